From an optimization exercise on the open Yosys and OpenROAD flow, aimed at small area, a short achievable clock period and few clock cycles per item; shortcuts taken in it are not production practice. Where RTL was checked, it was by simulation tests only, not by an equivalence proof against the original. The runs stand in the order in which they began. Some may have run side by side, so a run need not build on the results above it, and the first need not be the original design. Not every run is shown, and edits may drop behaviour that the tests do not exercise. Function not checked in runs 1 to 3, 6, 9 and 11: the RTL went through the layout flow alone. Power figures rest on the tool's default switching activity, not on a simulated workload.

==> flow/design.v <==
package conv_pkg;
    typedef enum logic [1:0] {
        MODE_CONV,       
        MODE_GAUSS,      
        MODE_ERODE       
    } conv_mode_e;
    typedef logic [8-1:0] pix_t;
    typedef logic signed [8-1:0] coef_t;
    typedef logic signed [19:0] acc_t;
    typedef logic [9-1:0] col_t;
    typedef logic [8-1:0] row_t;
endpackage
`timescale 1ns/10ps
module frame_scanner (
    input  logic                    clk_i,
    input  logic                    rstn_i,
    input  logic                    pix_valid_i,
    input  logic                    stall_i,
    input  logic                    deliver_i,    
    output logic                    busy_o,
    output logic                    step_o,       
    output logic [20-1:0]    sel_o,        
    output logic                    win_valid_o,  
    output logic                    first_row_o,
    output logic                    last_row_o,
    output logic                    first_col_o,
    output logic                    last_col_o
);
    typedef enum logic [1:0] {
        SCAN_FILL,       
        SCAN_RUN,
        SCAN_FLUSH       
    } scan_state_e;
    localparam int M   = 16;
    localparam int CAP = 4 + 1;
    scan_state_e               state_r;
    conv_pkg::col_t            in_col_r;
    conv_pkg::row_t            in_row_r;
    conv_pkg::col_t            c_col_r;    
    conv_pkg::row_t            c_row_r;
    logic [4-1:0]   al_r;       
    logic [3-1:0]   owed_r;     
    logic                      go_r;       
    logic                      busy_r;
    logic                      accept;
    logic                      step;
    logic                      create;
    logic                      in_col_end;
    logic                      in_row_end;
    logic                      c_col_end;
    logic                      c_row_end;
    logic                      empty;
    scan_state_e               state_n;
    conv_pkg::col_t            in_col_n;
    conv_pkg::row_t            in_row_n;
    conv_pkg::col_t            c_col_n;
    conv_pkg::row_t            c_row_n;
    logic [4-1:0]   al_n;
    logic [3-1:0]   owed_n;
    logic                      empty_n;
    logic                      go_n;
    assign in_col_end = (in_col_r == conv_pkg::col_t'(320 - 1));
    assign in_row_end = (in_row_r == conv_pkg::row_t'(240 - 1));
    assign c_col_end  = (c_col_r == conv_pkg::col_t'(320 - 1));
    assign c_row_end  = (c_row_r == conv_pkg::row_t'(240 - 1));
    assign empty      = (state_r == SCAN_FILL) && (in_col_r == '0) && (in_row_r == '0);
    assign busy_o = busy_r;
    assign accept = pix_valid_i && !stall_i && !busy_r;
    assign step   = accept || (state_r == SCAN_FLUSH && go_r);
    assign create = step && (state_r != SCAN_FILL);
    always_comb begin
        state_n  = state_r;
        in_col_n = in_col_r;
        in_row_n = in_row_r;
        c_col_n  = c_col_r;
        c_row_n  = c_row_r;
        if (step) begin
            if (accept) begin
                if (in_col_end) begin
                    in_col_n = '0;
                    in_row_n = in_row_end ? '0 : in_row_r + 1'b1;
                end else begin
                    in_col_n = in_col_r + 1'b1;
                end
            end
            if (state_r != SCAN_FILL) begin
                if (c_col_end) begin
                    c_col_n = '0;
                    c_row_n = c_row_end ? '0 : c_row_r + 1'b1;
                end else begin
                    c_col_n = c_col_r + 1'b1;
                end
            end
            case (state_r)
                SCAN_FILL: begin
                    if (in_row_r == conv_pkg::row_t'(1) && in_col_r == '0) begin
                        state_n = SCAN_RUN;       
                    end
                end
                SCAN_RUN: begin
                    if (in_row_end && in_col_end) begin
                        state_n = SCAN_FLUSH;
                    end
                end
                SCAN_FLUSH: begin
                    if (c_row_end && c_col_end) begin
                        state_n = SCAN_FILL;      
                    end
                end
                default: state_n = SCAN_FILL;
            endcase
        end
        if (empty || step_o) begin
            al_n = '0;
        end else begin
            al_n = al_r + 1'b1;
        end
        owed_n  = owed_r + (3)'(create) - (3)'(deliver_i);
        empty_n = (state_n == SCAN_FILL) && (in_col_n == '0) && (in_row_n == '0);
        go_n    = (empty_n || step || al_n == (4)'(M - 1)) &&
                  (state_n == SCAN_FILL || owed_n < (3)'(CAP));
    end
    always_ff @(posedge clk_i) begin
        if (!rstn_i) begin
            state_r  <= SCAN_FILL;
            in_col_r <= '0;
            in_row_r <= '0;
            c_col_r  <= '0;
            c_row_r  <= '0;
            al_r     <= '0;
            sel_o    <= (20)'(1);
            owed_r   <= '0;
            go_r     <= 1'b1;
            busy_r   <= 1'b0;
            step_o   <= 1'b0;
        end else begin
            state_r  <= state_n;
            in_col_r <= in_col_n;
            in_row_r <= in_row_n;
            c_col_r  <= c_col_n;
            c_row_r  <= c_row_n;
            al_r     <= al_n;
            if (!empty && !step_o && al_r == (4)'(M - 1)) begin
                sel_o <= {sel_o[0], sel_o[20-1:1]};
            end
            owed_r   <= owed_n;
            go_r     <= go_n;
            busy_r   <= !go_n || (state_n == SCAN_FLUSH);
            step_o   <= step;
        end
    end
    always_ff @(posedge clk_i) begin
        if (step) begin
            win_valid_o <= (state_r != SCAN_FILL);
            first_row_o <= (c_row_r == '0);
            last_row_o  <= c_row_end;
            first_col_o <= (c_col_r == '0);
            last_col_o  <= c_col_end;
        end
    end
endmodule
`timescale 1ns/10ps
module line_buffer (
    input  logic                    clk_i,
    input  logic [20-1:0]    sel_i,    
    input  logic                    wr_i,
    input  conv_pkg::pix_t          pix_i,
    output conv_pkg::pix_t          top_o,
    output conv_pkg::pix_t          mid_o
);
    localparam int W  = 320;
    localparam int PW = 8;
    localparam int M  = 16;
    logic [W*PW-1:0] row0_r;    
    logic [W*PW-1:0] row1_r;    
    for (genvar k = 0; k < W; k++) begin : g_pos
        localparam int N = (k + 1) % W;
        if (N % M == 0) begin : g_ap
            logic we;
            assign we = wr_i && sel_i[N / M];
            always_ff @(posedge clk_i) begin
                row0_r[k*PW +: PW] <= we ? row1_r[N*PW +: PW] : row0_r[N*PW +: PW];
                row1_r[k*PW +: PW] <= we ? pix_i : row1_r[N*PW +: PW];
            end
        end else begin : g_sh
            always_ff @(posedge clk_i) begin
                row0_r[k*PW +: PW] <= row0_r[N*PW +: PW];
                row1_r[k*PW +: PW] <= row1_r[N*PW +: PW];
            end
        end
    end
    always_comb begin
        top_o = '0;
        mid_o = '0;
        for (int j = 0; j < 20; j++) begin
            top_o = top_o | (row0_r[j*M*PW +: PW] & {PW{sel_i[j]}});
            mid_o = mid_o | (row1_r[j*M*PW +: PW] & {PW{sel_i[j]}});
        end
    end
endmodule
`timescale 1ns/10ps
module window_regs (
    input  logic                            clk_i,
    input  logic                            rstn_i,
    input  logic                            step_i,
    input  conv_pkg::pix_t                  top_i,
    input  conv_pkg::pix_t                  mid_i,
    input  conv_pkg::pix_t                  bot_i,
    input  logic                            win_valid_i,
    input  logic                            first_row_i,
    input  logic                            last_row_i,
    input  logic                            first_col_i,
    input  logic                            last_col_i,
    output conv_pkg::pix_t [9-1:0] tap_o,
    output logic                            tap_valid_o
);
    conv_pkg::pix_t win_r [3][3];    
    logic           first_row_r;
    logic           last_row_r;
    logic           first_col_r;
    logic           last_col_r;
    always_ff @(posedge clk_i) begin
        if (step_i) begin
            for (int r = 0; r < 3; r++) begin
                win_r[0][r] <= win_r[1][r];
                win_r[1][r] <= win_r[2][r];
            end
            win_r[2][0] <= top_i;
            win_r[2][1] <= mid_i;
            win_r[2][2] <= bot_i;
            first_row_r <= first_row_i;    
            last_row_r  <= last_row_i;
            first_col_r <= first_col_i;
            last_col_r  <= last_col_i;
        end
    end
    always_ff @(posedge clk_i) begin
        if (!rstn_i) begin
            tap_valid_o <= 1'b0;
        end else begin
            tap_valid_o <= step_i && win_valid_i;
        end
    end
    always_comb begin
        logic masked;
        for (int r = 0; r < 3; r++) begin
            for (int c = 0; c < 3; c++) begin
                masked = (r == 0 && first_row_r) || (r == 2 && last_row_r) ||
                         (c == 0 && first_col_r) || (c == 2 && last_col_r);
                tap_o[3*r + c] = masked ? '0 : win_r[c][r];
            end
        end
    end
endmodule
`timescale 1ns/10ps
module conv_engine (
    input  logic                                clk_i,
    input  logic                                rstn_i,
    input  logic                                stall_i,
    input  logic                                cfg_valid_i,
    input  logic [9*8-1:0]  cfg_coef_i,
    input  conv_pkg::conv_mode_e                cfg_mode_i,
    input  logic                                cfg_sat_i,
    input  conv_pkg::pix_t [9-1:0]     tap_i,
    input  logic                                tap_valid_i,
    output logic                                deliver_o,
    output logic                                out_valid_o,
    output conv_pkg::pix_t                      out_pix_o
);
    localparam int F = 4;
    conv_pkg::coef_t      coef_r [9];
    logic                 gauss_r;
    logic                 erode_r;
    logic                 sat_r;
    always_ff @(posedge clk_i) begin
        if (!rstn_i) begin
            for (int k = 0; k < 9; k++) begin
                coef_r[k] <= '0;
            end
            gauss_r <= 1'b0;
            erode_r <= 1'b0;
            sat_r   <= 1'b0;
        end else if (cfg_valid_i && !stall_i) begin
            for (int k = 0; k < 9; k++) begin
                coef_r[k] <= cfg_coef_i[(9 - k) * 8 - 1 -: 8];
            end
            gauss_r <= (cfg_mode_i == conv_pkg::MODE_GAUSS);
            erode_r <= (cfg_mode_i == conv_pkg::MODE_ERODE);
            sat_r   <= cfg_sat_i;
        end
    end
    logic signed [19:0] row_sum [3];
    logic               all_high;
    always_comb begin
        logic signed [8:0] w;
        for (int r = 0; r < 3; r++) begin
            row_sum[r] = '0;
            for (int c = 0; c < 3; c++) begin
                w = {coef_r[3*r + c][7] && !gauss_r, coef_r[3*r + c]};
                row_sum[r] = row_sum[r] + 20'(w * $signed({1'b0, tap_i[3*r + c]}));
            end
        end
        all_high = 1'b1;
        for (int k = 0; k < 9; k++) begin
            if (tap_i[k] < conv_pkg::pix_t'(128)) begin
                all_high = 1'b0;
            end
        end
    end
    logic signed [19:0] row_sum_r [3];
    logic               all_high_r;
    conv_pkg::pix_t     centre_r;
    logic               s1_valid_r;
    always_ff @(posedge clk_i) begin
        for (int r = 0; r < 3; r++) begin
            row_sum_r[r] <= row_sum[r];
        end
        all_high_r <= all_high;
        centre_r   <= tap_i[9/2];
    end
    always_ff @(posedge clk_i) begin
        if (!rstn_i) begin
            s1_valid_r <= 1'b0;
        end else begin
            s1_valid_r <= tap_valid_i;
        end
    end
    logic signed [19:0] sum;
    conv_pkg::pix_t     result;
    always_comb begin
        sum = row_sum_r[0] + row_sum_r[1] + row_sum_r[2];
        if (erode_r) begin
            result = all_high_r ? '1 : centre_r;
        end else if (gauss_r) begin
            result = sum[4 +: 8] +
                     conv_pkg::pix_t'(sum[4-1]);    
        end else if (sat_r && sum < 0) begin
            result = '0;
        end else if (sat_r && sum > 20'sd255) begin
            result = '1;
        end else begin
            result = sum[8-1:0];
        end
    end
    conv_pkg::pix_t          fifo_r [F];
    logic [2-1:0] wptr_r;
    logic [2-1:0] rptr_r;
    logic [2:0]   cnt_r;
    logic                    out_free;
    logic                    pop;
    logic                    push;
    assign out_free  = !out_valid_o || !stall_i;
    assign deliver_o = out_valid_o && !stall_i;
    assign pop       = out_free && (cnt_r != '0);
    assign push      = s1_valid_r && (!out_free || cnt_r != '0);
    always_ff @(posedge clk_i) begin
        if (!rstn_i) begin
            out_valid_o <= 1'b0;
            wptr_r      <= '0;
            rptr_r      <= '0;
            cnt_r       <= '0;
        end else begin
            if (out_free) begin
                out_valid_o <= pop || s1_valid_r;
            end
            if (push) begin
                wptr_r <= wptr_r + 1'b1;
            end
            if (pop) begin
                rptr_r <= rptr_r + 1'b1;
            end
            cnt_r <= cnt_r + (2+1)'(push) - (2+1)'(pop);
        end
    end
    always_ff @(posedge clk_i) begin
        if (out_free) begin
            out_pix_o <= pop ? fifo_r[rptr_r] : result;
        end
        if (push) begin
            fifo_r[wptr_r] <= result;
        end
    end
endmodule
`timescale 1ns/10ps
module conv_top (
    input  logic                                  clk_i,
    input  logic                                  rstn_i,
    input  logic                                  cfg_valid_i,
    input  logic [9*8-1:0]    cfg_coef_i,
    input  conv_pkg::conv_mode_e                  cfg_mode_i,
    input  logic                                  cfg_sat_i,
    input  logic                                  pix_valid_i,
    input  conv_pkg::pix_t                        pix_i,
    input  logic                                  stall_i,
    output logic                                  busy_o,
    output logic                                  out_valid_o,
    output conv_pkg::pix_t                        out_pix_o
);
    logic                               step;
    logic [20-1:0]               sel;
    logic                               deliver;
    logic                               win_valid;
    logic                               first_row;
    logic                               last_row;
    logic                               first_col;
    logic                               last_col;
    conv_pkg::pix_t                     pix_r;
    conv_pkg::pix_t                     top_pix;
    conv_pkg::pix_t                     mid_pix;
    conv_pkg::pix_t [9-1:0]    taps;
    logic                               tap_valid;
    always_ff @(posedge clk_i) begin
        pix_r <= pix_i;
    end
    frame_scanner i_frame_scanner (
        .clk_i       (clk_i),
        .rstn_i      (rstn_i),
        .pix_valid_i (pix_valid_i),
        .stall_i     (stall_i),
        .deliver_i   (deliver),
        .busy_o      (busy_o),
        .step_o      (step),
        .sel_o       (sel),
        .win_valid_o (win_valid),
        .first_row_o (first_row),
        .last_row_o  (last_row),
        .first_col_o (first_col),
        .last_col_o  (last_col)
    );
    line_buffer i_line_buffer (
        .clk_i (clk_i),
        .sel_i (sel),
        .wr_i  (step),
        .pix_i (pix_r),
        .top_o (top_pix),
        .mid_o (mid_pix)
    );
    window_regs i_window_regs (
        .clk_i       (clk_i),
        .rstn_i      (rstn_i),
        .step_i      (step),
        .top_i       (top_pix),
        .mid_i       (mid_pix),
        .bot_i       (pix_r),
        .win_valid_i (win_valid),
        .first_row_i (first_row),
        .last_row_i  (last_row),
        .first_col_i (first_col),
        .last_col_i  (last_col),
        .tap_o       (taps),
        .tap_valid_o (tap_valid)
    );
    conv_engine i_conv_engine (
        .clk_i       (clk_i),
        .rstn_i      (rstn_i),
        .stall_i     (stall_i),
        .cfg_valid_i (cfg_valid_i),
        .cfg_coef_i  (cfg_coef_i),
        .cfg_mode_i  (cfg_mode_i),
        .cfg_sat_i   (cfg_sat_i),
        .tap_i       (taps),
        .tap_valid_i (tap_valid),
        .deliver_o   (deliver),
        .out_valid_o (out_valid_o),
        .out_pix_o   (out_pix_o)
    );
endmodule
==> flow/run.sh <==
#!/bin/bash
# synth_recipe.tcl (not shown) runs the flow's synth.tcl, then flattens the netlist and writes it again
# the make line also repeats each setting of config.mk as NAME=value (left out here)
make -C /OpenROAD-flow-scripts/flow DESIGN_CONFIG=/design/flow/config.mk WORK_HOME=/design/flow/orfs CLKGATE_MAP_FILE= SYNTH_SCRIPT=/design/flow/synth_recipe.tcl finish
==> flow/config.mk <==
export PLATFORM = sky130hd
export DESIGN_NAME = conv_top
export DESIGN_NICKNAME = conv_top
export VERILOG_FILES = /design/flow/design.v
export SDC_FILE = /design/flow/constraint.sdc
export NUM_CORES = 4
export LEC_CHECK = 0
export CAP_MARGIN = 20
export CORE_MARGIN = 2
export CORE_UTILIZATION = 50
export SLEW_MARGIN = 20
==> flow/constraint.sdc <==
create_clock -name core_clock -period 11.0 [get_ports {clk_i}]
set_input_delay 2.2000 -clock core_clock [delete_from_list [all_inputs] [get_ports {clk_i}]]
set_output_delay 2.2000 -clock core_clock [all_outputs]
set_load 0.01 [all_outputs]
==> results.toml, run 1 <==
[outcome]
outcome = "no timing/DRC/antenna violations"

[grt]
grt_pass1_wl_mm = 441
grt_pass1_vias = 73300
overflow = 0
track_usage = 0.189
antenna_found_initial = 16
grt_max_degree = 86

[routing]
dr.pass1.iters = 6
drtAntennaViolNets = 0
wirelength_mm = 288
vias = 70400
viasPerCell = 4.61
post_drt_wl_per_cell_um = 18.9
drc = 0
drt-initial-drc-count = 3994

[yosys]
synth_top_area_cell = "dfxtp_1"
seq_area_frac_synth = 0.732
ys_ff_latch = 5471
synth_edf_count = 121
synth_top_area_share = 0.708
synth_nets = 11700
syn_area_um2 = 151000
synth_cells = 10500
synthArstFlopShare = 0
avgSynthCellArea_um2 = 14.4
synth_warnings = 9
synth_flop_cell = "dfxtp_1"
synth_area_leaders = "dfxtp_1 (71%), fa_1 (8.2%), ha_1 (3.4%)"
synth_cell_types = 85

[finish]
syn2layout_area_growth_pct = 14.3
nets = 12000
drive_above_1_share = 0.108

[timing]
slew_headroom = 0.274
rsz0062_at_grt = "no"
maxSlewViolCount = 0
fin_tns_setup_ns = 0
whs_ns = 0.284
max_freq_mhz = 127
setup_viol = 0
layout_min_cycle_time_ns = 7.90
tightest_slew_ns = 1.09
skew_ns = 0.0593
period_share = 0.719
finalHoldViolations = 0

[placement]
dp_hpwl_mm = 193
place_congestion = 0.846
io_buffer_count = 97

[clocking]
hold_buffers = 0
clkTransAtPathRegs_ns = 0.06
cts.sinks = 5471
clock-root-buffer = "clkbuf_16"
cts_buffers = 473
htreeDepth = 5
cts_resized = 0
cts_tree = "built"
clock_latency_ns = 0.94
clock_path_buffers = 4
post_cts_buffers = 0

[pwr]
vdd_ir_drop_max_mv = 0.143
power.density_nw_per_um2 = 222
pwr-share-clk = 0.436
power_switching_mw = 8.03
total_power_mw = 38.4
intPower_mw = 30.3
swShare = 0.209
leakagePower_nw = 73.4
comb_power_share = 0.035
power_frac_seq = 0.529

[worst_setup_path]
cp_max_fo = 10
crit_path_end_kind = "flop"
critical_path_required_ns = 11.88
max_stage_delay_ns = 0.81
criticalPathCategory = "flop to flop"
startpoint_type = "flop"
cp_num_buf_inv = 4
critPathSlowestCell = "nor2b_1"
crit_arrival_ns = 8.78
cp_top_family = "adder cells"

[die]
initial_core_util = 0.501
rows = 202
die_width_um = 554
fp.dieH_um = 554
fp.coreArea_um2 = 302000
die-area_um2 = 307000
io_pins = 98

[hold_path]
hold_path.class = "flop to flop"

[run]
drv_cap = 0
## Yosys cell counts (12+ instances only)
| cell | count |
|---|---|
| dfxtp_1 | 5350 |
| inv_1 | 1052 |
| fa_1 | 619 |
| nand2_1 | 574 |
| ha_1 | 413 |
| mux2_2 | 324 |
| clkbuf_1 | 213 |
| and2_1 | 210 |
| and3_1 | 175 |
| nor2_1 | 155 |
| xnor2_1 | 152 |
| a21oi_1 | 128 |
| edfxtp_1 | 121 |
| nor2b_1 | 96 |
| a21boi_0 | 88 |
| xor2_1 | 86 |
| o21ai_0 | 80 |
| nand3_1 | 69 |
| a22o_1 | 67 |
| a221oi_1 | 64 |
| nor3_1 | 59 |
| buf_1 | 45 |
| nand4_1 | 37 |
| a21o_1 | 36 |
| a22oi_1 | 35 |
| mux2i_1 | 26 |
| o21a_1 | 25 |
| o21bai_1 | 20 |
| a31o_2 | 16 |
| o211ai_1 | 16 |
| a31oi_1 | 15 |
| a211oi_1 | 13 |
| nand2b_1 | 12 |
## flip-flops by register name (all words and copies together) (netlist names), 3 cells and up, named ones only
register / count
i_line_buffer.row0_r: 2560
i_line_buffer.row1_r: 2560
i_conv_engine.coef_r: 72
i_window_regs.win_r: 72
i_conv_engine.row_sum_r: 60
i_conv_engine.fifo_r: 32
i_frame_scanner.sel_o: 20
i_frame_scanner.c_col_r: 9
i_frame_scanner.in_col_r: 9
i_conv_engine.centre_r: 8
i_conv_engine.out_pix_o: 8
i_frame_scanner.c_row_r: 8
i_frame_scanner.in_row_r: 8
pix_r: 8
i_frame_scanner.al_r: 4
i_conv_engine.cnt_r: 3
i_frame_scanner.owed_r: 3
## logic make-up after synthesis
group / synth area share
AO/OA/AOI/OAI: 0.0313
XOR/XNOR: 0.0138
adder cells (fa/ha/maj): 0.116
buffers and inverters: 0.0329
flip-flops: 0.732
multiplexers: 0.0270
AND/OR/NAND/NOR: 0.0474
## cells in the final DEF, fill, tap and decap left out, types with 64 or more instances in the layout
cell type | netlist | final
clkbuf_8 | 0 | 101
fa_1 | 619 | 619
and2_1 | 210 | 210
clkbuf_16 | 0 | 481
o21ai_0 | 80 | 80
xnor2_1 | 152 | 152
clkbuf_1 | 213 | 111
edfxtp_1 | 121 | 121
a21oi_1 | 128 | 128
nor2b_1 | 96 | 94
nor2_1 | 155 | 151
clkdlybuf4s50_1 | 0 | 96
xor2_1 | 86 | 86
nand2_1 | 574 | 554
ha_1 | 413 | 413
a21boi_0 | 88 | 88
clkinv_2 | 0 | 79
mux2_2 | 324 | 324
dfxtp_1 | 5350 | 5329
a221oi_1 | 64 | 64
inv_1 | 1052 | 1052
and3_1 | 175 | 175
nand3_1 | 69 | 69
a22o_1 | 67 | 67
## routing by layer
layer	routed length, um	vias up	part of all wire	global-route usage
li1	-	34100	-	-
met1	137000	34600	0.47	0.267
met2	131000	1293	0.45	0.301
met3	13100	466	0.045	0.0291
met4	8040	0	0.028	0.0557
met5	0	-	0	0
## power by group through the flow
stage | combinational (mW) | sequential [mW] | clock (mW)
3_3_place_gp | 1.33 | 20.7 | 0
3_5_place_dp | 1.36 | 20.7 | 0
6_report | 1.36 | 20.3 | 16.7
5_1_grt | 1.53 | 20.3 | 18.0
2_1_floorplan | 0.998 | 20.6 | 0
4_1_cts | 1.37 | 20.3 | 17.1
## cell type report
class | instances | area, um^2
Clock inverter | 185 | 2350
Tap cell | 3978 | 4980
Fill cell | 23700 | 129000
Multi-Input combinational cell | 3745 | 35700
Inverter | 1053 | 3950
Clock buffer | 693 | 13800
Timing Repair Buffer | 143 | 1330
Sequential cell | 5471 | 111000
Antenna cell | 8 | 20.0
## metrics by stage
stage | cell area (um^2) | util | setup slack [ns] | cells
6_report | 173000 | 0.573 | 3.10 | 15300
5_1_grt | 173000 | 0.573 | 2.47 | 15300
4_1_cts | 173000 | 0.573 | 2.91 | 15300
3_5_place_dp | 157000 | 0.519 | 3.04 | 14400
3_3_place_gp | 157000 | 0.519 | 3.09 | 14400
2_1_floorplan | 151000 | - | 4.13 | 10500
## worst register-to-register path: cells and delay by family (launching register included)
| family | cells | cell delay [ns] |
|---|---|---|
| flops | 1 | 0.74 |
| simple gates | 5 | 1.43 |
| xor+xnor | 1 | 0.39 |
| fa+ha+maj | 7 | 3.21 |
| compound gates | 12 | 1.83 |
| buf+inv | 4 | 0.24 |
## worst paths after layout
check	slack (ns)	endpoint	cells after the start	from
worst max-delay path	3.10	i_conv_engine.row_sum_r[2][19]	29	i_conv_engine.coef_r[7][7]
worst max register to register	3.10	i_conv_engine.row_sum_r[2][19]	29	i_conv_engine.coef_r[7][7]
worst min-delay path	0.28	i_line_buffer.row0_r[1063]	0	i_line_buffer.row0_r[1071]
worst min register to register	0.28	i_line_buffer.row0_r[1063]	0	i_line_buffer.row0_r[1071]
## Run 2: large edit since run 1, in outline
flow/design.v: 467 -> 3397 lines; modules unchanged: 0
  frame_scanner: edited, 148 -> 174 lines
  line_buffer: edited, 38 -> 38 lines
  window_regs: edited, 53 -> 37 lines
  conv_engine: edited, 128 -> 3034 lines, shown in part
  conv_top: edited, 83 -> 97 lines
==> module frame_scanner as of run 2 <==
module frame_scanner (
    input  logic                    clk_i,
    input  logic                    rstn_i,
    input  logic                    pix_valid_i,
    input  conv_pkg::pix_t          pix_i,
    input  logic                    stall_i,
    input  logic                    deliver_i,    
    output logic                    busy_o,
    output logic                    step_o,       
    output conv_pkg::pix_t          pix_o,        
    output logic [10-1:0]    sel_o,        
    output logic                    win_valid_o,  
    output logic                    mask_top_o,   
    output logic                    mask_bot_o,   
    output logic                    xz_o,         
    output logic                    x319_o        
);
    typedef enum logic [1:0] {
        SCAN_FILL,       
        SCAN_RUN,
        SCAN_FLUSH       
    } scan_state_e;
    localparam int M   = 32;
    localparam int CAP = 4 + 1;
    localparam int Q   = 4;
    conv_pkg::pix_t           q_r [Q];
    logic [2-1:0]   qw_r;
    logic [2-1:0]   qr_r;
    logic [2:0]     qn_r;
    logic [2:0]     qn_n;
    logic                     accept;
    logic                     take;
    scan_state_e               state_r;
    conv_pkg::col_t            in_col_r;   
    conv_pkg::row_t            in_row_r;
    conv_pkg::col_t            c_col_r;    
    conv_pkg::row_t            c_row_r;
    logic [5-1:0]   al_r;       
    logic [3-1:0]   owed_r;     
    logic                      go_r;       
    logic                      busy_r;
    logic                      step;
    logic                      create;
    logic                      in_col_end;
    logic                      in_row_end;
    logic                      c_col_end;
    logic                      c_row_end;
    logic                      empty;
    scan_state_e               state_n;
    conv_pkg::col_t            in_col_n;
    conv_pkg::row_t            in_row_n;
    conv_pkg::col_t            c_col_n;
    conv_pkg::row_t            c_row_n;
    logic [5-1:0]   al_n;
    logic [3-1:0]   owed_n;
    logic                      empty_n;
    logic                      go_n;
    assign in_col_end = (in_col_r == conv_pkg::col_t'(320 - 1));
    assign in_row_end = (in_row_r == conv_pkg::row_t'(240 - 1));
    assign c_col_end  = (c_col_r == conv_pkg::col_t'(320 - 1));
    assign c_row_end  = (c_row_r == conv_pkg::row_t'(240 - 1));
    assign empty      = (state_r == SCAN_FILL) && (in_col_r == '0) && (in_row_r == '0);
    assign busy_o = busy_r;
    assign accept = pix_valid_i && !stall_i && !busy_r;
    assign take   = go_r && (state_r != SCAN_FLUSH) && (qn_r != '0);
    assign step   = take || (go_r && state_r == SCAN_FLUSH);
    assign create = step && (state_r != SCAN_FILL);
    always_comb begin
        state_n  = state_r;
        in_col_n = in_col_r;
        in_row_n = in_row_r;
        c_col_n  = c_col_r;
        c_row_n  = c_row_r;
        if (step) begin
            if (take) begin
                if (in_col_end) begin
                    in_col_n = '0;
                    in_row_n = in_row_end ? '0 : in_row_r + 1'b1;
                end else begin
                    in_col_n = in_col_r + 1'b1;
                end
            end
            if (state_r != SCAN_FILL) begin
                if (c_col_end) begin
                    c_col_n = '0;
                    c_row_n = c_row_end ? '0 : c_row_r + 1'b1;
                end else begin
                    c_col_n = c_col_r + 1'b1;
                end
            end
            case (state_r)
                SCAN_FILL: begin
                    if (in_row_r == conv_pkg::row_t'(1) && in_col_r == '0) begin
                        state_n = SCAN_RUN;       
                    end
                end
                SCAN_RUN: begin
                    if (in_row_end && in_col_end) begin
                        state_n = SCAN_FLUSH;
                    end
                end
                SCAN_FLUSH: begin
                    if (c_row_end && c_col_end) begin
                        state_n = SCAN_FILL;      
                    end
                end
                default: state_n = SCAN_FILL;
            endcase
        end
        if (empty || step_o) begin
            al_n = '0;
        end else begin
            al_n = al_r + 1'b1;
        end
        owed_n  = owed_r + (3)'(create) - (3)'(deliver_i);
        empty_n = (state_n == SCAN_FILL) && (in_col_n == '0) && (in_row_n == '0);
        go_n    = (empty_n || step || al_n == (5)'(M - 1)) &&
                  (state_n == SCAN_FILL || owed_n < (3)'(CAP));
        qn_n    = qn_r + (2+1)'(accept) - (2+1)'(take);
    end
    always_ff @(posedge clk_i) begin
        if (!rstn_i) begin
            state_r  <= SCAN_FILL;
            in_col_r <= '0;
            in_row_r <= '0;
            c_col_r  <= '0;
            c_row_r  <= '0;
            al_r     <= '0;
            sel_o    <= (10)'(1);
            owed_r   <= '0;
            go_r     <= 1'b1;
            busy_r   <= 1'b0;
            step_o   <= 1'b0;
            qw_r     <= '0;
            qr_r     <= '0;
            qn_r     <= '0;
        end else begin
            state_r  <= state_n;
            in_col_r <= in_col_n;
            in_row_r <= in_row_n;
            c_col_r  <= c_col_n;
            c_row_r  <= c_row_n;
            al_r     <= al_n;
            if (!empty && !step_o && al_r == (5)'(M - 1)) begin
                sel_o <= {sel_o[0], sel_o[10-1:1]};
            end
            owed_r   <= owed_n;
            go_r     <= go_n;
            busy_r   <= (qn_n == (2+1)'(Q));
            step_o   <= step;
            if (accept) begin
                qw_r <= qw_r + 1'b1;
            end
            if (take) begin
                qr_r <= qr_r + 1'b1;
            end
            qn_r     <= qn_n;
        end
    end
    always_ff @(posedge clk_i) begin
        if (accept) begin
            q_r[qw_r] <= pix_i;
        end
    end
    always_ff @(posedge clk_i) begin
        pix_o       <= q_r[qr_r];
        win_valid_o <= (state_r != SCAN_FILL);
        mask_top_o  <= (state_r != SCAN_FLUSH) && (in_row_r == conv_pkg::row_t'(1));
        mask_bot_o  <= (state_r == SCAN_FLUSH);
        xz_o        <= (state_r == SCAN_FLUSH) ? c_col_end : (in_col_r == '0);
        x319_o      <= (state_r == SCAN_FLUSH) ? (c_col_r == conv_pkg::col_t'(320 - 2))
                                               : in_col_end;
    end
endmodule
==> module line_buffer, changes in run 2 <==
@@ -1,6 +1,6 @@
 module line_buffer (
     input  logic                    clk_i,
-    input  logic [20-1:0]    sel_i,    
+    input  logic [10-1:0]    sel_i,    
     input  logic                    wr_i,
     input  conv_pkg::pix_t          pix_i,
     output conv_pkg::pix_t          top_o,
@@ -8,7 +8,7 @@
 );
     localparam int W  = 320;
     localparam int PW = 8;
-    localparam int M  = 16;
+    localparam int M  = 32;
     logic [W*PW-1:0] row0_r;    
     logic [W*PW-1:0] row1_r;    
     for (genvar k = 0; k < W; k++) begin : g_pos
@@ -30,7 +30,7 @@
     always_comb begin
         top_o = '0;
         mid_o = '0;
-        for (int j = 0; j < 20; j++) begin
+        for (int j = 0; j < 10; j++) begin
             top_o = top_o | (row0_r[j*M*PW +: PW] & {PW{sel_i[j]}});
             mid_o = mid_o | (row1_r[j*M*PW +: PW] & {PW{sel_i[j]}});
         end
==> module window_regs as of run 2 <==
module window_regs (
    input  logic           clk_i,
    input  logic           rstn_i,
    input  logic           step_i,
    input  conv_pkg::pix_t top_i,
    input  conv_pkg::pix_t mid_i,
    input  conv_pkg::pix_t bot_i,
    input  logic           win_valid_i,
    input  logic           mask_top_i,
    input  logic           mask_bot_i,
    input  logic           xz_i,
    input  logic           x319_i,
    output conv_pkg::pix_t col_top_o,
    output conv_pkg::pix_t col_mid_o,
    output conv_pkg::pix_t col_bot_o,
    output logic           col_xz_o,
    output logic           col_x319_o,
    output logic           col_step_o,
    output logic           col_valid_o
);
    always_ff @(posedge clk_i) begin
        col_top_o <= mask_top_i ? '0 : top_i;
        col_mid_o <= mid_i;
        col_bot_o <= mask_bot_i ? '0 : bot_i;
        col_xz_o  <= xz_i;
        col_x319_o <= x319_i;
    end
    always_ff @(posedge clk_i) begin
        if (!rstn_i) begin
            col_step_o  <= 1'b0;
            col_valid_o <= 1'b0;
        end else begin
            col_step_o  <= step_i;
            col_valid_o <= step_i && win_valid_i;
        end
    end
endmodule
==> module conv_engine, changes in run 2, first 43 of 3001 lines <==
@@ -6,8 +6,13 @@
     input  logic [9*8-1:0]  cfg_coef_i,
     input  conv_pkg::conv_mode_e                cfg_mode_i,
     input  logic                                cfg_sat_i,
-    input  conv_pkg::pix_t [9-1:0]     tap_i,
-    input  logic                                tap_valid_i,
+    input  conv_pkg::pix_t                      col_top_i,    
+    input  conv_pkg::pix_t                      col_mid_i,
+    input  conv_pkg::pix_t                      col_bot_i,
+    input  logic                                col_xz_i,     
+    input  logic                                col_x319_i,   
+    input  logic                                col_step_i,   
+    input  logic                                col_valid_i,  
     output logic                                deliver_o,
     output logic                                out_valid_o,
     output conv_pkg::pix_t                      out_pix_o
@@ -34,54 +39,2955 @@
             sat_r   <= cfg_sat_i;
         end
     end
-    logic signed [19:0] row_sum [3];
-    logic               all_high;
+    logic [7:0] w0, w1, w2, w3, w4, w5, w6, w7, w8;
+    logic [8:0] sgn;
+    assign w0 = coef_r[0];
+    assign w1 = coef_r[1];
+    assign w2 = coef_r[2];
+    assign w3 = coef_r[3];
+    assign w4 = coef_r[4];
+    assign w5 = coef_r[5];
+    assign w6 = coef_r[6];
+    assign w7 = coef_r[7];
+    assign w8 = coef_r[8];
     always_comb begin
-        logic signed [8:0] w;
-        for (int r = 0; r < 3; r++) begin
-            row_sum[r] = '0;
-            for (int c = 0; c < 3; c++) begin
-                w = {coef_r[3*r + c][7] && !gauss_r, coef_r[3*r + c]};
-                row_sum[r] = row_sum[r] + 20'(w * $signed({1'b0, tap_i[3*r + c]}));
-            end
-        end
-        all_high = 1'b1;
==> module conv_top as of run 2 <==
module conv_top (
    input  logic                                  clk_i,
    input  logic                                  rstn_i,
    input  logic                                  cfg_valid_i,
    input  logic [9*8-1:0]    cfg_coef_i,
    input  conv_pkg::conv_mode_e                  cfg_mode_i,
    input  logic                                  cfg_sat_i,
    input  logic                                  pix_valid_i,
    input  conv_pkg::pix_t                        pix_i,
    input  logic                                  stall_i,
    output logic                                  busy_o,
    output logic                                  out_valid_o,
    output conv_pkg::pix_t                        out_pix_o
);
    logic                               step;
    logic [10-1:0]               sel;
    logic                               deliver;
    logic                               win_valid;
    logic                               mask_top;
    logic                               mask_bot;
    logic                               xz;
    logic                               x319;
    logic                               col_x319;
    conv_pkg::pix_t                     pix_r;
    conv_pkg::pix_t                     top_pix;
    conv_pkg::pix_t                     mid_pix;
    conv_pkg::pix_t                     col_top;
    conv_pkg::pix_t                     col_mid;
    conv_pkg::pix_t                     col_bot;
    logic                               col_xz;
    logic                               col_step;
    logic                               col_valid;
    frame_scanner i_frame_scanner (
        .clk_i       (clk_i),
        .rstn_i      (rstn_i),
        .pix_valid_i (pix_valid_i),
        .pix_i       (pix_i),
        .stall_i     (stall_i),
        .deliver_i   (deliver),
        .busy_o      (busy_o),
        .step_o      (step),
        .pix_o       (pix_r),
        .sel_o       (sel),
        .win_valid_o (win_valid),
        .mask_top_o  (mask_top),
        .mask_bot_o  (mask_bot),
        .xz_o        (xz),
        .x319_o      (x319)
    );
    line_buffer i_line_buffer (
        .clk_i (clk_i),
        .sel_i (sel),
        .wr_i  (step),
        .pix_i (pix_r),
        .top_o (top_pix),
        .mid_o (mid_pix)
    );
    window_regs i_window_regs (
        .clk_i       (clk_i),
        .rstn_i      (rstn_i),
        .step_i      (step),
        .top_i       (top_pix),
        .mid_i       (mid_pix),
        .bot_i       (pix_r),
        .win_valid_i (win_valid),
        .mask_top_i  (mask_top),
        .mask_bot_i  (mask_bot),
        .xz_i        (xz),
        .x319_i      (x319),
        .col_top_o   (col_top),
        .col_mid_o   (col_mid),
        .col_bot_o   (col_bot),
        .col_xz_o    (col_xz),
        .col_x319_o  (col_x319),
        .col_step_o  (col_step),
        .col_valid_o (col_valid)
    );
    conv_engine i_conv_engine (
        .clk_i       (clk_i),
        .rstn_i      (rstn_i),
        .stall_i     (stall_i),
        .cfg_valid_i (cfg_valid_i),
        .cfg_coef_i  (cfg_coef_i),
        .cfg_mode_i  (cfg_mode_i),
        .cfg_sat_i   (cfg_sat_i),
        .col_top_i   (col_top),
        .col_mid_i   (col_mid),
        .col_bot_i   (col_bot),
        .col_xz_i    (col_xz),
        .col_x319_i  (col_x319),
        .col_step_i  (col_step),
        .col_valid_i (col_valid),
        .deliver_o   (deliver),
        .out_valid_o (out_valid_o),
        .out_pix_o   (out_pix_o)
    );
endmodule
--- a/flow/config.mk
+++ b/flow/config.mk
@@ -7,5 +7,8 @@
 export LEC_CHECK = 0
 export CAP_MARGIN = 20
 export CORE_MARGIN = 2
-export CORE_UTILIZATION = 50
+export CORE_UTILIZATION = 60
+export CTS_BUF_LIST = sky130_fd_sc_hd__clkbuf_8
+export CTS_CLUSTER_DIAMETER = 40
+export CTS_CLUSTER_SIZE = 16
 export SLEW_MARGIN = 20
==> results.toml, run 2 <==
[routing]
drc = 0
dr.pass1.iters = 5
drt-initial-drc-count = 3574
viasPerCell = 4.71
wirelength_mm = 251
vias = 59000
drtAntennaViolNets = 0
post_drt_wl_per_cell_um = 20.0

[die]
fp.dieH_um = 488
die-area_um2 = 238000
die_width_um = 488
fp.coreArea_um2 = 233000
rows = 177
io_pins = 98
initial_core_util = 0.603

[finish]
nets = 10000
syn2layout_area_growth_pct = 9.53
layout_common_cells = "dfxtp_1 (5349), fa_1 (638), inv_1 (629), clkbuf_8 (505), nand2_1 (462)"
reg_top3 = "i_line_buffer.row0_r: 2560 flops, i_line_buffer.row1_r: 2560 flops, i_conv_engine.coef_r: 72 flops"
fillerInstances = 16400
final_common_cell = "dfxtp_1"
drive_above_1_share = 0.102

[yosys]
ys_top_cells_by_count = "dfxtp_1 (5360), fa_1 (638), inv_1 (588)"
synth_cell_types = 73
synth_cells = 8826
synthArstFlopShare = 0
ys_ff_latch = 5522
syn_area_um2 = 140000
synth_area_leaders = "dfxtp_1 (76%), fa_1 (9.1%), edfxtp_1 (3.5%)"
synth_flop_cell = "dfxtp_1"
seq_area_frac_synth = 0.799
synth_nets = 9641
synth_top_area_cell = "dfxtp_1"
avgSynthCellArea_um2 = 15.9
yosysMostFrequentCell = "dfxtp_1"
synth_warnings = 5
synth_edf_count = 162
synth_top_area_share = 0.765

[pwr]
leakagePower_nw = 62.0
power.density_nw_per_um2 = 230
vdd_ir_drop_max_mv = 0.205

[timing]
max_freq_mhz = 176
setup_slack_ns = 5.31
rsz0062_at_grt = "no"
period_share = 0.517
layout_min_cycle_time_ns = 5.69
tightest_slew_ns = 1.10
fin_tns_setup_ns = 0
maxSlewViolCount = 0
setup_viol = 0
skew_ns = 0.143
finalHoldViolations = 0
whs_ns = 0.262
slew_headroom = 0.258

[grt]
grt_pass1_vias = 60100
overflow = 0
grt_max_degree = 76
track_usage = 0.214
grt_pass1_wl_mm = 373
antenna_found_initial = 40

[clocking]
clock_latency_ns = 1.15
cts_buffers = 464
hold_buffers = 0
post_cts_buffers = 0
clock_path_buffers = 4
clkTransAtPathRegs_ns = 0.09
clock-root-buffer = "clkbuf_8"
htreeDepth = 5
cts_tree = "built"
cts_resized = 0
cts.sinks = 5522

[worst_setup_path]
cp_max_fo = 19
critPathSlowestCell = "dfxtp_1"
cp_common_cell = "fa_1"
path_cells = "nor2b_1 > ha_1 > fa_1 > inv_1 > fa_1 > inv_1 > fa_1 > fa_1 > inv_1 > fa_1 > fa_1 > inv_1 > fa_1 > mux2_2"
startpoint_type = "flop"
critical_path_required_ns = 11.89
max_stage_delay_ns = 1.03
crit_path_end_kind = "flop"
crit_arrival_ns = 6.58
criticalPathCategory = "flop to flop"

[placement]
dp_hpwl_mm = 169
place_congestion = 0.843
io_buffer_count = 97
pre_cts_ws_ns = 5.27

[outcome]
outcome = "no timing/DRC/antenna violations"

[hold_path]
hold_path.class = "flop to flop"

[run]
drv_cap = 0
## run 2: changes by cell type in the layout (fill, tap and decap cells not counted), sizes merged, moves of 61 or more
| cell | delta |
|---|---|
| inv | -398 |
| and3 | -156 |
| nand2 | -107 |
| a21boi | -87 |
| ha | -324 |
| xnor2 | -119 |
| and2 | +117 |
| clkbuf | -188 |
| mux2 | -130 |
| xor2 | -61 |
## run 2: metal layers
metal / GRT usage / up-vias / part of all wire
met5: 0 / - / 0.000092
met4: 0.0581 / 4 / 0.019
met3: 0.0409 / 385 / 0.059
met2: 0.317 / 1444 / 0.44
met1: 0.324 / 29100 / 0.49
li1: - / 28100 / -
## run 2: layout make-up
cell class                 count  area [um^2]  area share
sequential                  5522       112000       0.730
clock buffer                 505         6950      0.0452
tap                         3043         3810      0.0248
antenna                       23         57.6    0.000374
clock inverter               180         1980      0.0129
multi-input combinational   2511        25200       0.164
inverter                     590         2220      0.0144
timing repair buffer         141         1300     0.00847
## run 2: path summary, 6_finish.rpt
path	startpoint	end	cells after the start	slack (ns)
worst min-delay path	i_line_buffer.row1_r[2354]	i_line_buffer.row1_r[2346]	0	0.26
worst max-delay path	i_conv_engine.gauss_r	i_conv_engine.ob_r[11]	14	5.31
worst max register to register	i_conv_engine.gauss_r	i_conv_engine.ob_r[11]	14	5.31
worst min register to register	i_line_buffer.row1_r[2354]	i_line_buffer.row1_r[2346]	0	0.26
## run 2: kinds of logic (layout without fill, tap and decap cells)
family,count (synthesis),count (layout),share of synthesized area
flip-flops,5522,5522,0.799
AND/OR/NAND/NOR,1178,1178,0.0417
buffers and inverters,793,1416,0.0213
adder cells (fa/ha/maj),727,727,0.0990
AO/OA/AOI/OAI,323,323,0.0158
multiplexers,225,225,0.0192
XOR/XNOR,58,58,0.00362
other,0,23,0
## run 2: worst max-delay path, delay by kind of cell (launching register included)
family	cells	cell delay, ns
muxes	1	0.27
adders and majority gates	8	3.59
and+or+nand+nor	1	0.46
buffers and inverters	4	0.23
DFF	1	1.03
## run 2: stage by stage
stage | instances | power (mW) | util | area (um^2)
2_1_floorplan | 8826 | 23.7 | - | 140000
3_3_place_gp | 11800 | 24.7 | 0.622 | 145000
3_5_place_dp | 11800 | 24.8 | 0.622 | 145000
4_1_cts | 12500 | 35.8 | 0.661 | 154000
5_1_grt | 12500 | 37.0 | 0.661 | 154000
6_report | 12500 | 35.4 | 0.661 | 154000
## run 2: power by group
group	internal [mW]	switching, mW	leakage [nW]
registers	20.8	0.608	44.8
clock network	4.91	6.18	4.72
logic	1.18	1.65	12.5
==> run 3, diff against run 2 <==
--- a/flow/config.mk
+++ b/flow/config.mk
@@ -8,7 +8,7 @@
 export CAP_MARGIN = 20
 export CORE_MARGIN = 2
 export CORE_UTILIZATION = 60
-export CTS_BUF_LIST = sky130_fd_sc_hd__clkbuf_8
-export CTS_CLUSTER_DIAMETER = 40
-export CTS_CLUSTER_SIZE = 16
+export CTS_BUF_LIST = sky130_fd_sc_hd__clkbuf_16
+export CTS_CLUSTER_DIAMETER = 50
+export CTS_CLUSTER_SIZE = 24
 export SLEW_MARGIN = 20
==> results.toml, run 3 <==
[clocking]
hold_buffers = 0
cts_resized = 0
clkTransAtPathRegs_ns = 0.09
clock_path_buffers = 4
clock-root-buffer = "clkbuf_16"
cts.sinks = 5522
clock_latency_ns = 1.00
post_cts_buffers = 0
cts_buffers = 361
htreeDepth = 5
cts_tree = "built"

[routing]
route.met3.wl_mm = 12.8
viasPerCell = 4.74
top_layer = "met5"
wirelength_mm = 253
drt-initial-drc-count = 3455
drtAntennaViolNets = 0
wl_met2_mm = 111
dr.pass1.iters = 6
drc = 0
wl_met1_mm = 124
post_drt_wl_per_cell_um = 20.4
vias = 58800

[run]
drv_cap = 0

[worst_setup_path]
startpoint_type = "flop"
crit_path_end_kind = "flop"
criticalPathCategory = "flop to flop"
cp_max_fo = 19
critical_path_required_ns = 11.76
crit_arrival_ns = 6.45

[pwr]
leakagePower_nw = 63.0
power.density_nw_per_um2 = 241
vdd_ir_drop_max_mv = 0.217
total_power_mw = 37.8

[yosys]
synth_top_area_cell = "dfxtp_1"
seq_area_frac_synth = 0.799
synth_area_leaders = "dfxtp_1 (76%), fa_1 (9.1%), edfxtp_1 (3.5%)"
synth_nets = 9641
synth_mux_area_frac = 0.0192
synth_edf_count = 162
yosysMostFrequentCell = "dfxtp_1"
synthSimpleGateAreaFrac = 0.0417
synth_cell_types = 73
synth_warnings = 5
synth_cells = 8826
synth_compound_area_frac = 0.0158
synth_comb_area_leader = "adder cells"
synth_adder_area_share = 0.0990
synth_flop_cell = "dfxtp_1"
synthArstFlopShare = 0
synth_top_area_share = 0.765
avgSynthCellArea_um2 = 15.9
syn_area_um2 = 140000
synth_xor_area_frac = 0.00362
ys_top_cells_by_count = "dfxtp_1 (5360), fa_1 (638), inv_1 (588)"
ys_ff_latch = 5522

[die]
initial_core_util = 0.603
io_pins = 98
die_width_um = 488
fp.coreArea_um2 = 233000
rows = 177
fp.dieH_um = 488
die-area_um2 = 238000

[placement]
io_buffer_count = 97
dp_cells = 11800
place_congestion = 0.843
placed_area_um2 = 145000
dp_hpwl_mm = 169

[grt]
grt_max_degree = 76
overflow = 0
grt_pass1_wl_mm = 377
track_usage = 0.217
antenna_found_initial = 39
grt_pass1_vias = 59800

[finish]
nets = 9942
drive_above_1_share = 0.0948
final_common_cell = "dfxtp_1"
layout_common_cells = "dfxtp_1 (5349), fa_1 (638), inv_1 (604), nand2_1 (462), clkbuf_16 (366)"
reg_top3 = "i_line_buffer.row0_r: 2560 flops, i_line_buffer.row1_r: 2560 flops, i_conv_engine.coef_r: 72 flops"
postLayoutCellArea_um2 = 156000
syn2layout_area_growth_pct = 11.5
final_cells = 12400

[outcome]
outcome = "no timing/DRC/antenna violations"

[timing]
finalHoldViolations = 0
rsz0062_at_grt = "no"
fin_tns_setup_ns = 0
maxSlewViolCount = 0
skew_ns = 0.103
layout_min_cycle_time_ns = 5.69
slew_headroom = 0.259
max_freq_mhz = 176
tightest_slew_ns = 1.11
period_share = 0.518
setup_viol = 0

[hold_path]
hold_path.class = "flop to flop"
-- run 3: worst max-delay path, stage by stage, from the launching register on --
cell and delay [ns]:
dfxtp_1 1.03, nor2b_1 0.47, ha_1 0.42, fa_1 0.55, inv_1 0.05, fa_1 0.38
inv_1 0.07, fa_1 0.43, fa_1 0.53, inv_1 0.06, fa_1 0.37, fa_1 0.49
inv_1 0.05, fa_1 0.42, mux2_2 0.26
-- run 3: path summary, 6_finish.rpt --
| path | start | end | slack (ns) | depth (start not counted) |
|---|---|---|---|---|
| worst max-delay path | i_conv_engine.gauss_r | i_conv_engine.ob_r[11] | 5.31 | 14 |
| worst min-delay path | i_line_buffer.row0_r[361] | i_line_buffer.row0_r[353] | 0.28 | 0 |
| worst max register to register | i_conv_engine.gauss_r | i_conv_engine.ob_r[11] | 5.31 | 14 |
| worst min register to register | i_line_buffer.row0_r[361] | i_line_buffer.row0_r[353] | 0.28 | 0 |
-- run 3: kinds of logic after synthesis --
family          after synthesis
mux                         225
buf+inv                     793
flops                      5522
fa+ha+maj                   727
xor+xnor                     58
simple gates               1178
compound gates              323
-- run 3: area by class of cell --
type,count,area [um^2]
timing repair buffer,141,1300
sequential,5522,112000
clock inverter,231,2560
antenna,22,55.1
clock buffer,366,9160
multi-input combinational,2511,25200
tap,3043,3810
fill,16000,76100
inverter,590,2220
-- run 3: report_power, final --
| part | switching [mW] | internal (mW) |
|---|---|---|
| Clock | 6.83 | 6.64 |
| Sequential | 0.608 | 20.8 |
| Combinational | 1.65 | 1.18 |
| Total | 9.09 | 28.7 |
-- run 3: metrics by stage --
step / utilization / hold WS (ns) / setup WS [ns]
global placement: 0.622 / 0.309 / 5.36
CTS: 0.673 / 0.277 / 5.28
finish: 0.673 / 0.280 / 5.31
detailed placement: 0.622 / 0.312 / 5.27
global route: 0.673 / 0.282 / 5.05
floorplan: - / 0.310 / 6.10
-- run 3: routing by layer --
layer / vias to the layer above / GRT usage
met3: 402 / 0.0387
li1: 28000 / -
met1: 29100 / 0.327
met2: 1305 / 0.327
met4: 4 / 0.0532
met5: - / 0
## Run 4: large edit since run 3, in outline
flow/design.v: 3397 -> 3418 lines; modules unchanged: 1
  frame_scanner: edited, 174 -> 158 lines
  window_regs: edited, 37 -> 52 lines
  conv_engine: edited, 3034 -> 3053 lines, shown in part
  conv_top: edited, 97 -> 100 lines
==> module frame_scanner as of run 4 <==
module frame_scanner (
    input  logic                    clk_i,
    input  logic                    rstn_i,
    input  logic                    pix_valid_i,
    input  conv_pkg::pix_t          pix_i,
    input  logic                    stall_i,
    input  logic                    deliver_i,    
    output logic                    busy_o,
    output logic                    step_o,       
    output conv_pkg::pix_t          pix_o,        
    output logic [10-1:0]    sel_o,        
    output logic                    win_valid_o,  
    output logic                    mask_top_o,   
    output logic                    mask_bot_o,   
    output logic                    xz_o,         
    output logic                    x319_o        
);
    typedef enum logic [1:0] {
        SCAN_FILL,       
        SCAN_RUN,
        SCAN_FLUSH       
    } scan_state_e;
    localparam int M   = 32;
    localparam int CAP = 4 + 1;
    localparam int Q   = 4;
    conv_pkg::pix_t           q_r [Q];
    logic [2-1:0]   qw_r;
    logic [2-1:0]   qr_r;
    logic [2:0]     qn_r;
    logic [2:0]     qn_t;       
    logic                     accept;
    logic                     take;
    scan_state_e               state_r;
    conv_pkg::col_t            col_r;
    conv_pkg::row_t            row_r;
    logic [5-1:0]   al_r;       
    logic [3-1:0]   owed_r;     
    logic [3-1:0]   owed_c;     
    logic                      go_r;       
    logic                      busy_r;
    logic                      step;
    logic                      create;
    logic                      col_end;
    logic                      empty;
    scan_state_e               state_n;
    conv_pkg::col_t            col_n;
    conv_pkg::row_t            row_n;
    logic [5-1:0]   al_n;
    logic                      empty_n;
    logic                      slot_n;
    logic                      go_n;
    assign col_end = (col_r == conv_pkg::col_t'(320 - 1));
    assign empty   = (state_r == SCAN_FILL) && (col_r == '0) && (row_r == '0);
    assign busy_o = busy_r;
    assign accept = pix_valid_i && !stall_i && !busy_r;
    assign take   = go_r && (state_r != SCAN_FLUSH) && (qn_r != '0);
    assign step   = take || (go_r && state_r == SCAN_FLUSH);
    assign create = step && (state_r != SCAN_FILL);
    always_comb begin
        state_n = state_r;
        col_n   = col_r;
        row_n   = row_r;
        if (step) begin
            if (col_end) begin
                col_n = '0;
                row_n = row_r + 1'b1;
            end else begin
                col_n = col_r + 1'b1;
            end
            case (state_r)
                SCAN_FILL: begin
                    if (row_r == conv_pkg::row_t'(1) && col_r == '0) begin
                        state_n = SCAN_RUN;       
                    end
                end
                SCAN_RUN: begin
                    if (row_r == conv_pkg::row_t'(240 - 1) && col_end) begin
                        state_n = SCAN_FLUSH;
                    end
                end
                SCAN_FLUSH: begin
                    if (row_r == conv_pkg::row_t'(240 + 1)) begin
                        state_n = SCAN_FILL;      
                        col_n   = '0;
                        row_n   = '0;
                    end
                end
                default: begin
                    state_n = SCAN_FILL;
                    col_n   = '0;
                    row_n   = '0;
                end
            endcase
        end
        if (empty || step_o) begin
            al_n = '0;
        end else begin
            al_n = al_r + 1'b1;
        end
        owed_c  = owed_r + (3)'(create);
        empty_n = (state_n == SCAN_FILL) && (col_n == '0) && (row_n == '0);
        slot_n  = empty_n || step || al_n == (5)'(M - 1);
        if (deliver_i) begin
            go_n = slot_n && (state_n == SCAN_FILL || owed_c <= (3)'(CAP));
        end else begin
            go_n = slot_n && (state_n == SCAN_FILL || owed_c < (3)'(CAP));
        end
        qn_t    = qn_r - (2+1)'(take);
    end
    always_ff @(posedge clk_i) begin
        if (!rstn_i) begin
            state_r  <= SCAN_FILL;
            col_r    <= '0;
            row_r    <= '0;
            al_r     <= '0;
            sel_o    <= (10)'(1);
            owed_r   <= '0;
            go_r     <= 1'b1;
            busy_r   <= 1'b0;
            step_o   <= 1'b0;
            qw_r     <= '0;
            qr_r     <= '0;
            qn_r     <= '0;
        end else begin
            state_r  <= state_n;
            col_r    <= col_n;
            row_r    <= row_n;
            al_r     <= al_n;
            if (!empty && !step_o && al_r == (5)'(M - 1)) begin
                sel_o <= {sel_o[0], sel_o[10-1:1]};
            end
            owed_r   <= deliver_i ? owed_c - 1'b1 : owed_c;
            go_r     <= go_n;
            busy_r   <= accept ? (qn_t == (2+1)'(Q - 1)) : (qn_t == (2+1)'(Q));
            step_o   <= step;
            if (accept) begin
                qw_r <= qw_r + 1'b1;
            end
            if (take) begin
                qr_r <= qr_r + 1'b1;
            end
            qn_r     <= accept ? qn_t + 1'b1 : qn_t;
        end
    end
    always_ff @(posedge clk_i) begin
        if (accept) begin
            q_r[qw_r] <= pix_i;
        end
    end
    always_ff @(posedge clk_i) begin
        pix_o       <= q_r[qr_r];
        win_valid_o <= (state_r != SCAN_FILL);
        mask_top_o  <= (row_r == conv_pkg::row_t'(1));
        mask_bot_o  <= (state_r == SCAN_FLUSH);
        xz_o        <= (col_r == '0);
        x319_o      <= col_end;
    end
endmodule
==> module window_regs as of run 4 <==
module window_regs (
    input  logic           clk_i,
    input  logic           rstn_i,
    input  logic           step_i,
    input  conv_pkg::pix_t top_i,
    input  conv_pkg::pix_t mid_i,
    input  conv_pkg::pix_t bot_i,
    input  logic           win_valid_i,
    input  logic           mask_top_i,
    input  logic           mask_bot_i,
    input  logic           xz_i,
    input  logic           x319_i,
    output logic [12:0]    col_top_o,
    output logic [12:0]    col_mid_o,
    output logic [12:0]    col_bot_o,
    output conv_pkg::pix_t col_ctr_o,
    output logic           col_xz_o,
    output logic           col_x319_o,
    output logic           col_step_o,
    output logic           col_valid_o
);
    function automatic logic [12:0] booth(input conv_pkg::pix_t p);
        logic [8:0] q;
        logic [3:0] one;
        logic [3:0] two;
        logic [3:0] neg;
        q = {p, 1'b0};
        for (int i = 0; i < 4; i++) begin
            one[i] = q[2*i+1] ^ q[2*i];
            two[i] = (q[2*i+2] && !q[2*i+1] && !q[2*i]) || (!q[2*i+2] && q[2*i+1] && q[2*i]);
            neg[i] = q[2*i+2];
        end
        booth = {p[7], neg, two, one};
    endfunction
    always_ff @(posedge clk_i) begin
        col_top_o <= booth(mask_top_i ? '0 : top_i);
        col_mid_o <= booth(mid_i);
        col_bot_o <= booth(mask_bot_i ? '0 : bot_i);
        col_ctr_o <= mid_i;
        col_xz_o  <= xz_i;
        col_x319_o <= x319_i;
    end
    always_ff @(posedge clk_i) begin
        if (!rstn_i) begin
            col_step_o  <= 1'b0;
            col_valid_o <= 1'b0;
        end else begin
            col_step_o  <= step_i;
            col_valid_o <= step_i && win_valid_i;
        end
    end
endmodule
==> module conv_engine, changes in run 4, first 42 of 3007 lines <==
@@ -6,9 +6,10 @@
     input  logic [9*8-1:0]  cfg_coef_i,
     input  conv_pkg::conv_mode_e                cfg_mode_i,
     input  logic                                cfg_sat_i,
-    input  conv_pkg::pix_t                      col_top_i,    
-    input  conv_pkg::pix_t                      col_mid_i,
-    input  conv_pkg::pix_t                      col_bot_i,
+    input  logic [12:0]                         col_top_i,    
+    input  logic [12:0]                         col_mid_i,
+    input  logic [12:0]                         col_bot_i,
+    input  conv_pkg::pix_t                      col_ctr_i,    
     input  logic                                col_xz_i,     
     input  logic                                col_x319_i,   
     input  logic                                col_step_i,   
@@ -19,6 +20,7 @@
 );
     localparam int F = 4;
     conv_pkg::coef_t      coef_r [9];
+    logic [8:0]           sgn;         
     logic                 gauss_r;
     logic                 erode_r;
     logic                 sat_r;
@@ -26,6 +28,7 @@
         if (!rstn_i) begin
             for (int k = 0; k < 9; k++) begin
                 coef_r[k] <= '0;
+                sgn[k]    <= 1'b0;
             end
             gauss_r <= 1'b0;
             erode_r <= 1'b0;
@@ -33,6 +36,8 @@
         end else if (cfg_valid_i && !stall_i) begin
             for (int k = 0; k < 9; k++) begin
                 coef_r[k] <= cfg_coef_i[(9 - k) * 8 - 1 -: 8];
+                sgn[k]    <= cfg_coef_i[(9 - k) * 8 - 1] &&
+                             (cfg_mode_i != conv_pkg::MODE_GAUSS);
             end
             gauss_r <= (cfg_mode_i == conv_pkg::MODE_GAUSS);
             erode_r <= (cfg_mode_i == conv_pkg::MODE_ERODE);
@@ -40,7 +45,6 @@
         end
     end
==> module conv_top, changes in run 4 <==
@@ -24,9 +24,10 @@
     conv_pkg::pix_t                     pix_r;
     conv_pkg::pix_t                     top_pix;
     conv_pkg::pix_t                     mid_pix;
-    conv_pkg::pix_t                     col_top;
-    conv_pkg::pix_t                     col_mid;
-    conv_pkg::pix_t                     col_bot;
+    logic [12:0]                        col_top;
+    logic [12:0]                        col_mid;
+    logic [12:0]                        col_bot;
+    conv_pkg::pix_t                     col_ctr;
     logic                               col_xz;
     logic                               col_step;
     logic                               col_valid;
@@ -70,6 +71,7 @@
         .col_top_o   (col_top),
         .col_mid_o   (col_mid),
         .col_bot_o   (col_bot),
+        .col_ctr_o   (col_ctr),
         .col_xz_o    (col_xz),
         .col_x319_o  (col_x319),
         .col_step_o  (col_step),
@@ -86,6 +88,7 @@
         .col_top_i   (col_top),
         .col_mid_i   (col_mid),
         .col_bot_i   (col_bot),
+        .col_ctr_i   (col_ctr),
         .col_xz_i    (col_xz),
         .col_x319_i  (col_x319),
         .col_step_i  (col_step),
--- a/flow/config.mk
+++ b/flow/config.mk
@@ -8,7 +8,7 @@
 export CAP_MARGIN = 20
 export CORE_MARGIN = 2
 export CORE_UTILIZATION = 60
-export CTS_BUF_LIST = sky130_fd_sc_hd__clkbuf_16
-export CTS_CLUSTER_DIAMETER = 50
-export CTS_CLUSTER_SIZE = 24
+export CTS_BUF_LIST = sky130_fd_sc_hd__clkbuf_8
+export CTS_CLUSTER_DIAMETER = 40
+export CTS_CLUSTER_SIZE = 16
 export SLEW_MARGIN = 20
==> results.toml, run 4 <==
[outcome]
outcome = "no timing/DRC/antenna violations"

[timing]
skew_ns = 0.124
layout_min_cycle_time_ns = 5.11
slew_headroom = 0.192
period_share = 0.464
finalHoldViolations = 0
max_freq_mhz = 196
fin_tns_setup_ns = 0
tightest_slew_ns = 1.21
rsz0062_at_grt = "no"
whs_ns = 0.263
maxSlewViolCount = 0
setup_viol = 0

[yosys]
ys_ff_latch = 5528
synth_area_leaders = "dfxtp_1 (77%), fa_1 (6.7%), edfxtp_1 (3.5%)"
synthArstFlopShare = 0
synth_top_area_share = 0.769
yosysMostFrequentCell = "dfxtp_1"
synth_flop_cell = "dfxtp_1"
synth_nets = 9438
syn_area_um2 = 140000
synth_warnings = 5
synth_edf_count = 161
seq_area_frac_synth = 0.803
synth_cell_types = 71
synth_cells = 8801
ys_top_cells_by_count = "dfxtp_1 (5367), fa_1 (469), inv_1 (463)"
synth_top_area_cell = "dfxtp_1"
avgSynthCellArea_um2 = 15.9

[routing]
post_drt_wl_per_cell_um = 20.4
dr.pass1.iters = 5
drtAntennaViolNets = 0
wirelength_mm = 254
drt-initial-drc-count = 4035
viasPerCell = 4.82
drc = 0
vias = 60000

[die]
rows = 177
fp.coreArea_um2 = 232000
die-area_um2 = 237000
io_pins = 98
die_width_um = 487
fp.dieH_um = 487
initial_core_util = 0.602

[worst_setup_path]
crit_path_end_kind = "flop"
cp_max_fo = 41
startpoint = "i_window_regs.col_bot_o[11]"
crit-reg2reg-launch = "i_window_regs.col_bot_o[11]"
criticalPathCategory = "flop to flop"
startpoint_type = "flop"
critical_path_required_ns = 11.85
crit_arrival_ns = 5.95

[clocking]
cts_tree = "built"
post_cts_buffers = 0
htreeDepth = 5
cts_resized = 0
clock_latency_ns = 1.09
clkTransAtPathRegs_ns = 0.09
clock_path_buffers = 4
cts_buffers = 470
hold_buffers = 0
cts.sinks = 5528
clock-root-buffer = "clkbuf_8"

[finish]
drive_above_1_share = 0.106
final_common_cell = "dfxtp_1"
fillerInstances = 16300
nets = 9761
syn2layout_area_growth_pct = 9.57
postLayoutCellArea_um2 = 153000
reg_top3 = "i_line_buffer.row0_r: 2560 flops, i_line_buffer.row1_r: 2560 flops, i_conv_engine.coef_r: 72 flops"
layout_common_cells = "dfxtp_1 (5344), inv_1 (524), clkbuf_8 (518), fa_1 (469), a22oi_1 (333)"

[placement]
io_buffer_count = 97
dp_hpwl_mm = 166
placed_area_um2 = 144000
place_congestion = 0.868

[pwr]
power.density_nw_per_um2 = 264
total_power_mw = 40.4
leakagePower_nw = 61.0
vdd_ir_drop_max_mv = 0.175

[grt]
grt_pass1_wl_mm = 376
grt_max_degree = 96
overflow = 0
antenna_found_initial = 19
grt_pass1_vias = 60200
track_usage = 0.215

[hold_path]
min-delay-start = "i_line_buffer.row0_r[2460]"
hold_path.class = "flop to flop"

[run]
drv_cap = 0
[run 4: layout make-up]
class                      count  area (um^2)  share of cell area
antenna                       20         50.0            0.000327
clock buffer                 518         7130              0.0465
clock inverter               209         2010              0.0131
inverter                     465         1750              0.0114
multi-input combinational   2489        24600               0.161
sequential                  5528       112000               0.733
tap                         3043         3810              0.0249
timing repair buffer         170         1520             0.00995
[run 4: critical path: stages, from the launching register on]
cell	delay (ns)
dfxtp_2	0.70
buf_4	0.69
nand2_1	0.17
fa_1	0.56
inv_1	0.05
fa_1	0.48
fa_1	0.55
inv_1	0.05
fa_1	0.37
fa_1	0.48
inv_1	0.05
fa_1	0.42
mux2_2	0.27
[run 4: power by group]
group / internal, mW / switching [mW] / leakage (nW) / total [mW]
Sequential: 21.2 / 0.515 / 44.8 / 21.7
Combinational: 3.20 / 4.33 / 11.3 / 7.53
Clock: 4.97 / 6.18 / 4.86 / 11.1
Total: 29.4 / 11.0 / 61.0 / 40.4
[run 4: metrics by stage]
step	std cells	setup WS, ns	util
4_1_cts	12400	5.90	0.660
6_report	12400	5.89	0.660
5_1_grt	12400	5.70	0.660
2_1_floorplan	8801	6.41	-
3_5_place_dp	11700	6.04	0.620
3_3_place_gp	11700	6.02	0.620
[run 4: cell families after synthesis]
family / share of synthesized area
xor+xnor: 0.0262
fa+ha+maj: 0.0743
simple gates: 0.0224
compound gates: 0.0334
flops: 0.803
buf+inv: 0.0211
mux: 0.0194
[run 4: final timing paths]
| path | end | slack, ns | cells after the start |
|---|---|---|---|
| setup / recovery | i_conv_engine.ob_r[12] | 5.89 | 12 |
| hold / removal | i_line_buffer.row0_r[2452] | 0.26 | 0 |
| setup reg to reg | i_conv_engine.ob_r[12] | 5.89 | 12 |
| hold reg to reg | i_line_buffer.row0_r[2452] | 0.26 | 0 |
[run 4: per-layer routing]
layer / up-vias / part of all wire / GRT usage
li1: 28400 / - / -
met1: 29500 / 0.49 / 0.323
met2: 1564 / 0.42 / 0.314
met3: 438 / 0.058 / 0.0430
met4: 0 / 0.027 / 0.0691
met5: - / 0 / 0
Testbench counts for the RTL of run 4, summed over its fixed seeds: cycles 1,542,548, pixels 1,536,000.
==> run 5, diff against run 4 <==
==> flow/flow/run.sh (new file) <==
#!/bin/bash
set -euo pipefail
bash standard.sh \
  SETUP_SLACK_MARGIN=7.5 \
  "CTS_ARGS=-sink_clustering_enable -repair_clock_nets -dont_use_dummy_load -sink_clustering_size 16 -sink_clustering_max_diameter 40 -buf_list sky130_fd_sc_hd__clkbuf_8" \
  finish > flow_make.log 2>&1
==> flow/standard.sh (new file) <==
#!/bin/bash
# synth_recipe.tcl (not shown) runs the flow's synth.tcl, then flattens the netlist and writes it again
# the make line also repeats each setting of config.mk as NAME=value (left out here)
make -C /OpenROAD-flow-scripts/flow DESIGN_CONFIG=/design/flow/config.mk WORK_HOME=/design/flow/orfs CLKGATE_MAP_FILE= SYNTH_SCRIPT=/design/flow/synth_recipe.tcl "${@:-finish}"
removed: flow/run.sh
==> results.toml, run 5 <==
[worst_setup_path]
r2r_cells = 13
cp_num_buf_inv = 6
r2r_end = "i_conv_engine.r2b_r[11]"
crit_path_end_kind = "flop"
max_stage_delay_ns = 0.55
cp_top_family = "adder cells"
path_cells = "buf_12 > buf_16 > and2_4 > fa_1 > inv_1 > fa_1 > fa_1 > inv_1 > fa_2 > fa_1 > inv_1 > fa_1 > inv_1"
critical_path_required_ns = 11.81
crit_arrival_ns = 4.92
cp_common_cell = "fa_1"
cp.depth = 13
criticalPathCategory = "flop to flop"
reg2reg_slack_ns = 6.89
startpoint_type = "flop"
critPathSlowestCell = "fa_1"
crit-reg2reg-launch = "i_window_regs.col_top_o[11]"
cp_max_fo = 7

[pwr]
intPower_mw = 28.9
swShare = 0.272
pwr-share-clk = 0.234
comb_power_share = 0.218
power.density_nw_per_um2 = 256
power_frac_seq = 0.548
leakagePower_nw = 61.2
power_switching_mw = 10.8
vdd_ir_drop_max_mv = 0.253

[yosys]
avgSynthCellArea_um2 = 15.9
ys_top_cells_by_count = "dfxtp_1 (5367), fa_1 (469), inv_1 (463)"
synth_flop_cell = "dfxtp_1"
seq_area_frac_synth = 0.803
synth_nets = 9438
synth_cells = 8801
synth_top_area_cell = "dfxtp_1"
yosysMostFrequentCell = "dfxtp_1"
synthArstFlopShare = 0
synth_cell_types = 71
syn_area_um2 = 140000
synth_area_leaders = "dfxtp_1 (77%), fa_1 (6.7%), edfxtp_1 (3.5%)"
ys_ff_latch = 5528
synth_edf_count = 161
synth_top_area_share = 0.769
synth_warnings = 5

[die]
rows = 177
io_pins = 98
fp.dieH_um = 487
die-area_um2 = 237000
die_width_um = 487
initial_core_util = 0.602
fp.coreArea_um2 = 232000

[grt]
grt_max_degree = 86
antenna_found_initial = 22
track_usage = 0.225
overflow = 0
grt_pass1_vias = 62400
grt_pass1_wl_mm = 393

[clocking]
cts_tree = "built"
clock_path_buffers = 4
clock_latency_ns = 1.14
clkTransAtPathRegs_ns = 0.09
clock-root-buffer = "clkbuf_8"
cts_buffers = 464
hold_buffers = 0
cts.sinks = 5528
htreeDepth = 5

[hold_path]
min-delay-start = "i_line_buffer.row0_r[23]"
hold_end = "i_line_buffer.row0_r[15]"
hold_depth = 0
hold_path.class = "flop to flop"

[timing]
skew_ns = 0.138
period_share = 0.374
max_freq_mhz = 243
maxSlewViolCount = 0
slew_headroom = 0.262
layout_min_cycle_time_ns = 4.11
rsz0062_at_grt = "yes"
tightest_slew_ns = 1.10
finalHoldViolations = 0
setup_viol = 0
fin_tns_setup_ns = 0

[routing]
dr.pass1.iters = 6
drt-initial-drc-count = 3895
wirelength_mm = 266
drtAntennaViolNets = 0
viasPerCell = 4.94
drc = 0
post_drt_wl_per_cell_um = 21.5
vias = 61000

[run]
drv_cap = 0

[placement]
place_congestion = 0.876
dp_hpwl_mm = 167
dp_cells = 11700
io_buffer_count = 97

[finish]
final_common_cell = "dfxtp_1"
final_cells = 12400
nets = 9935
fillerInstances = 16200
layout_common_cells = "dfxtp_1 (5253), clkbuf_8 (465), inv_1 (400), fa_1 (323), nand2_1 (265)"
syn2layout_area_growth_pct = 11.0
drive_above_1_share = 0.161
reg_top3 = "i_line_buffer.row0_r: 2560 flops, i_line_buffer.row1_r: 2560 flops, i_conv_engine.coef_r: 72 flops"

[outcome]
outcome = "no timing/DRC/antenna violations"
[run 5: cell counts after synthesis]
No cell type changed its count.
[run 5: power by group through the flow]
stage               clock [mW]  sequential (mW)  combinational, mW
floorplan                    0             21.9               5.67
global placement             0             22.2               7.59
detailed placement           0             22.2               7.74
CTS                       9.65             21.8               8.34
global route              10.4             21.8               9.83
finish                    9.29             21.8               8.64
[run 5: through the flow]
| stage | instance area, um^2 | hold WS, ns | util | worst slack (ns) | total power, mW |
|---|---|---|---|---|---|
| after floorplan | 141000 | 0.310 | - | 7.00 | 27.5 |
| after global placement | 145000 | 0.309 | 0.623 | 6.10 | 29.8 |
| after detailed placement | 145000 | 0.312 | 0.623 | 6.05 | 30.0 |
| after CTS | 154000 | 0.178 | 0.664 | 6.87 | 39.8 |
| after global routing | 155000 | 0.181 | 0.668 | 6.76 | 42.1 |
| final | 155000 | 0.195 | 0.668 | 6.89 | 39.7 |
[run 5: timing repair]
action                                  in CTS  in global routing
endpoints found under the setup margin     197                117
resized for setup                          464                198
gates cloned                                26                  4
pin swaps                                  116                108
setup buffers                              114                 32
endpoints found under the hold margin        0                  0
[run 5: cells by family after synthesis]
kind of cell	Yosys count	synth area share
flip-flops	5528	0.803
XOR/XNOR	419	0.0262
AND/OR/NAND/NOR	646	0.0224
buffers and inverters	784	0.0211
multiplexers	228	0.0194
AO/OA/AOI/OAI	647	0.0334
adder cells (fa/ha/maj)	549	0.0743
[run 5: routing by layer]
metal / vias to the layer above / GRT usage / routed length (um)
li1: 28500 / - / -
met1: 29900 / 0.322 / 123000
met2: 1922 / 0.336 / 114000
met3: 674 / 0.0525 / 19000
met4: 0 / 0.0860 / 10000
met5: - / 0 / 0
[run 5: layout make-up]
cell class,instances,area [um^2],share of cell area
diodes,15,37.5,0.000242
inverters,465,1760,0.0114
well taps,3043,3810,0.0245
repair buffers,350,4250,0.0274
flip-flops and latches,5528,113000,0.725
clock buffers,464,6390,0.0412
multi-input cells,2489,26400,0.170
[run 5: worst max-delay path by stage]
stage          slack, ns                      end                        start
6_report            6.89  i_conv_engine.r2b_r[11]  i_window_regs.col_top_o[11]
5_1_grt             6.76   i_conv_engine.ob_r[11]   i_window_regs.col_top_o[1]
4_1_cts             6.87  i_conv_engine.r2b_r[11]   i_window_regs.col_bot_o[6]
3_5_place_dp        6.05     i_conv_engine.sgn[8]                      stall_i
3_3_place_gp        6.10  i_conv_engine.r1b_r[12]  i_window_regs.col_bot_o[11]
2_1_floorplan       7.00   i_conv_engine.ob_r[11]         i_conv_engine.sgn[2]
==> run 6, diff against run 5 <==
--- a/flow/design.v
+++ b/flow/design.v
@@ -224,6 +224,9 @@
     output logic [12:0]    col_top_o,
     output logic [12:0]    col_mid_o,
     output logic [12:0]    col_bot_o,
+    output logic [12:0]    col_top_n_o,    
+    output logic [12:0]    col_mid_n_o,    
+    output logic [12:0]    col_bot_n_o,
     output conv_pkg::pix_t col_ctr_o,
     output logic           col_xz_o,
     output logic           col_x319_o,
@@ -247,6 +250,9 @@
         col_top_o <= booth(mask_top_i ? '0 : top_i);
         col_mid_o <= booth(mid_i);
         col_bot_o <= booth(mask_bot_i ? '0 : bot_i);
+        col_top_n_o <= ~booth(mask_top_i ? '0 : top_i);
+        col_mid_n_o <= ~booth(mid_i);
+        col_bot_n_o <= ~booth(mask_bot_i ? '0 : bot_i);
         col_ctr_o <= mid_i;
         col_xz_o  <= xz_i;
         col_x319_o <= x319_i;
@@ -273,6 +279,9 @@
     input  logic [12:0]                         col_top_i,    
     input  logic [12:0]                         col_mid_i,
     input  logic [12:0]                         col_bot_i,
+    input  logic [12:0]                         col_top_n_i,  
+    input  logic [12:0]                         col_mid_n_i,
+    input  logic [12:0]                         col_bot_n_i,
     input  conv_pkg::pix_t                      col_ctr_i,    
     input  logic                                col_xz_i,     
     input  logic                                col_x319_i,   
@@ -1674,174 +1683,174 @@
     logic v1_w488;
     logic v1_w489;
     logic v1_w490;
-    assign v1_w1 = (((col_top_i[0] & w1[0])) ^ col_top_i[8]);
-    assign v1_w2 = (((col_top_i[0] & w1[1]) | (col_top_i[4] & w1[0])) ^ col_top_i[8]);
-    assign v1_w3 = (((col_top_i[0] & w1[2]) | (col_top_i[4] & w1[1])) ^ col_top_i[8]);
-    assign v1_w4 = (((col_top_i[0] & w1[3]) | (col_top_i[4] & w1[2])) ^ col_top_i[8]);
-    assign v1_w5 = (((col_top_i[0] & w1[4]) | (col_top_i[4] & w1[3])) ^ col_top_i[8]);
-    assign v1_w6 = (((col_top_i[0] & w1[5]) | (col_top_i[4] & w1[4])) ^ col_top_i[8]);
-    assign v1_w7 = (((col_top_i[0] & w1[6]) | (col_top_i[4] & w1[5])) ^ col_top_i[8]);
-    assign v1_w8 = (((col_top_i[0] & w1[7]) | (col_top_i[4] & w1[6])) ^ col_top_i[8]);
-    assign v1_w9 = (((col_top_i[0] & sgn[1]) | (col_top_i[4] & w1[7])) ^ col_top_i[8]);
-    assign v1_w10 = (((col_top_i[0] & sgn[1]) | (col_top_i[4] & sgn[1])) ^ col_top_i[8]);
-    assign v1_w11 = (((col_top_i[1] & w1[0])) ^ col_top_i[9]);
-    assign v1_w12 = (((col_top_i[1] & w1[1]) | (col_top_i[5] & w1[0])) ^ col_top_i[9]);
-    assign v1_w13 = (((col_top_i[1] & w1[2]) | (col_top_i[5] & w1[1])) ^ col_top_i[9]);
-    assign v1_w14 = (((col_top_i[1] & w1[3]) | (col_top_i[5] & w1[2])) ^ col_top_i[9]);
-    assign v1_w15 = (((col_top_i[1] & w1[4]) | (col_top_i[5] & w1[3])) ^ col_top_i[9]);
-    assign v1_w16 = (((col_top_i[1] & w1[5]) | (col_top_i[5] & w1[4])) ^ col_top_i[9]);
-    assign v1_w17 = (((col_top_i[1] & w1[6]) | (col_top_i[5] & w1[5])) ^ col_top_i[9]);
-    assign v1_w18 = (((col_top_i[1] & w1[7]) | (col_top_i[5] & w1[6])) ^ col_top_i[9]);
-    assign v1_w19 = (((col_top_i[1] & sgn[1]) | (col_top_i[5] & w1[7])) ^ col_top_i[9]);
-    assign v1_w20 = (((col_top_i[1] & sgn[1]) | (col_top_i[5] & sgn[1])) ^ col_top_i[9]);
-    assign v1_w21 = (((col_top_i[2] & w1[0])) ^ col_top_i[10]);
-    assign v1_w22 = (((col_top_i[2] & w1[1]) | (col_top_i[6] & w1[0])) ^ col_top_i[10]);
-    assign v1_w23 = (((col_top_i[2] & w1[2]) | (col_top_i[6] & w1[1])) ^ col_top_i[10]);
-    assign v1_w24 = (((col_top_i[2] & w1[3]) | (col_top_i[6] & w1[2])) ^ col_top_i[10]);
-    assign v1_w25 = (((col_top_i[2] & w1[4]) | (col_top_i[6] & w1[3])) ^ col_top_i[10]);
-    assign v1_w26 = (((col_top_i[2] & w1[5]) | (col_top_i[6] & w1[4])) ^ col_top_i[10]);
-    assign v1_w27 = (((col_top_i[2] & w1[6]) | (col_top_i[6] & w1[5])) ^ col_top_i[10]);
-    assign v1_w28 = (((col_top_i[2] & w1[7]) | (col_top_i[6] & w1[6])) ^ col_top_i[10]);
-    assign v1_w29 = (((col_top_i[2] & sgn[1]) | (col_top_i[6] & w1[7])) ^ col_top_i[10]);
-    assign v1_w30 = (((col_top_i[2] & sgn[1]) | (col_top_i[6] & sgn[1])) ^ col_top_i[10]);
-    assign v1_w31 = (((col_top_i[3] & w1[0])) ^ col_top_i[11]);
-    assign v1_w32 = (((col_top_i[3] & w1[1]) | (col_top_i[7] & w1[0])) ^ col_top_i[11]);
-    assign v1_w33 = (((col_top_i[3] & w1[2]) | (col_top_i[7] & w1[1])) ^ col_top_i[11]);
-    assign v1_w34 = (((col_top_i[3] & w1[3]) | (col_top_i[7] & w1[2])) ^ col_top_i[11]);
-    assign v1_w35 = (((col_top_i[3] & w1[4]) | (col_top_i[7] & w1[3])) ^ col_top_i[11]);
-    assign v1_w36 = (((col_top_i[3] & w1[5]) | (col_top_i[7] & w1[4])) ^ col_top_i[11]);
-    assign v1_w37 = (((col_top_i[3] & w1[6]) | (col_top_i[7] & w1[5])) ^ col_top_i[11]);
-    assign v1_w38 = (((col_top_i[3] & w1[7]) | (col_top_i[7] & w1[6])) ^ col_top_i[11]);
-    assign v1_w39 = (((col_top_i[3] & sgn[1]) | (col_top_i[7] & w1[7])) ^ col_top_i[11]);
-    assign v1_w40 = (((col_top_i[3] & sgn[1]) | (col_top_i[7] & sgn[1])) ^ col_top_i[11]);
-    assign v1_w41 = (((col_mid_i[0] & w4[0])) ^ col_mid_i[8]);
-    assign v1_w42 = (((col_mid_i[0] & w4[1]) | (col_mid_i[4] & w4[0])) ^ col_mid_i[8]);
-    assign v1_w43 = (((col_mid_i[0] & w4[2]) | (col_mid_i[4] & w4[1])) ^ col_mid_i[8]);
-    assign v1_w44 = (((col_mid_i[0] & w4[3]) | (col_mid_i[4] & w4[2])) ^ col_mid_i[8]);
-    assign v1_w45 = (((col_mid_i[0] & w4[4]) | (col_mid_i[4] & w4[3])) ^ col_mid_i[8]);
-    assign v1_w46 = (((col_mid_i[0] & w4[5]) | (col_mid_i[4] & w4[4])) ^ col_mid_i[8]);
-    assign v1_w47 = (((col_mid_i[0] & w4[6]) | (col_mid_i[4] & w4[5])) ^ col_mid_i[8]);
-    assign v1_w48 = (((col_mid_i[0] & w4[7]) | (col_mid_i[4] & w4[6])) ^ col_mid_i[8]);
-    assign v1_w49 = (((col_mid_i[0] & sgn[4]) | (col_mid_i[4] & w4[7])) ^ col_mid_i[8]);
-    assign v1_w50 = (((col_mid_i[0] & sgn[4]) | (col_mid_i[4] & sgn[4])) ^ col_mid_i[8]);
-    assign v1_w51 = (((col_mid_i[1] & w4[0])) ^ col_mid_i[9]);
-    assign v1_w52 = (((col_mid_i[1] & w4[1]) | (col_mid_i[5] & w4[0])) ^ col_mid_i[9]);
-    assign v1_w53 = (((col_mid_i[1] & w4[2]) | (col_mid_i[5] & w4[1])) ^ col_mid_i[9]);
-    assign v1_w54 = (((col_mid_i[1] & w4[3]) | (col_mid_i[5] & w4[2])) ^ col_mid_i[9]);
-    assign v1_w55 = (((col_mid_i[1] & w4[4]) | (col_mid_i[5] & w4[3])) ^ col_mid_i[9]);
-    assign v1_w56 = (((col_mid_i[1] & w4[5]) | (col_mid_i[5] & w4[4])) ^ col_mid_i[9]);
-    assign v1_w57 = (((col_mid_i[1] & w4[6]) | (col_mid_i[5] & w4[5])) ^ col_mid_i[9]);
-    assign v1_w58 = (((col_mid_i[1] & w4[7]) | (col_mid_i[5] & w4[6])) ^ col_mid_i[9]);
-    assign v1_w59 = (((col_mid_i[1] & sgn[4]) | (col_mid_i[5] & w4[7])) ^ col_mid_i[9]);
-    assign v1_w60 = (((col_mid_i[1] & sgn[4]) | (col_mid_i[5] & sgn[4])) ^ col_mid_i[9]);
-    assign v1_w61 = (((col_mid_i[2] & w4[0])) ^ col_mid_i[10]);
-    assign v1_w62 = (((col_mid_i[2] & w4[1]) | (col_mid_i[6] & w4[0])) ^ col_mid_i[10]);
-    assign v1_w63 = (((col_mid_i[2] & w4[2]) | (col_mid_i[6] & w4[1])) ^ col_mid_i[10]);
-    assign v1_w64 = (((col_mid_i[2] & w4[3]) | (col_mid_i[6] & w4[2])) ^ col_mid_i[10]);
-    assign v1_w65 = (((col_mid_i[2] & w4[4]) | (col_mid_i[6] & w4[3])) ^ col_mid_i[10]);
-    assign v1_w66 = (((col_mid_i[2] & w4[5]) | (col_mid_i[6] & w4[4])) ^ col_mid_i[10]);
-    assign v1_w67 = (((col_mid_i[2] & w4[6]) | (col_mid_i[6] & w4[5])) ^ col_mid_i[10]);
-    assign v1_w68 = (((col_mid_i[2] & w4[7]) | (col_mid_i[6] & w4[6])) ^ col_mid_i[10]);
-    assign v1_w69 = (((col_mid_i[2] & sgn[4]) | (col_mid_i[6] & w4[7])) ^ col_mid_i[10]);
-    assign v1_w70 = (((col_mid_i[2] & sgn[4]) | (col_mid_i[6] & sgn[4])) ^ col_mid_i[10]);
-    assign v1_w71 = (((col_mid_i[3] & w4[0])) ^ col_mid_i[11]);
-    assign v1_w72 = (((col_mid_i[3] & w4[1]) | (col_mid_i[7] & w4[0])) ^ col_mid_i[11]);
-    assign v1_w73 = (((col_mid_i[3] & w4[2]) | (col_mid_i[7] & w4[1])) ^ col_mid_i[11]);
-    assign v1_w74 = (((col_mid_i[3] & w4[3]) | (col_mid_i[7] & w4[2])) ^ col_mid_i[11]);
-    assign v1_w75 = (((col_mid_i[3] & w4[4]) | (col_mid_i[7] & w4[3])) ^ col_mid_i[11]);
-    assign v1_w76 = (((col_mid_i[3] & w4[5]) | (col_mid_i[7] & w4[4])) ^ col_mid_i[11]);
-    assign v1_w77 = (((col_mid_i[3] & w4[6]) | (col_mid_i[7] & w4[5])) ^ col_mid_i[11]);
-    assign v1_w78 = (((col_mid_i[3] & w4[7]) | (col_mid_i[7] & w4[6])) ^ col_mid_i[11]);
-    assign v1_w79 = (((col_mid_i[3] & sgn[4]) | (col_mid_i[7] & w4[7])) ^ col_mid_i[11]);
-    assign v1_w80 = (((col_mid_i[3] & sgn[4]) | (col_mid_i[7] & sgn[4])) ^ col_mid_i[11]);
-    assign v1_w81 = (((col_bot_i[0] & w7[0])) ^ col_bot_i[8]);
-    assign v1_w82 = (((col_bot_i[0] & w7[1]) | (col_bot_i[4] & w7[0])) ^ col_bot_i[8]);
-    assign v1_w83 = (((col_bot_i[0] & w7[2]) | (col_bot_i[4] & w7[1])) ^ col_bot_i[8]);
-    assign v1_w84 = (((col_bot_i[0] & w7[3]) | (col_bot_i[4] & w7[2])) ^ col_bot_i[8]);
-    assign v1_w85 = (((col_bot_i[0] & w7[4]) | (col_bot_i[4] & w7[3])) ^ col_bot_i[8]);
-    assign v1_w86 = (((col_bot_i[0] & w7[5]) | (col_bot_i[4] & w7[4])) ^ col_bot_i[8]);
-    assign v1_w87 = (((col_bot_i[0] & w7[6]) | (col_bot_i[4] & w7[5])) ^ col_bot_i[8]);
-    assign v1_w88 = (((col_bot_i[0] & w7[7]) | (col_bot_i[4] & w7[6])) ^ col_bot_i[8]);
-    assign v1_w89 = (((col_bot_i[0] & sgn[7]) | (col_bot_i[4] & w7[7])) ^ col_bot_i[8]);
-    assign v1_w90 = (((col_bot_i[0] & sgn[7]) | (col_bot_i[4] & sgn[7])) ^ col_bot_i[8]);
-    assign v1_w91 = (((col_bot_i[1] & w7[0])) ^ col_bot_i[9]);
-    assign v1_w92 = (((col_bot_i[1] & w7[1]) | (col_bot_i[5] & w7[0])) ^ col_bot_i[9]);
-    assign v1_w93 = (((col_bot_i[1] & w7[2]) | (col_bot_i[5] & w7[1])) ^ col_bot_i[9]);
-    assign v1_w94 = (((col_bot_i[1] & w7[3]) | (col_bot_i[5] & w7[2])) ^ col_bot_i[9]);
-    assign v1_w95 = (((col_bot_i[1] & w7[4]) | (col_bot_i[5] & w7[3])) ^ col_bot_i[9]);
-    assign v1_w96 = (((col_bot_i[1] & w7[5]) | (col_bot_i[5] & w7[4])) ^ col_bot_i[9]);
-    assign v1_w97 = (((col_bot_i[1] & w7[6]) | (col_bot_i[5] & w7[5])) ^ col_bot_i[9]);
-    assign v1_w98 = (((col_bot_i[1] & w7[7]) | (col_bot_i[5] & w7[6])) ^ col_bot_i[9]);
-    assign v1_w99 = (((col_bot_i[1] & sgn[7]) | (col_bot_i[5] & w7[7])) ^ col_bot_i[9]);
-    assign v1_w100 = (((col_bot_i[1] & sgn[7]) | (col_bot_i[5] & sgn[7])) ^ col_bot_i[9]);
-    assign v1_w101 = (((col_bot_i[2] & w7[0])) ^ col_bot_i[10]);
-    assign v1_w102 = (((col_bot_i[2] & w7[1]) | (col_bot_i[6] & w7[0])) ^ col_bot_i[10]);
-    assign v1_w103 = (((col_bot_i[2] & w7[2]) | (col_bot_i[6] & w7[1])) ^ col_bot_i[10]);
-    assign v1_w104 = (((col_bot_i[2] & w7[3]) | (col_bot_i[6] & w7[2])) ^ col_bot_i[10]);
-    assign v1_w105 = (((col_bot_i[2] & w7[4]) | (col_bot_i[6] & w7[3])) ^ col_bot_i[10]);
-    assign v1_w106 = (((col_bot_i[2] & w7[5]) | (col_bot_i[6] & w7[4])) ^ col_bot_i[10]);
-    assign v1_w107 = (((col_bot_i[2] & w7[6]) | (col_bot_i[6] & w7[5])) ^ col_bot_i[10]);
-    assign v1_w108 = (((col_bot_i[2] & w7[7]) | (col_bot_i[6] & w7[6])) ^ col_bot_i[10]);
-    assign v1_w109 = (((col_bot_i[2] & sgn[7]) | (col_bot_i[6] & w7[7])) ^ col_bot_i[10]);
-    assign v1_w110 = (((col_bot_i[2] & sgn[7]) | (col_bot_i[6] & sgn[7])) ^ col_bot_i[10]);
-    assign v1_w111 = (((col_bot_i[3] & w7[0])) ^ col_bot_i[11]);
-    assign v1_w112 = (((col_bot_i[3] & w7[1]) | (col_bot_i[7] & w7[0])) ^ col_bot_i[11]);
-    assign v1_w113 = (((col_bot_i[3] & w7[2]) | (col_bot_i[7] & w7[1])) ^ col_bot_i[11]);
-    assign v1_w114 = (((col_bot_i[3] & w7[3]) | (col_bot_i[7] & w7[2])) ^ col_bot_i[11]);
-    assign v1_w115 = (((col_bot_i[3] & w7[4]) | (col_bot_i[7] & w7[3])) ^ col_bot_i[11]);
-    assign v1_w116 = (((col_bot_i[3] & w7[5]) | (col_bot_i[7] & w7[4])) ^ col_bot_i[11]);
-    assign v1_w117 = (((col_bot_i[3] & w7[6]) | (col_bot_i[7] & w7[5])) ^ col_bot_i[11]);
-    assign v1_w118 = (((col_bot_i[3] & w7[7]) | (col_bot_i[7] & w7[6])) ^ col_bot_i[11]);
-    assign v1_w119 = (((col_bot_i[3] & sgn[7]) | (col_bot_i[7] & w7[7])) ^ col_bot_i[11]);
-    assign v1_w120 = (((col_bot_i[3] & sgn[7]) | (col_bot_i[7] & sgn[7])) ^ col_bot_i[11]);
-    assign v1_w121 = col_bot_i[10] ^ col_mid_i[10];
-    assign v1_w122 = col_bot_i[10] & col_mid_i[10];
-    assign v1_w123 = col_bot_i[11] ^ col_mid_i[11] ^ col_top_i[11];
-    assign v1_w124 = (col_bot_i[11] & col_mid_i[11]) | (col_top_i[11] & (col_bot_i[11] ^ col_mid_i[11]));
+    assign v1_w1 = (((~col_top_n_i[0] & w1[0])) ^ ~col_top_n_i[8]);
+    assign v1_w2 = (((~col_top_n_i[0] & w1[1]) | (~col_top_n_i[4] & w1[0])) ^ ~col_top_n_i[8]);
+    assign v1_w3 = (((~col_top_n_i[0] & w1[2]) | (~col_top_n_i[4] & w1[1])) ^ ~col_top_n_i[8]);
+    assign v1_w4 = (((~col_top_n_i[0] & w1[3]) | (~col_top_n_i[4] & w1[2])) ^ ~col_top_n_i[8]);
+    assign v1_w5 = (((~col_top_n_i[0] & w1[4]) | (~col_top_n_i[4] & w1[3])) ^ ~col_top_n_i[8]);
+    assign v1_w6 = (((~col_top_n_i[0] & w1[5]) | (~col_top_n_i[4] & w1[4])) ^ ~col_top_n_i[8]);
+    assign v1_w7 = (((~col_top_n_i[0] & w1[6]) | (~col_top_n_i[4] & w1[5])) ^ ~col_top_n_i[8]);
+    assign v1_w8 = (((~col_top_n_i[0] & w1[7]) | (~col_top_n_i[4] & w1[6])) ^ ~col_top_n_i[8]);
+    assign v1_w9 = (((~col_top_n_i[0] & sgn[1]) | (~col_top_n_i[4] & w1[7])) ^ ~col_top_n_i[8]);
+    assign v1_w10 = (((~col_top_n_i[0] & sgn[1]) | (~col_top_n_i[4] & sgn[1])) ^ ~col_top_n_i[8]);
+    assign v1_w11 = (((~col_top_n_i[1] & w1[0])) ^ ~col_top_n_i[9]);
+    assign v1_w12 = (((~col_top_n_i[1] & w1[1]) | (~col_top_n_i[5] & w1[0])) ^ ~col_top_n_i[9]);
+    assign v1_w13 = (((~col_top_n_i[1] & w1[2]) | (~col_top_n_i[5] & w1[1])) ^ ~col_top_n_i[9]);
+    assign v1_w14 = (((~col_top_n_i[1] & w1[3]) | (~col_top_n_i[5] & w1[2])) ^ ~col_top_n_i[9]);
+    assign v1_w15 = (((~col_top_n_i[1] & w1[4]) | (~col_top_n_i[5] & w1[3])) ^ ~col_top_n_i[9]);
+    assign v1_w16 = (((~col_top_n_i[1] & w1[5]) | (~col_top_n_i[5] & w1[4])) ^ ~col_top_n_i[9]);
+    assign v1_w17 = (((~col_top_n_i[1] & w1[6]) | (~col_top_n_i[5] & w1[5])) ^ ~col_top_n_i[9]);
+    assign v1_w18 = (((~col_top_n_i[1] & w1[7]) | (~col_top_n_i[5] & w1[6])) ^ ~col_top_n_i[9]);
+    assign v1_w19 = (((~col_top_n_i[1] & sgn[1]) | (~col_top_n_i[5] & w1[7])) ^ ~col_top_n_i[9]);
+    assign v1_w20 = (((~col_top_n_i[1] & sgn[1]) | (~col_top_n_i[5] & sgn[1])) ^ ~col_top_n_i[9]);
+    assign v1_w21 = (((~col_top_n_i[2] & w1[0])) ^ ~col_top_n_i[10]);
+    assign v1_w22 = (((~col_top_n_i[2] & w1[1]) | (~col_top_n_i[6] & w1[0])) ^ ~col_top_n_i[10]);
+    assign v1_w23 = (((~col_top_n_i[2] & w1[2]) | (~col_top_n_i[6] & w1[1])) ^ ~col_top_n_i[10]);
+    assign v1_w24 = (((~col_top_n_i[2] & w1[3]) | (~col_top_n_i[6] & w1[2])) ^ ~col_top_n_i[10]);
+    assign v1_w25 = (((~col_top_n_i[2] & w1[4]) | (~col_top_n_i[6] & w1[3])) ^ ~col_top_n_i[10]);
+    assign v1_w26 = (((~col_top_n_i[2] & w1[5]) | (~col_top_n_i[6] & w1[4])) ^ ~col_top_n_i[10]);
+    assign v1_w27 = (((~col_top_n_i[2] & w1[6]) | (~col_top_n_i[6] & w1[5])) ^ ~col_top_n_i[10]);
+    assign v1_w28 = (((~col_top_n_i[2] & w1[7]) | (~col_top_n_i[6] & w1[6])) ^ ~col_top_n_i[10]);
+    assign v1_w29 = (((~col_top_n_i[2] & sgn[1]) | (~col_top_n_i[6] & w1[7])) ^ ~col_top_n_i[10]);
+    assign v1_w30 = (((~col_top_n_i[2] & sgn[1]) | (~col_top_n_i[6] & sgn[1])) ^ ~col_top_n_i[10]);
+    assign v1_w31 = (((~col_top_n_i[3] & w1[0])) ^ ~col_top_n_i[11]);
+    assign v1_w32 = (((~col_top_n_i[3] & w1[1]) | (~col_top_n_i[7] & w1[0])) ^ ~col_top_n_i[11]);
+    assign v1_w33 = (((~col_top_n_i[3] & w1[2]) | (~col_top_n_i[7] & w1[1])) ^ ~col_top_n_i[11]);
+    assign v1_w34 = (((~col_top_n_i[3] & w1[3]) | (~col_top_n_i[7] & w1[2])) ^ ~col_top_n_i[11]);
+    assign v1_w35 = (((~col_top_n_i[3] & w1[4]) | (~col_top_n_i[7] & w1[3])) ^ ~col_top_n_i[11]);
+    assign v1_w36 = (((~col_top_n_i[3] & w1[5]) | (~col_top_n_i[7] & w1[4])) ^ ~col_top_n_i[11]);
+    assign v1_w37 = (((~col_top_n_i[3] & w1[6]) | (~col_top_n_i[7] & w1[5])) ^ ~col_top_n_i[11]);
+    assign v1_w38 = (((~col_top_n_i[3] & w1[7]) | (~col_top_n_i[7] & w1[6])) ^ ~col_top_n_i[11]);
+    assign v1_w39 = (((~col_top_n_i[3] & sgn[1]) | (~col_top_n_i[7] & w1[7])) ^ ~col_top_n_i[11]);
+    assign v1_w40 = (((~col_top_n_i[3] & sgn[1]) | (~col_top_n_i[7] & sgn[1])) ^ ~col_top_n_i[11]);
+    assign v1_w41 = (((~col_mid_n_i[0] & w4[0])) ^ ~col_mid_n_i[8]);
+    assign v1_w42 = (((~col_mid_n_i[0] & w4[1]) | (~col_mid_n_i[4] & w4[0])) ^ ~col_mid_n_i[8]);
+    assign v1_w43 = (((~col_mid_n_i[0] & w4[2]) | (~col_mid_n_i[4] & w4[1])) ^ ~col_mid_n_i[8]);
+    assign v1_w44 = (((~col_mid_n_i[0] & w4[3]) | (~col_mid_n_i[4] & w4[2])) ^ ~col_mid_n_i[8]);
+    assign v1_w45 = (((~col_mid_n_i[0] & w4[4]) | (~col_mid_n_i[4] & w4[3])) ^ ~col_mid_n_i[8]);
+    assign v1_w46 = (((~col_mid_n_i[0] & w4[5]) | (~col_mid_n_i[4] & w4[4])) ^ ~col_mid_n_i[8]);
+    assign v1_w47 = (((~col_mid_n_i[0] & w4[6]) | (~col_mid_n_i[4] & w4[5])) ^ ~col_mid_n_i[8]);
+    assign v1_w48 = (((~col_mid_n_i[0] & w4[7]) | (~col_mid_n_i[4] & w4[6])) ^ ~col_mid_n_i[8]);
+    assign v1_w49 = (((~col_mid_n_i[0] & sgn[4]) | (~col_mid_n_i[4] & w4[7])) ^ ~col_mid_n_i[8]);
+    assign v1_w50 = (((~col_mid_n_i[0] & sgn[4]) | (~col_mid_n_i[4] & sgn[4])) ^ ~col_mid_n_i[8]);
+    assign v1_w51 = (((~col_mid_n_i[1] & w4[0])) ^ ~col_mid_n_i[9]);
+    assign v1_w52 = (((~col_mid_n_i[1] & w4[1]) | (~col_mid_n_i[5] & w4[0])) ^ ~col_mid_n_i[9]);
+    assign v1_w53 = (((~col_mid_n_i[1] & w4[2]) | (~col_mid_n_i[5] & w4[1])) ^ ~col_mid_n_i[9]);
+    assign v1_w54 = (((~col_mid_n_i[1] & w4[3]) | (~col_mid_n_i[5] & w4[2])) ^ ~col_mid_n_i[9]);
+    assign v1_w55 = (((~col_mid_n_i[1] & w4[4]) | (~col_mid_n_i[5] & w4[3])) ^ ~col_mid_n_i[9]);
+    assign v1_w56 = (((~col_mid_n_i[1] & w4[5]) | (~col_mid_n_i[5] & w4[4])) ^ ~col_mid_n_i[9]);
+    assign v1_w57 = (((~col_mid_n_i[1] & w4[6]) | (~col_mid_n_i[5] & w4[5])) ^ ~col_mid_n_i[9]);
+    assign v1_w58 = (((~col_mid_n_i[1] & w4[7]) | (~col_mid_n_i[5] & w4[6])) ^ ~col_mid_n_i[9]);
+    assign v1_w59 = (((~col_mid_n_i[1] & sgn[4]) | (~col_mid_n_i[5] & w4[7])) ^ ~col_mid_n_i[9]);
+    assign v1_w60 = (((~col_mid_n_i[1] & sgn[4]) | (~col_mid_n_i[5] & sgn[4])) ^ ~col_mid_n_i[9]);
+    assign v1_w61 = (((~col_mid_n_i[2] & w4[0])) ^ ~col_mid_n_i[10]);
+    assign v1_w62 = (((~col_mid_n_i[2] & w4[1]) | (~col_mid_n_i[6] & w4[0])) ^ ~col_mid_n_i[10]);
+    assign v1_w63 = (((~col_mid_n_i[2] & w4[2]) | (~col_mid_n_i[6] & w4[1])) ^ ~col_mid_n_i[10]);
+    assign v1_w64 = (((~col_mid_n_i[2] & w4[3]) | (~col_mid_n_i[6] & w4[2])) ^ ~col_mid_n_i[10]);
+    assign v1_w65 = (((~col_mid_n_i[2] & w4[4]) | (~col_mid_n_i[6] & w4[3])) ^ ~col_mid_n_i[10]);
+    assign v1_w66 = (((~col_mid_n_i[2] & w4[5]) | (~col_mid_n_i[6] & w4[4])) ^ ~col_mid_n_i[10]);
+    assign v1_w67 = (((~col_mid_n_i[2] & w4[6]) | (~col_mid_n_i[6] & w4[5])) ^ ~col_mid_n_i[10]);
+    assign v1_w68 = (((~col_mid_n_i[2] & w4[7]) | (~col_mid_n_i[6] & w4[6])) ^ ~col_mid_n_i[10]);
+    assign v1_w69 = (((~col_mid_n_i[2] & sgn[4]) | (~col_mid_n_i[6] & w4[7])) ^ ~col_mid_n_i[10]);
+    assign v1_w70 = (((~col_mid_n_i[2] & sgn[4]) | (~col_mid_n_i[6] & sgn[4])) ^ ~col_mid_n_i[10]);
+    assign v1_w71 = (((~col_mid_n_i[3] & w4[0])) ^ ~col_mid_n_i[11]);
+    assign v1_w72 = (((~col_mid_n_i[3] & w4[1]) | (~col_mid_n_i[7] & w4[0])) ^ ~col_mid_n_i[11]);
+    assign v1_w73 = (((~col_mid_n_i[3] & w4[2]) | (~col_mid_n_i[7] & w4[1])) ^ ~col_mid_n_i[11]);
+    assign v1_w74 = (((~col_mid_n_i[3] & w4[3]) | (~col_mid_n_i[7] & w4[2])) ^ ~col_mid_n_i[11]);
+    assign v1_w75 = (((~col_mid_n_i[3] & w4[4]) | (~col_mid_n_i[7] & w4[3])) ^ ~col_mid_n_i[11]);
+    assign v1_w76 = (((~col_mid_n_i[3] & w4[5]) | (~col_mid_n_i[7] & w4[4])) ^ ~col_mid_n_i[11]);
+    assign v1_w77 = (((~col_mid_n_i[3] & w4[6]) | (~col_mid_n_i[7] & w4[5])) ^ ~col_mid_n_i[11]);
+    assign v1_w78 = (((~col_mid_n_i[3] & w4[7]) | (~col_mid_n_i[7] & w4[6])) ^ ~col_mid_n_i[11]);
+    assign v1_w79 = (((~col_mid_n_i[3] & sgn[4]) | (~col_mid_n_i[7] & w4[7])) ^ ~col_mid_n_i[11]);
+    assign v1_w80 = (((~col_mid_n_i[3] & sgn[4]) | (~col_mid_n_i[7] & sgn[4])) ^ ~col_mid_n_i[11]);
+    assign v1_w81 = (((~col_bot_n_i[0] & w7[0])) ^ ~col_bot_n_i[8]);
+    assign v1_w82 = (((~col_bot_n_i[0] & w7[1]) | (~col_bot_n_i[4] & w7[0])) ^ ~col_bot_n_i[8]);
+    assign v1_w83 = (((~col_bot_n_i[0] & w7[2]) | (~col_bot_n_i[4] & w7[1])) ^ ~col_bot_n_i[8]);
+    assign v1_w84 = (((~col_bot_n_i[0] & w7[3]) | (~col_bot_n_i[4] & w7[2])) ^ ~col_bot_n_i[8]);
+    assign v1_w85 = (((~col_bot_n_i[0] & w7[4]) | (~col_bot_n_i[4] & w7[3])) ^ ~col_bot_n_i[8]);
+    assign v1_w86 = (((~col_bot_n_i[0] & w7[5]) | (~col_bot_n_i[4] & w7[4])) ^ ~col_bot_n_i[8]);
+    assign v1_w87 = (((~col_bot_n_i[0] & w7[6]) | (~col_bot_n_i[4] & w7[5])) ^ ~col_bot_n_i[8]);
+    assign v1_w88 = (((~col_bot_n_i[0] & w7[7]) | (~col_bot_n_i[4] & w7[6])) ^ ~col_bot_n_i[8]);
+    assign v1_w89 = (((~col_bot_n_i[0] & sgn[7]) | (~col_bot_n_i[4] & w7[7])) ^ ~col_bot_n_i[8]);
+    assign v1_w90 = (((~col_bot_n_i[0] & sgn[7]) | (~col_bot_n_i[4] & sgn[7])) ^ ~col_bot_n_i[8]);
+    assign v1_w91 = (((~col_bot_n_i[1] & w7[0])) ^ ~col_bot_n_i[9]);
+    assign v1_w92 = (((~col_bot_n_i[1] & w7[1]) | (~col_bot_n_i[5] & w7[0])) ^ ~col_bot_n_i[9]);
+    assign v1_w93 = (((~col_bot_n_i[1] & w7[2]) | (~col_bot_n_i[5] & w7[1])) ^ ~col_bot_n_i[9]);
+    assign v1_w94 = (((~col_bot_n_i[1] & w7[3]) | (~col_bot_n_i[5] & w7[2])) ^ ~col_bot_n_i[9]);
+    assign v1_w95 = (((~col_bot_n_i[1] & w7[4]) | (~col_bot_n_i[5] & w7[3])) ^ ~col_bot_n_i[9]);
+    assign v1_w96 = (((~col_bot_n_i[1] & w7[5]) | (~col_bot_n_i[5] & w7[4])) ^ ~col_bot_n_i[9]);
+    assign v1_w97 = (((~col_bot_n_i[1] & w7[6]) | (~col_bot_n_i[5] & w7[5])) ^ ~col_bot_n_i[9]);
+    assign v1_w98 = (((~col_bot_n_i[1] & w7[7]) | (~col_bot_n_i[5] & w7[6])) ^ ~col_bot_n_i[9]);
+    assign v1_w99 = (((~col_bot_n_i[1] & sgn[7]) | (~col_bot_n_i[5] & w7[7])) ^ ~col_bot_n_i[9]);
+    assign v1_w100 = (((~col_bot_n_i[1] & sgn[7]) | (~col_bot_n_i[5] & sgn[7])) ^ ~col_bot_n_i[9]);
+    assign v1_w101 = (((~col_bot_n_i[2] & w7[0])) ^ ~col_bot_n_i[10]);
+    assign v1_w102 = (((~col_bot_n_i[2] & w7[1]) | (~col_bot_n_i[6] & w7[0])) ^ ~col_bot_n_i[10]);
+    assign v1_w103 = (((~col_bot_n_i[2] & w7[2]) | (~col_bot_n_i[6] & w7[1])) ^ ~col_bot_n_i[10]);
+    assign v1_w104 = (((~col_bot_n_i[2] & w7[3]) | (~col_bot_n_i[6] & w7[2])) ^ ~col_bot_n_i[10]);
+    assign v1_w105 = (((~col_bot_n_i[2] & w7[4]) | (~col_bot_n_i[6] & w7[3])) ^ ~col_bot_n_i[10]);
+    assign v1_w106 = (((~col_bot_n_i[2] & w7[5]) | (~col_bot_n_i[6] & w7[4])) ^ ~col_bot_n_i[10]);
+    assign v1_w107 = (((~col_bot_n_i[2] & w7[6]) | (~col_bot_n_i[6] & w7[5])) ^ ~col_bot_n_i[10]);
+    assign v1_w108 = (((~col_bot_n_i[2] & w7[7]) | (~col_bot_n_i[6] & w7[6])) ^ ~col_bot_n_i[10]);
+    assign v1_w109 = (((~col_bot_n_i[2] & sgn[7]) | (~col_bot_n_i[6] & w7[7])) ^ ~col_bot_n_i[10]);
+    assign v1_w110 = (((~col_bot_n_i[2] & sgn[7]) | (~col_bot_n_i[6] & sgn[7])) ^ ~col_bot_n_i[10]);
+    assign v1_w111 = (((~col_bot_n_i[3] & w7[0])) ^ ~col_bot_n_i[11]);
+    assign v1_w112 = (((~col_bot_n_i[3] & w7[1]) | (~col_bot_n_i[7] & w7[0])) ^ ~col_bot_n_i[11]);
+    assign v1_w113 = (((~col_bot_n_i[3] & w7[2]) | (~col_bot_n_i[7] & w7[1])) ^ ~col_bot_n_i[11]);
+    assign v1_w114 = (((~col_bot_n_i[3] & w7[3]) | (~col_bot_n_i[7] & w7[2])) ^ ~col_bot_n_i[11]);
+    assign v1_w115 = (((~col_bot_n_i[3] & w7[4]) | (~col_bot_n_i[7] & w7[3])) ^ ~col_bot_n_i[11]);
+    assign v1_w116 = (((~col_bot_n_i[3] & w7[5]) | (~col_bot_n_i[7] & w7[4])) ^ ~col_bot_n_i[11]);
+    assign v1_w117 = (((~col_bot_n_i[3] & w7[6]) | (~col_bot_n_i[7] & w7[5])) ^ ~col_bot_n_i[11]);
+    assign v1_w118 = (((~col_bot_n_i[3] & w7[7]) | (~col_bot_n_i[7] & w7[6])) ^ ~col_bot_n_i[11]);
+    assign v1_w119 = (((~col_bot_n_i[3] & sgn[7]) | (~col_bot_n_i[7] & w7[7])) ^ ~col_bot_n_i[11]);
+    assign v1_w120 = (((~col_bot_n_i[3] & sgn[7]) | (~col_bot_n_i[7] & sgn[7])) ^ ~col_bot_n_i[11]);
+    assign v1_w121 = ~col_bot_n_i[10] ^ ~col_mid_n_i[10];
+    assign v1_w122 = ~col_bot_n_i[10] & ~col_mid_n_i[10];
+    assign v1_w123 = ~col_bot_n_i[11] ^ ~col_mid_n_i[11] ^ ~col_top_n_i[11];
+    assign v1_w124 = (~col_bot_n_i[11] & ~col_mid_n_i[11]) | (~col_top_n_i[11] & (~col_bot_n_i[11] ^ ~col_mid_n_i[11]));
     assign v1_w125 = (r1a_r[6]) ^ (r1b_r[6]) ^ v1_w103;
     assign v1_w126 = ((r1a_r[6]) & (r1b_r[6])) | (v1_w103 & ((r1a_r[6]) ^ (r1b_r[6])));
     assign v1_w127 = (r1a_r[7]) ^ (r1b_r[7]) ^ v1_w104;
     assign v1_w128 = ((r1a_r[7]) & (r1b_r[7])) | (v1_w104 & ((r1a_r[7]) ^ (r1b_r[7])));
     assign v1_w129 = v1_w112 ^ v1_w16;
     assign v1_w130 = v1_w112 & v1_w16;
-    assign v1_w131 = (col_bot_i[12] & w7[0]) ^ (col_mid_i[12] & w4[0]) ^ (col_top_i[12] & w1[0]);
-    assign v1_w132 = ((col_bot_i[12] & w7[0]) & (col_mid_i[12] & w4[0])) | ((col_top_i[12] & w1[0]) & ((col_bot_i[12] & w7[0]) ^ (col_mid_i[12] & w4[0])));
-    assign v1_w133 = (r1a_r[8]) ^ (r1b_r[8]) ^ v1_w105;
-    assign v1_w134 = ((r1a_r[8]) & (r1b_r[8])) | (v1_w105 & ((r1a_r[8]) ^ (r1b_r[8])));
+    assign v1_w131 = (r1a_r[8]) ^ (r1b_r[8]) ^ (~col_bot_n_i[12] & w7[0]);
+    assign v1_w132 = ((r1a_r[8]) & (r1b_r[8])) | ((~col_bot_n_i[12] & w7[0]) & ((r1a_r[8]) ^ (r1b_r[8])));
+    assign v1_w133 = (~col_mid_n_i[12] & w4[0]) ^ (~col_top_n_i[12] & w1[0]) ^ v1_w105;
+    assign v1_w134 = ((~col_mid_n_i[12] & w4[0]) & (~col_top_n_i[12] & w1[0])) | (v1_w105 & ((~col_mid_n_i[12] & w4[0]) ^ (~col_top_n_i[12] & w1[0])));
     assign v1_w135 = v1_w113 ^ v1_w17 ^ v1_w25;
     assign v1_w136 = (v1_w113 & v1_w17) | (v1_w25 & (v1_w113 ^ v1_w17));
-    assign v1_w137 = (col_bot_i[12] & w7[1]) ^ (col_mid_i[12] & w4[1]) ^ (col_top_i[12] & w1[1]);
-    assign v1_w138 = ((col_bot_i[12] & w7[1]) & (col_mid_i[12] & w4[1])) | ((col_top_i[12] & w1[1]) & ((col_bot_i[12] & w7[1]) ^ (col_mid_i[12] & w4[1])));
-    assign v1_w139 = (r1a_r[9]) ^ (r1b_r[9]) ^ v1_w10;
-    assign v1_w140 = ((r1a_r[9]) & (r1b_r[9])) | (v1_w10 & ((r1a_r[9]) ^ (r1b_r[9])));
+    assign v1_w137 = (r1a_r[9]) ^ (r1b_r[9]) ^ (~col_bot_n_i[12] & w7[1]);
+    assign v1_w138 = ((r1a_r[9]) & (r1b_r[9])) | ((~col_bot_n_i[12] & w7[1]) & ((r1a_r[9]) ^ (r1b_r[9])));
+    assign v1_w139 = (~col_mid_n_i[12] & w4[1]) ^ (~col_top_n_i[12] & w1[1]) ^ v1_w10;
+    assign v1_w140 = ((~col_mid_n_i[12] & w4[1]) & (~col_top_n_i[12] & w1[1])) | (v1_w10 & ((~col_mid_n_i[12] & w4[1]) ^ (~col_top_n_i[12] & w1[1])));
     assign v1_w141 = v1_w106 ^ v1_w114 ^ v1_w18;
     assign v1_w142 = (v1_w106 & v1_w114) | (v1_w18 & (v1_w106 ^ v1_w114));
     assign v1_w143 = v1_w26 ^ v1_w34;
     assign v1_w144 = v1_w26 & v1_w34;
-    assign v1_w145 = 1'b1 ^ (col_bot_i[12] & w7[2]) ^ (col_mid_i[12] & w4[2]);
-    assign v1_w146 = (1'b1 & (col_bot_i[12] & w7[2])) | ((col_mid_i[12] & w4[2]) & (1'b1 ^ (col_bot_i[12] & w7[2])));
-    assign v1_w147 = (col_top_i[12] & w1[2]) ^ (r1a_r[10]) ^ (r1b_r[10]);
-    assign v1_w148 = ((col_top_i[12] & w1[2]) & (r1a_r[10])) | ((r1b_r[10]) & ((col_top_i[12] & w1[2]) ^ (r1a_r[10])));
+    assign v1_w145 = 1'b1 ^ (r1a_r[10]) ^ (r1b_r[10]);
+    assign v1_w146 = (1'b1 & (r1a_r[10])) | ((r1b_r[10]) & (1'b1 ^ (r1a_r[10])));
+    assign v1_w147 = (~col_bot_n_i[12] & w7[2]) ^ (~col_mid_n_i[12] & w4[2]) ^ (~col_top_n_i[12] & w1[2]);
+    assign v1_w148 = ((~col_bot_n_i[12] & w7[2]) & (~col_mid_n_i[12] & w4[2])) | ((~col_top_n_i[12] & w1[2]) & ((~col_bot_n_i[12] & w7[2]) ^ (~col_mid_n_i[12] & w4[2])));
     assign v1_w149 = v1_w107 ^ v1_w115 ^ v1_w19;
     assign v1_w150 = (v1_w107 & v1_w115) | (v1_w19 & (v1_w107 ^ v1_w115));
     assign v1_w151 = v1_w27 ^ v1_w35 ^ v1_w59;
     assign v1_w152 = (v1_w27 & v1_w35) | (v1_w59 & (v1_w27 ^ v1_w35));
     assign v1_w153 = v1_w67 ^ v1_w75;
     assign v1_w154 = v1_w67 & v1_w75;
-    assign v1_w155 = (col_bot_i[12] & w7[3]) ^ (col_mid_i[12] & w4[3]) ^ (col_top_i[12] & w1[3]);
-    assign v1_w156 = ((col_bot_i[12] & w7[3]) & (col_mid_i[12] & w4[3])) | ((col_top_i[12] & w1[3]) & ((col_bot_i[12] & w7[3]) ^ (col_mid_i[12] & w4[3])));
-    assign v1_w157 = (r1a_r[11]) ^ (r1b_r[11]) ^ v1_w100;
-    assign v1_w158 = ((r1a_r[11]) & (r1b_r[11])) | (v1_w100 & ((r1a_r[11]) ^ (r1b_r[11])));
+    assign v1_w155 = (r1a_r[11]) ^ (r1b_r[11]) ^ (~col_bot_n_i[12] & w7[3]);
+    assign v1_w156 = ((r1a_r[11]) & (r1b_r[11])) | ((~col_bot_n_i[12] & w7[3]) & ((r1a_r[11]) ^ (r1b_r[11])));
+    assign v1_w157 = (~col_mid_n_i[12] & w4[3]) ^ (~col_top_n_i[12] & w1[3]) ^ v1_w100;
+    assign v1_w158 = ((~col_mid_n_i[12] & w4[3]) & (~col_top_n_i[12] & w1[3])) | (v1_w100 & ((~col_mid_n_i[12] & w4[3]) ^ (~col_top_n_i[12] & w1[3])));
     assign v1_w159 = v1_w108 ^ v1_w116 ^ v1_w20;
     assign v1_w160 = (v1_w108 & v1_w116) | (v1_w20 & (v1_w108 ^ v1_w116));
-    assign v1_w161 = (col_bot_i[12] & w7[4]) ^ (col_mid_i[12] & w4[4]) ^ (col_top_i[12] & w1[4]);
-    assign v1_w162 = ((col_bot_i[12] & w7[4]) & (col_mid_i[12] & w4[4])) | ((col_top_i[12] & w1[4]) & ((col_bot_i[12] & w7[4]) ^ (col_mid_i[12] & w4[4])));
-    assign v1_w163 = (r1a_r[12]) ^ (r1b_r[12]) ^ v1_w109;
-    assign v1_w164 = ((r1a_r[12]) & (r1b_r[12])) | (v1_w109 & ((r1a_r[12]) ^ (r1b_r[12])));
-    assign v1_w165 = col_bot_i[9] ^ col_mid_i[9] ^ col_top_i[9];
-    assign v1_w166 = (col_bot_i[9] & col_mid_i[9]) | (col_top_i[9] & (col_bot_i[9] ^ col_mid_i[9]));
-    assign v1_w167 = col_top_i[10] ^ (r1a_r[4]) ^ (r1b_r[4]);
-    assign v1_w168 = (col_top_i[10] & (r1a_r[4])) | ((r1b_r[4]) & (col_top_i[10] ^ (r1a_r[4])));
+    assign v1_w161 = (r1a_r[12]) ^ (r1b_r[12]) ^ (~col_bot_n_i[12] & w7[4]);
+    assign v1_w162 = ((r1a_r[12]) & (r1b_r[12])) | ((~col_bot_n_i[12] & w7[4]) & ((r1a_r[12]) ^ (r1b_r[12])));
+    assign v1_w163 = (~col_mid_n_i[12] & w4[4]) ^ (~col_top_n_i[12] & w1[4]) ^ v1_w109;
+    assign v1_w164 = ((~col_mid_n_i[12] & w4[4]) & (~col_top_n_i[12] & w1[4])) | (v1_w109 & ((~col_mid_n_i[12] & w4[4]) ^ (~col_top_n_i[12] & w1[4])));
+    assign v1_w165 = ~col_bot_n_i[9] ^ ~col_mid_n_i[9] ^ ~col_top_n_i[9];
+    assign v1_w166 = (~col_bot_n_i[9] & ~col_mid_n_i[9]) | (~col_top_n_i[9] & (~col_bot_n_i[9] ^ ~col_mid_n_i[9]));
+    assign v1_w167 = ~col_top_n_i[10] ^ (r1a_r[4]) ^ (r1b_r[4]);
+    assign v1_w168 = (~col_top_n_i[10] & (r1a_r[4])) | ((r1b_r[4]) & (~col_top_n_i[10] ^ (r1a_r[4])));
     assign v1_w169 = v1_w121 ^ v1_w101 ^ v1_w13;
     assign v1_w170 = (v1_w121 & v1_w101) | (v1_w13 & (v1_w121 ^ v1_w101));
     assign v1_w171 = (r1a_r[5]) ^ (r1b_r[5]) ^ v1_w122;
@@ -1906,26 +1915,26 @@
     assign v1_w230 = (~v1_w20 & ~v1_w60) | (v1_w156 & (~v1_w20 ^ ~v1_w60));
     assign v1_w231 = v1_w161 ^ v1_w158 ^ v1_w160;
     assign v1_w232 = (v1_w161 & v1_w158) | (v1_w160 & (v1_w161 ^ v1_w158));
-    assign v1_w233 = (col_bot_i[12] & w7[5]) ^ (col_mid_i[12] & w4[5]) ^ (col_top_i[12] & w1[5]);
-    assign v1_w234 = ((col_bot_i[12] & w7[5]) & (col_mid_i[12] & w4[5])) | ((col_top_i[12] & w1[5]) & ((col_bot_i[12] & w7[5]) ^ (col_mid_i[12] & w4[5])));
-    assign v1_w235 = (r1a_r[13]) ^ (r1b_r[13]) ^ v1_w110;
-    assign v1_w236 = ((r1a_r[13]) & (r1b_r[13])) | (v1_w110 & ((r1a_r[13]) ^ (r1b_r[13])));
+    assign v1_w233 = (r1a_r[13]) ^ (r1b_r[13]) ^ (~col_bot_n_i[12] & w7[5]);
+    assign v1_w234 = ((r1a_r[13]) & (r1b_r[13])) | ((~col_bot_n_i[12] & w7[5]) & ((r1a_r[13]) ^ (r1b_r[13])));
+    assign v1_w235 = (~col_mid_n_i[12] & w4[5]) ^ (~col_top_n_i[12] & w1[5]) ^ v1_w110;
+    assign v1_w236 = ((~col_mid_n_i[12] & w4[5]) & (~col_top_n_i[12] & w1[5])) | (v1_w110 & ((~col_mid_n_i[12] & w4[5]) ^ (~col_top_n_i[12] & w1[5])));
     assign v1_w237 = v1_w118 ^ v1_w30 ^ v1_w38;
     assign v1_w238 = (v1_w118 & v1_w30) | (v1_w38 & (v1_w118 ^ v1_w30));
     assign v1_w239 = v1_w70 ^ v1_w78 ^ v1_w162;
     assign v1_w240 = (v1_w70 & v1_w78) | (v1_w162 & (v1_w70 ^ v1_w78));
-    assign v1_w241 = (col_bot_i[12] & w7[6]) ^ (col_mid_i[12] & w4[6]) ^ (col_top_i[12] & w1[6]);
-    assign v1_w242 = ((col_bot_i[12] & w7[6]) & (col_mid_i[12] & w4[6])) | ((col_top_i[12] & w1[6]) & ((col_bot_i[12] & w7[6]) ^ (col_mid_i[12] & w4[6])));
-    assign v1_w243 = (r1a_r[14]) ^ (r1b_r[14]) ^ v1_w119;
-    assign v1_w244 = ((r1a_r[14]) & (r1b_r[14])) | (v1_w119 & ((r1a_r[14]) ^ (r1b_r[14])));
+    assign v1_w241 = (r1a_r[14]) ^ (r1b_r[14]) ^ (~col_bot_n_i[12] & w7[6]);
+    assign v1_w242 = ((r1a_r[14]) & (r1b_r[14])) | ((~col_bot_n_i[12] & w7[6]) & ((r1a_r[14]) ^ (r1b_r[14])));
+    assign v1_w243 = (~col_mid_n_i[12] & w4[6]) ^ (~col_top_n_i[12] & w1[6]) ^ v1_w119;
+    assign v1_w244 = ((~col_mid_n_i[12] & w4[6]) & (~col_top_n_i[12] & w1[6])) | (v1_w119 & ((~col_mid_n_i[12] & w4[6]) ^ (~col_top_n_i[12] & w1[6])));
     assign v1_w245 = v1_w39 ^ v1_w79 ^ ~v1_w110;
     assign v1_w246 = (v1_w39 & v1_w79) | (~v1_w110 & (v1_w39 ^ v1_w79));
-    assign v1_w247 = (col_bot_i[12] & w7[7]) ^ (col_mid_i[12] & w4[7]) ^ (col_top_i[12] & w1[7]);
-    assign v1_w248 = ((col_bot_i[12] & w7[7]) & (col_mid_i[12] & w4[7])) | ((col_top_i[12] & w1[7]) & ((col_bot_i[12] & w7[7]) ^ (col_mid_i[12] & w4[7])));
+    assign v1_w247 = (r1a_r[15]) ^ (r1b_r[15]) ^ (~col_bot_n_i[12] & w7[7]);
+    assign v1_w248 = ((r1a_r[15]) & (r1b_r[15])) | ((~col_bot_n_i[12] & w7[7]) & ((r1a_r[15]) ^ (r1b_r[15])));
     assign v1_w249 = 1'b1 ^ (r1a_r[16]);
     assign v1_w250 = 1'b1 & (r1a_r[16]);
-    assign v1_w251 = col_bot_i[8] ^ col_mid_i[8] ^ col_top_i[8];
-    assign v1_w252 = (col_bot_i[8] & col_mid_i[8]) | (col_top_i[8] & (col_bot_i[8] ^ col_mid_i[8]));
+    assign v1_w251 = ~col_bot_n_i[8] ^ ~col_mid_n_i[8] ^ ~col_top_n_i[8];
+    assign v1_w252 = (~col_bot_n_i[8] & ~col_mid_n_i[8]) | (~col_top_n_i[8] & (~col_bot_n_i[8] ^ ~col_mid_n_i[8]));
     assign v1_w253 = (r1a_r[2]) ^ (r1b_r[2]) ^ v1_w11;
     assign v1_w254 = ((r1a_r[2]) & (r1b_r[2])) | (v1_w11 & ((r1a_r[2]) ^ (r1b_r[2])));
     assign v1_w255 = v1_w3 ^ v1_w43;
@@ -2002,16 +2011,16 @@
     assign v1_w326 = (v1_w241 & v1_w236) | (v1_w238 & (v1_w241 ^ v1_w236));
     assign v1_w327 = v1_w243 ^ v1_w245 ^ v1_w240;
     assign v1_w328 = (v1_w243 & v1_w245) | (v1_w240 & (v1_w243 ^ v1_w245));
-    assign v1_w329 = (r1a_r[15]) ^ (r1b_r[15]) ^ v1_w120;
-    assign v1_w330 = ((r1a_r[15]) & (r1b_r[15])) | (v1_w120 & ((r1a_r[15]) ^ (r1b_r[15])));
+    assign v1_w329 = (~col_mid_n_i[12] & w4[7]) ^ (~col_top_n_i[12] & w1[7]) ^ v1_w120;
+    assign v1_w330 = ((~col_mid_n_i[12] & w4[7]) & (~col_top_n_i[12] & w1[7])) | (v1_w120 & ((~col_mid_n_i[12] & w4[7]) ^ (~col_top_n_i[12] & w1[7])));
     assign v1_w331 = v1_w40 ^ v1_w80 ^ v1_w242;
     assign v1_w332 = (v1_w40 & v1_w80) | (v1_w242 & (v1_w40 ^ v1_w80));
     assign v1_w333 = v1_w247 ^ v1_w244 ^ v1_w246;
     assign v1_w334 = (v1_w247 & v1_w244) | (v1_w246 & (v1_w247 ^ v1_w244));
-    assign v1_w335 = (r1b_r[16]) ^ ~(col_bot_i[12] & sgn[7]) ^ ~(col_mid_i[12] & sgn[4]);
-    assign v1_w336 = ((r1b_r[16]) & ~(col_bot_i[12] & sgn[7])) | (~(col_mid_i[12] & sgn[4]) & ((r1b_r[16]) ^ ~(col_bot_i[12] & sgn[7])));
-    assign v1_w337 = ~(col_top_i[12] & sgn[1]) ^ ~v1_w120 ^ ~v1_w40;
-    assign v1_w338 = (~(col_top_i[12] & sgn[1]) & ~v1_w120) | (~v1_w40 & (~(col_top_i[12] & sgn[1]) ^ ~v1_w120));
+    assign v1_w335 = (r1b_r[16]) ^ ~(~col_bot_n_i[12] & sgn[7]) ^ ~(~col_mid_n_i[12] & sgn[4]);
+    assign v1_w336 = ((r1b_r[16]) & ~(~col_bot_n_i[12] & sgn[7])) | (~(~col_mid_n_i[12] & sgn[4]) & ((r1b_r[16]) ^ ~(~col_bot_n_i[12] & sgn[7])));
+    assign v1_w337 = ~(~col_top_n_i[12] & sgn[1]) ^ ~v1_w120 ^ ~v1_w40;
+    assign v1_w338 = (~(~col_top_n_i[12] & sgn[1]) & ~v1_w120) | (~v1_w40 & (~(~col_top_n_i[12] & sgn[1]) ^ ~v1_w120));
     assign v1_w339 = ~v1_w80 ^ v1_w249 ^ v1_w248;
     assign v1_w340 = (~v1_w80 & v1_w249) | (v1_w248 & (~v1_w80 ^ v1_w249));
     assign v1_w341 = (r1a_r[0]) ^ (r1b_r[0]) ^ v1_w1;
@@ -2699,121 +2708,121 @@
     assign v2_w3 = (((col_top_i[0] & w2[2]) | (col_top_i[4] & w2[1])) ^ col_top_i[8]);
     assign v2_w4 = (((col_top_i[0] & w2[3]) | (col_top_i[4] & w2[2])) ^ col_top_i[8]);
     assign v2_w5 = (((col_top_i[0] & w2[4]) | (col_top_i[4] & w2[3])) ^ col_top_i[8]);
-    assign v2_w6 = (((col_top_i[0] & w2[5]) | (col_top_i[4] & w2[4])) ^ col_top_i[8]);
-    assign v2_w7 = (((col_top_i[0] & w2[6]) | (col_top_i[4] & w2[5])) ^ col_top_i[8]);
-    assign v2_w8 = (((col_top_i[0] & w2[7]) | (col_top_i[4] & w2[6])) ^ col_top_i[8]);
-    assign v2_w9 = (((col_top_i[0] & sgn[2]) | (col_top_i[4] & w2[7])) ^ col_top_i[8]);
-    assign v2_w10 = (((col_top_i[0] & sgn[2]) | (col_top_i[4] & sgn[2])) ^ col_top_i[8]);
+    assign v2_w6 = (((~col_top_n_i[0] & w2[5]) | (~col_top_n_i[4] & w2[4])) ^ ~col_top_n_i[8]);
+    assign v2_w7 = (((~col_top_n_i[0] & w2[6]) | (~col_top_n_i[4] & w2[5])) ^ ~col_top_n_i[8]);
+    assign v2_w8 = (((~col_top_n_i[0] & w2[7]) | (~col_top_n_i[4] & w2[6])) ^ ~col_top_n_i[8]);
+    assign v2_w9 = (((~col_top_n_i[0] & sgn[2]) | (~col_top_n_i[4] & w2[7])) ^ ~col_top_n_i[8]);
+    assign v2_w10 = (((~col_top_n_i[0] & sgn[2]) | (~col_top_n_i[4] & sgn[2])) ^ ~col_top_n_i[8]);
     assign v2_w11 = (((col_top_i[1] & w2[0])) ^ col_top_i[9]);
     assign v2_w12 = (((col_top_i[1] & w2[1]) | (col_top_i[5] & w2[0])) ^ col_top_i[9]);
     assign v2_w13 = (((col_top_i[1] & w2[2]) | (col_top_i[5] & w2[1])) ^ col_top_i[9]);
     assign v2_w14 = (((col_top_i[1] & w2[3]) | (col_top_i[5] & w2[2])) ^ col_top_i[9]);
     assign v2_w15 = (((col_top_i[1] & w2[4]) | (col_top_i[5] & w2[3])) ^ col_top_i[9]);
-    assign v2_w16 = (((col_top_i[1] & w2[5]) | (col_top_i[5] & w2[4])) ^ col_top_i[9]);
-    assign v2_w17 = (((col_top_i[1] & w2[6]) | (col_top_i[5] & w2[5])) ^ col_top_i[9]);
-    assign v2_w18 = (((col_top_i[1] & w2[7]) | (col_top_i[5] & w2[6])) ^ col_top_i[9]);
-    assign v2_w19 = (((col_top_i[1] & sgn[2]) | (col_top_i[5] & w2[7])) ^ col_top_i[9]);
-    assign v2_w20 = (((col_top_i[1] & sgn[2]) | (col_top_i[5] & sgn[2])) ^ col_top_i[9]);
+    assign v2_w16 = (((~col_top_n_i[1] & w2[5]) | (~col_top_n_i[5] & w2[4])) ^ ~col_top_n_i[9]);
+    assign v2_w17 = (((~col_top_n_i[1] & w2[6]) | (~col_top_n_i[5] & w2[5])) ^ ~col_top_n_i[9]);
+    assign v2_w18 = (((~col_top_n_i[1] & w2[7]) | (~col_top_n_i[5] & w2[6])) ^ ~col_top_n_i[9]);
+    assign v2_w19 = (((~col_top_n_i[1] & sgn[2]) | (~col_top_n_i[5] & w2[7])) ^ ~col_top_n_i[9]);
+    assign v2_w20 = (((~col_top_n_i[1] & sgn[2]) | (~col_top_n_i[5] & sgn[2])) ^ ~col_top_n_i[9]);
     assign v2_w21 = (((col_top_i[2] & w2[0])) ^ col_top_i[10]);
     assign v2_w22 = (((col_top_i[2] & w2[1]) | (col_top_i[6] & w2[0])) ^ col_top_i[10]);
     assign v2_w23 = (((col_top_i[2] & w2[2]) | (col_top_i[6] & w2[1])) ^ col_top_i[10]);
     assign v2_w24 = (((col_top_i[2] & w2[3]) | (col_top_i[6] & w2[2])) ^ col_top_i[10]);
     assign v2_w25 = (((col_top_i[2] & w2[4]) | (col_top_i[6] & w2[3])) ^ col_top_i[10]);
-    assign v2_w26 = (((col_top_i[2] & w2[5]) | (col_top_i[6] & w2[4])) ^ col_top_i[10]);
-    assign v2_w27 = (((col_top_i[2] & w2[6]) | (col_top_i[6] & w2[5])) ^ col_top_i[10]);
-    assign v2_w28 = (((col_top_i[2] & w2[7]) | (col_top_i[6] & w2[6])) ^ col_top_i[10]);
-    assign v2_w29 = (((col_top_i[2] & sgn[2]) | (col_top_i[6] & w2[7])) ^ col_top_i[10]);
-    assign v2_w30 = (((col_top_i[2] & sgn[2]) | (col_top_i[6] & sgn[2])) ^ col_top_i[10]);
+    assign v2_w26 = (((~col_top_n_i[2] & w2[5]) | (~col_top_n_i[6] & w2[4])) ^ ~col_top_n_i[10]);
+    assign v2_w27 = (((~col_top_n_i[2] & w2[6]) | (~col_top_n_i[6] & w2[5])) ^ ~col_top_n_i[10]);
+    assign v2_w28 = (((~col_top_n_i[2] & w2[7]) | (~col_top_n_i[6] & w2[6])) ^ ~col_top_n_i[10]);
+    assign v2_w29 = (((~col_top_n_i[2] & sgn[2]) | (~col_top_n_i[6] & w2[7])) ^ ~col_top_n_i[10]);
+    assign v2_w30 = (((~col_top_n_i[2] & sgn[2]) | (~col_top_n_i[6] & sgn[2])) ^ ~col_top_n_i[10]);
     assign v2_w31 = (((col_top_i[3] & w2[0])) ^ col_top_i[11]);
     assign v2_w32 = (((col_top_i[3] & w2[1]) | (col_top_i[7] & w2[0])) ^ col_top_i[11]);
     assign v2_w33 = (((col_top_i[3] & w2[2]) | (col_top_i[7] & w2[1])) ^ col_top_i[11]);
     assign v2_w34 = (((col_top_i[3] & w2[3]) | (col_top_i[7] & w2[2])) ^ col_top_i[11]);
     assign v2_w35 = (((col_top_i[3] & w2[4]) | (col_top_i[7] & w2[3])) ^ col_top_i[11]);
-    assign v2_w36 = (((col_top_i[3] & w2[5]) | (col_top_i[7] & w2[4])) ^ col_top_i[11]);
-    assign v2_w37 = (((col_top_i[3] & w2[6]) | (col_top_i[7] & w2[5])) ^ col_top_i[11]);
-    assign v2_w38 = (((col_top_i[3] & w2[7]) | (col_top_i[7] & w2[6])) ^ col_top_i[11]);
-    assign v2_w39 = (((col_top_i[3] & sgn[2]) | (col_top_i[7] & w2[7])) ^ col_top_i[11]);
-    assign v2_w40 = (((col_top_i[3] & sgn[2]) | (col_top_i[7] & sgn[2])) ^ col_top_i[11]);
+    assign v2_w36 = (((~col_top_n_i[3] & w2[5]) | (~col_top_n_i[7] & w2[4])) ^ ~col_top_n_i[11]);
+    assign v2_w37 = (((~col_top_n_i[3] & w2[6]) | (~col_top_n_i[7] & w2[5])) ^ ~col_top_n_i[11]);
+    assign v2_w38 = (((~col_top_n_i[3] & w2[7]) | (~col_top_n_i[7] & w2[6])) ^ ~col_top_n_i[11]);
+    assign v2_w39 = (((~col_top_n_i[3] & sgn[2]) | (~col_top_n_i[7] & w2[7])) ^ ~col_top_n_i[11]);
+    assign v2_w40 = (((~col_top_n_i[3] & sgn[2]) | (~col_top_n_i[7] & sgn[2])) ^ ~col_top_n_i[11]);
     assign v2_w41 = (((col_mid_i[0] & w5[0])) ^ col_mid_i[8]);
     assign v2_w42 = (((col_mid_i[0] & w5[1]) | (col_mid_i[4] & w5[0])) ^ col_mid_i[8]);
     assign v2_w43 = (((col_mid_i[0] & w5[2]) | (col_mid_i[4] & w5[1])) ^ col_mid_i[8]);
     assign v2_w44 = (((col_mid_i[0] & w5[3]) | (col_mid_i[4] & w5[2])) ^ col_mid_i[8]);
     assign v2_w45 = (((col_mid_i[0] & w5[4]) | (col_mid_i[4] & w5[3])) ^ col_mid_i[8]);
-    assign v2_w46 = (((col_mid_i[0] & w5[5]) | (col_mid_i[4] & w5[4])) ^ col_mid_i[8]);
-    assign v2_w47 = (((col_mid_i[0] & w5[6]) | (col_mid_i[4] & w5[5])) ^ col_mid_i[8]);
-    assign v2_w48 = (((col_mid_i[0] & w5[7]) | (col_mid_i[4] & w5[6])) ^ col_mid_i[8]);
-    assign v2_w49 = (((col_mid_i[0] & sgn[5]) | (col_mid_i[4] & w5[7])) ^ col_mid_i[8]);
-    assign v2_w50 = (((col_mid_i[0] & sgn[5]) | (col_mid_i[4] & sgn[5])) ^ col_mid_i[8]);
+    assign v2_w46 = (((~col_mid_n_i[0] & w5[5]) | (~col_mid_n_i[4] & w5[4])) ^ ~col_mid_n_i[8]);
+    assign v2_w47 = (((~col_mid_n_i[0] & w5[6]) | (~col_mid_n_i[4] & w5[5])) ^ ~col_mid_n_i[8]);
+    assign v2_w48 = (((~col_mid_n_i[0] & w5[7]) | (~col_mid_n_i[4] & w5[6])) ^ ~col_mid_n_i[8]);
+    assign v2_w49 = (((~col_mid_n_i[0] & sgn[5]) | (~col_mid_n_i[4] & w5[7])) ^ ~col_mid_n_i[8]);
+    assign v2_w50 = (((~col_mid_n_i[0] & sgn[5]) | (~col_mid_n_i[4] & sgn[5])) ^ ~col_mid_n_i[8]);
     assign v2_w51 = (((col_mid_i[1] & w5[0])) ^ col_mid_i[9]);
     assign v2_w52 = (((col_mid_i[1] & w5[1]) | (col_mid_i[5] & w5[0])) ^ col_mid_i[9]);
     assign v2_w53 = (((col_mid_i[1] & w5[2]) | (col_mid_i[5] & w5[1])) ^ col_mid_i[9]);
     assign v2_w54 = (((col_mid_i[1] & w5[3]) | (col_mid_i[5] & w5[2])) ^ col_mid_i[9]);
     assign v2_w55 = (((col_mid_i[1] & w5[4]) | (col_mid_i[5] & w5[3])) ^ col_mid_i[9]);
-    assign v2_w56 = (((col_mid_i[1] & w5[5]) | (col_mid_i[5] & w5[4])) ^ col_mid_i[9]);
-    assign v2_w57 = (((col_mid_i[1] & w5[6]) | (col_mid_i[5] & w5[5])) ^ col_mid_i[9]);
-    assign v2_w58 = (((col_mid_i[1] & w5[7]) | (col_mid_i[5] & w5[6])) ^ col_mid_i[9]);
-    assign v2_w59 = (((col_mid_i[1] & sgn[5]) | (col_mid_i[5] & w5[7])) ^ col_mid_i[9]);
-    assign v2_w60 = (((col_mid_i[1] & sgn[5]) | (col_mid_i[5] & sgn[5])) ^ col_mid_i[9]);
+    assign v2_w56 = (((~col_mid_n_i[1] & w5[5]) | (~col_mid_n_i[5] & w5[4])) ^ ~col_mid_n_i[9]);
+    assign v2_w57 = (((~col_mid_n_i[1] & w5[6]) | (~col_mid_n_i[5] & w5[5])) ^ ~col_mid_n_i[9]);
+    assign v2_w58 = (((~col_mid_n_i[1] & w5[7]) | (~col_mid_n_i[5] & w5[6])) ^ ~col_mid_n_i[9]);
+    assign v2_w59 = (((~col_mid_n_i[1] & sgn[5]) | (~col_mid_n_i[5] & w5[7])) ^ ~col_mid_n_i[9]);
+    assign v2_w60 = (((~col_mid_n_i[1] & sgn[5]) | (~col_mid_n_i[5] & sgn[5])) ^ ~col_mid_n_i[9]);
     assign v2_w61 = (((col_mid_i[2] & w5[0])) ^ col_mid_i[10]);
     assign v2_w62 = (((col_mid_i[2] & w5[1]) | (col_mid_i[6] & w5[0])) ^ col_mid_i[10]);
     assign v2_w63 = (((col_mid_i[2] & w5[2]) | (col_mid_i[6] & w5[1])) ^ col_mid_i[10]);
     assign v2_w64 = (((col_mid_i[2] & w5[3]) | (col_mid_i[6] & w5[2])) ^ col_mid_i[10]);
     assign v2_w65 = (((col_mid_i[2] & w5[4]) | (col_mid_i[6] & w5[3])) ^ col_mid_i[10]);
-    assign v2_w66 = (((col_mid_i[2] & w5[5]) | (col_mid_i[6] & w5[4])) ^ col_mid_i[10]);
-    assign v2_w67 = (((col_mid_i[2] & w5[6]) | (col_mid_i[6] & w5[5])) ^ col_mid_i[10]);
-    assign v2_w68 = (((col_mid_i[2] & w5[7]) | (col_mid_i[6] & w5[6])) ^ col_mid_i[10]);
-    assign v2_w69 = (((col_mid_i[2] & sgn[5]) | (col_mid_i[6] & w5[7])) ^ col_mid_i[10]);
-    assign v2_w70 = (((col_mid_i[2] & sgn[5]) | (col_mid_i[6] & sgn[5])) ^ col_mid_i[10]);
+    assign v2_w66 = (((~col_mid_n_i[2] & w5[5]) | (~col_mid_n_i[6] & w5[4])) ^ ~col_mid_n_i[10]);
+    assign v2_w67 = (((~col_mid_n_i[2] & w5[6]) | (~col_mid_n_i[6] & w5[5])) ^ ~col_mid_n_i[10]);
+    assign v2_w68 = (((~col_mid_n_i[2] & w5[7]) | (~col_mid_n_i[6] & w5[6])) ^ ~col_mid_n_i[10]);
+    assign v2_w69 = (((~col_mid_n_i[2] & sgn[5]) | (~col_mid_n_i[6] & w5[7])) ^ ~col_mid_n_i[10]);
+    assign v2_w70 = (((~col_mid_n_i[2] & sgn[5]) | (~col_mid_n_i[6] & sgn[5])) ^ ~col_mid_n_i[10]);
     assign v2_w71 = (((col_mid_i[3] & w5[0])) ^ col_mid_i[11]);
     assign v2_w72 = (((col_mid_i[3] & w5[1]) | (col_mid_i[7] & w5[0])) ^ col_mid_i[11]);
     assign v2_w73 = (((col_mid_i[3] & w5[2]) | (col_mid_i[7] & w5[1])) ^ col_mid_i[11]);
     assign v2_w74 = (((col_mid_i[3] & w5[3]) | (col_mid_i[7] & w5[2])) ^ col_mid_i[11]);
     assign v2_w75 = (((col_mid_i[3] & w5[4]) | (col_mid_i[7] & w5[3])) ^ col_mid_i[11]);
-    assign v2_w76 = (((col_mid_i[3] & w5[5]) | (col_mid_i[7] & w5[4])) ^ col_mid_i[11]);
-    assign v2_w77 = (((col_mid_i[3] & w5[6]) | (col_mid_i[7] & w5[5])) ^ col_mid_i[11]);
-    assign v2_w78 = (((col_mid_i[3] & w5[7]) | (col_mid_i[7] & w5[6])) ^ col_mid_i[11]);
-    assign v2_w79 = (((col_mid_i[3] & sgn[5]) | (col_mid_i[7] & w5[7])) ^ col_mid_i[11]);
-    assign v2_w80 = (((col_mid_i[3] & sgn[5]) | (col_mid_i[7] & sgn[5])) ^ col_mid_i[11]);
+    assign v2_w76 = (((~col_mid_n_i[3] & w5[5]) | (~col_mid_n_i[7] & w5[4])) ^ ~col_mid_n_i[11]);
+    assign v2_w77 = (((~col_mid_n_i[3] & w5[6]) | (~col_mid_n_i[7] & w5[5])) ^ ~col_mid_n_i[11]);
+    assign v2_w78 = (((~col_mid_n_i[3] & w5[7]) | (~col_mid_n_i[7] & w5[6])) ^ ~col_mid_n_i[11]);
+    assign v2_w79 = (((~col_mid_n_i[3] & sgn[5]) | (~col_mid_n_i[7] & w5[7])) ^ ~col_mid_n_i[11]);
+    assign v2_w80 = (((~col_mid_n_i[3] & sgn[5]) | (~col_mid_n_i[7] & sgn[5])) ^ ~col_mid_n_i[11]);
     assign v2_w81 = (((col_bot_i[0] & w8[0])) ^ col_bot_i[8]);
     assign v2_w82 = (((col_bot_i[0] & w8[1]) | (col_bot_i[4] & w8[0])) ^ col_bot_i[8]);
     assign v2_w83 = (((col_bot_i[0] & w8[2]) | (col_bot_i[4] & w8[1])) ^ col_bot_i[8]);
     assign v2_w84 = (((col_bot_i[0] & w8[3]) | (col_bot_i[4] & w8[2])) ^ col_bot_i[8]);
     assign v2_w85 = (((col_bot_i[0] & w8[4]) | (col_bot_i[4] & w8[3])) ^ col_bot_i[8]);
-    assign v2_w86 = (((col_bot_i[0] & w8[5]) | (col_bot_i[4] & w8[4])) ^ col_bot_i[8]);
-    assign v2_w87 = (((col_bot_i[0] & w8[6]) | (col_bot_i[4] & w8[5])) ^ col_bot_i[8]);
-    assign v2_w88 = (((col_bot_i[0] & w8[7]) | (col_bot_i[4] & w8[6])) ^ col_bot_i[8]);
-    assign v2_w89 = (((col_bot_i[0] & sgn[8]) | (col_bot_i[4] & w8[7])) ^ col_bot_i[8]);
-    assign v2_w90 = (((col_bot_i[0] & sgn[8]) | (col_bot_i[4] & sgn[8])) ^ col_bot_i[8]);
+    assign v2_w86 = (((~col_bot_n_i[0] & w8[5]) | (~col_bot_n_i[4] & w8[4])) ^ ~col_bot_n_i[8]);
+    assign v2_w87 = (((~col_bot_n_i[0] & w8[6]) | (~col_bot_n_i[4] & w8[5])) ^ ~col_bot_n_i[8]);
+    assign v2_w88 = (((~col_bot_n_i[0] & w8[7]) | (~col_bot_n_i[4] & w8[6])) ^ ~col_bot_n_i[8]);
+    assign v2_w89 = (((~col_bot_n_i[0] & sgn[8]) | (~col_bot_n_i[4] & w8[7])) ^ ~col_bot_n_i[8]);
+    assign v2_w90 = (((~col_bot_n_i[0] & sgn[8]) | (~col_bot_n_i[4] & sgn[8])) ^ ~col_bot_n_i[8]);
     assign v2_w91 = (((col_bot_i[1] & w8[0])) ^ col_bot_i[9]);
     assign v2_w92 = (((col_bot_i[1] & w8[1]) | (col_bot_i[5] & w8[0])) ^ col_bot_i[9]);
     assign v2_w93 = (((col_bot_i[1] & w8[2]) | (col_bot_i[5] & w8[1])) ^ col_bot_i[9]);
     assign v2_w94 = (((col_bot_i[1] & w8[3]) | (col_bot_i[5] & w8[2])) ^ col_bot_i[9]);
     assign v2_w95 = (((col_bot_i[1] & w8[4]) | (col_bot_i[5] & w8[3])) ^ col_bot_i[9]);
-    assign v2_w96 = (((col_bot_i[1] & w8[5]) | (col_bot_i[5] & w8[4])) ^ col_bot_i[9]);
-    assign v2_w97 = (((col_bot_i[1] & w8[6]) | (col_bot_i[5] & w8[5])) ^ col_bot_i[9]);
-    assign v2_w98 = (((col_bot_i[1] & w8[7]) | (col_bot_i[5] & w8[6])) ^ col_bot_i[9]);
-    assign v2_w99 = (((col_bot_i[1] & sgn[8]) | (col_bot_i[5] & w8[7])) ^ col_bot_i[9]);
-    assign v2_w100 = (((col_bot_i[1] & sgn[8]) | (col_bot_i[5] & sgn[8])) ^ col_bot_i[9]);
+    assign v2_w96 = (((~col_bot_n_i[1] & w8[5]) | (~col_bot_n_i[5] & w8[4])) ^ ~col_bot_n_i[9]);
+    assign v2_w97 = (((~col_bot_n_i[1] & w8[6]) | (~col_bot_n_i[5] & w8[5])) ^ ~col_bot_n_i[9]);
+    assign v2_w98 = (((~col_bot_n_i[1] & w8[7]) | (~col_bot_n_i[5] & w8[6])) ^ ~col_bot_n_i[9]);
+    assign v2_w99 = (((~col_bot_n_i[1] & sgn[8]) | (~col_bot_n_i[5] & w8[7])) ^ ~col_bot_n_i[9]);
+    assign v2_w100 = (((~col_bot_n_i[1] & sgn[8]) | (~col_bot_n_i[5] & sgn[8])) ^ ~col_bot_n_i[9]);
     assign v2_w101 = (((col_bot_i[2] & w8[0])) ^ col_bot_i[10]);
     assign v2_w102 = (((col_bot_i[2] & w8[1]) | (col_bot_i[6] & w8[0])) ^ col_bot_i[10]);
     assign v2_w103 = (((col_bot_i[2] & w8[2]) | (col_bot_i[6] & w8[1])) ^ col_bot_i[10]);
     assign v2_w104 = (((col_bot_i[2] & w8[3]) | (col_bot_i[6] & w8[2])) ^ col_bot_i[10]);
     assign v2_w105 = (((col_bot_i[2] & w8[4]) | (col_bot_i[6] & w8[3])) ^ col_bot_i[10]);
-    assign v2_w106 = (((col_bot_i[2] & w8[5]) | (col_bot_i[6] & w8[4])) ^ col_bot_i[10]);
-    assign v2_w107 = (((col_bot_i[2] & w8[6]) | (col_bot_i[6] & w8[5])) ^ col_bot_i[10]);
-    assign v2_w108 = (((col_bot_i[2] & w8[7]) | (col_bot_i[6] & w8[6])) ^ col_bot_i[10]);
-    assign v2_w109 = (((col_bot_i[2] & sgn[8]) | (col_bot_i[6] & w8[7])) ^ col_bot_i[10]);
-    assign v2_w110 = (((col_bot_i[2] & sgn[8]) | (col_bot_i[6] & sgn[8])) ^ col_bot_i[10]);
+    assign v2_w106 = (((~col_bot_n_i[2] & w8[5]) | (~col_bot_n_i[6] & w8[4])) ^ ~col_bot_n_i[10]);
+    assign v2_w107 = (((~col_bot_n_i[2] & w8[6]) | (~col_bot_n_i[6] & w8[5])) ^ ~col_bot_n_i[10]);
+    assign v2_w108 = (((~col_bot_n_i[2] & w8[7]) | (~col_bot_n_i[6] & w8[6])) ^ ~col_bot_n_i[10]);
+    assign v2_w109 = (((~col_bot_n_i[2] & sgn[8]) | (~col_bot_n_i[6] & w8[7])) ^ ~col_bot_n_i[10]);
+    assign v2_w110 = (((~col_bot_n_i[2] & sgn[8]) | (~col_bot_n_i[6] & sgn[8])) ^ ~col_bot_n_i[10]);
     assign v2_w111 = (((col_bot_i[3] & w8[0])) ^ col_bot_i[11]);
     assign v2_w112 = (((col_bot_i[3] & w8[1]) | (col_bot_i[7] & w8[0])) ^ col_bot_i[11]);
     assign v2_w113 = (((col_bot_i[3] & w8[2]) | (col_bot_i[7] & w8[1])) ^ col_bot_i[11]);
     assign v2_w114 = (((col_bot_i[3] & w8[3]) | (col_bot_i[7] & w8[2])) ^ col_bot_i[11]);
     assign v2_w115 = (((col_bot_i[3] & w8[4]) | (col_bot_i[7] & w8[3])) ^ col_bot_i[11]);
-    assign v2_w116 = (((col_bot_i[3] & w8[5]) | (col_bot_i[7] & w8[4])) ^ col_bot_i[11]);
-    assign v2_w117 = (((col_bot_i[3] & w8[6]) | (col_bot_i[7] & w8[5])) ^ col_bot_i[11]);
-    assign v2_w118 = (((col_bot_i[3] & w8[7]) | (col_bot_i[7] & w8[6])) ^ col_bot_i[11]);
-    assign v2_w119 = (((col_bot_i[3] & sgn[8]) | (col_bot_i[7] & w8[7])) ^ col_bot_i[11]);
-    assign v2_w120 = (((col_bot_i[3] & sgn[8]) | (col_bot_i[7] & sgn[8])) ^ col_bot_i[11]);
+    assign v2_w116 = (((~col_bot_n_i[3] & w8[5]) | (~col_bot_n_i[7] & w8[4])) ^ ~col_bot_n_i[11]);
+    assign v2_w117 = (((~col_bot_n_i[3] & w8[6]) | (~col_bot_n_i[7] & w8[5])) ^ ~col_bot_n_i[11]);
+    assign v2_w118 = (((~col_bot_n_i[3] & w8[7]) | (~col_bot_n_i[7] & w8[6])) ^ ~col_bot_n_i[11]);
+    assign v2_w119 = (((~col_bot_n_i[3] & sgn[8]) | (~col_bot_n_i[7] & w8[7])) ^ ~col_bot_n_i[11]);
+    assign v2_w120 = (((~col_bot_n_i[3] & sgn[8]) | (~col_bot_n_i[7] & sgn[8])) ^ ~col_bot_n_i[11]);
     assign v2_w121 = col_bot_i[10] ^ col_mid_i[10];
     assign v2_w122 = col_bot_i[10] & col_mid_i[10];
     assign v2_w123 = col_bot_i[11] ^ col_mid_i[11] ^ col_top_i[11];
@@ -2926,22 +2935,22 @@
     assign v2_w230 = (~v2_w20 & ~v2_w60) | (v2_w156 & (~v2_w20 ^ ~v2_w60));
     assign v2_w231 = v2_w161 ^ v2_w158 ^ v2_w160;
     assign v2_w232 = (v2_w161 & v2_w158) | (v2_w160 & (v2_w161 ^ v2_w158));
-    assign v2_w233 = (col_bot_i[12] & w8[5]) ^ (col_mid_i[12] & w5[5]) ^ (col_top_i[12] & w2[5]);
-    assign v2_w234 = ((col_bot_i[12] & w8[5]) & (col_mid_i[12] & w5[5])) | ((col_top_i[12] & w2[5]) & ((col_bot_i[12] & w8[5]) ^ (col_mid_i[12] & w5[5])));
-    assign v2_w235 = (r2a_r[13]) ^ (r2b_r[13]) ^ v2_w110;
-    assign v2_w236 = ((r2a_r[13]) & (r2b_r[13])) | (v2_w110 & ((r2a_r[13]) ^ (r2b_r[13])));
+    assign v2_w233 = (r2a_r[13]) ^ (r2b_r[13]) ^ (~col_bot_n_i[12] & w8[5]);
+    assign v2_w234 = ((r2a_r[13]) & (r2b_r[13])) | ((~col_bot_n_i[12] & w8[5]) & ((r2a_r[13]) ^ (r2b_r[13])));
+    assign v2_w235 = (~col_mid_n_i[12] & w5[5]) ^ (~col_top_n_i[12] & w2[5]) ^ v2_w110;
+    assign v2_w236 = ((~col_mid_n_i[12] & w5[5]) & (~col_top_n_i[12] & w2[5])) | (v2_w110 & ((~col_mid_n_i[12] & w5[5]) ^ (~col_top_n_i[12] & w2[5])));
     assign v2_w237 = v2_w118 ^ v2_w30 ^ v2_w38;
     assign v2_w238 = (v2_w118 & v2_w30) | (v2_w38 & (v2_w118 ^ v2_w30));
     assign v2_w239 = v2_w70 ^ v2_w78 ^ v2_w162;
     assign v2_w240 = (v2_w70 & v2_w78) | (v2_w162 & (v2_w70 ^ v2_w78));
-    assign v2_w241 = (col_bot_i[12] & w8[6]) ^ (col_mid_i[12] & w5[6]) ^ (col_top_i[12] & w2[6]);
-    assign v2_w242 = ((col_bot_i[12] & w8[6]) & (col_mid_i[12] & w5[6])) | ((col_top_i[12] & w2[6]) & ((col_bot_i[12] & w8[6]) ^ (col_mid_i[12] & w5[6])));
-    assign v2_w243 = (r2a_r[14]) ^ (r2b_r[14]) ^ v2_w119;
-    assign v2_w244 = ((r2a_r[14]) & (r2b_r[14])) | (v2_w119 & ((r2a_r[14]) ^ (r2b_r[14])));
+    assign v2_w241 = (r2a_r[14]) ^ (r2b_r[14]) ^ (~col_bot_n_i[12] & w8[6]);
+    assign v2_w242 = ((r2a_r[14]) & (r2b_r[14])) | ((~col_bot_n_i[12] & w8[6]) & ((r2a_r[14]) ^ (r2b_r[14])));
+    assign v2_w243 = (~col_mid_n_i[12] & w5[6]) ^ (~col_top_n_i[12] & w2[6]) ^ v2_w119;
+    assign v2_w244 = ((~col_mid_n_i[12] & w5[6]) & (~col_top_n_i[12] & w2[6])) | (v2_w119 & ((~col_mid_n_i[12] & w5[6]) ^ (~col_top_n_i[12] & w2[6])));
     assign v2_w245 = v2_w39 ^ v2_w79 ^ ~v2_w110;
     assign v2_w246 = (v2_w39 & v2_w79) | (~v2_w110 & (v2_w39 ^ v2_w79));
-    assign v2_w247 = (col_bot_i[12] & w8[7]) ^ (col_mid_i[12] & w5[7]) ^ (col_top_i[12] & w2[7]);
-    assign v2_w248 = ((col_bot_i[12] & w8[7]) & (col_mid_i[12] & w5[7])) | ((col_top_i[12] & w2[7]) & ((col_bot_i[12] & w8[7]) ^ (col_mid_i[12] & w5[7])));
+    assign v2_w247 = (r2a_r[15]) ^ (r2b_r[15]) ^ (~col_bot_n_i[12] & w8[7]);
+    assign v2_w248 = ((r2a_r[15]) & (r2b_r[15])) | ((~col_bot_n_i[12] & w8[7]) & ((r2a_r[15]) ^ (r2b_r[15])));
     assign v2_w249 = 1'b1 ^ (r2a_r[16]);
     assign v2_w250 = 1'b1 & (r2a_r[16]);
     assign v2_w251 = col_bot_i[8] ^ col_mid_i[8] ^ col_top_i[8];
@@ -3022,8 +3031,8 @@
     assign v2_w326 = (v2_w241 & v2_w236) | (v2_w238 & (v2_w241 ^ v2_w236));
     assign v2_w327 = v2_w243 ^ v2_w245 ^ v2_w240;
     assign v2_w328 = (v2_w243 & v2_w245) | (v2_w240 & (v2_w243 ^ v2_w245));
-    assign v2_w329 = (r2a_r[15]) ^ (r2b_r[15]) ^ v2_w120;
-    assign v2_w330 = ((r2a_r[15]) & (r2b_r[15])) | (v2_w120 & ((r2a_r[15]) ^ (r2b_r[15])));
+    assign v2_w329 = (~col_mid_n_i[12] & w5[7]) ^ (~col_top_n_i[12] & w2[7]) ^ v2_w120;
+    assign v2_w330 = ((~col_mid_n_i[12] & w5[7]) & (~col_top_n_i[12] & w2[7])) | (v2_w120 & ((~col_mid_n_i[12] & w5[7]) ^ (~col_top_n_i[12] & w2[7])));
     assign v2_w331 = v2_w40 ^ v2_w80 ^ v2_w242;
     assign v2_w332 = (v2_w40 & v2_w80) | (v2_w242 & (v2_w40 ^ v2_w80));
     assign v2_w333 = v2_w247 ^ v2_w244 ^ v2_w246;
@@ -3345,6 +3354,9 @@
     logic [12:0]                        col_top;
     logic [12:0]                        col_mid;
     logic [12:0]                        col_bot;
+    logic [12:0]                        col_top_n;
+    logic [12:0]                        col_mid_n;
+    logic [12:0]                        col_bot_n;
     conv_pkg::pix_t                     col_ctr;
     logic                               col_xz;
     logic                               col_step;
@@ -3389,6 +3401,9 @@
         .col_top_o   (col_top),
         .col_mid_o   (col_mid),
         .col_bot_o   (col_bot),
+        .col_top_n_o (col_top_n),
+        .col_mid_n_o (col_mid_n),
+        .col_bot_n_o (col_bot_n),
         .col_ctr_o   (col_ctr),
         .col_xz_o    (col_xz),
         .col_x319_o  (col_x319),
@@ -3406,6 +3421,9 @@
         .col_top_i   (col_top),
         .col_mid_i   (col_mid),
         .col_bot_i   (col_bot),
+        .col_top_n_i (col_top_n),
+        .col_mid_n_i (col_mid_n),
+        .col_bot_n_i (col_bot_n),
         .col_ctr_i   (col_ctr),
         .col_xz_i    (col_xz),
         .col_x319_i  (col_x319),
==> flow/flow/run.sh (replaced) <==
#!/bin/bash
set -euo pipefail
bash standard.sh \
  SETUP_SLACK_MARGIN=7.5 \
  "CTS_ARGS=-sink_clustering_enable -repair_clock_nets -dont_use_dummy_load -sink_clustering_size 16 -sink_clustering_max_diameter 40 -buf_list sky130_fd_sc_hd__clkbuf_8 -root_buf sky130_fd_sc_hd__clkbuf_16" \
  finish > flow_make.log 2>&1
==> results.toml, run 6 <==
[grt]
grt_max_degree = 67
antenna_found_initial = 17
track_usage = 0.230
overflow = 0
grt_pass1_vias = 62800
grt_pass1_wl_mm = 399

[yosys]
synth_flop_cell = "dfxtp_1"
synthArstFlopShare = 0
synth_cells = 8822
synth_nets = 9463
yosysMostFrequentCell = "dfxtp_1"
syn_area_um2 = 140000
seq_area_frac_synth = 0.805
synth_cell_types = 78
synth_top_area_share = 0.771
synth_area_leaders = "dfxtp_1 (77%), fa_1 (6.7%), edfxtp_1 (3.4%)"
ys_top_cells_by_count = "dfxtp_1 (5403), inv_1 (506), fa_1 (472)"
ys_ff_latch = 5564
synth_edf_count = 161
synth_warnings = 5
synth_top_area_cell = "dfxtp_1"
avgSynthCellArea_um2 = 15.9

[clocking]
htreeDepth = 5
hold_buffers = 0
clock_latency_ns = 0.92
clock-root-buffer = "clkbuf_16"
cts_buffers = 463
clkTransAtPathRegs_ns = 0.09
cts.sinks = 5564
cts_tree = "built"
clock_path_buffers = 4

[routing]
drc = 0
wirelength_mm = 271
post_drt_wl_per_cell_um = 21.8
drt-initial-drc-count = 3680
dr.pass1.iters = 6
vias = 60800
drtAntennaViolNets = 0
viasPerCell = 4.89

[timing]
tightest_slew_ns = 1.15
layout_min_cycle_time_ns = 4.13
whs_ns = 0.272
period_share = 0.376
setup_viol = 0
slew_headroom = 0.231
finalHoldViolations = 0
rsz0062_at_grt = "yes"
maxSlewViolCount = 0
fin_tns_setup_ns = 0
max_freq_mhz = 242
skew_ns = 0.120

[finish]
final_common_cell = "dfxtp_1"
syn2layout_area_growth_pct = 11.1
layout_common_cells = "dfxtp_1 (5271), clkbuf_8 (430), inv_1 (412), fa_1 (323), nand2_1 (279)"
reg_top3 = "i_line_buffer.row0_r: 2560 flops, i_line_buffer.row1_r: 2560 flops, i_conv_engine.coef_r: 72 flops"
final_cells = 12400
fillerInstances = 16000
regArea_um2 = 113000
nets = 10000
multi_input_area_um2 = 26600
drive_above_1_share = 0.167
post-route-util = 0.671

[placement]
place_congestion = 0.934
dp_hpwl_mm = 181
io_buffer_count = 97
dp_cells = 11800

[pwr]
power_frac_seq = 0.540
power_switching_mw = 11.2
intPower_mw = 29.3
power.density_nw_per_um2 = 260
vdd_ir_drop_max_mv = 0.449
comb_power_share = 0.221
swShare = 0.277
leakagePower_nw = 61.4
pwr-share-clk = 0.239

[outcome]
outcome = "no timing/DRC/antenna violations"

[worst_setup_path]
critical_path_required_ns = 11.54
crit_arrival_ns = 4.67
criticalPathCategory = "flop to flop"
cp_max_fo = 8
startpoint_type = "flop"
crit_path_end_kind = "flop"

[hold_path]
hold_path.class = "flop to flop"

[die]
io_pins = 98
fp.dieH_um = 488
rows = 177
initial_core_util = 0.604
die-area_um2 = 238000
fp.coreArea_um2 = 233000
die_width_um = 488

[run]
drv_cap = 0
## run 6: cell count changes after synthesis, sizes merged, moves of 14 or more
cell | previous run | this run
a22oi | 333 | 179
and2 | 72 | 48
clkbuf | 275 | 190
clkinv | 0 | 19
dfxtp | 5367 | 5403
inv | 465 | 515
nand2 | 285 | 304
nor2 | 85 | 99
o21ai | 69 | 38
o22ai | 1 | 153
xnor2 | 252 | 318
xor2 | 167 | 97
## run 6: logic make-up after synthesis
group                    synth area share
multiplexers                       0.0193
flip-flops                          0.805
AND/OR/NAND/NOR                    0.0227
buffers and inverters              0.0206
AO/OA/AOI/OAI                      0.0318
XOR/XNOR                           0.0261
adder cells (fa/ha/maj)            0.0745
## run 6: power groups by stage
stage	Combinational [mW]	Sequential, mW	Clock, mW
after floorplan	5.51	22.0	0
after global placement	8.00	22.4	0
after detailed placement	8.09	22.4	0
after CTS	8.83	21.9	10.0
after global routing	10.1	22.0	10.8
final	8.96	21.9	9.67
## run 6: stage by stage
stage,setup WS [ns],total power [mW],cell area (um^2)
floorplan,7.09,27.5,142000
global placement,6.18,30.4,145000
detailed placement,6.19,30.5,145000
CTS,6.87,40.8,155000
global route,6.80,42.8,156000
finish,6.87,40.5,156000
## run 6: cell type report
type,count,area share
inverter,534,0.0141
timing repair buffer,316,0.0205
tap,3043,0.0244
antenna,19,0.000305
multi-input combinational,2490,0.171
sequential,5564,0.727
clock buffer,463,0.0432
## run 6: timing repair
item | CTS | global route
pin swaps | 101 | 123
resized for setup | 556 | 168
setup buffers | 159 | 22
setup endpoints to repair | 207 | 118
gates cloned | 2 | 0
## run 6: critical path, cell delays in order (launching register included)
cell     delay, ns
dfxtp_4       0.47
buf_12        0.15
o22ai_4       0.08
xnor2_4       0.25
fa_2          0.48
fa_2          0.55
fa_2          0.46
fa_2          0.36
fa_2          0.54
inv_2         0.04
fa_2          0.40
## run 6: final timing paths
check                                    start                          to  slack [ns]  cells past startpoint
setup / recovery  i_window_regs.col_bot_n_o[2]      i_conv_engine.r2b_r[9]        6.87                     10
hold / removal      i_line_buffer.row0_r[1675]  i_line_buffer.row0_r[1667]        0.27                      0
setup reg to reg  i_window_regs.col_bot_n_o[2]      i_conv_engine.r2b_r[9]        6.87                     10
hold reg to reg     i_line_buffer.row0_r[1675]  i_line_buffer.row0_r[1667]        0.27                      0
## run 6: routing by layer
layer,wire [um],up-vias,track usage
li1,-,28700,-
met1,125000,29900,0.325
met2,119000,1570,0.353
met3,13000,618,0.0377
met4,13200,2,0.101
met5,7,-,0
==> run 7, diff against run 6 <==
==> flow/design.v: back to that of run 4 <==
==> flow/flow/run.sh (replaced) <==
#!/bin/bash
set -euo pipefail
bash standard.sh \
  SETUP_SLACK_MARGIN=7.0 \
  "CTS_ARGS=-sink_clustering_enable -repair_clock_nets -dont_use_dummy_load -sink_clustering_size 16 -sink_clustering_max_diameter 40 -buf_list sky130_fd_sc_hd__clkbuf_8" \
  finish > flow_make.log 2>&1
==> results.toml, run 7 <==
[worst_setup_path]
r2r_end = "i_conv_engine.r2b_r[11]"
criticalPathCategory = "flop to flop"
cp_max_fo = 6
startpoint_type = "flop"
crit_arrival_ns = 4.94
critPathCapture = "i_conv_engine.r2b_r[11]"
reg2reg_slack_ns = 6.82
max_stage_delay_ns = 0.53
startpoint = "i_window_regs.col_mid_o[11]"
crit_path_end_kind = "flop"
crit-reg2reg-launch = "i_window_regs.col_mid_o[11]"
critical_path_required_ns = 11.76
critPathSlowestCell = "fa_2"
path_cells = "buf_12 > buf_12 > buf_16 > and2_4 > fa_2 > inv_1 > fa_2 > fa_2 > inv_1 > fa_2 > fa_1 > inv_1 > fa_1 > inv_1"
r2r_cells = 14

[routing]
drc = 0
drtAntennaViolNets = 0
dr.pass1.iters = 6
wirelength_mm = 257
vias = 60500
post_drt_wl_per_cell_um = 20.9
viasPerCell = 4.92
drt-initial-drc-count = 3870

[clocking]
clock_path_buffers = 4
clock-root-buffer = "clkbuf_8"
hold_buffers = 0
clock_latency_ns = 1.09
htreeDepth = 5
cts_tree = "built"
cts_buffers = 472
cts.sinks = 5528
clkTransAtPathRegs_ns = 0.09

[timing]
setup_slack_ns = 6.82
rsz0062_at_grt = "yes"
setup_viol = 0
max_freq_mhz = 239
period_share = 0.380
layout_min_cycle_time_ns = 4.18
finalHoldViolations = 0
slew_headroom = 0.245
tightest_slew_ns = 1.13
maxSlewViolCount = 0
fin_tns_setup_ns = 0
whs_ns = 0.245
skew_ns = 0.140

[finish]
post-route-util = 0.661
nets = 9874
drive_above_1_share = 0.132
reg_top3 = "i_line_buffer.row0_r: 2560 flops, i_line_buffer.row1_r: 2560 flops, i_conv_engine.coef_r: 72 flops"
syn2layout_area_growth_pct = 9.70
final_cells = 12300
final_common_cell = "dfxtp_1"
postLayoutCellArea_um2 = 153000
layout_common_cells = "dfxtp_1 (5269), clkbuf_8 (472), inv_1 (428), fa_1 (371), a22oi_1 (301)"

[placement]
io_buffer_count = 97
placed_area_um2 = 144000
place_congestion = 0.886
dp_cells = 11700
pre_cts_ws_ns = 5.85
dp_hpwl_mm = 161

[run]
drv_cap = 0

[pwr]
vdd_ir_drop_max_mv = 0.167
power.density_nw_per_um2 = 257
leakagePower_nw = 60.6
total_power_mw = 39.3

[yosys]
avgSynthCellArea_um2 = 15.9
synth_flop_cell = "dfxtp_1"
syn_area_um2 = 140000
ys_top_cells_by_count = "dfxtp_1 (5367), fa_1 (469), inv_1 (463)"
synth_edf_count = 161
synth_warnings = 5
synth_cells = 8801
synth_area_leaders = "dfxtp_1 (77%), fa_1 (6.7%), edfxtp_1 (3.5%)"
synthArstFlopShare = 0
yosysMostFrequentCell = "dfxtp_1"
seq_area_frac_synth = 0.803
ys_ff_latch = 5528
synth_top_area_cell = "dfxtp_1"
synth_nets = 9438
synth_top_area_share = 0.769
synth_cell_types = 71

[outcome]
outcome = "no timing/DRC/antenna violations"

[grt]
overflow = 0
grt_pass1_vias = 61300
track_usage = 0.217
grt_max_degree = 85
antenna_found_initial = 23
grt_pass1_wl_mm = 380

[die]
die_width_um = 487
fp.coreArea_um2 = 232000
fp.dieH_um = 487
die-area_um2 = 237000
rows = 177
initial_core_util = 0.602
io_pins = 98

[hold_path]
hold_path.class = "flop to flop"
hold_depth = 0
-- run 7: metal layers --
| layer | share of wire | global-route usage |
|---|---|---|
| met1 | 0.47 | 0.316 |
| met2 | 0.42 | 0.316 |
| met3 | 0.068 | 0.0464 |
| met4 | 0.040 | 0.0896 |
| met5 | 0 | 0 |
-- run 7: cell type report --
type	count	area, um^2
Antenna cell	23	57.6
Fill cell	16500	78700
Clock buffer	472	6500
Timing Repair Buffer	281	3400
Sequential cell	5528	112000
Multi-Input combinational cell	2489	25400
Tap cell	3043	3810
Inverter	465	1760
-- run 7: worst min path at each step --
stage	start	endpoint	slack, ns
after detailed placement	i_line_buffer.row0_r[1973]	i_line_buffer.row0_r[1965]	0.31
after floorplan	i_line_buffer.row0_r[8]	i_line_buffer.row0_r[0]	0.31
after global placement	i_line_buffer.row1_r[2057]	i_line_buffer.row1_r[2049]	0.31
after CTS	i_line_buffer.row0_r[913]	i_line_buffer.row0_r[905]	0.22
final	i_line_buffer.row0_r[913]	i_line_buffer.row0_r[905]	0.25
after global routing	i_line_buffer.row0_r[913]	i_line_buffer.row0_r[905]	0.22
-- run 7: timing repair --
| action | 4_1_cts | 5_1_grt |
|---|---|---|
| cloned | 16 | 5 |
| hold endpoints to repair | 0 | 0 |
| pin swaps | 70 | 94 |
| setup buffers | 73 | 23 |
| setup endpoints to repair | 86 | 60 |
| gates resized for setup | 337 | 146 |
-- run 7: report_power, final --
group	internal, mW	switching, mW	total, mW
sequential	21.2	0.574	21.8
combinational	3.71	4.48	8.19
clock	3.80	5.57	9.37
-- run 7: critical path, delay by kind of cell, from the launching register on --
family / cells / cell delay [ns]
adder cells (fa/ha/maj): 6 / 2.74
AND/OR/NAND/NOR: 1 / 0.16
flip-flops: 1 / 0.35
buffers and inverters: 7 / 0.63
-- run 7: cell families (layout without fill, tap and decap cells) --
family / after synthesis / after routing / share of synthesized area
fa+ha+maj: 549 / 549 / 0.0743
xor+xnor: 419 / 419 / 0.0262
flops: 5528 / 5528 / 0.803
compound gates: 647 / 647 / 0.0334
simple gates: 646 / 646 / 0.0224
buf+inv: 784 / 1218 / 0.0211
mux: 228 / 228 / 0.0194
other cells: 0 / 23 / 0
Testbench counts for the RTL of run 7, summed over its fixed seeds: cycles 1,542,548, pixels 1,536,000.
==> run 8: too many edits to list; what changed since run 7 <==
flow/design.v: 3418 -> 2518 lines; modules unchanged: 0
  frame_scanner: edited, 158 -> 158 lines
  line_buffer: edited, 38 -> 38 lines
  window_regs: edited, 52 -> 53 lines
  conv_engine: edited, 3053 -> 2137 lines, shown in part
  conv_top: edited, 100 -> 115 lines
==> module frame_scanner, changes in run 8 <==
@@ -8,7 +8,7 @@
     output logic                    busy_o,
     output logic                    step_o,       
     output conv_pkg::pix_t          pix_o,        
-    output logic [10-1:0]    sel_o,        
+    output logic [5-1:0]    sel_o,        
     output logic                    win_valid_o,  
     output logic                    mask_top_o,   
     output logic                    mask_bot_o,   
@@ -20,7 +20,7 @@
         SCAN_RUN,
         SCAN_FLUSH       
     } scan_state_e;
-    localparam int M   = 32;
+    localparam int M   = 64;
     localparam int CAP = 4 + 1;
     localparam int Q   = 4;
     conv_pkg::pix_t           q_r [Q];
@@ -33,7 +33,7 @@
     scan_state_e               state_r;
     conv_pkg::col_t            col_r;
     conv_pkg::row_t            row_r;
-    logic [5-1:0]   al_r;       
+    logic [6-1:0]   al_r;       
     logic [3-1:0]   owed_r;     
     logic [3-1:0]   owed_c;     
     logic                      go_r;       
@@ -45,7 +45,7 @@
     scan_state_e               state_n;
     conv_pkg::col_t            col_n;
     conv_pkg::row_t            row_n;
-    logic [5-1:0]   al_n;
+    logic [6-1:0]   al_n;
     logic                      empty_n;
     logic                      slot_n;
     logic                      go_n;
@@ -99,7 +99,7 @@
         end
         owed_c  = owed_r + (3)'(create);
         empty_n = (state_n == SCAN_FILL) && (col_n == '0) && (row_n == '0);
-        slot_n  = empty_n || step || al_n == (5)'(M - 1);
+        slot_n  = empty_n || step || al_n == (6)'(M - 1);
         if (deliver_i) begin
             go_n = slot_n && (state_n == SCAN_FILL || owed_c <= (3)'(CAP));
         end else begin
@@ -113,7 +113,7 @@
             col_r    <= '0;
             row_r    <= '0;
             al_r     <= '0;
-            sel_o    <= (10)'(1);
+            sel_o    <= (5)'(1);
             owed_r   <= '0;
             go_r     <= 1'b1;
             busy_r   <= 1'b0;
@@ -126,8 +126,8 @@
             col_r    <= col_n;
             row_r    <= row_n;
             al_r     <= al_n;
-            if (!empty && !step_o && al_r == (5)'(M - 1)) begin
-                sel_o <= {sel_o[0], sel_o[10-1:1]};
+            if (!empty && !step_o && al_r == (6)'(M - 1)) begin
+                sel_o <= {sel_o[0], sel_o[5-1:1]};
             end
             owed_r   <= deliver_i ? owed_c - 1'b1 : owed_c;
             go_r     <= go_n;
==> module line_buffer, changes in run 8 <==
@@ -1,6 +1,6 @@
 module line_buffer (
     input  logic                    clk_i,
-    input  logic [10-1:0]    sel_i,    
+    input  logic [5-1:0]    sel_i,    
     input  logic                    wr_i,
     input  conv_pkg::pix_t          pix_i,
     output conv_pkg::pix_t          top_o,
@@ -8,7 +8,7 @@
 );
     localparam int W  = 320;
     localparam int PW = 8;
-    localparam int M  = 32;
+    localparam int M  = 64;
     logic [W*PW-1:0] row0_r;    
     logic [W*PW-1:0] row1_r;    
     for (genvar k = 0; k < W; k++) begin : g_pos
@@ -30,7 +30,7 @@
     always_comb begin
         top_o = '0;
         mid_o = '0;
-        for (int j = 0; j < 10; j++) begin
+        for (int j = 0; j < 5; j++) begin
             top_o = top_o | (row0_r[j*M*PW +: PW] & {PW{sel_i[j]}});
             mid_o = mid_o | (row1_r[j*M*PW +: PW] & {PW{sel_i[j]}});
         end
==> module window_regs as of run 8 <==
module window_regs (
    input  logic           clk_i,
    input  logic           rstn_i,
    input  logic           step_i,
    input  conv_pkg::pix_t top_i,
    input  conv_pkg::pix_t mid_i,
    input  conv_pkg::pix_t bot_i,
    input  logic           win_valid_i,
    input  logic           mask_top_i,
    input  logic           mask_bot_i,
    input  logic           xz_i,
    input  logic           x319_i,
    output conv_pkg::pix_t col_top_o,
    output conv_pkg::pix_t col_mid_o,
    output conv_pkg::pix_t col_bot_o,
    output conv_pkg::pix_t col_top_n_o,
    output conv_pkg::pix_t col_mid_n_o,
    output conv_pkg::pix_t col_bot_n_o,
    output logic [9:0]     col_top3_o,
    output logic [9:0]     col_mid3_o,
    output logic [9:0]     col_bot3_o,
    output logic           col_xz_o,
    output logic           col_x319_o,
    output logic           col_step_o,
    output logic           col_valid_o
);
    conv_pkg::pix_t top;
    conv_pkg::pix_t bot;
    assign top = mask_top_i ? '0 : top_i;
    assign bot = mask_bot_i ? '0 : bot_i;
    always_ff @(posedge clk_i) begin
        col_top_o   <= top;
        col_mid_o   <= mid_i;
        col_bot_o   <= bot;
        col_top_n_o <= ~top;
        col_mid_n_o <= ~mid_i;
        col_bot_n_o <= ~bot;
        col_top3_o  <= {1'b0, top, 1'b0} + {2'b00, top};
        col_mid3_o  <= {1'b0, mid_i, 1'b0} + {2'b00, mid_i};
        col_bot3_o  <= {1'b0, bot, 1'b0} + {2'b00, bot};
        col_xz_o    <= xz_i;
        col_x319_o  <= x319_i;
    end
    always_ff @(posedge clk_i) begin
        if (!rstn_i) begin
            col_step_o  <= 1'b0;
            col_valid_o <= 1'b0;
        end else begin
            col_step_o  <= step_i;
            col_valid_o <= step_i && win_valid_i;
        end
    end
endmodule
==> module conv_engine, changes in run 8, first 37 of 3138 lines <==
@@ -6,10 +6,15 @@
     input  logic [9*8-1:0]  cfg_coef_i,
     input  conv_pkg::conv_mode_e                cfg_mode_i,
     input  logic                                cfg_sat_i,
-    input  logic [12:0]                         col_top_i,    
-    input  logic [12:0]                         col_mid_i,
-    input  logic [12:0]                         col_bot_i,
-    input  conv_pkg::pix_t                      col_ctr_i,    
+    input  conv_pkg::pix_t                      col_top_i,    
+    input  conv_pkg::pix_t                      col_mid_i,
+    input  conv_pkg::pix_t                      col_bot_i,
+    input  conv_pkg::pix_t                      col_top_n_i,  
+    input  conv_pkg::pix_t                      col_mid_n_i,
+    input  conv_pkg::pix_t                      col_bot_n_i,
+    input  logic [9:0]                          col_top3_i,   
+    input  logic [9:0]                          col_mid3_i,
+    input  logic [9:0]                          col_bot3_i,
     input  logic                                col_xz_i,     
     input  logic                                col_x319_i,   
     input  logic                                col_step_i,   
@@ -19,41 +24,44 @@
     output conv_pkg::pix_t                      out_pix_o
 );
     localparam int F = 4;
-    conv_pkg::coef_t      coef_r [9];
-    logic [8:0]           sgn;         
+    logic [14:0]          dig_r [9];    
     logic                 gauss_r;
     logic                 erode_r;
     logic                 sat_r;
+    function automatic logic [14:0] recode(input logic [8:0] w);
+        logic [9:0]  q;
+        logic [3:0]  g;
+        logic [14:0] d;
+        q = {w, 1'b0};
+        for (int i = 0; i < 3; i++) begin
+            g = q[3*i +: 4];
==> module conv_top, changes in run 8 <==
@@ -13,7 +13,7 @@
     output conv_pkg::pix_t                        out_pix_o
 );
     logic                               step;
-    logic [10-1:0]               sel;
+    logic [5-1:0]               sel;
     logic                               deliver;
     logic                               win_valid;
     logic                               mask_top;
@@ -24,10 +24,15 @@
     conv_pkg::pix_t                     pix_r;
     conv_pkg::pix_t                     top_pix;
     conv_pkg::pix_t                     mid_pix;
-    logic [12:0]                        col_top;
-    logic [12:0]                        col_mid;
-    logic [12:0]                        col_bot;
-    conv_pkg::pix_t                     col_ctr;
+    conv_pkg::pix_t                     col_top;
+    conv_pkg::pix_t                     col_mid;
+    conv_pkg::pix_t                     col_bot;
+    conv_pkg::pix_t                     col_top_n;
+    conv_pkg::pix_t                     col_mid_n;
+    conv_pkg::pix_t                     col_bot_n;
+    logic [9:0]                         col_top3;
+    logic [9:0]                         col_mid3;
+    logic [9:0]                         col_bot3;
     logic                               col_xz;
     logic                               col_step;
     logic                               col_valid;
@@ -71,7 +76,12 @@
         .col_top_o   (col_top),
         .col_mid_o   (col_mid),
         .col_bot_o   (col_bot),
-        .col_ctr_o   (col_ctr),
+        .col_top_n_o (col_top_n),
+        .col_mid_n_o (col_mid_n),
+        .col_bot_n_o (col_bot_n),
+        .col_top3_o  (col_top3),
+        .col_mid3_o  (col_mid3),
+        .col_bot3_o  (col_bot3),
         .col_xz_o    (col_xz),
         .col_x319_o  (col_x319),
         .col_step_o  (col_step),
@@ -88,7 +98,12 @@
         .col_top_i   (col_top),
         .col_mid_i   (col_mid),
         .col_bot_i   (col_bot),
-        .col_ctr_i   (col_ctr),
+        .col_top_n_i (col_top_n),
+        .col_mid_n_i (col_mid_n),
+        .col_bot_n_i (col_bot_n),
+        .col_top3_i  (col_top3),
+        .col_mid3_i  (col_mid3),
+        .col_bot3_i  (col_bot3),
         .col_xz_i    (col_xz),
         .col_x319_i  (col_x319),
         .col_step_i  (col_step),
==> flow/flow/run.sh (replaced) <==
#!/bin/bash
set -euo pipefail
bash standard.sh \
  SETUP_SLACK_MARGIN=7.5 \
  "CTS_ARGS=-sink_clustering_enable -repair_clock_nets -dont_use_dummy_load -sink_clustering_size 16 -sink_clustering_max_diameter 40 -buf_list sky130_fd_sc_hd__clkbuf_8 -root_buf sky130_fd_sc_hd__clkbuf_16" \
  finish > flow_make.log 2>&1
==> results.toml, run 8 <==
[yosys]
synthSimpleGateAreaFrac = 0.0229
synth_edf_count = 158
synth_cells = 8672
synth_cell_types = 77
synth_nets = 9154
synth_mux_area_frac = 0.0126
seq_area_frac_synth = 0.827
synth_area_leaders = "dfxtp_1 (79%), fa_1 (4.2%), edfxtp_1 (3.4%)"
synth_adder_area_share = 0.0514
ys_top_cells_by_count = "dfxtp_1 (5453), inv_1 (423), fa_1 (286)"
synth_comb_area_leader = "adder cells"
avgSynthCellArea_um2 = 15.9
yosysMostFrequentCell = "dfxtp_1"
synth_warnings = 5
syn_area_um2 = 138000
synth_flop_cell = "dfxtp_1"
synth_xor_area_frac = 0.0238
synth_top_area_share = 0.793
synth_compound_area_frac = 0.0423
synth_top_area_cell = "dfxtp_1"
ys_ff_latch = 5611
synthArstFlopShare = 0

[timing]
tightest_slew_ns = 1.11
rsz0062_at_grt = "yes"
fin_tns_setup_ns = 0
period_share = 0.373
max_freq_mhz = 244
setup_viol = 0
whs_ns = 0.275
finalHoldViolations = 0
layout_min_cycle_time_ns = 4.10
setup_slack_ns = 6.90
slew_headroom = 0.258
skew_ns = 0.103
maxSlewViolCount = 0

[pwr]
comb_power_share = 0.109
power_frac_seq = 0.615
pwr-share-clk = 0.276
power_switching_mw = 8.45
total_power_mw = 35.4
swShare = 0.239
intPower_mw = 27.0
power.density_nw_per_um2 = 234
leakagePower_nw = 59.7
vdd_ir_drop_max_mv = 0.176

[placement]
dp_cells = 11500
place_congestion = 0.904
io_buffer_count = 97
pre_cts_ws_ns = 5.46
dp_hpwl_mm = 165

[worst_setup_path]
startpoint_type = "flop"
criticalPathCategory = "flop to flop"
max_stage_delay_ns = 0.68
path_cells = "clkinvlp_4 > a222oi_1 > xnor2_1 > fa_2 > inv_2 > fa_1 > inv_2 > fa_2 > fa_1 > inv_1 > fa_1 > mux2i_1"
crit_arrival_ns = 4.80
cp_max_fo = 4
crit_path_end_kind = "flop"
cp_common_cell = "fa_1"
critPathSlowestCell = "fa_2"
critical_path_required_ns = 11.70

[clocking]
cts_tree = "built"
clock_latency_ns = 0.88
htreeDepth = 5
clkTransAtPathRegs_ns = 0.09
clock-root-buffer = "clkbuf_16"
cts.sinks = 5611
hold_buffers = 0
clock_path_buffers = 4
cts_buffers = 473

[die]
io_pins = 98
initial_core_util = 0.605
fp.coreArea_um2 = 228000
die_width_um = 483
rows = 175
die-area_um2 = 233000
fp.dieH_um = 483

[run]
drv_cap = 0

[finish]
reg_top3 = "i_line_buffer.row0_r: 2560 flops, i_line_buffer.row1_r: 2560 flops, i_conv_engine.dig_r: 135 flops"
layout_common_cells = "dfxtp_1 (5326), clkbuf_8 (441), inv_1 (359), nand2_1 (219), fa_1 (204)"
nets = 9571
final_cells = 12100
syn2layout_area_growth_pct = 9.94
final_common_cell = "dfxtp_1"
drive_above_1_share = 0.136

[routing]
viasPerCell = 4.94
drt-initial-drc-count = 3984
post_drt_wl_per_cell_um = 20.4
drtAntennaViolNets = 0
wirelength_mm = 247
drc = 0
dr.pass1.iters = 9
vias = 59900

[outcome]
outcome = "no timing/DRC/antenna violations"

[grt]
grt_pass1_wl_mm = 372
overflow = 0
track_usage = 0.211
grt_max_degree = 80
grt_pass1_vias = 60500
antenna_found_initial = 29

[hold_path]
hold_path.class = "flop to flop"
[run 8: cell types whose count changed in the layout (fill, tap and decap cells not counted), sizes merged, moves of 56 or more]
cell    previous run  this run
a22oi            333        64
fa               469       286
a221oi            24       172
nor2              85       181
a21oi             50       142
dfxtp           5367      5453
mux2             189       112
a21boi            77         1
xnor2            252       177
o22ai              1        73
a22o              24        90
nand2            285       221
and2              72        13
a222oi             0        56
[run 8: metrics by stage]
step                 util  area (um^2)
detailed placement  0.622       142000
CTS                 0.660       150000
finish              0.665       151000
floorplan               -       138000
global route        0.665       151000
global placement    0.622       142000
[run 8: area by class of cell]
type	instances	area, um^2
Timing Repair Buffer	234	2180
Fill cell	15600	76300
Multi-Input combinational cell	2345	22700
Clock buffer	473	6880
Sequential cell	5611	114000
Antenna cell	20	50.0
Inverter	424	1630
Tap cell	3009	3760
[run 8: kinds of logic (layout without fill, tap and decap cells)]
logic type               Yosys count  after routing
AND/OR/NAND/NOR                  658            662
other                              0             20
multiplexers                     140            140
XOR/XNOR                         375            375
AO/OA/AOI/OAI                    774            774
buffers and inverters            720           1131
flip-flops                      5611           5611
adder cells (fa/ha/maj)          394            394
[run 8: path summary, 6_finish.rpt]
kind	from	to	slack (ns)	cells after the start
hold reg to reg	i_line_buffer.row0_r[2370]	i_line_buffer.row0_r[2362]	0.28	0
setup / recovery	i_window_regs.col_top_n_o[0]	i_conv_engine.ob_r[8]	6.90	12
hold / removal	i_line_buffer.row0_r[2370]	i_line_buffer.row0_r[2362]	0.28	0
setup reg to reg	i_window_regs.col_top_n_o[0]	i_conv_engine.ob_r[8]	6.90	12
[run 8: worst max-delay path: cells and delay by family (launching register included)]
family / cells / cell delay (ns)
DFF: 1 / 0.34
adders and majority gates: 5 / 2.50
AOI/OAI and AO/OA: 1 / 0.52
buffers and inverters: 4 / 0.31
muxes: 1 / 0.07
xor gates and xnor gates: 1 / 0.22
[run 8: power groups by stage]
stage	logic (mW)	clock network [mW]	registers, mW
2_1_floorplan	2.53	0	21.8
3_3_place_gp	3.35	0	22.2
3_5_place_dp	3.42	0	22.2
4_1_cts	3.73	10.1	21.8
5_1_grt	4.25	10.9	21.8
6_report	3.85	9.78	21.8
[run 8: metal layers]
metal  global-route usage  vias up  wire, um
met5                    0        -        78
met4               0.0957       12     11900
met3               0.0415      603     13500
met1                0.300    29000    115000
li1                     -    28600         -
met2                0.316     1604    106000
[run 8: what timing repair did]
item	in CTS	in global routing
endpoints found under the setup margin	337	182
hold endpoints to repair	0	0
pin swaps	87	77
gates resized for setup	415	186
setup buffers	58	56
gates cloned	5	0
Testbench counts for the RTL of run 8, summed over its fixed seeds: cycles 1,542,548, pixels 1,536,000.
==> run 9, diff against run 8 <==
--- a/flow/design.v
+++ b/flow/design.v
@@ -308,23 +308,27 @@
         end
         recode = d;
     endfunction
+    logic                 zero_r;
     always_ff @(posedge clk_i) begin
         if (!rstn_i) begin
-            for (int k = 0; k < 9; k++) begin
-                dig_r[k] <= '0;
-            end
+            zero_r  <= 1'b1;
             gauss_r <= 1'b0;
             erode_r <= 1'b0;
             sat_r   <= 1'b0;
         end else if (cfg_valid_i && !stall_i) begin
+            zero_r  <= 1'b0;
+            gauss_r <= (cfg_mode_i == conv_pkg::MODE_GAUSS);
+            erode_r <= (cfg_mode_i == conv_pkg::MODE_ERODE);
+            sat_r   <= cfg_sat_i;
+        end
+    end
+    always_ff @(posedge clk_i) begin
+        if (cfg_valid_i && !stall_i) begin
             for (int k = 0; k < 9; k++) begin
                 dig_r[k] <= recode({cfg_coef_i[(9 - k) * 8 - 1] &&
                                     (cfg_mode_i != conv_pkg::MODE_GAUSS),
                                     cfg_coef_i[(9 - k) * 8 - 1 -: 8]});
             end
-            gauss_r <= (cfg_mode_i == conv_pkg::MODE_GAUSS);
-            erode_r <= (cfg_mode_i == conv_pkg::MODE_ERODE);
-            sat_r   <= cfg_sat_i;
         end
     end
     logic [19:0] r1a_r, r1b_r, r2a_r, r2b_r, oa_r, ob_r;
@@ -2340,7 +2344,9 @@
     conv_pkg::pix_t result;
     always_comb begin
         sum = oa_r + ob_r;
-        if (erode_r) begin
+        if (zero_r) begin
+            result = '0;
+        end else if (erode_r) begin
             result = oh_r ? '1 : oc_r;
         end else if (gauss_r) begin
             result = sum[4 +: 8] +
==> results.toml, run 9 <==
[outcome]
outcome = "no timing/DRC/antenna violations"

[finish]
syn2layout_area_growth_pct = 10.7
nets = 9425
layout_common_cells = "dfxtp_1 (5255), clkbuf_8 (438), inv_1 (339), edfxtp_1 (293), buf_4 (185)"
final_cells = 12000
drive_above_1_share = 0.149
reg_top3 = "i_line_buffer.row0_r: 2560 flops, i_line_buffer.row1_r: 2560 flops, i_conv_engine.dig_r: 135 flops"
final_common_cell = "dfxtp_1"

[yosys]
synth_top_area_share = 0.773
synth_area_leaders = "dfxtp_1 (77%), edfxtp_1 (6.4%), fa_1 (4.2%)"
ys_ff_latch = 5612
synth_nets = 8872
synth_flop_cell = "dfxtp_1"
synth_warnings = 5
seq_area_frac_synth = 0.837
synthArstFlopShare = 0
yosysMostFrequentCell = "dfxtp_1"
synth_edf_count = 293
synth_cell_types = 67
synth_top_area_cell = "dfxtp_1"
ys_top_cells_by_count = "dfxtp_1 (5319), inv_1 (430), edfxtp_1 (293)"
avgSynthCellArea_um2 = 16.4
synth_cells = 8390
syn_area_um2 = 138000

[routing]
drc = 0
dr.pass1.iters = 7
vias = 58000
viasPerCell = 4.85
wirelength_mm = 258
post_drt_wl_per_cell_um = 21.6
drt-initial-drc-count = 4002
drtAntennaViolNets = 0

[worst_setup_path]
critical_path_required_ns = 11.72
critPathSlowestCell = "a222oi_1"
startpoint_type = "flop"
crit-reg2reg-launch = "i_conv_engine.dig_r[2][10]"
crit_arrival_ns = 5.01
max_stage_delay_ns = 0.86
cp_common_cell = "fa_1"
path_cells = "a222oi_1 > xor2_1 > fa_1 > fa_1 > inv_1 > fa_2 > inv_2 > fa_1 > inv_2 > fa_1 > mux2_4"
criticalPathCategory = "flop to flop"
cp_max_fo = 2
crit_path_end_kind = "flop"
startpoint = "i_conv_engine.dig_r[2][10]"

[timing]
period_share = 0.390
setup_viol = 0
max_freq_mhz = 233
skew_ns = 0.112
fin_tns_setup_ns = 0
maxSlewViolCount = 0
whs_ns = 0.264
rsz0062_at_grt = "yes"
layout_min_cycle_time_ns = 4.29
tightest_slew_ns = 1.39
finalHoldViolations = 0
slew_headroom = 0.0766

[pwr]
leakagePower_nw = 60.5
power.density_nw_per_um2 = 257
swShare = 0.265
intPower_mw = 28.8
pwr-share-clk = 0.252
power_switching_mw = 10.4
comb_power_share = 0.181
power_frac_seq = 0.567
vdd_ir_drop_max_mv = 0.188

[clocking]
clkTransAtPathRegs_ns = 0.09
clock-root-buffer = "clkbuf_16"
cts_tree = "built"
cts.sinks = 5612
clock_path_buffers = 4
htreeDepth = 5
cts_buffers = 471
clock_latency_ns = 0.90
hold_buffers = 0

[die]
fp.dieH_um = 483
die-area_um2 = 233000
initial_core_util = 0.605
fp.coreArea_um2 = 228000
die_width_um = 483
rows = 175
io_pins = 98

[placement]
place_congestion = 0.889
dp_hpwl_mm = 172
dp_cells = 11300
io_buffer_count = 97

[run]
drv_cap = 0

[grt]
top_usage_layer = "met2"
grt_pass1_wl_mm = 385
gr-usage-met3 = 0.0357
grt_max_degree = 78
met2_usage = 0.349
overflow = 0
grt_pass1_vias = 60500
use_met1 = 0.315
track_usage = 0.222
antenna_found_initial = 22

[hold_path]
min-delay-start = "i_line_buffer.row1_r[1624]"
hold_path.class = "flop to flop"
## run 9: path summary, 6_finish.rpt
path	cells past startpoint	to	slack, ns
max	11	i_conv_engine.ob_r[8]	6.71
min	0	i_line_buffer.row1_r[1616]	0.26
max reg2reg	11	i_conv_engine.ob_r[8]	6.71
min reg2reg	0	i_line_buffer.row1_r[1616]	0.26
## run 9: per-layer routing
metal	wire, um	share of wire
met5	11	0.000043
met4	9540	0.037
met3	11400	0.044
met2	117000	0.45
met1	120000	0.46
## run 9: cells by family (layout without fill, tap and decap cells)
group,count (synthesis),after routing,share of synthesized area
xor+xnor,367,367,0.0233
flops,5612,5612,0.837
buf+inv,671,1222,0.0183
compound gates,679,679,0.0376
fa+ha+maj,395,395,0.0515
other cells,0,10,0
simple gates,521,521,0.0190
mux,145,145,0.0130
## run 9: power groups by stage
stage,Sequential [mW],Clock [mW],Combinational (mW)
CTS,22.2,10.2,6.81
detailed placement,22.7,0,6.32
global placement,22.7,0,6.25
finish,22.2,9.86,7.11
global route,22.3,10.9,7.97
floorplan,22.2,0,4.38
## run 9: repair_timing
action                     in CTS  in global routing
cloned                          0                  0
setup buffers                 159                 37
pin swaps                     111                 89
setup endpoints to repair     249                126
resized for setup             439                141
## run 9: final cells by class
| cell class | instances | area (um^2) |
|---|---|---|
| inverters | 430 | 1660 |
| well taps | 3009 | 3760 |
| flip-flops and latches | 5612 | 115000 |
| multi-input cells | 2107 | 21900 |
| repair buffers | 321 | 2840 |
| diodes | 10 | 25.0 |
| fillers | 14900 | 75200 |
| clock buffers | 471 | 6850 |
## run 9: metrics by stage
stage / worst slack (ns) / area [um^2] / utilization / total power, mW
finish: 6.71 / 152000 / 0.670 / 39.2
global route: 6.58 / 152000 / 0.670 / 41.1
CTS: 6.74 / 152000 / 0.666 / 39.2
detailed placement: 6.10 / 142000 / 0.623 / 29.0
global placement: 6.18 / 142000 / 0.623 / 28.9
floorplan: 7.29 / 138000 / - / 26.6
## run 9: critical path, delay by kind of cell (launching register included)
family	cells	cell delay, ns
buf+inv	3	0.18
compound gates	1	0.86
flops	1	0.41
xor+xnor	1	0.32
mux	1	0.27
fa+ha+maj	5	2.11
==> run 10, diff against run 9 <==
--- a/flow/design.v
+++ b/flow/design.v
@@ -308,27 +308,23 @@
         end
         recode = d;
     endfunction
-    logic                 zero_r;
     always_ff @(posedge clk_i) begin
         if (!rstn_i) begin
-            zero_r  <= 1'b1;
+            for (int k = 0; k < 9; k++) begin
+                dig_r[k] <= '0;
+            end
             gauss_r <= 1'b0;
             erode_r <= 1'b0;
             sat_r   <= 1'b0;
         end else if (cfg_valid_i && !stall_i) begin
-            zero_r  <= 1'b0;
-            gauss_r <= (cfg_mode_i == conv_pkg::MODE_GAUSS);
-            erode_r <= (cfg_mode_i == conv_pkg::MODE_ERODE);
-            sat_r   <= cfg_sat_i;
-        end
-    end
-    always_ff @(posedge clk_i) begin
-        if (cfg_valid_i && !stall_i) begin
             for (int k = 0; k < 9; k++) begin
                 dig_r[k] <= recode({cfg_coef_i[(9 - k) * 8 - 1] &&
                                     (cfg_mode_i != conv_pkg::MODE_GAUSS),
                                     cfg_coef_i[(9 - k) * 8 - 1 -: 8]});
             end
+            gauss_r <= (cfg_mode_i == conv_pkg::MODE_GAUSS);
+            erode_r <= (cfg_mode_i == conv_pkg::MODE_ERODE);
+            sat_r   <= cfg_sat_i;
         end
     end
     logic [19:0] r1a_r, r1b_r, r2a_r, r2b_r, oa_r, ob_r;
@@ -2344,9 +2340,7 @@
     conv_pkg::pix_t result;
     always_comb begin
         sum = oa_r + ob_r;
-        if (zero_r) begin
-            result = '0;
-        end else if (erode_r) begin
+        if (erode_r) begin
             result = oh_r ? '1 : oc_r;
         end else if (gauss_r) begin
             result = sum[4 +: 8] +
==> flow/flow/run.sh (replaced) <==
#!/bin/bash
set -euo pipefail
bash standard.sh \
  SETUP_SLACK_MARGIN=7.0 \
  "CTS_ARGS=-sink_clustering_enable -repair_clock_nets -dont_use_dummy_load -sink_clustering_size 16 -sink_clustering_max_diameter 40 -buf_list sky130_fd_sc_hd__clkbuf_8 -root_buf sky130_fd_sc_hd__clkbuf_16" \
  finish > flow_make.log 2>&1
==> results.toml, run 10 <==
[outcome]
outcome = "no timing/DRC/antenna violations"

[timing]
fin_tns_setup_ns = 0
slew_headroom = 0.210
setup_viol = 0
rsz0062_at_grt = "yes"
maxSlewViolCount = 0
layout_min_cycle_time_ns = 4.12
max_freq_mhz = 243
tightest_slew_ns = 1.19
period_share = 0.375
skew_ns = 0.0994
finalHoldViolations = 0

[worst_setup_path]
max_stage_delay_ns = 0.98
critical_path_required_ns = 11.70
r2r_cells = 12
critPathSlowestCell = "a222oi_1"
path_cells = "clkinvlp_4 > a222oi_1 > xnor2_1 > ha_1 > inv_2 > fa_2 > inv_2 > fa_2 > fa_1 > inv_1 > fa_1 > mux2i_1"
crit_arrival_ns = 4.82
cp.depth = 12
cp_top_family = "adder cells"
cp_num_buf_inv = 4
startpoint_type = "flop"
crit_path_end_kind = "flop"
criticalPathCategory = "flop to flop"
cp_max_fo = 2

[yosys]
avgSynthCellArea_um2 = 15.9
synth_area_leaders = "dfxtp_1 (79%), fa_1 (4.2%), edfxtp_1 (3.4%)"
synth_edf_count = 158
synthArstFlopShare = 0
ys_ff_latch = 5611
synth_cell_types = 77
yosysMostFrequentCell = "dfxtp_1"
ys_top_cells_by_count = "dfxtp_1 (5453), inv_1 (423), fa_1 (286)"
synth_warnings = 5
synth_top_area_cell = "dfxtp_1"
seq_area_frac_synth = 0.827
synth_nets = 9154
synth_cells = 8672
syn_area_um2 = 138000
synth_top_area_share = 0.793
synth_flop_cell = "dfxtp_1"

[pwr]
power.density_nw_per_um2 = 235
leakagePower_nw = 59.1
vdd_ir_drop_max_mv = 0.189

[routing]
post_drt_wl_per_cell_um = 20.5
drc = 0
vias = 59200
viasPerCell = 4.92
dr.pass1.iters = 9
drt-initial-drc-count = 3981
wirelength_mm = 247
drtAntennaViolNets = 0

[placement]
dp_hpwl_mm = 167
io_buffer_count = 97
place_congestion = 0.895
placed_area_um2 = 142000

[die]
rows = 175
die-area_um2 = 233000
initial_core_util = 0.605
io_pins = 98
fp.coreArea_um2 = 228000
fp.dieH_um = 483
die_width_um = 483

[grt]
track_usage = 0.212
overflow = 0
grt_pass1_vias = 60500
gr-usage-met3 = 0.0413
grt_max_degree = 87
met2_usage = 0.326
top_usage_layer = "met2"
grt_pass1_wl_mm = 372
use_met1 = 0.298
antenna_found_initial = 28

[finish]
nets = 9499
drive_above_1_share = 0.0950
postLayoutCellArea_um2 = 149000
syn2layout_area_growth_pct = 8.37
reg_top3 = "i_line_buffer.row0_r: 2560 flops, i_line_buffer.row1_r: 2560 flops, i_conv_engine.dig_r: 135 flops"
layout_common_cells = "dfxtp_1 (5385), clkbuf_8 (439), inv_1 (409), fa_1 (270), nand2_1 (221)"
fillerInstances = 15600
final_common_cell = "dfxtp_1"

[clocking]
cts_tree = "built"
cts_buffers = 471
clock-root-buffer = "clkbuf_16"
clock_latency_ns = 0.89
clkTransAtPathRegs_ns = 0.09
cts.sinks = 5611
hold_buffers = 0
htreeDepth = 5
clock_path_buffers = 4

[hold_path]
hold_path.class = "flop to flop"
hold_depth = 0

[run]
drv_cap = 0
-- run 10: changes by cell type in the layout (fill, tap and decap cells not counted), moves of 39 or more --
cell / previous run / this run
edfxtp_1: 293 / 158
dfxtp_1: 5255 / 5385
buf_4: 185 / 59
fa_1: 169 / 270
fa_2: 117 / 16
a21oi_1: 59 / 140
nand2_1: 144 / 221
nor2_1: 109 / 181
a221oi_1: 71 / 141
inv_1: 339 / 409
inv_2: 80 / 10
xor2_1: 135 / 197
o21ai_0: 74 / 35
-- run 10: worst reg2reg max path: stages, from the launching register on --
cell and delay (ns):
dfxtp_2 0.33, clkinvlp_4 0.13, a222oi_1 0.99, xnor2_1 0.18, ha_1 0.35, inv_2 0.04, fa_2 0.52, inv_2 0.04
fa_2 0.37, fa_1 0.48, inv_1 0.05, fa_1 0.47, mux2i_1 0.06
-- run 10: final cells by class --
class	instances	area (um^2)	area share
inverter	424	1610	0.0108
antenna	24	60.1	0.000402
clock buffer	471	6850	0.0459
multi-input combinational	2342	21400	0.143
timing repair buffer	167	1560	0.0104
tap	3009	3760	0.0252
sequential	5611	114000	0.764
-- run 10: cells by family (layout without fill, tap and decap cells) --
| kind of cell | count (synthesis) | count (layout) | share of synthesized area |
|---|---|---|---|
| and+or+nand+nor | 658 | 659 | 0.0229 |
| muxes | 140 | 140 | 0.0126 |
| xor gates and xnor gates | 375 | 375 | 0.0238 |
| adders and majority gates | 394 | 394 | 0.0514 |
| DFF | 5611 | 5611 | 0.827 |
| AOI/OAI and AO/OA | 774 | 774 | 0.0423 |
| buffers and inverters | 720 | 1062 | 0.0200 |
| other | 0 | 24 | 0 |
-- run 10: timing repair --
action,CTS,global route
cloned,1,0
setup buffers,4,24
gates resized for setup,98,74
pin swaps,14,25
endpoints found under the setup margin,196,58
-- run 10: per-stage QoR --
stage | worst slack [ns] | total power, mW | util | std cells | hold WS [ns]
after floorplan | 7.22 | 24.3 | - | 8672 | 0.310
after global placement | 5.53 | 25.6 | 0.622 | 11500 | 0.310
after detailed placement | 5.49 | 25.7 | 0.622 | 11500 | 0.312
after CTS | 6.88 | 35.4 | 0.653 | 12000 | 0.269
after global routing | 6.82 | 36.6 | 0.655 | 12000 | 0.276
final | 6.88 | 35.0 | 0.655 | 12000 | 0.274
-- run 10: path summary, 6_finish.rpt --
check	slack, ns	to	startpoint
max	6.88	i_conv_engine.ob_r[8]	i_window_regs.col_mid_n_o[0]
min	0.27	i_line_buffer.row0_r[2121]	i_line_buffer.row0_r[2129]
max reg2reg	6.88	i_conv_engine.ob_r[8]	i_window_regs.col_mid_n_o[0]
min reg2reg	0.27	i_line_buffer.row0_r[2121]	i_line_buffer.row0_r[2129]
-- run 10: where the power goes --
group          internal [mW]  switching [mW]
Sequential              21.2           0.557
Clock                   4.10            5.69
Combinational           1.42            2.09
Total                   26.7            8.33
-- run 10: per-layer routing --
layer / part of all wire / vias to the layer above
met1: 0.46 / 28800
met2: 0.44 / 1485
met5: 0.00028 / -
met3: 0.054 / 502
li1: - / 28500
met4: 0.037 / 12
Testbench counts for the RTL of run 10, summed over its fixed seeds: cycles 1,542,548, pixels 1,536,000.
==> run 11, diff against run 10 <==
--- a/flow/design.v
+++ b/flow/design.v
@@ -308,23 +308,27 @@
         end
         recode = d;
     endfunction
+    logic                 zero_r;
     always_ff @(posedge clk_i) begin
         if (!rstn_i) begin
-            for (int k = 0; k < 9; k++) begin
-                dig_r[k] <= '0;
-            end
+            zero_r  <= 1'b1;
             gauss_r <= 1'b0;
             erode_r <= 1'b0;
             sat_r   <= 1'b0;
         end else if (cfg_valid_i && !stall_i) begin
+            zero_r  <= 1'b0;
+            gauss_r <= (cfg_mode_i == conv_pkg::MODE_GAUSS);
+            erode_r <= (cfg_mode_i == conv_pkg::MODE_ERODE);
+            sat_r   <= cfg_sat_i;
+        end
+    end
+    always_ff @(posedge clk_i) begin
+        if (cfg_valid_i && !stall_i) begin
             for (int k = 0; k < 9; k++) begin
                 dig_r[k] <= recode({cfg_coef_i[(9 - k) * 8 - 1] &&
                                     (cfg_mode_i != conv_pkg::MODE_GAUSS),
                                     cfg_coef_i[(9 - k) * 8 - 1 -: 8]});
             end
-            gauss_r <= (cfg_mode_i == conv_pkg::MODE_GAUSS);
-            erode_r <= (cfg_mode_i == conv_pkg::MODE_ERODE);
-            sat_r   <= cfg_sat_i;
         end
     end
     logic [19:0] r1a_r, r1b_r, r2a_r, r2b_r, oa_r, ob_r;
@@ -2340,7 +2344,9 @@
     conv_pkg::pix_t result;
     always_comb begin
         sum = oa_r + ob_r;
-        if (erode_r) begin
+        if (zero_r) begin
+            result = '0;
+        end else if (erode_r) begin
             result = oh_r ? '1 : oc_r;
         end else if (gauss_r) begin
             result = sum[4 +: 8] +
==> flow/flow/run.sh (replaced) <==
#!/bin/bash
set -euo pipefail
bash standard.sh \
  SETUP_SLACK_MARGIN=7.5 \
  MATCH_CELL_FOOTPRINT=0 \
  "CTS_ARGS=-sink_clustering_enable -repair_clock_nets -dont_use_dummy_load -sink_clustering_size 16 -sink_clustering_max_diameter 40 -buf_list sky130_fd_sc_hd__clkbuf_8 -root_buf sky130_fd_sc_hd__clkbuf_16" \
  finish > flow_make.log 2>&1
==> results.toml, run 11 <==
[pwr]
leakagePower_nw = 60.4
swShare = 0.264
power.density_nw_per_um2 = 256
comb_power_share = 0.180
intPower_mw = 28.7
pwr-share-clk = 0.251
vdd_ir_drop_max_mv = 0.194
power_switching_mw = 10.3
total_power_mw = 39.0
power_frac_seq = 0.569

[worst_setup_path]
cp_common_cell = "fa_1"
criticalPathCategory = "flop to flop"
max_stage_delay_ns = 0.83
cp_num_buf_inv = 4
path_cells = "inv_6 > a222oi_1 > xor2_1 > fa_1 > fa_1 > inv_1 > fa_2 > inv_2 > fa_1 > inv_2 > fa_1 > mux2_2"
critPathSlowestCell = "a222oi_1"
cp_max_fo = 8
r2r_end = "i_conv_engine.ob_r[8]"
startpoint_type = "flop"
crit_arrival_ns = 4.97
cp.depth = 12
cp_top_family = "adder cells"
critical_path_required_ns = 11.73
crit-reg2reg-launch = "i_window_regs.col_top_n_o[1]"
r2r_cells = 12
reg2reg_slack_ns = 6.76
crit_path_end_kind = "flop"

[yosys]
ys_top_cells_by_count = "dfxtp_1 (5319), inv_1 (430), edfxtp_1 (293)"
synth_flop_cell = "dfxtp_1"
synth_top_area_cell = "dfxtp_1"
synth_area_leaders = "dfxtp_1 (77%), edfxtp_1 (6.4%), fa_1 (4.2%)"
synth_cell_types = 67
synth_warnings = 5
synthArstFlopShare = 0
avgSynthCellArea_um2 = 16.4
seq_area_frac_synth = 0.837
synth_nets = 8872
yosysMostFrequentCell = "dfxtp_1"
synth_cells = 8390
syn_area_um2 = 138000
ys_ff_latch = 5612
synth_top_area_share = 0.773
synth_edf_count = 293

[clocking]
htreeDepth = 5
clkTransAtPathRegs_ns = 0.08
clock-root-buffer = "clkbuf_16"
cts_buffers = 469
clock_latency_ns = 0.88
clock_path_buffers = 4
cts.sinks = 5612
cts_tree = "built"

[placement]
placed_area_um2 = 142000
io_buffer_count = 97
place_congestion = 0.905
dp_hpwl_mm = 168

[grt]
grt_max_degree = 141
antenna_found_initial = 27
grt_pass1_vias = 59300
overflow = 0
grt_pass1_wl_mm = 371
track_usage = 0.213

[timing]
layout_min_cycle_time_ns = 4.24
fin_tns_setup_ns = 0
rsz0062_at_grt = "yes"
maxSlewViolCount = 0
finalHoldViolations = 0
slew_headroom = 0.0335
max_freq_mhz = 236
setup_viol = 0
whs_ns = 0.242
period_share = 0.385
tightest_slew_ns = 1.45
skew_ns = 0.0908

[die]
die-area_um2 = 233000
fp.coreArea_um2 = 228000
initial_core_util = 0.605
io_pins = 98
rows = 175
fp.dieH_um = 483
die_width_um = 483

[routing]
dr.pass1.iters = 9
drtAntennaViolNets = 0
post_drt_wl_per_cell_um = 20.8
drt-initial-drc-count = 3823
vias = 57900
wirelength_mm = 249
drc = 0
viasPerCell = 4.84

[hold_path]
min-delay-start = "i_line_buffer.row1_r[1329]"
hold_path.class = "flop to flop"
hold_end = "i_line_buffer.row1_r[1321]"
hold_depth = 0

[finish]
fillerInstances = 15100
nets = 9418
syn2layout_area_growth_pct = 10.6
layout_common_cells = "dfxtp_1 (5257), clkbuf_8 (436), inv_1 (345), edfxtp_1 (293), xnor2_1 (182)"
final_common_cell = "dfxtp_1"
drive_above_1_share = 0.146
reg_top3 = "i_line_buffer.row0_r: 2560 flops, i_line_buffer.row1_r: 2560 flops, i_conv_engine.dig_r: 135 flops"
postLayoutCellArea_um2 = 152000

[outcome]
outcome = "no timing/DRC/antenna violations"

[run]
drv_cap = 0
==> run 11: cell count changes in the layout (fill, tap and decap cells not counted), moves of 41 or more <==
cell,delta
a21oi_1,-80
a221oi_1,-75
buf_4,+118
dfxtp_1,-128
edfxtp_1,+135
fa_1,-93
fa_2,+93
inv_1,-64
inv_2,+68
nand2_1,-78
nor2_1,-72
o21ai_0,+41
xor2_1,-58
==> run 11: layout make-up <==
| class | count | area, um^2 | area share |
|---|---|---|---|
| sequential | 5612 | 115000 | 0.758 |
| multi-input combinational | 2107 | 21900 | 0.144 |
| clock buffer | 469 | 6830 | 0.0448 |
| tap | 3009 | 3760 | 0.0247 |
| timing repair buffer | 316 | 2780 | 0.0182 |
| inverter | 430 | 1640 | 0.0108 |
| antenna | 15 | 37.5 | 0.000246 |
==> run 11: per-stage QoR <==
step	utilization	instances	setup slack [ns]
2_1_floorplan	-	8390	7.29
3_3_place_gp	0.623	11300	6.56
3_5_place_dp	0.623	11300	6.55
4_1_cts	0.664	11900	6.83
5_1_grt	0.669	12000	6.73
6_report	0.669	12000	6.76
==> run 11: power groups by stage <==
| stage | combinational [mW] | clock, mW | sequential, mW |
|---|---|---|---|
| global placement | 6.22 | 0 | 22.7 |
| floorplan | 4.37 | 0 | 22.2 |
| finish | 7.02 | 9.78 | 22.2 |
| detailed placement | 6.28 | 0 | 22.7 |
| global route | 7.86 | 10.8 | 22.3 |
| CTS | 6.71 | 10.1 | 22.2 |
==> run 11: worst reg2reg max path: stages (launching register included) <==
cell and delay (ns):
dfxtp_4 0.37, inv_6 0.06, a222oi_1 0.83, xor2_1 0.29, fa_1 0.47, fa_1 0.51
inv_1 0.06, fa_2 0.33, inv_2 0.06, fa_1 0.41, inv_2 0.07, fa_1 0.39
mux2_2 0.27
==> run 11: logic make-up (layout without fill, tap and decap cells) <==
| family | Yosys count | after routing | synth area share |
|---|---|---|---|
| AO/OA/AOI/OAI | 679 | 679 | 0.0376 |
| XOR/XNOR | 367 | 367 | 0.0233 |
| adder cells (fa/ha/maj) | 395 | 395 | 0.0515 |
| buffers and inverters | 671 | 1215 | 0.0183 |
| flip-flops | 5612 | 5612 | 0.837 |
| multiplexers | 145 | 145 | 0.0130 |
| other | 0 | 15 | 0 |
| AND/OR/NAND/NOR | 521 | 521 | 0.0190 |
==> run 11: worst max-delay path by stage <==
stage,startpoint,endpoint,slack [ns]
2_1_floorplan,i_conv_engine.dig_r[1][4],i_conv_engine.r2b_r[11],7.29
3_3_place_gp,i_window_regs.col_top_o[7],i_conv_engine.ob_r[10],6.56
3_5_place_dp,i_window_regs.col_top_o[7],i_conv_engine.ob_r[10],6.55
4_1_cts,i_window_regs.col_top_n_o[0],i_conv_engine.ob_r[8],6.83
5_1_grt,i_window_regs.col_top_n_o[1],i_conv_engine.ob_r[8],6.73
6_report,i_window_regs.col_top_n_o[1],i_conv_engine.ob_r[8],6.76
==> run 11: repair_timing <==
action / 4_1_cts / 5_1_grt
setup buffers: 143 / 53
pin swaps: 125 / 93
setup endpoints to repair: 124 / 119
hold buffers: 0 / 0
endpoints found under the hold margin: 0 / 0
resized for setup: 371 / 163
==> run 11: routing by layer <==
layer | wire [um] | global-route usage | vias to the layer above
li1 | - | - | 27900
met2 | 110000 | 0.325 | 1361
met3 | 11500 | 0.0365 | 513
met1 | 118000 | 0.306 | 28200
met5 | 34 | 0 | -
met4 | 9290 | 0.0840 | 4
==> run 12, diff against run 11 <==
--- a/flow/design.v
+++ b/flow/design.v
@@ -308,27 +308,23 @@
         end
         recode = d;
     endfunction
-    logic                 zero_r;
     always_ff @(posedge clk_i) begin
         if (!rstn_i) begin
-            zero_r  <= 1'b1;
+            for (int k = 0; k < 9; k++) begin
+                dig_r[k] <= '0;
+            end
             gauss_r <= 1'b0;
             erode_r <= 1'b0;
             sat_r   <= 1'b0;
         end else if (cfg_valid_i && !stall_i) begin
-            zero_r  <= 1'b0;
-            gauss_r <= (cfg_mode_i == conv_pkg::MODE_GAUSS);
-            erode_r <= (cfg_mode_i == conv_pkg::MODE_ERODE);
-            sat_r   <= cfg_sat_i;
-        end
-    end
-    always_ff @(posedge clk_i) begin
-        if (cfg_valid_i && !stall_i) begin
             for (int k = 0; k < 9; k++) begin
                 dig_r[k] <= recode({cfg_coef_i[(9 - k) * 8 - 1] &&
                                     (cfg_mode_i != conv_pkg::MODE_GAUSS),
                                     cfg_coef_i[(9 - k) * 8 - 1 -: 8]});
             end
+            gauss_r <= (cfg_mode_i == conv_pkg::MODE_GAUSS);
+            erode_r <= (cfg_mode_i == conv_pkg::MODE_ERODE);
+            sat_r   <= cfg_sat_i;
         end
     end
     logic [19:0] r1a_r, r1b_r, r2a_r, r2b_r, oa_r, ob_r;
@@ -2344,9 +2340,7 @@
     conv_pkg::pix_t result;
     always_comb begin
         sum = oa_r + ob_r;
-        if (zero_r) begin
-            result = '0;
-        end else if (erode_r) begin
+        if (erode_r) begin
             result = oh_r ? '1 : oc_r;
         end else if (gauss_r) begin
             result = sum[4 +: 8] +
==> flow/flow/run.sh (replaced) <==
#!/bin/bash
set -euo pipefail
bash standard.sh \
  SETUP_SLACK_MARGIN=7.0 \
  "CTS_ARGS=-sink_clustering_enable -repair_clock_nets -dont_use_dummy_load -sink_clustering_size 20 -sink_clustering_max_diameter 45 -buf_list sky130_fd_sc_hd__clkbuf_8 -root_buf sky130_fd_sc_hd__clkbuf_16" \
  finish > flow_make.log 2>&1
--- a/flow/config.mk
+++ b/flow/config.mk
@@ -9,6 +9,6 @@
 export CORE_MARGIN = 2
 export CORE_UTILIZATION = 60
 export CTS_BUF_LIST = sky130_fd_sc_hd__clkbuf_8
-export CTS_CLUSTER_DIAMETER = 40
-export CTS_CLUSTER_SIZE = 16
+export CTS_CLUSTER_DIAMETER = 45
+export CTS_CLUSTER_SIZE = 20
 export SLEW_MARGIN = 20
==> results.toml, run 12 <==
[timing]
tightest_slew_ns = 1.24
setup_viol = 0
finalHoldViolations = 0
rsz0062_at_grt = "yes"
fin_tns_setup_ns = 0
max_freq_mhz = 244
skew_ns = 0.0920
period_share = 0.373
slew_headroom = 0.174
layout_min_cycle_time_ns = 4.10
maxSlewViolCount = 0
setup_slack_ns = 6.90

[finish]
final_common_cell = "dfxtp_1"
fillerInstances = 15800
nets = 9438
reg_top3 = "i_line_buffer.row0_r: 2560 flops, i_line_buffer.row1_r: 2560 flops, i_conv_engine.dig_r: 135 flops"
regArea_um2 = 114000
multi_input_area_um2 = 21400
drive_above_1_share = 0.0896
layout_common_cells = "dfxtp_1 (5378), inv_1 (410), clkbuf_8 (389), fa_1 (272), nand2_1 (221)"
syn2layout_area_growth_pct = 7.84
final_cells = 12000

[yosys]
avgSynthCellArea_um2 = 15.9
synthSimpleGateAreaFrac = 0.0229
ys_top_cells_by_count = "dfxtp_1 (5453), inv_1 (423), fa_1 (286)"
synth_nets = 9154
synth_warnings = 5
synth_top_area_share = 0.793
synth_cell_types = 77
synth_mux_area_frac = 0.0126
ys_ff_latch = 5611
synth_comb_area_leader = "adder cells"
synth_xor_area_frac = 0.0238
synthArstFlopShare = 0
synth_cells = 8672
synth_adder_area_share = 0.0514
synth_flop_cell = "dfxtp_1"
syn_area_um2 = 138000
synth_area_leaders = "dfxtp_1 (79%), fa_1 (4.2%), edfxtp_1 (3.4%)"
seq_area_frac_synth = 0.827
yosysMostFrequentCell = "dfxtp_1"
synth_compound_area_frac = 0.0423
synth_top_area_cell = "dfxtp_1"
synth_edf_count = 158

[routing]
drc = 0
vias = 58800
drtAntennaViolNets = 0
viasPerCell = 4.90
wirelength_mm = 246
dr.pass1.iters = 7
post_drt_wl_per_cell_um = 20.5
drt-initial-drc-count = 4050

[placement]
place_congestion = 0.895
dp_cells = 11500
pre_cts_ws_ns = 5.49
io_buffer_count = 97
dp_hpwl_mm = 167

[worst_setup_path]
cp_common_cell = "fa_1"
max_stage_delay_ns = 0.69
critPathSlowestCell = "a222oi_1"
path_cells = "clkinvlp_4 > buf_4 > a222oi_1 > xnor2_1 > ha_1 > inv_1 > fa_1 > fa_1 > fa_1 > inv_1 > fa_1"
crit_path_end_kind = "flop"
startpoint_type = "flop"
critical_path_required_ns = 11.56
crit_arrival_ns = 4.66
cp_num_buf_inv = 4
cp_max_fo = 11
criticalPathCategory = "flop to flop"
cp_top_family = "adder cells"

[die]
rows = 175
die_width_um = 483
io_pins = 98
fp.coreArea_um2 = 228000
fp.dieH_um = 483
die-area_um2 = 233000
initial_core_util = 0.605

[clocking]
hold_buffers = 0
cts_tree = "built"
clkTransAtPathRegs_ns = 0.11
htreeDepth = 5
clock_path_buffers = 4
cts.sinks = 5611
cts_buffers = 420
clock_latency_ns = 0.87
clock-root-buffer = "clkbuf_16"

[grt]
antenna_found_initial = 30
grt_pass1_wl_mm = 370
grt_pass1_vias = 59700
overflow = 0
track_usage = 0.210
grt_max_degree = 87

[pwr]
leakagePower_nw = 58.7
power.density_nw_per_um2 = 233
vdd_ir_drop_max_mv = 0.164

[run]
drv_cap = 0

[hold_path]
hold_path.class = "flop to flop"

[outcome]
outcome = "no timing/DRC/antenna violations"
==> run 12: changes by cell type in the layout (fill, tap and decap cells not counted), sizes merged, moves of 55 or more <==
cell    previous run  this run
nor2             111       181
dfxtp           5319      5453
edfxtp           293       158
a21oi             61       142
clkbuf           477       422
nand2            146       221
buf              222        58
==> run 12: worst paths after layout <==
check / start / end / slack (ns) / cells after the start
worst max register to register: i_window_regs.col_mid_n_o[0] / i_conv_engine.r2b_r[8] / 6.90 / 11
worst min register to register: i_line_buffer.row0_r[2209] / i_line_buffer.row0_r[2201] / 0.26 / 0
worst max-delay path: i_window_regs.col_mid_n_o[0] / i_conv_engine.r2b_r[8] / 6.90 / 11
worst min-delay path: i_line_buffer.row0_r[2209] / i_line_buffer.row0_r[2201] / 0.26 / 0
==> run 12: repair_timing <==
item,in CTS,in global routing
resized for setup,100,87
pin swaps,15,22
cloned,1,0
setup endpoints to repair,202,55
setup buffers,5,13
==> run 12: final cells by class <==
cell class              count  share of cell area
flip-flops and latches   5611               0.768
multi-input cells        2342               0.144
clock buffers             420              0.0414
well taps                3009              0.0253
inverters                 424              0.0108
repair buffers            157             0.00991
diodes                     17            0.000286
==> run 12: kinds of logic (layout without fill, tap and decap cells) <==
kind of cell / Yosys count / after routing
buffers and inverters: 720 / 1001
and+or+nand+nor: 658 / 659
xor gates and xnor gates: 375 / 375
muxes: 140 / 140
other: 0 / 17
adders and majority gates: 394 / 394
DFF: 5611 / 5611
AOI/OAI and AO/OA: 774 / 774
==> run 12: metrics by stage <==
stage | utilization | power (mW) | hold WS [ns] | area [um^2]
after floorplan | - | 24.3 | 0.310 | 138000
after global placement | 0.622 | 25.6 | 0.310 | 142000
after detailed placement | 0.622 | 25.7 | 0.312 | 142000
after CTS | 0.650 | 34.9 | 0.250 | 148000
after global routing | 0.652 | 36.1 | 0.267 | 149000
final | 0.652 | 34.6 | 0.263 | 149000
==> run 12: metal layers <==
layer  vias up  track usage  wire length (um)
met5         -            0                74
met4        12       0.0786              9130
met3       496       0.0373             12900
met2      1466        0.323            108000
met1     28500        0.301            115000
li1      28300            -                 -
==> run 12: power by group <==
part | leakage, nW | internal, mW | switching, mW
clock | 3.19 | 3.70 | 5.61
combinational | 10.1 | 1.44 | 2.11
sequential | 45.5 | 21.2 | 0.552
total | 58.7 | 26.3 | 8.27
==> run 12: worst register-to-register path: stages (launching register included) <==
cell	delay [ns]
dfxtp_2	0.34
clkinvlp_4	0.13
buf_4	0.21
a222oi_1	0.69
xnor2_1	0.16
ha_1	0.36
inv_1	0.07
fa_1	0.46
fa_1	0.45
fa_1	0.49
inv_1	0.05
fa_1	0.44
Testbench counts for the RTL of run 12, summed over its fixed seeds: cycles 1,542,548, pixels 1,536,000.
--- run 13: outline of the changes from run 12 ---
flow/design.v: 2518 -> 2525 lines; modules unchanged: 4
  conv_engine: edited, 2137 -> 2144 lines, shown in part
==> module conv_engine, changes in run 13, first 42 of 670 lines <==
@@ -24,42 +24,47 @@
     output conv_pkg::pix_t                      out_pix_o
 );
     localparam int F = 4;
-    logic [14:0]          dig_r [9];    
+    logic [11:0]          dig_r [9];    
     logic                 gauss_r;
     logic                 erode_r;
     logic                 sat_r;
-    function automatic logic [14:0] recode(input logic [8:0] w);
+    function automatic logic [11:0] recode(input logic [8:0] w);
         logic [9:0]  q;
         logic [3:0]  g;
-        logic [14:0] d;
+        logic [11:0] d;
         q = {w, 1'b0};
         for (int i = 0; i < 3; i++) begin
             g = q[3*i +: 4];
-            d[5*i+0] = (g == 4'b0001) || (g == 4'b0010) || (g == 4'b1101) || (g == 4'b1110);
-            d[5*i+1] = (g == 4'b0011) || (g == 4'b0100) || (g == 4'b1011) || (g == 4'b1100);
-            d[5*i+2] = (g == 4'b0101) || (g == 4'b0110) || (g == 4'b1001) || (g == 4'b1010);
-            d[5*i+3] = (g == 4'b0111) || (g == 4'b1000);
-            d[5*i+4] = g[3];
+            d[4*i+0] = (g != 4'b0000) && (g != 4'b1111);
+            d[4*i+1] = (g == 4'b0101) || (g == 4'b0110) || (g == 4'b1001) || (g == 4'b1010) ||
+                       (g == 4'b0111) || (g == 4'b1000);
+            d[4*i+2] = (g == 4'b0011) || (g == 4'b0100) || (g == 4'b1011) || (g == 4'b1100) ||
+                       (g == 4'b0111) || (g == 4'b1000);
+            d[4*i+3] = g[3];
         end
         recode = d;
     endfunction
+    logic                 zero_r;
     always_ff @(posedge clk_i) begin
         if (!rstn_i) begin
-            for (int k = 0; k < 9; k++) begin
-                dig_r[k] <= '0;
-            end
+            zero_r  <= 1'b1;
             gauss_r <= 1'b0;
             erode_r <= 1'b0;
             sat_r   <= 1'b0;
==> flow/flow/run.sh (replaced) <==
#!/bin/bash
set -euo pipefail
bash standard.sh \
  SETUP_SLACK_MARGIN=7.0 \
  "CTS_ARGS=-sink_clustering_enable -repair_clock_nets -dont_use_dummy_load -sink_clustering_size 16 -sink_clustering_max_diameter 40 -buf_list sky130_fd_sc_hd__clkbuf_8 -root_buf sky130_fd_sc_hd__clkbuf_16" \
  finish > flow_make.log 2>&1
--- a/flow/config.mk
+++ b/flow/config.mk
@@ -9,6 +9,6 @@
 export CORE_MARGIN = 2
 export CORE_UTILIZATION = 60
 export CTS_BUF_LIST = sky130_fd_sc_hd__clkbuf_8
-export CTS_CLUSTER_DIAMETER = 45
-export CTS_CLUSTER_SIZE = 20
+export CTS_CLUSTER_DIAMETER = 40
+export CTS_CLUSTER_SIZE = 16
 export SLEW_MARGIN = 20
==> results.toml, run 13 <==
[die]
die-area_um2 = 236000
initial_core_util = 0.605
rows = 176
die_width_um = 486
fp.dieH_um = 486
fp.coreArea_um2 = 231000
io_pins = 98

[yosys]
synth_warnings = 5
synth_cell_types = 74
synth_nets = 9278
ys_ff_latch = 5585
yosysMostFrequentCell = "dfxtp_1"
synth_area_leaders = "dfxtp_1 (76%), edfxtp_1 (5.7%), fa_1 (4.1%)"
synth_top_area_share = 0.764
ys_top_cells_by_count = "dfxtp_1 (5319), inv_1 (380), nand2_1 (333)"
synth_cells = 8796
avgSynthCellArea_um2 = 15.8
synthArstFlopShare = 0
syn_area_um2 = 139000
synth_top_area_cell = "dfxtp_1"
seq_area_frac_synth = 0.821
synth_edf_count = 266
synth_flop_cell = "dfxtp_1"

[run]
drv_cap = 0

[finish]
postLayoutCellArea_um2 = 152000
drive_above_1_share = 0.101
final_cells = 12300
multi_input_area_um2 = 23100
fillerInstances = 15500
regArea_um2 = 115000
post-route-util = 0.659
layout_common_cells = "dfxtp_1 (5280), clkbuf_8 (430), inv_1 (373), nand2_1 (319), fa_1 (276)"
final_common_cell = "dfxtp_1"
nets = 9786
reg_top3 = "i_line_buffer.row0_r: 2560 flops, i_line_buffer.row1_r: 2560 flops, i_conv_engine.dig_r: 108 flops"
syn2layout_area_growth_pct = 9.02

[clocking]
cts.sinks = 5585
htreeDepth = 5
clock_path_buffers = 4
cts_tree = "built"
clkTransAtPathRegs_ns = 0.09
clock-root-buffer = "clkbuf_16"
hold_buffers = 0
cts_buffers = 463
clock_latency_ns = 0.92

[pwr]
power.density_nw_per_um2 = 241
total_power_mw = 36.6
vdd_ir_drop_max_mv = 0.187
leakagePower_nw = 61.0

[hold_path]
hold_path.class = "flop to flop"

[timing]
period_share = 0.361
setup_slack_ns = 7.02
rsz0062_at_grt = "yes"
fin_tns_setup_ns = 0
max_freq_mhz = 251
maxSlewViolCount = 0
whs_ns = 0.269
finalHoldViolations = 0
layout_min_cycle_time_ns = 3.98
tightest_slew_ns = 1.10
slew_headroom = 0.266
skew_ns = 0.102
setup_viol = 0

[worst_setup_path]
cp_max_fo = 5
crit_path_end_kind = "flop"
startpoint_type = "flop"
criticalPathCategory = "flop to flop"
critical_path_required_ns = 11.73
crit_arrival_ns = 4.71

[routing]
drc = 0
vias = 59200
drt-initial-drc-count = 3283
post_drt_wl_per_cell_um = 20.4
viasPerCell = 4.80
drtAntennaViolNets = 0
wirelength_mm = 252
dr.pass1.iters = 8

[placement]
pre_cts_ws_ns = 6.07
place_congestion = 0.881
dp_hpwl_mm = 169
dp_cells = 11700
io_buffer_count = 97
placed_area_um2 = 144000

[grt]
antenna_found_initial = 37
grt_max_degree = 74
grt_pass1_vias = 60700
track_usage = 0.215
grt_pass1_wl_mm = 377
overflow = 0

[outcome]
outcome = "no timing/DRC/antenna violations"
==> run 13: changes by cell type after synthesis, moves of 94 or more <==
| cell | before | now |
|---|---|---|
| clkbuf_1 | 275 | 180 |
| dfxtp_1 | 5453 | 5319 |
| nand2_1 | 221 | 333 |
| o21ai_0 | 35 | 129 |
| edfxtp_1 | 158 | 266 |
| a221oi_1 | 172 | 1 |
| mux2i_1 | 12 | 244 |
==> run 13: cells by family (layout without fill, tap and decap cells) <==
| kind of cell | Yosys count | in the layout | share of synthesized area |
|---|---|---|---|
| mux | 408 | 408 | 0.0329 |
| simple gates | 875 | 875 | 0.0303 |
| compound gates | 591 | 591 | 0.0271 |
| other cells | 0 | 14 | 0 |
| xor+xnor | 342 | 342 | 0.0215 |
| flops | 5585 | 5585 | 0.821 |
| fa+ha+maj | 394 | 394 | 0.0508 |
| buf+inv | 601 | 1107 | 0.0164 |
==> run 13: path summary, 6_finish.rpt <==
path	startpoint	to	slack [ns]	depth (start not counted)
worst min register to register	i_line_buffer.row1_r[2035]	i_line_buffer.row1_r[2027]	0.27	0
worst max-delay path	i_conv_engine.dig_r[5][5]	i_conv_engine.ob_r[9]	7.02	11
worst max register to register	i_conv_engine.dig_r[5][5]	i_conv_engine.ob_r[9]	7.02	11
worst min-delay path	i_line_buffer.row1_r[2035]	i_line_buffer.row1_r[2027]	0.27	0
==> run 13: cell type report <==
cell class              instances  area share
diodes                         14    0.000231
clock buffers                 463      0.0444
multi-input cells            2610       0.152
repair buffers                264      0.0158
inverters                     380     0.00943
flip-flops and latches       5585       0.754
well taps                    3026      0.0249
==> run 13: layer usage <==
layer	global-route usage	routed length, um
met1	0.305	119000
met2	0.330	112000
met3	0.0350	10300
met4	0.0874	10100
met5	0	23
==> run 13: repair_timing <==
item | 4_1_cts | 5_1_grt
pin swaps | 5 | 26
setup buffers | 93 | 41
setup endpoints to repair | 83 | 53
gates resized for setup | 82 | 74
==> run 13: worst max-delay path: stages (launching register included) <==
cell	delay, ns
edfxtp_1	0.48
buf_4	0.19
mux4_2	0.31
nand2_4	0.12
xor2_2	0.17
fa_1	0.46
fa_1	0.51
fa_2	0.38
fa_1	0.49
inv_1	0.05
fa_1	0.42
mux2_2	0.27
==> run 13: power by group <==
group	internal (mW)	switching [mW]	total, mW
logic	2.15	2.90	5.05
registers	21.2	0.574	21.8
clock network	4.04	5.68	9.72
Testbench counts for the RTL of run 13, summed over its fixed seeds: cycles 1,542,548, pixels 1,536,000.
==> run 14, diff against run 13 <==
==> flow/flow/run.sh (replaced) <==
#!/bin/bash
set -euo pipefail
bash standard.sh \
  SETUP_SLACK_MARGIN=7.0 \
  "CTS_ARGS=-sink_clustering_enable -repair_clock_nets -dont_use_dummy_load -sink_clustering_size 20 -sink_clustering_max_diameter 45 -buf_list sky130_fd_sc_hd__clkbuf_8 -root_buf sky130_fd_sc_hd__clkbuf_16" \
  finish > flow_make.log 2>&1
--- a/flow/config.mk
+++ b/flow/config.mk
@@ -9,6 +9,6 @@
 export CORE_MARGIN = 2
 export CORE_UTILIZATION = 60
 export CTS_BUF_LIST = sky130_fd_sc_hd__clkbuf_8
-export CTS_CLUSTER_DIAMETER = 40
-export CTS_CLUSTER_SIZE = 16
+export CTS_CLUSTER_DIAMETER = 45
+export CTS_CLUSTER_SIZE = 20
 export SLEW_MARGIN = 20
==> results.toml, run 14 <==
[yosys]
ys_top_cells_by_count = "dfxtp_1 (5319), inv_1 (380), nand2_1 (333)"
ys_ff_latch = 5585
synth_flop_cell = "dfxtp_1"
synth_cells = 8796
synth_nets = 9278
synth_top_area_share = 0.764
seq_area_frac_synth = 0.821
synth_top_area_cell = "dfxtp_1"
yosysMostFrequentCell = "dfxtp_1"
synth_cell_types = 74
synth_area_leaders = "dfxtp_1 (76%), edfxtp_1 (5.7%), fa_1 (4.1%)"
synth_warnings = 5
synthArstFlopShare = 0
avgSynthCellArea_um2 = 15.8
syn_area_um2 = 139000
synth_edf_count = 266

[timing]
maxSlewViolCount = 0
tightest_slew_ns = 1.10
finalHoldViolations = 0
period_share = 0.363
slew_headroom = 0.268
skew_ns = 0.134
rsz0062_at_grt = "yes"
max_freq_mhz = 251
fin_tns_setup_ns = 0
layout_min_cycle_time_ns = 3.99
setup_viol = 0

[grt]
grt_pass1_vias = 59800
grt_max_degree = 74
antenna_found_initial = 31
track_usage = 0.212
overflow = 0
grt_pass1_wl_mm = 372

[clocking]
cts_buffers = 408
clock_latency_ns = 0.91
clock-root-buffer = "clkbuf_16"
clock_path_buffers = 4
clkTransAtPathRegs_ns = 0.11
hold_buffers = 0
htreeDepth = 5
cts.sinks = 5585
cts_tree = "built"

[routing]
drt-initial-drc-count = 3210
post_drt_wl_per_cell_um = 20.3
drtAntennaViolNets = 0
viasPerCell = 4.81
drc = 0
vias = 59200
wirelength_mm = 250
dr.pass1.iters = 5

[die]
rows = 176
fp.dieH_um = 486
die_width_um = 486
initial_core_util = 0.605
io_pins = 98
fp.coreArea_um2 = 231000
die-area_um2 = 236000

[worst_setup_path]
crit_arrival_ns = 4.54
crit-reg2reg-launch = "i_conv_engine.dig_r[4][3]"
r2r_end = "i_conv_engine.r2b_r[11]"
crit_path_end_kind = "flop"
r2r_cells = 12
startpoint = "i_conv_engine.dig_r[4][3]"
critical_path_required_ns = 11.55
reg2reg_slack_ns = 7.01
critPathCapture = "i_conv_engine.r2b_r[11]"
startpoint_type = "flop"
cp_max_fo = 2
criticalPathCategory = "flop to flop"

[pwr]
power_switching_mw = 9.05
power.density_nw_per_um2 = 238
swShare = 0.251
vdd_ir_drop_max_mv = 0.188
power_frac_seq = 0.605
comb_power_share = 0.141
intPower_mw = 27.0
leakagePower_nw = 60.8
pwr-share-clk = 0.254
total_power_mw = 36.1

[finish]
nets = 9757
fillerInstances = 15700
syn2layout_area_growth_pct = 8.70
reg_top3 = "i_line_buffer.row0_r: 2560 flops, i_line_buffer.row1_r: 2560 flops, i_conv_engine.dig_r: 108 flops"
drive_above_1_share = 0.101
layout_common_cells = "dfxtp_1 (5269), clkbuf_8 (375), inv_1 (371), nand2_1 (317), fa_1 (274)"
final_common_cell = "dfxtp_1"
regArea_um2 = 115000
multi_input_area_um2 = 23200

[run]
drv_cap = 0

[outcome]
outcome = "no timing/DRC/antenna violations"

[placement]
dp_hpwl_mm = 169
place_congestion = 0.881
io_buffer_count = 97

[hold_path]
hold_path.class = "flop to flop"
==> run 14: cell count changes in the layout (fill, tap and decap cells not counted), moves of 4 or more <==
cell,previous run,this run
clkbuf_8,430,375
buf_4,145,168
dfxtp_1,5280,5269
dfxtp_2,31,42
xor2_1,150,143
xor2_2,11,18
o21ai_1,6,10
==> run 14: worst min-delay path by stage <==
stage                     slack, ns                         end                        from  depth (start not counted)
final                          0.23  i_line_buffer.row0_r[2081]  i_line_buffer.row0_r[2089]                          0
after global routing           0.22  i_line_buffer.row0_r[2081]  i_line_buffer.row0_r[2089]                          0
after CTS                      0.23  i_line_buffer.row0_r[2081]  i_line_buffer.row0_r[2089]                          0
after detailed placement       0.31  i_line_buffer.row0_r[1294]  i_line_buffer.row0_r[1302]                          0
after global placement         0.31    i_line_buffer.row1_r[20]    i_line_buffer.row1_r[28]                          0
after floorplan                0.31     i_line_buffer.row0_r[0]     i_line_buffer.row0_r[8]                          0
==> run 14: repair_timing <==
item                                    in CTS  in global routing
setup buffers                              103                 57
pin swaps                                   14                 30
gates cloned                                 0                  0
endpoints found under the setup margin      76                 49
endpoints found under the hold margin        0                  0
gates resized for setup                    116                 84
==> run 14: layer usage <==
layer  share of wire  up-vias  GRT usage
li1                -    28800          -
met1            0.47    28800      0.304
met3           0.044      448     0.0364
met4           0.037        8     0.0813
met5         0.00016        -          0
met2            0.44     1153      0.326
==> run 14: cell families after synthesis <==
| logic type | count (synthesis) | share of synthesized area |
|---|---|---|
| flip-flops | 5585 | 0.821 |
| adder cells (fa/ha/maj) | 394 | 0.0508 |
| AND/OR/NAND/NOR | 875 | 0.0303 |
| multiplexers | 408 | 0.0329 |
| buffers and inverters | 601 | 0.0164 |
| AO/OA/AOI/OAI | 591 | 0.0271 |
| XOR/XNOR | 342 | 0.0215 |
==> run 14: per-stage QoR <==
| step | area, um^2 | setup slack (ns) | util | hold WS [ns] | instances |
|---|---|---|---|---|---|
| after floorplan | 139000 | 6.67 | - | 0.310 | 8796 |
| after global placement | 144000 | 6.13 | 0.623 | 0.309 | 11700 |
| after detailed placement | 144000 | 6.07 | 0.623 | 0.312 | 11700 |
| after CTS | 151000 | 6.92 | 0.654 | 0.226 | 12200 |
| after global routing | 152000 | 6.87 | 0.657 | 0.224 | 12300 |
| final | 152000 | 7.01 | 0.657 | 0.228 | 12300 |
==> run 14: critical path: stages (launching register included) <==
cell and delay, ns:
edfxtp_1 0.41, buf_12 0.16, fa_1 0.54, inv_2 0.07, fa_1 0.54, inv_2 0.04, fa_1 0.50, inv_2 0.04
fa_2 0.35, fa_1 0.49, inv_1 0.05, fa_1 0.48, inv_1 0.04
==> run 14: final cells by class <==
| cell class | instances | area share |
|---|---|---|
| Antenna cell | 11 | 0.000182 |
| Clock buffer | 408 | 0.0395 |
| Inverter | 380 | 0.00944 |
| Multi-Input combinational cell | 2610 | 0.153 |
| Sequential cell | 5585 | 0.756 |
| Tap cell | 3026 | 0.0250 |
| Timing Repair Buffer | 290 | 0.0172 |
==> run 14: power by group through the flow <==
stage	clock network, mW	logic [mW]	registers, mW
5_1_grt	10.2	5.74	21.9
4_1_cts	9.48	5.07	21.8
6_report	9.16	5.08	21.8
3_5_place_dp	0	4.95	22.3
2_1_floorplan	0	3.62	21.9
3_3_place_gp	0	4.87	22.3

## what the ideal ports hide
How much do the figures lean on ideal ports? The routed layouts below were timed once more, with nothing changed but the port constraints. Step 1 assumes that a clkbuf_16 drives the clock port and a buf_2 every other input. Step 2 times the ports against the registers' clock, not the clock port: input delays grow and output delays shrink by t, the midpoint of the rising clock arrivals with the driver on. a / b / c = ideal ports / drivers / drivers and shift; a / b = the first two.
run	t, ns	slack for setup (ns)	worst hold slack (ns)
run 1	1.011	3.096 / 3.096 / 3.096	0.284 / 0.284 / 0.284
run 2	1.159	5.310 / 5.310 / 5.310	0.262 / 0.262 / 0.262
run 3	1.017	5.306 / 5.306 / 5.306	0.280 / 0.280 / 0.280
run 4	1.123	5.895 / 5.895 / 5.895	0.263 / 0.263 / 0.263
run 5	1.153	6.887 / 6.887 / 6.528	0.195 / 0.195 / 0.195
run 6	0.948	6.867 / 6.867 / 6.630	0.272 / 0.272 / 0.272
run 7	1.119	6.823 / 6.823 / 6.178	0.245 / 0.245 / 0.245
run 8	0.928	6.896 / 6.896 / 6.692	0.275 / 0.275 / 0.275
run 9	0.945	6.711 / 6.711 / 6.711	0.264 / 0.264 / 0.264
run 10	0.928	6.879 / 6.879 / 6.175	0.274 / 0.274 / 0.274
run 11	0.936	6.763 / 6.763 / 6.763	0.242 / 0.242 / 0.242
run 12	0.928	6.895 / 6.895 / 6.223	0.263 / 0.263 / 0.263
run 13	0.946	7.024 / 6.999 / 6.204	0.269 / 0.269 / 0.269
run 14	0.932	7.010 / 7.010 / 6.263	0.228 / 0.228 / 0.228
After both steps every run listed still meets setup and hold. The setup slack of run 13, which loses most, moves by -0.025 ns with the drivers and by -0.820 ns with both steps.
